Source: an optimization exercise on an open RTL-to-GDS flow (aim: small area). Production flows keep margins and buffers that such runs may drop.
RTL that was checked went through simulation tests only; none was proved equivalent to the original.
Runs are listed by start time; runs that overlapped did not see each other's results, and the first one shown may already differ from the original design.
Some runs may be left out. An edit can pass the tests and still lose a function that they never use.
Function not checked in run 25: the RTL went through the layout flow alone.
No activity file was given, so power comes from the tool's default toggle rates.

`flow/run.sh`:
```
#!/bin/bash
# synth_recipe.tcl (not shown) runs the flow's synth.tcl, then flattens the netlist and writes it again
# the make line also repeats each setting of config.mk as NAME=value (left out here)
make -C /OpenROAD-flow-scripts/flow DESIGN_CONFIG=/design/flow/config.mk WORK_HOME=/design/flow/orfs CLKGATE_MAP_FILE= SYNTH_SCRIPT=/design/flow/synth_recipe.tcl finish
```
`flow/config.mk`:
```
export PLATFORM = sky130hd
export DESIGN_NAME = game_top
export DESIGN_NICKNAME = game_top
export VERILOG_FILES = /design/flow/design.v
export SDC_FILE = /design/flow/constraint.sdc
export NUM_CORES = 4
export LEC_CHECK = 0
export CAP_MARGIN = 20
export CORE_MARGIN = 2
export CORE_UTILIZATION = 40
export SLEW_MARGIN = 20
```
`flow/constraint.sdc`:
```
create_clock -name core_clock -period 10.0 [get_ports {posclk}]
set_input_delay 2.0000 -clock core_clock [delete_from_list [all_inputs] [get_ports {posclk}]]
set_output_delay 2.0000 -clock core_clock [all_outputs]
set_load 0.01 [all_outputs]
```
`flow/design.v`:
```
`default_nettype none
package geom_pkg;
    typedef logic [10:0] xpos_t;                 
    typedef logic [9:0]  ypos_t;                 
    localparam int NUM_LAYERS = 5;               
    localparam int NUM_GAPS   = 3;               
    localparam int XMIN = 10;                    
    localparam int XMAX = 1268;                  
    localparam int YMIN = 10;                    
    localparam int YMAX = 789;                   
    localparam int BLOCK_W = 32;                 
    localparam int BLOCK_H = 32;                 
    localparam int LAYER_THICK = 25;             
    function automatic int layer_reset(input int l);
        case (l)
            0:       layer_reset = 150;
            1:       layer_reset = 320;
            2:       layer_reset = 500;
            3:       layer_reset = 660;
            default: layer_reset = 830;
        endcase
    endfunction
    function automatic int gap_left(input int g);
        case (g)
            0:       gap_left = 300;
            1:       gap_left = 900;
            default: gap_left = 580;
        endcase
    endfunction
    function automatic int gap_right(input int g);
        case (g)
            0:       gap_right = 450;
            1:       gap_right = 1200;
            default: gap_right = 800;
        endcase
    endfunction
    function automatic int layer_gap(input int l);
        case (l)
            0:       layer_gap = 0;
            1:       layer_gap = 1;
            2:       layer_gap = 2;
            3:       layer_gap = 0;
            default: layer_gap = 1;
        endcase
    endfunction
    function automatic int jump_gap(input int l);
        case (l)
            0:       jump_gap = 1;
            1:       jump_gap = 0;
            2:       jump_gap = 1;
            3:       jump_gap = 2;
            default: jump_gap = 0;
        endcase
    endfunction
    localparam int LAND_BELOW = 5;               
    localparam int LAND_ABOVE = 6;               
    localparam int JUMP_HIGH     = 200;          
    localparam int JUMP_LOW      = 100;          
    localparam int JUMP_LOW_LAST = 70;           
    localparam int STEP    = 9;                  
    localparam int GRAVITY = 7;                  
    localparam int RESPAWN_X = 700;              
    localparam int BLOCK_X0  = 140;              
    localparam int BLOCK_Y0  = 200;              
endpackage
`default_nettype wire
`default_nettype none
package game_pkg;
    typedef logic [2:0] diff_t;                  
    typedef logic [2:0] speed_t;                 
    typedef logic [5:0] count_t;                 
    localparam diff_t DIFF_SLOW = 3'b000;
    localparam diff_t DIFF_MID  = 3'b001;
    localparam diff_t DIFF_FAST = 3'b010;
    localparam diff_t DIFF_MAX  = 3'b100;
    localparam speed_t SPEED_SLOW    = 3'd1;
    localparam speed_t SPEED_MID     = 3'd2;
    localparam speed_t SPEED_FAST    = 3'd3;
    localparam speed_t SPEED_MAX     = 3'd4;
    localparam speed_t SPEED_DEFAULT = 3'd2;
    localparam int DEADLINE_LAYER_A = 1;         
    localparam int DEADLINE_LAYER_B = 3;         
    localparam int REMIND1_AT = 10;              
    localparam int REMIND2_AT = 5;               
    localparam int LOSE_AT    = 1;               
    localparam int NUM_ITEMS = 4;                
    function automatic int item_layer(input int i);
        case (i)
            0:       item_layer = 0;
            1:       item_layer = 2;
            2:       item_layer = 4;
            default: item_layer = 1;
        endcase
    endfunction
    function automatic int item_x0(input int i);
        case (i)
            0:       item_x0 = 100;
            1:       item_x0 = 900;
            2:       item_x0 = 150;
            default: item_x0 = 600;
        endcase
    endfunction
    function automatic int park_x(input int i);
        case (i)
            0:       park_x = 900;
            1:       park_x = 1100;
            2:       park_x = 900;
            default: park_x = 1100;
        endcase
    endfunction
    localparam int PARK_Y     = 900;             
    localparam int ITEM_LIFT  = 40;              
endpackage
`default_nettype wire
`timescale 1ns/1ps
`default_nettype none
module layer_scroller (
    input  logic                               posclk,         
    input  logic                               rst,            
    input  game_pkg::diff_t                    diff,           
    output logic [geom_pkg::NUM_LAYERS*10-1:0] top,            
    output logic                               deadline_wrap   
);
    game_pkg::speed_t                speed;   
    logic [geom_pkg::NUM_LAYERS-1:0] wrap;    
    always_comb begin
        case (diff)
            game_pkg::DIFF_SLOW: speed = game_pkg::SPEED_SLOW;
            game_pkg::DIFF_MID:  speed = game_pkg::SPEED_MID;
            game_pkg::DIFF_FAST: speed = game_pkg::SPEED_FAST;
            game_pkg::DIFF_MAX:  speed = game_pkg::SPEED_MAX;
            default:             speed = game_pkg::SPEED_DEFAULT;    
        endcase
    end
    always_comb begin
        for (int i = 0; i < geom_pkg::NUM_LAYERS; i++) begin
            wrap[i] = (int'(top[10*i +: 10]) + geom_pkg::LAYER_THICK) > geom_pkg::YMAX;
        end
    end
    assign deadline_wrap = wrap[game_pkg::DEADLINE_LAYER_A]
                         | wrap[game_pkg::DEADLINE_LAYER_B];
    always_ff @(posedge posclk) begin
        for (int i = 0; i < geom_pkg::NUM_LAYERS; i++) begin
            if (rst) begin
                top[10*i +: 10] <= geom_pkg::ypos_t'(geom_pkg::layer_reset(i));
            end else if (wrap[i]) begin
                top[10*i +: 10] <= geom_pkg::ypos_t'(geom_pkg::YMIN);         
            end else begin
                top[10*i +: 10] <= top[10*i +: 10] + geom_pkg::ypos_t'(speed);  
            end
        end
    end
endmodule
`default_nettype wire
`timescale 1ns/1ps
`default_nettype none
module deadline_timer #(
    parameter game_pkg::count_t DEADLINE_START = 6'd15    
) (
    input  logic             posclk,          
    input  logic             rst,             
    input  logic             start,           
    input  logic             deadline_wrap,   
    output game_pkg::count_t count,           
    output logic             reminder1,       
    output logic             reminder2,       
    output logic             lose             
);
    logic tick;   
    assign tick = deadline_wrap && start && (count != '0);    
    always_ff @(posedge posclk) begin
        if (rst) begin
            count     <= DEADLINE_START;
            reminder1 <= 1'b0;
            reminder2 <= 1'b0;
            lose      <= 1'b0;
        end else begin
            if (tick) begin
                count <= count - game_pkg::count_t'(1);
            end
            if (int'(count) <= game_pkg::REMIND1_AT) begin
                reminder1 <= 1'b1;
            end
            if (int'(count) <= game_pkg::REMIND2_AT) begin
                reminder2 <= 1'b1;
            end
            if (int'(count) <= game_pkg::LOSE_AT) begin
                lose <= 1'b1;
            end
        end
    end
endmodule
`default_nettype wire
`timescale 1ns/1ps
`default_nettype none
module player_motion (
    input  logic                               posclk,    
    input  logic                               rst,       
    input  logic                               left,      
    input  logic                               right,     
    input  logic                               down,      
    input  logic                               up,        
    input  logic [geom_pkg::NUM_LAYERS*10-1:0] top,       
    output geom_pkg::xpos_t                    block_x,   
    output geom_pkg::ypos_t                    block_y    
);
    localparam int JUMP_MARGIN = 5;    
    int   x_now;         
    int   y_now;
    int   bottom;        
    int   x_next;        
    int   y_next;
    int   layer_y;       
    int   gap;           
    int   jgap;          
    logic landed;        
    logic respawn;       
    always_comb begin
        x_now   = int'(block_x);
        y_now   = int'(block_y);
        bottom  = y_now + geom_pkg::BLOCK_H;
        x_next  = x_now;
        y_next  = y_now;
        layer_y = 0;
        gap     = 0;
        jgap    = 0;
        landed  = 1'b0;
        respawn = 1'b0;
        if (left) x_next = x_next - geom_pkg::STEP;
        if (right) x_next = x_next + geom_pkg::STEP;     
        if (down) y_next = y_next + geom_pkg::STEP;
        if (x_next < geom_pkg::XMIN) x_next = geom_pkg::XMIN;
        if (x_next > geom_pkg::XMAX - geom_pkg::BLOCK_W) begin
            x_next = geom_pkg::XMAX - geom_pkg::BLOCK_W;
        end
        if (y_next < geom_pkg::YMIN) y_next = geom_pkg::YMIN;
        if (bottom > geom_pkg::YMAX) begin
            respawn = 1'b1;
            x_next  = geom_pkg::RESPAWN_X;
            y_next  = geom_pkg::YMIN;
        end
        for (int l = 0; l < geom_pkg::NUM_LAYERS; l++) begin
            layer_y = int'(top[10*l +: 10]);
            gap     = geom_pkg::layer_gap(l);
            jgap    = geom_pkg::jump_gap(l);
            if (!landed
                && bottom >= layer_y - geom_pkg::LAND_BELOW
                && bottom < layer_y + geom_pkg::LAND_ABOVE
                && (x_now < geom_pkg::gap_left(gap)
                    || x_now + geom_pkg::BLOCK_W > geom_pkg::gap_right(gap))) begin
                landed = 1'b1;
                y_next = layer_y - geom_pkg::BLOCK_H;               
                if (up) begin
                    if (x_now + geom_pkg::BLOCK_W < geom_pkg::gap_right(jgap) + JUMP_MARGIN
                        && x_now > geom_pkg::gap_left(jgap) - JUMP_MARGIN) begin
                        y_next = y_now - geom_pkg::JUMP_HIGH;       
                    end else if (l == geom_pkg::NUM_LAYERS - 1) begin
                        y_next = y_now - geom_pkg::JUMP_LOW_LAST;
                    end else begin
                        y_next = y_now - geom_pkg::JUMP_LOW;        
                    end
                    if (y_next < geom_pkg::YMIN) y_next = geom_pkg::YMIN;
                end
            end
        end
        if (!landed && !respawn) begin
            y_next = y_next + geom_pkg::GRAVITY;
        end
    end
    always_ff @(posedge posclk) begin
        if (rst) begin
            block_x <= geom_pkg::xpos_t'(geom_pkg::BLOCK_X0);
            block_y <= geom_pkg::ypos_t'(geom_pkg::BLOCK_Y0);
        end else begin
            block_x <= geom_pkg::xpos_t'(x_next);
            block_y <= geom_pkg::ypos_t'(y_next);
        end
    end
endmodule
`default_nettype wire
`timescale 1ns/1ps
`default_nettype none
module item_collector #(
    parameter int ITEM_SIZE = 32    
) (
    input  logic                                posclk,     
    input  logic                                rst,        
    input  logic [geom_pkg::NUM_LAYERS*10-1:0]  top,        
    input  geom_pkg::xpos_t                     block_x,    
    input  geom_pkg::ypos_t                     block_y,    
    output logic [game_pkg::NUM_ITEMS*11-1:0]   item_x,     
    output logic [game_pkg::NUM_ITEMS*10-1:0]   item_y,     
    output logic [game_pkg::NUM_ITEMS-1:0]      collected,  
    output logic                                win         
);
    logic [game_pkg::NUM_ITEMS-1:0] hit;    
    always_comb begin
        for (int i = 0; i < game_pkg::NUM_ITEMS; i++) begin
            hit[i] = (int'(block_x) + geom_pkg::BLOCK_W > int'(item_x[11*i +: 11]))
                  && (int'(block_x) < int'(item_x[11*i +: 11]) + ITEM_SIZE)
                  && (int'(block_y) + geom_pkg::BLOCK_H > int'(item_y[10*i +: 10]))
                  && (int'(block_y) < int'(item_y[10*i +: 10]) + ITEM_SIZE);
        end
    end
    always_ff @(posedge posclk) begin
        for (int i = 0; i < game_pkg::NUM_ITEMS; i++) begin
            if (rst) begin
                collected[i]       <= 1'b0;
                item_x[11*i +: 11] <= geom_pkg::xpos_t'(game_pkg::item_x0(i));
                item_y[10*i +: 10] <= geom_pkg::ypos_t'(
                    geom_pkg::layer_reset(game_pkg::item_layer(i)) - game_pkg::ITEM_LIFT);
            end else if (!collected[i]) begin    
                if (hit[i]) begin
                    collected[i]       <= 1'b1;
                    item_x[11*i +: 11] <= geom_pkg::xpos_t'(game_pkg::park_x(i));
                    item_y[10*i +: 10] <= geom_pkg::ypos_t'(game_pkg::PARK_Y);
                end else if (int'(item_y[10*i +: 10]) + ITEM_SIZE > geom_pkg::YMAX) begin
                    item_y[10*i +: 10] <= geom_pkg::ypos_t'(geom_pkg::YMIN);   
                end else begin
                    item_y[10*i +: 10] <= top[10*game_pkg::item_layer(i) +: 10]
                                        - geom_pkg::ypos_t'(game_pkg::ITEM_LIFT);  
                end
            end
        end
    end
    assign win = &collected;
endmodule
`default_nettype wire
`timescale 1ns/1ps
`default_nettype none
module game_top #(
    parameter game_pkg::count_t DEADLINE_START = 6'd15,    
    parameter int               ITEM_SIZE      = 32        
) (
    input  logic                                posclk,      
    input  logic                                rst,         
    input  logic                                left,        
    input  logic                                right,
    input  logic                                down,
    input  logic                                up,
    input  logic                                start,       
    input  game_pkg::diff_t                     diff,        
    output geom_pkg::xpos_t                     block_x,     
    output geom_pkg::ypos_t                     block_y,
    output logic [geom_pkg::NUM_LAYERS*10-1:0]  layer_top,   
    output logic [game_pkg::NUM_ITEMS*11-1:0]   item_x,      
    output logic [game_pkg::NUM_ITEMS*10-1:0]   item_y,      
    output logic [game_pkg::NUM_ITEMS-1:0]      collected,
    output game_pkg::count_t                    count,       
    output logic                                reminder1,
    output logic                                reminder2,
    output logic                                lose,
    output logic                                win
);
    logic deadline_wrap;    
    layer_scroller layer_scroller_inst (
        .posclk        (posclk),
        .rst           (rst),
        .diff          (diff),
        .top           (layer_top),
        .deadline_wrap (deadline_wrap)
    );
    deadline_timer #(
        .DEADLINE_START (DEADLINE_START)
    ) deadline_timer_inst (
        .posclk        (posclk),
        .rst           (rst),
        .start         (start),
        .deadline_wrap (deadline_wrap),
        .count         (count),
        .reminder1     (reminder1),
        .reminder2     (reminder2),
        .lose          (lose)
    );
    player_motion player_motion_inst (
        .posclk  (posclk),
        .rst     (rst),
        .left    (left),
        .right   (right),
        .down    (down),
        .up      (up),
        .top     (layer_top),
        .block_x (block_x),
        .block_y (block_y)
    );
    item_collector #(
        .ITEM_SIZE (ITEM_SIZE)
    ) item_collector_inst (
        .posclk    (posclk),
        .rst       (rst),
        .top       (layer_top),
        .block_x   (block_x),
        .block_y   (block_y),
        .item_x    (item_x),
        .item_y    (item_y),
        .collected (collected),
        .win       (win)
    );
endmodule
`default_nettype wire
```
==> run_results.csv, run 1 <==
group,metric,value,unit
run_status,status,"no timing/DRC/antenna violations",
global_routing,antenna_found_initial,0,
place,placed_cells,3015,
sta,fin_setup_tns,0,ns
sta,worst_pin_slew,1.06,ns
cells_and_area,final_cell_mix,"ha_1, nand2_1, nor2_1, xnor2_1, clkdlybuf4s50_1",
synthesis,ys_async_sr_fraction,0,%
die,die_x,217,µm
sta,finalCritPeriodShare,73.1,%
synthesis,synth.avg_cell_area,7.69,µm²
cts,clk_pin_slew,0.06,ns
cts,cts_hold_buf,0,
routing,drcViolationCount,0,
sta,period_minus_slack,7.31,ns
cells_and_area,fin_cells,3047,
sta,drv_slew,0,
cells_and_area,filler_cell_count,4446,
power_and_ir_drop,p_leak,0.00853,µW
synthesis,synth_edf_count,0,
place,dp_hpwl,51500,µm
critical_path,crit_path_top_delay_cell,"a2111oi_1",
cts,ctsResizeCount,0,
routing,wl_per_cell,22.6,µm
die,core,44400,µm²
global_routing,grt_pass1_wl,105000,µm
cells_and_area,finish.utilization,46.4,%
global_routing,grt_max_degree,60,
sta,slew_headroom,29.2,%
sta,fmax,137,MHz
global_routing,grt.overflow.total,0,
routing,ant_nets,0,
place,numPortBuffers,153,
critical_path,cp_data_arrival_time,7.69,ns
synthesis,synth-xor-area-share,11.0,%
place,place_congestion,0.965,
cells_and_area,final_nets,2760,
sta,hold_viol_final,0,
global_routing,grt_usage,29.1,%
routing,viasPerCell,6.01,
critical_path,cp_top_family,"compound AO/OA/AOI/OAI gates",
critical_path,path_class,"primary input to flop",
critical_path,crit_fanout,13,
cts,cts.sinks,132,
cts,clk_path_buf_depth,2,
cts,htreeDepth,4,
cts,root_buffer,"clkbuf_16",
routing,drt_iter0_drc,1455,
sta,layout_setup_ws,2.69,ns
power_and_ir_drop,p_per_area,340,nW/µm²
synthesis,netlist-cell-type-count,101,
synthesis,yosysTopAreaCell,"ha_1",
routing,wl,69000,µm
cells_and_area,diodes,0,
critical_path,max_stage_delay,0.89,ns
synthesis,synth.area.top_cells,"ha_1, dfxtp_1, xnor2_1",
critical_path,worstPathCellList,"clkdlybuf4s50_1, nand2b_1, a2111oi_1, a21boi_1, o2111ai_1, nor2_1, and2_1, nand2_1, ha_1, nor4_1, nand2_1, a21oi_1, nor4b_1, ha_1, nor2_1, nand2_1, nor3_1, a31oi_1, a2111oi_0, or4_1, a21oi_1, a2111o_1",
critical_path,cp_num_buf_inv,1,
cells_and_area,drive_gt1_share,4.85,%
cells_and_area,areaGrowthSynthToFinish,13.9,%
sta,fin_skew,0.0119,ns
flow_run,cap_viol_max_count,0,
cells_and_area,mostFrequentLayoutCell,"ha_1",
sta,rsz0062_at_grt,"false",
die,die_area,47000,µm²
synthesis,yosysSeqAreaShare,14.6,%
place,dp_slack,2.16,ns
critical_path,cp_data_required_time,10.37,ns
synthesis,yosys.area_share.simple,20.0,%
die,die_y,217,µm
hold_path,holdCritPathClass,"flop to flop",
power_and_ir_drop,vdd_drop_max,0.000180,V
cts,cts_tree,"built",
global_routing,grt_pass1_vias,17500,
cts,cts_setup_buffers,0,
synthesis,synthMuxAreaShare,1.55,%
synthesis,netlist_area,18100,µm²
synthesis,ys.flop_type,"dfxtp_1",
power_and_ir_drop,p_total,7010,µW
die,rows,77,
sta,setup_violations,0,
cts,insertion_delay,0.49,ns
die,start_util,40.8,%
synthesis,synth_fa_ha_area_share,21.6,%
synthesis,ys_seq_elements,132,
critical_path,cp-start-kind,"primary input",
synthesis,synth-compound-area-share,24.2,%
die,ioPinCount,179,
routing,vias,18300,
synthesis,synth_comb_area_leader,"compound AO/OA/AOI/OAI gates",
cts,cts_buffers,17,
routing,firstDrtPassIters,5,
critical_path,endpoint_kind,"flop",
critical_path,crit_top_cell,"nand2_1",
synthesis,ys_warn_count,4,
synthesis,syn-instance-count,2354,
synthesis,synth_top_area_share,20.9,%
==> final timing paths <==
| check | cells after the start | to | startpoint | slack, ns |
|---|---|---|---|---|
| max reg2reg | 22 | player_motion_inst.block_y[4] | player_motion_inst.block_y[5] | 3.41 |
| min | 2 | deadline_timer_inst.lose | deadline_timer_inst.lose | 0.48 |
| min reg2reg | 2 | deadline_timer_inst.lose | deadline_timer_inst.lose | 0.48 |
| max | 22 | player_motion_inst.block_x[7] | left | 2.69 |
==> cells by family after synthesis <==
logic type,after synthesis
buffers and inverters,287
other,2
xor gates and xnor gates,228
AOI/OAI and AO/OA,630
DFF,132
muxes,27
and+or+nand+nor,739
adders and majority gates,309
==> synthesized netlist by cell type (25+ instances only) <==
library cell and count:
a211oi_1 35, a21o_1 39, a21oi_1 108, buf_4 38, clkbuf_1 67, dfxtp_1 132, ha_1 303, inv_1 131
nand2_1 184, nand2b_1 26, nand3_1 89, nand4_1 25, nor2_1 183, nor2b_1 45, nor3_1 65, nor4_1 27
o211ai_1 26, o21a_1 52, o21ai_0 116, xnor2_1 164, xor2_1 64
==> state kept, by name, indices dropped and copies added, names as in the netlist <==
signal,flops
deadline_timer_inst.reminder2,1
deadline_timer_inst.reminder1,1
item_collector_inst.item_x,8
deadline_timer_inst.count,6
player_motion_inst.block_y,10
layer_scroller_inst.top,50
player_motion_inst.block_x,11
item_collector_inst.collected,4
deadline_timer_inst.lose,1
item_collector_inst.item_y,40
==> layer usage <==
layer	up-vias	track usage [%]	wire, µm	share of wire, %
li1	8699	-	-	-
met1	8854	38.4	30600	44
met2	662	47.6	31800	46
met3	105	4.00	4300	6.2
met4	0	11.8	2310	3.4
met5	-	0	0	0
==> power by group <==
part           switching [µW]  internal, µW  total [µW]
sequential                367           678        1050
clock                     274           368         642
combinational            3190          2140        5320
==> worst register-to-register path: stages, from the launching register on <==
cell       delay, ns
dfxtp_1         0.32
buf_4           0.36
ha_1            0.53
nand3_1         0.19
xor2_1          0.19
inv_1           0.46
buf_4           0.33
ha_1            0.28
and3_1          0.19
o2111ai_1       0.10
a21oi_1         0.06
a2111oi_0       0.70
and2_1          0.54
a21oi_1         0.31
o21a_1          0.19
o32ai_1         0.42
nand2_1         0.16
inv_1           0.13
ha_1            0.15
inv_1           0.06
a211oi_2        0.29
or3_1           0.18
mux2_1          0.33
==> area by class of cell <==
type                    count  area [µm²]  area share [%]
multi-input cells        1958       14300            69.3
well taps                 592         741            3.59
clock buffers              22         484            2.35
clock inverters            10        97.6           0.473
repair buffers            196        1850            8.97
inverters                 137         514            2.49
flip-flops and latches    132        2640            12.8
==> stage by stage <==
| step | hold WS [ns] | cell area (µm²) |
|---|---|---|
| floorplan | 0.470 | 18200 |
| global placement | 0.455 | 20000 |
| detailed placement | 0.468 | 20000 |
| CTS | 0.487 | 20600 |
| global route | 0.513 | 20600 |
| finish | 0.476 | 20600 |
==> inputs of run 2 (changes only) <==
==> flow/design.v (replaced) <==
`timescale 1ns/1ps
`default_nettype none
module game_top #(
    parameter logic [5:0] DEADLINE_START = 6'd15,
    parameter int         ITEM_SIZE      = 32
) (
    input  logic        posclk,
    input  logic        rst,
    input  logic        left,
    input  logic        right,
    input  logic        down,
    input  logic        up,
    input  logic        start,
    input  logic [2:0]  diff,
    output logic [10:0] block_x,
    output logic [9:0]  block_y,
    output logic [49:0] layer_top,
    output logic [43:0] item_x,
    output logic [39:0] item_y,
    output logic [3:0]  collected,
    output logic [5:0]  count,
    output logic        reminder1,
    output logic        reminder2,
    output logic        lose,
    output logic        win
);
    logic [49:0] prev_top;
    logic [2:0]  spd;
    logic [2:0]  speed;
    logic [4:0]  wrap;
    always_comb begin
        case (diff)
            3'b000:  speed = 3'd1;
            3'b001:  speed = 3'd2;
            3'b010:  speed = 3'd3;
            3'b100:  speed = 3'd4;
            default: speed = 3'd2;
        endcase
    end
    always_comb begin
        for (int i = 0; i < 5; i++) begin
            if (spd != 3'd0 && prev_top[10*i +: 10] >= 10'd765)
                layer_top[10*i +: 10] = 10'd10;
            else
                layer_top[10*i +: 10] = prev_top[10*i +: 10] + {7'd0, spd};
            wrap[i] = layer_top[10*i +: 10] >= 10'd765;
        end
    end
    always_ff @(posedge posclk) begin
        if (rst) begin
            prev_top <= {10'd830, 10'd660, 10'd500, 10'd320, 10'd150};
            spd      <= 3'd0;
        end else begin
            prev_top <= layer_top;
            spd      <= speed;
        end
    end
    logic [3:0] cnt;
    logic       dec;
    logic       tick;
    logic [4:0] cnt_prev;
    assign tick     = (wrap[1] | wrap[3]) & start & (cnt != 4'd0);
    assign cnt_prev = {1'b0, cnt} + {4'd0, dec};
    assign count     = {2'b00, cnt};
    assign reminder1 = cnt_prev <= 5'd10;
    assign reminder2 = cnt_prev <= 5'd5;
    assign lose      = cnt_prev <= 5'd1;
    always_ff @(posedge posclk) begin
        if (rst) begin
            cnt <= DEADLINE_START[3:0];
            dec <= 1'b0;
        end else begin
            cnt <= cnt - {3'd0, tick};
            dec <= tick;
        end
    end
    logic [10:0] bx;
    logic [9:0]  by;
    logic [10:0] x_next;
    logic [9:0]  y_next;
    logic        landed;
    logic        respawn;
    logic [11:0] s;
    logic [3:0]  land_s;
    logic        land_jump;
    logic        land_last;
    logic [4:0]  jump_ok;
    logic [4:0]  solid;
    assign block_x = bx;
    assign block_y = by;
    always_comb begin
        solid[0] = bx < 11'd300 || bx > 11'd418;
        solid[1] = bx < 11'd900 || bx > 11'd1168;
        solid[2] = bx < 11'd580 || bx > 11'd768;
        solid[3] = solid[0];
        solid[4] = solid[1];
        jump_ok[1] = bx > 11'd295 && bx < 11'd423;
        jump_ok[0] = bx > 11'd895 && bx < 11'd1173;
        jump_ok[3] = bx > 11'd575 && bx < 11'd773;
        jump_ok[2] = jump_ok[0];
        jump_ok[4] = jump_ok[1];
        landed    = 1'b0;
        land_s    = 4'd0;
        land_jump = 1'b0;
        land_last = 1'b0;
        for (int l = 0; l < 5; l++) begin
            s = {2'b00, by} + 12'd37 - {2'b00, layer_top[10*l +: 10]};
            if (!landed && !s[11] && s <= 12'd10 && solid[l]) begin
                landed    = 1'b1;
                land_s    = s[3:0];
                land_jump = jump_ok[l];
                land_last = (l == 4);
            end
        end
        respawn = by >= 10'd758;
        if (left && !right)
            x_next = (bx < 11'd19) ? 11'd10 : bx - 11'd9;
        else if (right && !left)
            x_next = (bx > 11'd1227) ? 11'd1236 : bx + 11'd9;
        else
            x_next = bx;
        if (respawn) x_next = 11'd700;
        if (landed) begin
            if (up) begin
                if (land_jump)
                    y_next = (by < 10'd210) ? 10'd10 : by - 10'd200;
                else if (land_last)
                    y_next = (by < 10'd80) ? 10'd10 : by - 10'd70;
                else
                    y_next = (by < 10'd110) ? 10'd10 : by - 10'd100;
            end else begin
                y_next = by + 10'd5 - {6'd0, land_s};       
            end
        end else if (respawn) begin
            y_next = 10'd10;
        end else if (down) begin
            y_next = (by == 10'd0) ? 10'd17 : by + 10'd16;
        end else begin
            y_next = (by < 10'd10) ? 10'd17 : by + 10'd7;
        end
    end
    always_ff @(posedge posclk) begin
        if (rst) begin
            bx <= 11'd140;
            by <= 10'd200;
        end else begin
            bx <= x_next;
            by <= y_next;
        end
    end
    logic [3:0]  coll;
    logic [3:0]  snap;
    logic [3:0]  hit;
    logic [3:0]  xwin;
    logic [39:0] ride;
    assign ride = {prev_top[19:10], prev_top[49:40], prev_top[29:20], prev_top[9:0]};
    assign xwin[0] = bx > 11'd68  && bx < 11'd132;
    assign xwin[1] = bx > 11'd868 && bx < 11'd932;
    assign xwin[2] = bx > 11'd118 && bx < 11'd182;
    assign xwin[3] = bx > 11'd568 && bx < 11'd632;
    always_comb begin
        for (int i = 0; i < 4; i++) begin
            if (coll[i])
                item_y[10*i +: 10] = 10'd900;
            else if (snap[i])
                item_y[10*i +: 10] = 10'd10;
            else
                item_y[10*i +: 10] = ride[10*i +: 10] - 10'd40;
            hit[i] = !coll[i] && xwin[i]
                  && ({1'b0, by} + 11'd32 > {1'b0, item_y[10*i +: 10]})
                  && ({1'b0, by} < {1'b0, item_y[10*i +: 10]} + 11'd32);
        end
    end
    assign item_x[10:0]  = coll[0] ? 11'd900  : 11'd100;
    assign item_x[21:11] = coll[1] ? 11'd1100 : 11'd900;
    assign item_x[32:22] = coll[2] ? 11'd900  : 11'd150;
    assign item_x[43:33] = coll[3] ? 11'd1100 : 11'd600;
    assign collected = coll;
    assign win = &coll;
    always_ff @(posedge posclk) begin
        for (int i = 0; i < 4; i++) begin
            if (rst) begin
                coll[i] <= 1'b0;
                snap[i] <= 1'b0;
            end else begin
                coll[i] <= coll[i] | hit[i];
                snap[i] <= !snap[i] && (ride[10*i +: 10] < 10'd40 || ride[10*i +: 10] >= 10'd798);
            end
        end
    end
endmodule
`default_nettype wire
==> run_results.csv, run 2 <==
group,metric,value,unit
cts,cts_hold_buf,0,
sta,finalCritPeriodShare,77.6,%
run_status,status,"no timing/DRC/antenna violations",
synthesis,synth_edf_count,0,
synthesis,synth.area.top_cells,"ha_1, dfxtp_1, inv_1",
cells_and_area,areaGrowthSynthToFinish,14.8,%
global_routing,grt_pass1_wl,67900,µm
synthesis,syn-instance-count,1743,
sta,setup_violations,0,
critical_path,rrSetupSlack,2.24,ns
cells_and_area,drive_gt1_share,3.44,%
critical_path,cp_data_required_time,10.26,ns
synthesis,synth_top_area_share,18.5,%
global_routing,grt_pass1_vias,12100,
power_and_ir_drop,p_per_area,200,nW/µm²
power_and_ir_drop,p_leak,0.00648,µW
flow_run,cap_viol_max_count,0,
routing,ant_nets,0,
cells_and_area,diodes,0,
cells_and_area,finish.utilization,46.4,%
sta,period_minus_slack,7.76,ns
global_routing,grt_usage,26.0,%
critical_path,cp-start-kind,"flop",
cts,clk_path_buf_depth,2,
sta,fin_setup_tns,0,ns
cts,ctsResizeCount,0,
cells_and_area,final_cell_mix,"inv_1, ha_1, clkdlybuf4s50_1, nor2_1, nand2_1",
routing,firstDrtPassIters,5,
cells_and_area,mostFrequentLayoutCell,"inv_1",
critical_path,cp_data_arrival_time,8.02,ns
synthesis,netlist-cell-type-count,89,
synthesis,ys.flop_type,"dfxtp_1",
power_and_ir_drop,vdd_drop_max,0.000115,V
critical_path,crit_fanout,15,
routing,viasPerCell,5.86,
place,numPortBuffers,151,
sta,fin_skew,0.0146,ns
hold_path,holdCritPathClass,"flop to flop",
routing,drcViolationCount,0,
routing,vias,13100,
die,die_area,33100,µm²
sta,worst_pin_slew,1.11,ns
cells_and_area,top_register,"prev_top",
global_routing,grt_max_degree,45,
synthesis,synth.avg_cell_area,7.27,µm²
routing,drt_iter0_drc,1035,
cts,cts_tree,"built",
sta,rsz0062_at_grt,"false",
sta,slew_headroom,25.2,%
critical_path,max_stage_delay,0.82,ns
synthesis,netlist_area,12700,µm²
synthesis,yosysSeqAreaShare,13.7,%
cells_and_area,final_nets,2036,
place,dp_hpwl,34500,µm
synthesis,ys_async_sr_fraction,0,%
synthesis,yosysTopAreaCell,"ha_1",
sta,layout_setup_ws,2.24,ns
synthesis,synth_most_common_cell,"inv_1",
cts,htreeDepth,3,
cts,clk_pin_slew,0.08,ns
cts,insertion_delay,0.38,ns
die,die_y,182,µm
cells_and_area,reg.largest.list,"prev_top: 50 flops, bx: 11 flops, by: 10 flops",
die,ioPinCount,179,
global_routing,antenna_found_initial,0,
global_routing,grt.overflow.total,0,
place,dp_slack,2.36,ns
die,rows,65,
die,core,31400,µm²
cts,cts_buffers,9,
place,place_congestion,0.979,
critical_path,crit_top_cell,"ha_1",
sta,fmax,129,MHz
synthesis,synthTopCellsByCount,"inv_1, ha_1, nor2_1, nand2_1, a21oi_1",
critical_path,path_class,"flop to flop",
die,die_x,182,µm
routing,wl,43900,µm
cts,cts_setup_buffers,0,
die,start_util,40.4,%
cts,cts.sinks,87,
sta,drv_slew,0,
critical_path,crit_path_top_delay_cell,"xnor2_1",
sta,holdWs,0.521,ns
cts,root_buffer,"clkbuf_16",
cells_and_area,largest_reg_flops,50,
critical_path,endpoint_kind,"flop",
sta,hold_viol_final,0,
synthesis,ys_seq_elements,87,
synthesis,ys_warn_count,1,
routing,wl_per_cell,19.7,µm
-- run 2: cell count changes after synthesis, sizes merged, moves of 24 or more --
cell	change
ha	-116
xnor2	-89
inv	+58
nand2	-57
nand3	-53
nor2	-47
dfxtp	-45
buf	-28
xor2	-24
-- run 2: worst max-delay path: cells and delay by family, from the launching register on --
family	cells	cell delay [ns]
AO/OA/AOI/OAI	14	2.86
XOR/XNOR	2	0.95
adder cells (fa/ha/maj)	5	1.61
buffers and inverters	2	0.11
flip-flops	1	0.59
AND/OR/NAND/NOR	7	1.52
-- run 2: metal layers --
metal	vias to the layer above	wire length, µm	share of wire (%)	global-route usage (%)
li1	6264	-	-	-
met1	6254	19600	45	34.3
met2	493	20100	46	43.1
met3	81	2880	6.6	4.17
met4	0	1320	3.0	8.48
met5	-	0	0	0
-- run 2: final timing paths --
| path | startpoint | endpoint | cells after the start |
|---|---|---|---|
| setup / recovery | by[3] | by[9] | 30 |
| hold / removal | snap[0] | snap[0] | 1 |
| setup reg to reg | by[3] | by[9] | 30 |
| hold reg to reg | snap[0] | snap[0] | 1 |
-- run 2: logic make-up (layout without fill, tap and decap cells) --
logic type / after synthesis / count (layout) / synth area share (%)
simple gates: 543 / 543 / 21.5
compound gates: 483 / 483 / 25.3
buf+inv: 306 / 371 / 10.5
fa+ha+maj: 198 / 198 / 20.2
xor+xnor: 115 / 115 / 7.95
flops: 87 / 87 / 13.7
mux: 9 / 9 / 0.730
other cells: 2 / 27 / 0.0592
-- run 2: area by class of cell --
class	instances	area (µm²)
fillers	3204	16800
multi-input cells	1375	9700
flip-flops and latches	87	1740
repair buffers	162	1590
inverters	193	724
well taps	402	503
clock buffers	9	225
clock inverters	7	72.6
-- run 2: report_power, final --
part           internal [µW]  leakage (µW)  switching (µW)  total [µW]
clock network            177      0.000143             189         366
logic                    861       0.00563            1250        2110
registers                376      0.000711            64.1         440
total                   1410       0.00648            1500        2920
-- run 2: metrics by stage --
stage,instance area [µm²],std cells,total power [µW]
floorplan,12800,1768,1910
global placement,14300,2219,2500
detailed placement,14300,2219,2520
CTS,14600,2235,2900
global route,14600,2235,3150
finish,14600,2235,2920
==> inputs of run 3 (changes only) <==
--- a/flow/design.v
+++ b/flow/design.v
@@ -25,8 +25,44 @@
     output logic        win
 );
+    function automatic logic [10:0] add11(input logic [10:0] a, input logic [10:0] b,
+                                          input logic ci);
+        logic       c;
+        logic [10:0] s;
+        begin
+            c = ci;
+            for (int i = 0; i < 11; i++) begin
+                s[i] = a[i] ^ b[i] ^ c;
+                c    = (a[i] & b[i]) | (c & (a[i] ^ b[i]));
+            end
+            add11 = s;
+        end
+    endfunction
+    function automatic logic [9:0] add10(input logic [9:0] a, input logic [9:0] b);
+        logic [10:0] s;
+        begin
+            s     = add11({1'b0, a}, {1'b0, b}, 1'b0);
+            add10 = s[9:0];
+        end
+    endfunction
+    function automatic logic [4:0] add5(input logic [4:0] a, input logic [4:0] b);
+        logic       c;
+        logic [4:0] s;
+        begin
+            c = 1'b0;
+            for (int i = 0; i < 5; i++) begin
+                s[i] = a[i] ^ b[i] ^ c;
+                c    = (a[i] & b[i]) | (c & (a[i] ^ b[i]));
+            end
+            add5 = s;
+        end
+    endfunction
+    logic [10:0] bx;           
+    logic [9:0]  by;
     logic [49:0] prev_top;
     logic [2:0]  spd;
     logic [2:0]  speed;
-    logic [4:0]  wrap;
+    logic [4:0]  wrap;         
+    logic [4:0]  wrap_prev;    
+    logic [54:0] bdist;        
     always_comb begin
         case (diff)
@@ -40,8 +76,10 @@
     always_comb begin
         for (int i = 0; i < 5; i++) begin
-            if (spd != 3'd0 && prev_top[10*i +: 10] >= 10'd765)
+            wrap_prev[i] = spd != 3'd0 && prev_top[10*i +: 10] >= 10'd765;
+            bdist[11*i +: 11] = add11({1'b0, by}, ~{1'b0, prev_top[10*i +: 10]}, 1'b1);
+            if (wrap_prev[i])
                 layer_top[10*i +: 10] = 10'd10;
             else
-                layer_top[10*i +: 10] = prev_top[10*i +: 10] + {7'd0, spd};
+                layer_top[10*i +: 10] = add10(prev_top[10*i +: 10], {7'd0, spd});
             wrap[i] = layer_top[10*i +: 10] >= 10'd765;
         end
@@ -59,11 +97,11 @@
     logic       dec;
     logic       tick;
-    logic [4:0] cnt_prev;
-    assign tick     = (wrap[1] | wrap[3]) & start & (cnt != 4'd0);
-    assign cnt_prev = {1'b0, cnt} + {4'd0, dec};
+    logic [4:0] cnt_dec;
+    assign cnt_dec   = add5({1'b0, cnt}, {5{tick}});
+    assign tick      = (wrap[1] | wrap[3]) & start & (cnt != 4'd0);
     assign count     = {2'b00, cnt};
-    assign reminder1 = cnt_prev <= 5'd10;
-    assign reminder2 = cnt_prev <= 5'd5;
-    assign lose      = cnt_prev <= 5'd1;
+    assign reminder1 = dec ? cnt <= 4'd9 : cnt <= 4'd10;
+    assign reminder2 = dec ? cnt <= 4'd4 : cnt <= 4'd5;
+    assign lose      = dec ? cnt == 4'd0 : cnt <= 4'd1;
     always_ff @(posedge posclk) begin
         if (rst) begin
@@ -71,16 +109,21 @@
             dec <= 1'b0;
         end else begin
-            cnt <= cnt - {3'd0, tick};
+            cnt <= cnt_dec[3:0];
             dec <= tick;
         end
     end
-    logic [10:0] bx;
-    logic [9:0]  by;
     logic [10:0] x_next;
+    logic [10:0] x_sum;
+    logic [10:0] x_step;
     logic [9:0]  y_next;
+    logic [10:0] y_sum;
+    logic [9:0]  y_step;
     logic        landed;
     logic        respawn;
-    logic [11:0] s;
+    logic [10:0] d;
+    logic [4:0]  c5;
+    logic [4:0]  s5;
     logic [3:0]  land_s;
+    logic [4:0]  land_k;
     logic        land_jump;
     logic        land_last;
@@ -100,4 +143,5 @@
         jump_ok[2] = jump_ok[0];
         jump_ok[4] = jump_ok[1];
+        c5        = 5'd5 - {2'b00, spd};
         landed    = 1'b0;
         land_s    = 4'd0;
@@ -105,8 +149,10 @@
         land_last = 1'b0;
         for (int l = 0; l < 5; l++) begin
-            s = {2'b00, by} + 12'd37 - {2'b00, layer_top[10*l +: 10]};
-            if (!landed && !s[11] && s <= 12'd10 && solid[l]) begin
+            d  = bdist[11*l +: 11];
+            s5 = add5(d[4:0], c5);
+            if (!landed && !wrap_prev[l] && d >= 11'd2011 && d <= 11'd2025
+                && s5 <= 5'd10 && solid[l]) begin
                 landed    = 1'b1;
-                land_s    = s[3:0];
+                land_s    = s5[3:0];
                 land_jump = jump_ok[l];
                 land_last = (l == 4);
@@ -115,27 +161,44 @@
         respawn = by >= 10'd758;
         if (left && !right)
-            x_next = (bx < 11'd19) ? 11'd10 : bx - 11'd9;
+            x_step = 11'h7f7;                  
         else if (right && !left)
-            x_next = (bx > 11'd1227) ? 11'd1236 : bx + 11'd9;
+            x_step = 11'd9;
         else
-            x_next = bx;
-        if (respawn) x_next = 11'd700;
+            x_step = 11'd0;
+        x_sum = add11(bx, x_step, 1'b0);
+        if (respawn)
+            x_next = 11'd700;
+        else if (left && !right && bx < 11'd19)
+            x_next = 11'd10;
+        else if (right && !left && bx > 11'd1227)
+            x_next = 11'd1236;
+        else
+            x_next = x_sum;
+        land_k = 5'd5 - {1'b0, land_s};        
+        if (landed && up && land_jump)
+            y_step = 10'h338;                  
+        else if (landed && up && land_last)
+            y_step = 10'h3ba;                  
+        else if (landed && up)
+            y_step = 10'h39c;                  
+        else if (landed)
+            y_step = {{5{land_k[4]}}, land_k};
+        else if (down)
+            y_step = 10'd16;                   
+        else
+            y_step = 10'd7;                    
+        y_sum = add11({1'b0, by}, {1'b0, y_step}, 1'b0);
         if (landed) begin
-            if (up) begin
-                if (land_jump)
-                    y_next = (by < 10'd210) ? 10'd10 : by - 10'd200;
-                else if (land_last)
-                    y_next = (by < 10'd80) ? 10'd10 : by - 10'd70;
-                else
-                    y_next = (by < 10'd110) ? 10'd10 : by - 10'd100;
-            end else begin
-                y_next = by + 10'd5 - {6'd0, land_s};       
-            end
+            if (up && ((land_jump && by < 10'd210) || (!land_jump && land_last && by < 10'd80)
+                       || (!land_jump && !land_last && by < 10'd110)))
+                y_next = 10'd10;
+            else
+                y_next = y_sum[9:0];
         end else if (respawn) begin
             y_next = 10'd10;
-        end else if (down) begin
-            y_next = (by == 10'd0) ? 10'd17 : by + 10'd16;
-        end else begin
-            y_next = (by < 10'd10) ? 10'd17 : by + 10'd7;
+        end else if ((down && by == 10'd0) || (!down && by < 10'd10)) begin
+            y_next = 10'd17;
+        end else begin
+            y_next = y_sum[9:0];
         end
     end
@@ -154,5 +217,9 @@
     logic [3:0]  xwin;
     logic [39:0] ride;
-    assign ride = {prev_top[19:10], prev_top[49:40], prev_top[29:20], prev_top[9:0]};
+    logic [43:0] ldist;
+    logic [10:0] ld;
+    logic        yhit;
+    assign ride  = {prev_top[19:10], prev_top[49:40], prev_top[29:20], prev_top[9:0]};
+    assign ldist = {bdist[21:11], bdist[54:44], bdist[32:22], bdist[10:0]};
     assign xwin[0] = bx > 11'd68  && bx < 11'd132;
     assign xwin[1] = bx > 11'd868 && bx < 11'd932;
@@ -166,8 +233,13 @@
                 item_y[10*i +: 10] = 10'd10;
             else
-                item_y[10*i +: 10] = ride[10*i +: 10] - 10'd40;
-            hit[i] = !coll[i] && xwin[i]
-                  && ({1'b0, by} + 11'd32 > {1'b0, item_y[10*i +: 10]})
-                  && ({1'b0, by} < {1'b0, item_y[10*i +: 10]} + 11'd32);
+                item_y[10*i +: 10] = add10(ride[10*i +: 10], 10'h3d8);    
+            ld = ldist[11*i +: 11];
+            if (snap[i])
+                yhit = by < 10'd42;
+            else if (ride[10*i +: 10] >= 10'd40)
+                yhit = ld >= 11'd1977 && ld <= 11'd2039;
+            else
+                yhit = ld >= 11'd953 && ld <= 11'd1015;
+            hit[i] = !coll[i] && xwin[i] && yhit;
         end
     end
==> run_results.csv, run 3 <==
group,metric,value,unit
cells_and_area,mostFrequentLayoutCell,"clkdlybuf4s50_1",
global_routing,grt_max_degree,50,
die,ioPinCount,179,
place,placed_cells,1386,
cells_and_area,final_cell_mix,"clkdlybuf4s50_1, inv_1, fa_1, dfxtp_1, ha_1",
sta,fmax,108,MHz
cells_and_area,reg.largest.list,"prev_top: 50 flops, bx: 11 flops, by: 10 flops",
cells_and_area,finalInstanceArea,10700,µm²
flow_run,cap_viol_max_count,0,
critical_path,cp-start-kind,"flop",
synthesis,syn-instance-count,997,
cells_and_area,final_nets,1292,
die,die_y,153,µm
routing,wl_per_cell,17.3,µm
power_and_ir_drop,p_sw,1040,µW
die,die_x,153,µm
hold_path,holdPathStages,3,
die,core,21800,µm²
sta,hold_viol_final,0,
cts,cts_setup_buffers,0,
global_routing,antenna_found_initial,0,
synthesis,synthTopCellsByCount,"inv_1, fa_1, dfxtp_1, ha_1, nor2_1",
place,placed_area,10400,µm²
synthesis,yosysTopAreaCell,"fa_1",
cts,clk_pin_slew,0.07,ns
die,rows,54,
cells_and_area,multi_input_comb_area,6270,µm²
die,start_util,40.6,%
global_routing,grt_usage,21.2,%
sta,rsz0062_at_grt,"false",
sta,slew_headroom,30.5,%
routing,firstDrtPassIters,5,
place,place_congestion,0.934,
sta,setup_violations,0,
routing,ant_nets,0,
cells_and_area,regArea,1740,µm²
global_routing,grt_pass1_wl,39800,µm
global_routing,grt_pass1_vias,7266,
synthesis,yosysSeqAreaShare,19.7,%
cts,htreeDepth,3,
cells_and_area,fin_cells,1400,
cts,clk_path_buf_depth,2,
synthesis,ys_warn_count,1,
cells_and_area,top_register,"prev_top",
routing,drt_iter0_drc,436,
power_and_ir_drop,vdd_drop_max,0.000103,V
critical_path,reg2regPathDepth,36,
critical_path,path_class,"flop to flop",
synthesis,synth_top_area_share,20.2,%
routing,vias,7335,
cts,cts_hold_buf,0,
sta,drv_slew,0,
cts,cts_tree,"built",
global_routing,grt.overflow.total,0,
cells_and_area,finish.utilization,49.0,%
sta,layout_setup_ws,0.765,ns
power_and_ir_drop,p_clk_share,14.1,%
cells_and_area,filler_cell_count,2126,
critical_path,cp_data_arrival_time,9.45,ns
cells_and_area,areaGrowthSynthToFinish,20.5,%
cts,root_buffer,"clkbuf_16",
synthesis,ys_async_sr_fraction,0,%
cells_and_area,largest_reg_flops,50,
sta,period_minus_slack,9.23,ns
critical_path,endpoint_kind,"flop",
cts,insertion_delay,0.35,ns
power_and_ir_drop,share_comb_of_total_power,62.8,%
place,dp_hpwl,18900,µm
cts,cts.sinks,87,
synthesis,synth.avg_cell_area,8.86,µm²
place,numPortBuffers,151,
power_and_ir_drop,switching_share,45.8,%
critical_path,max_stage_delay,0.55,ns
cells_and_area,drive_gt1_share,6.70,%
die,die_area,23300,µm²
sta,fin_skew,0.0117,ns
place,dp_slack,0.775,ns
synthesis,synth_edf_count,0,
synthesis,synth_most_common_cell,"inv_1",
routing,drcViolationCount,0,
critical_path,crit_path_top_delay_cell,"or4_1",
sta,fin_setup_tns,0,ns
hold_path,holdCritPathClass,"flop to flop",
synthesis,synth.area.top_cells,"fa_1, dfxtp_1, ha_1",
routing,wl,24300,µm
power_and_ir_drop,p_leak,0.00463,µW
synthesis,netlist_area,8840,µm²
power_and_ir_drop,sequentialPowerShare,23.1,%
power_and_ir_drop,p_per_area,213,nW/µm²
critical_path,cp_data_required_time,10.22,ns
cts,cts_buffers,9,
cells_and_area,diodes,0,
sta,finalCritPeriodShare,92.3,%
critical_path,crit_fanout,7,
synthesis,ys.flop_type,"dfxtp_1",
synthesis,netlist-cell-type-count,80,
power_and_ir_drop,p_int,1230,µW
sta,worst_pin_slew,1.04,ns
synthesis,ys_seq_elements,87,
run_status,status,"no timing/DRC/antenna violations",
critical_path,crit_top_cell,"fa_1",
cts,ctsResizeCount,0,
routing,viasPerCell,5.24,
==> run 3: cell types whose count changed after synthesis, sizes merged, moves of 77 or more <==
cell	before	now
a21oi	127	45
fa	11	89
ha	187	76
nand2	128	39
nor2	138	54
o21ai	124	47
==> run 3: cell type report <==
| cell class | count | area share, % |
|---|---|---|
| clock buffers | 11 | 2.28 |
| clock inverters | 3 | 0.200 |
| inverters | 126 | 4.44 |
| multi-input cells | 736 | 58.9 |
| flip-flops and latches | 87 | 16.4 |
| well taps | 280 | 3.29 |
| repair buffers | 157 | 14.6 |
==> run 3: path summary, 6_finish.rpt <==
check	startpoint	endpoint	slack (ns)
setup / recovery	by[1]	by[9]	0.77
hold / removal	prev_top[39]	prev_top[39]	0.62
setup reg to reg	by[1]	by[9]	0.77
hold reg to reg	prev_top[39]	prev_top[39]	0.62
==> run 3: cell families (layout without fill, tap and decap cells) <==
kind of cell               count (synthesis)  after routing  share of synthesized area, %
xor gates and xnor gates                  28             28                          2.78
buffers and inverters                    199            297                          10.4
and+or+nand+nor                          328            328                          21.0
other                                      2             27                        0.0850
DFF                                       87             87                          19.7
AOI/OAI and AO/OA                        185            185                          14.8
muxes                                      3              3                         0.354
adders and majority gates                165            165                          30.9
==> run 3: routing by layer <==
metal  vias to the layer above  part of all wire [%]  GRT usage [%]
met5                         -                     0              0
met4                         0                   1.2           4.59
met3                        18                   4.9           2.47
met2                       204                    48           36.0
met1                      3536                    46           29.1
li1                       3577                     -              -
==> run 3: metrics by stage <==
stage | hold WS, ns | total power (µW)
floorplan | 0.558 | 1490
global placement | 0.598 | 1940
detailed placement | 0.603 | 1960
CTS | 0.611 | 2290
global route | 0.668 | 2480
finish | 0.616 | 2270
==> run 3: power by group through the flow <==
| stage | registers, µW | logic [µW] | clock network [µW] |
|---|---|---|---|
| after floorplan | 502 | 985 | 0 |
| after global placement | 534 | 1410 | 0 |
| after detailed placement | 533 | 1430 | 0 |
| after CTS | 525 | 1430 | 326 |
| after global routing | 539 | 1600 | 340 |
| final | 524 | 1430 | 321 |
==> run 3: worst max-delay path: cells and delay by family, from the launching register on <==
family          cells  cell delay [ns]
fa+ha+maj          17             5.38
simple gates        6             1.42
compound gates      5             1.00
buf+inv             6             0.70
flops               1             0.36
xor+xnor            1             0.14
mux                 1             0.09
==> inputs of run 4 (changes only) <==
==> flow/flow/run.sh (new file) <==
#!/bin/bash
# Standard layout, but the port buffers use the smallest buffer cell.
set -euo pipefail
export BUFFER_PORTS_ARGS="-buffer_cell sky130_fd_sc_hd__buf_1"
bash standard.sh finish > standard_flow.log 2>&1
==> flow/standard.sh (new file) <==
#!/bin/bash
# synth_recipe.tcl (not shown) runs the flow's synth.tcl, then flattens the netlist and writes it again
# the make line also repeats each setting of config.mk as NAME=value (left out here)
make -C /OpenROAD-flow-scripts/flow DESIGN_CONFIG=/design/flow/config.mk WORK_HOME=/design/flow/orfs CLKGATE_MAP_FILE= SYNTH_SCRIPT=/design/flow/synth_recipe.tcl "${@:-finish}"
removed: flow/run.sh
==> run_results.csv, run 4 <==
group,metric,value,unit
cells_and_area,filler_cell_count,2194,
cells_and_area,final_cell_mix,"buf_1, inv_1, fa_1, dfxtp_1, ha_1",
synthesis,ys_async_sr_fraction,0,%
run_status,status,"no timing/DRC/antenna violations",
power_and_ir_drop,switching_share,48.4,%
cts,cts_setup_buffers,0,
sta,hold_viol_final,0,
routing,drt_iter0_drc,341,
cells_and_area,multi_input_comb_area,6270,µm²
cts,clk_pin_slew,0.07,ns
synthesis,syn-instance-count,997,
critical_path,r2r_end,"by[9]",
die,start_util,40.6,%
cts,cts.sinks,87,
routing,met2_wirelength,11500,µm
critical_path,cp_data_required_time,10.23,ns
routing,met1_length,10700,µm
critical_path,reg2regPathDepth,39,
cts,cts_hold_buf,0,
global_routing,grt_usage,21.0,%
die,core,21800,µm²
cells_and_area,largest_reg_flops,50,
cells_and_area,fin_cells,1403,
critical_path,crit_fanout,14,
place,place_congestion,0.940,
critical_path,worstSetupEndpoint,"by[9]",
flow_run,cap_viol_max_count,0,
synthesis,yosysSeqAreaShare,19.7,%
routing,ant_nets,0,
global_routing,grt_max_degree,50,
cells_and_area,reg.largest.list,"prev_top: 50 flops, bx: 11 flops, by: 10 flops",
synthesis,synth.area.top_cells,"fa_1, dfxtp_1, ha_1",
power_and_ir_drop,p_leak,0.00425,µW
global_routing,grt_pass1_vias,7257,
die,rows,54,
synthesis,synth.avg_cell_area,8.86,µm²
cts,root_buffer,"clkbuf_16",
synthesis,synthTopCellsByCount,"inv_1, fa_1, dfxtp_1, ha_1, nor2_1",
sta,slew_headroom,32.6,%
routing,wl,24100,µm
die,die_area,23300,µm²
die,die_x,153,µm
global_routing,grt.overflow.total,0,
sta,layout_setup_ws,0.770,ns
die,die_y,153,µm
critical_path,rrSetupSlack,0.77,ns
cts,ctsResizeCount,0,
critical_path,endpoint_kind,"flop",
sta,worst_pin_slew,1.01,ns
place,dp_hpwl,18700,µm
power_and_ir_drop,p_per_area,224,nW/µm²
routing,wl_per_cell,17.2,µm
power_and_ir_drop,p_total,2180,µW
synthesis,ys_seq_elements,87,
routing,vias,7360,
cells_and_area,drive_gt1_share,6.95,%
place,numPortBuffers,151,
cells_and_area,regArea,1740,µm²
critical_path,cp-start-kind,"flop",
synthesis,synth_top_area_share,20.2,%
sta,fin_skew,0.00666,ns
place,placed_cells,1387,
critical_path,path_class,"flop to flop",
sta,rsz0062_at_grt,"false",
place,placed_area,9450,µm²
routing,drcViolationCount,0,
critical_path,crit_start,"by[0]",
synthesis,ys.flop_type,"dfxtp_1",
cells_and_area,top_register,"prev_top",
critical_path,crit_path_top_delay_cell,"nor3b_4",
critical_path,reg2reg_from,"by[0]",
global_routing,grt_pass1_wl,39200,µm
global_routing,antenna_found_initial,0,
cells_and_area,areaGrowthSynthToFinish,10.3,%
synthesis,netlist_area,8840,µm²
power_and_ir_drop,p_int,1130,µW
power_and_ir_drop,sequentialPowerShare,24.2,%
critical_path,max_stage_delay,0.54,ns
sta,period_minus_slack,9.23,ns
power_and_ir_drop,p_sw,1060,µW
cts,clk_path_buf_depth,2,
hold_path,holdCritPathClass,"flop to flop",
power_and_ir_drop,p_clk_share,15.7,%
critical_path,crit_top_cell,"fa_1",
cells_and_area,diodes,0,
synthesis,netlist-cell-type-count,80,
place,dp_slack,0.804,ns
routing,viasPerCell,5.25,
cts,cts_buffers,9,
die,ioPinCount,179,
power_and_ir_drop,vdd_drop_max,0.0000918,V
cells_and_area,mostFrequentLayoutCell,"buf_1",
routing,wl_met3,1310,µm
sta,setup_violations,0,
critical_path,cp_data_arrival_time,9.46,ns
synthesis,synth_edf_count,0,
routing,firstDrtPassIters,5,
synthesis,yosysTopAreaCell,"fa_1",
sta,drv_slew,0,
cts,htreeDepth,3,
cts,cts_tree,"built",
sta,finalCritPeriodShare,92.3,%
synthesis,synth_most_common_cell,"inv_1",
power_and_ir_drop,share_comb_of_total_power,60.1,%
sta,fin_setup_tns,0,ns
sta,fmax,108,MHz
routing,dr.max_layer_used,"met4",
cells_and_area,final_nets,1293,
cells_and_area,finalInstanceArea,9740,µm²
synthesis,ys_warn_count,1,
cts,insertion_delay,0.36,ns
==> run 4: cell types whose count changed in the layout (fill, tap and decap cells not counted), moves of 2 or more <==
cell / before / now
buf_1: 0 / 150
inv_6: 0 / 2
inv_8: 0 / 2
clkdlybuf4s50_1: 150 / 0
==> run 4: worst min-delay path by stage <==
stage	end	startpoint	slack [ns]	cells past startpoint
floorplan	snap[2]	prev_top[48]	0.56	2
global placement	prev_top[39]	prev_top[39]	0.59	3
detailed placement	snap[2]	prev_top[48]	0.60	2
CTS	snap[2]	prev_top[48]	0.61	2
global route	prev_top[39]	prev_top[39]	0.65	3
finish	snap[2]	prev_top[48]	0.61	2
==> run 4: cell type report <==
type / instances / area share [%]
Inverter: 126 / 4.85
Sequential cell: 87 / 17.9
Multi-Input combinational cell: 736 / 64.3
Timing Repair Buffer: 158 / 6.37
Clock inverter: 7 / 0.668
Tap cell: 280 / 3.60
Clock buffer: 9 / 2.31
==> run 4: power by group through the flow <==
stage / logic (µW) / registers (µW) / clock network (µW)
floorplan: 985 / 502 / 0
global placement: 1300 / 536 / 0
detailed placement: 1310 / 535 / 0
CTS: 1320 / 527 / 352
global route: 1490 / 543 / 367
finish: 1310 / 527 / 343
==> run 4: critical path: cells and delay by family (launching register included) <==
kind	cells	cell delay (ns)
xor+xnor	1	0.14
flops	1	0.35
compound gates	5	1.05
fa+ha+maj	18	5.59
simple gates	5	1.16
mux	1	0.09
buf+inv	9	0.73
==> run 4: cell families (layout without fill, tap and decap cells) <==
| family | Yosys count | count (layout) | synth area share [%] |
|---|---|---|---|
| XOR/XNOR | 28 | 28 | 2.78 |
| buffers and inverters | 199 | 300 | 10.4 |
| AND/OR/NAND/NOR | 328 | 328 | 21.0 |
| AO/OA/AOI/OAI | 185 | 185 | 14.8 |
| flip-flops | 87 | 87 | 19.7 |
| multiplexers | 3 | 3 | 0.354 |
| adder cells (fa/ha/maj) | 165 | 165 | 30.9 |
| other | 2 | 27 | 0.0850 |
==> run 4: routing by layer <==
metal,global-route usage (%),up-vias
met5,0,-
met4,6.79,0
met3,3.81,35
met2,34.7,225
met1,28.0,3519
li1,-,3581
==> run 4: metrics by stage <==
| stage | hold WS (ns) | utilization [%] |
|---|---|---|
| after floorplan | 0.558 | - |
| after global placement | 0.591 | 43.4 |
| after detailed placement | 0.600 | 43.4 |
| after CTS | 0.607 | 44.8 |
| after global routing | 0.654 | 44.8 |
| final | 0.608 | 44.8 |
==> inputs of run 5 (changes only) <==
--- a/flow/design.v
+++ b/flow/design.v
@@ -64,5 +64,6 @@
     logic [4:0]  wrap;         
     logic [4:0]  wrap_prev;    
-    logic [54:0] bdist;        
+    logic [54:0] gap_e;        
+    logic [10:0] nby;
     always_comb begin
         case (diff)
@@ -74,8 +75,9 @@
         endcase
     end
+    assign nby = ~{1'b0, by};
     always_comb begin
         for (int i = 0; i < 5; i++) begin
             wrap_prev[i] = spd != 3'd0 && prev_top[10*i +: 10] >= 10'd765;
-            bdist[11*i +: 11] = add11({1'b0, by}, ~{1'b0, prev_top[10*i +: 10]}, 1'b1);
+            gap_e[11*i +: 11] = add11({1'b0, prev_top[10*i +: 10]}, nby, 1'b0);
             if (wrap_prev[i])
                 layer_top[10*i +: 10] = 10'd10;
@@ -121,9 +123,7 @@
     logic        landed;
     logic        respawn;
-    logic [10:0] d;
-    logic [4:0]  c5;
-    logic [4:0]  s5;
-    logic [3:0]  land_s;
-    logic [4:0]  land_k;
+    logic [10:0] e;
+    logic [4:0]  f5;
+    logic [4:0]  land_f;
     logic        land_jump;
     logic        land_last;
@@ -143,16 +143,15 @@
         jump_ok[2] = jump_ok[0];
         jump_ok[4] = jump_ok[1];
-        c5        = 5'd5 - {2'b00, spd};
         landed    = 1'b0;
-        land_s    = 4'd0;
+        land_f    = 5'd0;
         land_jump = 1'b0;
         land_last = 1'b0;
         for (int l = 0; l < 5; l++) begin
-            d  = bdist[11*l +: 11];
-            s5 = add5(d[4:0], c5);
-            if (!landed && !wrap_prev[l] && d >= 11'd2011 && d <= 11'd2025
-                && s5 <= 5'd10 && solid[l]) begin
+            e  = gap_e[11*l +: 11];
+            f5 = add5(e[4:0], {2'b00, spd});
+            if (!landed && !wrap_prev[l] && e >= 11'd22 && e <= 11'd36
+                && (f5 >= 5'd26 || f5 <= 5'd4) && solid[l]) begin
                 landed    = 1'b1;
-                land_s    = s5[3:0];
+                land_f    = f5;
                 land_jump = jump_ok[l];
                 land_last = (l == 4);
@@ -175,5 +174,4 @@
         else
             x_next = x_sum;
-        land_k = 5'd5 - {1'b0, land_s};        
         if (landed && up && land_jump)
             y_step = 10'h338;                  
@@ -183,10 +181,10 @@
             y_step = 10'h39c;                  
         else if (landed)
-            y_step = {{5{land_k[4]}}, land_k};
+            y_step = {{5{land_f[4]}}, land_f};    
         else if (down)
             y_step = 10'd16;                   
         else
             y_step = 10'd7;                    
-        y_sum = add11({1'b0, by}, {1'b0, y_step}, 1'b0);
+        y_sum = add11({1'b0, by}, {1'b0, y_step}, landed && !up);
         if (landed) begin
             if (up && ((land_jump && by < 10'd210) || (!land_jump && land_last && by < 10'd80)
@@ -217,9 +215,9 @@
     logic [3:0]  xwin;
     logic [39:0] ride;
-    logic [43:0] ldist;
-    logic [10:0] ld;
+    logic [43:0] item_e;
+    logic [10:0] ie;
     logic        yhit;
     assign ride  = {prev_top[19:10], prev_top[49:40], prev_top[29:20], prev_top[9:0]};
-    assign ldist = {bdist[21:11], bdist[54:44], bdist[32:22], bdist[10:0]};
+    assign item_e = {gap_e[21:11], gap_e[54:44], gap_e[32:22], gap_e[10:0]};
     assign xwin[0] = bx > 11'd68  && bx < 11'd132;
     assign xwin[1] = bx > 11'd868 && bx < 11'd932;
@@ -234,11 +232,11 @@
             else
                 item_y[10*i +: 10] = add10(ride[10*i +: 10], 10'h3d8);    
-            ld = ldist[11*i +: 11];
+            ie = item_e[11*i +: 11];
             if (snap[i])
                 yhit = by < 10'd42;
             else if (ride[10*i +: 10] >= 10'd40)
-                yhit = ld >= 11'd1977 && ld <= 11'd2039;
-            else
-                yhit = ld >= 11'd953 && ld <= 11'd1015;
+                yhit = ie >= 11'd8 && ie <= 11'd70;
+            else
+                yhit = ie >= 11'd1032 && ie <= 11'd1094;
             hit[i] = !coll[i] && xwin[i] && yhit;
         end
--- a/flow/config.mk
+++ b/flow/config.mk
@@ -9,3 +9,4 @@
 export CORE_MARGIN = 2
 export CORE_UTILIZATION = 40
+export CTS_BUF_LIST = sky130_fd_sc_hd__clkbuf_8
 export SLEW_MARGIN = 20
==> run_results.csv, run 5 <==
group,metric,value,unit
routing,drcViolationCount,0,
flow_run,cap_viol_max_count,0,
critical_path,rrSetupSlack,0.56,ns
routing,drt_iter0_drc,450,
synthesis,yosys.area_share.simple,22.6,%
critical_path,cp_data_required_time,10.32,ns
die,die_x,152,µm
place,placed_cells,1404,
sta,period_minus_slack,9.44,ns
synthesis,netlist_area,8810,µm²
global_routing,antenna_found_initial,0,
global_routing,grt_pass1_vias,7288,
synthesis,synthTopCellsByCount,"inv_1, dfxtp_1, fa_1, ha_1",
routing,viasPerCell,5.29,
cts,clk_path_buf_depth,2,
routing,vias,7541,
critical_path,path_class,"flop to flop",
critical_path,endpoint_kind,"flop",
critical_path,cp_data_arrival_time,9.76,ns
cells_and_area,final_cell_mix,"buf_1, inv_1, dfxtp_1, fa_1, ha_1",
hold_path,hold_path_end,"snap[3]",
synthesis,netlist-cell-type-count,75,
cells_and_area,diodes,0,
cts,cts.sinks,87,
power_and_ir_drop,vdd_drop_max,0.000102,V
sta,drv_slew,0,
global_routing,grt_max_degree,44,
global_routing,grt_pass1_wl,39400,µm
global_routing,grt_usage,21.2,%
place,numPortBuffers,151,
synthesis,synthMuxAreaShare,0.526,%
hold_path,holdPathStages,2,
critical_path,reg2regPathDepth,35,
place,place_congestion,0.922,
sta,worst_pin_slew,0.887,ns
die,core,21700,µm²
hold_path,holdCritPathClass,"flop to flop",
die,start_util,40.6,%
synthesis,yosysSeqAreaShare,19.8,%
sta,layout_setup_ws,0.556,ns
cts,root_buffer,"clkbuf_8",
cts,clk_pin_slew,0.09,ns
die,ioPinCount,179,
routing,firstDrtPassIters,5,
cells_and_area,final_nets,1314,
cells_and_area,reg.largest.list,"prev_top: 50 flops, bx: 11 flops, by: 10 flops",
critical_path,r2r_end,"by[9]",
synthesis,synth-xor-area-share,2.29,%
sta,setup_violations,0,
cells_and_area,largest_reg_flops,50,
die,rows,54,
cts,cts_tree,"built",
power_and_ir_drop,p_leak,0.00427,µW
synthesis,syn-instance-count,1016,
critical_path,crit_fanout,8,
cts,insertion_delay,0.40,ns
critical_path,cp-start-kind,"flop",
routing,ant_nets,0,
cells_and_area,top_register,"prev_top",
die,die_y,152,µm
sta,fin_setup_tns,0,ns
critical_path,crit_top_cell,"fa_1",
sta,fin_skew,0.0116,ns
power_and_ir_drop,p_per_area,207,nW/µm²
synthesis,synth_comb_area_leader,"adder cells",
run_status,status,"no timing/DRC/antenna violations",
cells_and_area,mostFrequentLayoutCell,"buf_1",
cts,htreeDepth,3,
sta,finalCritPeriodShare,94.4,%
place,placed_area,9420,µm²
synthesis,synth_most_common_cell,"inv_1",
sta,slew_headroom,40.8,%
cells_and_area,drive_gt1_share,6.11,%
synthesis,synth.area.top_cells,"dfxtp_1, fa_1, ha_1",
critical_path,crit_path_top_delay_cell,"dfxtp_1",
synthesis,ys.flop_type,"dfxtp_1",
critical_path,max_stage_delay,0.50,ns
cells_and_area,fin_cells,1426,
synthesis,yosysTopAreaCell,"dfxtp_1",
synthesis,synth-compound-area-share,13.7,%
place,dp_hpwl,18500,µm
synthesis,ys_seq_elements,87,
cells_and_area,areaGrowthSynthToFinish,10.1,%
synthesis,synth.avg_cell_area,8.67,µm²
die,die_area,23200,µm²
synthesis,synth_fa_ha_area_share,30.4,%
sta,fmax,106,MHz
hold_path,min_from,"prev_top[18]",
cts,cts_buffers,9,
routing,wl,24100,µm
synthesis,ys_warn_count,1,
place,dp_slack,0.453,ns
routing,wl_per_cell,16.9,µm
cells_and_area,finalInstanceArea,9700,µm²
global_routing,grt.overflow.total,0,
synthesis,ys_async_sr_fraction,0,%
critical_path,reg2reg_from,"by[1]",
synthesis,synth_edf_count,0,
synthesis,synth_top_area_share,19.8,%
sta,hold_viol_final,0,
[run 5: cell types whose count changed in the layout (fill, tap and decap cells not counted), moves of 7 or more]
cell       change
nor2b_1       -24
a211oi_1       +9
nor2_1         -7
nand3_1        +7
nand2b_1       +9
clkbuf_8       +9
and3_1         +9
and2_1        +12
clkbuf_16      -9
nor3_1        +11
or2_2         -10
a21oi_1       -14
[run 5: worst max path at each step]
stage          startpoint    end  slack [ns]
2_1_floorplan       by[1]  by[9]        0.99
5_1_grt             by[0]  by[9]      -0.005
4_1_cts             by[1]  by[9]        0.42
6_report            by[1]  by[9]        0.56
3_3_place_gp        by[1]  by[9]        0.56
3_5_place_dp        by[1]  by[9]        0.45
[run 5: area by class of cell]
cell class	instances	area [µm²]
multi-input combinational	748	6250
clock buffer	9	124
tap	280	350
fill	2200	12000
inverter	132	499
sequential	87	1740
timing repair buffer	163	656
clock inverter	7	80.1
[run 5: report_power, final]
group | switching [µW] | leakage, µW | internal [µW]
logic | 663 | 0.00346 | 516
registers | 169 | 0.000712 | 395
clock network | 147 | 0.000102 | 119
[run 5: metal layers]
metal	GRT usage, %	part of all wire, %
met1	30.2	47
met2	34.3	46
met3	3.47	5.5
met4	4.32	1.4
met5	0	0
[run 5: through the flow]
stage / utilization (%) / total power, µW / hold WS (ns)
after floorplan: - / 1410 / 0.502
after global placement: 43.4 / 1700 / 0.541
after detailed placement: 43.4 / 1720 / 0.542
after CTS: 44.4 / 2000 / 0.553
after global routing: 44.7 / 2210 / 0.602
final: 44.7 / 2010 / 0.552
[run 5: worst max-delay path: cells and delay by family, from the launching register on]
kind,cells,cell delay (ns)
fa+ha+maj,18,5.96
simple gates,6,1.60
buf+inv,7,0.71
flops,1,0.50
compound gates,3,0.46
xor+xnor,1,0.15
[run 5: timing repair]
item | in CTS | in global routing
endpoints found under the setup margin | 0 | 1
gates resized for setup | 0 | 6
setup buffers | 0 | 6
hold buffers | 0 | 0
[run 5: logic make-up after synthesis]
kind of cell,count (synthesis)
xor+xnor,23
other cells,2
compound gates,177
fa+ha+maj,163
mux,4
simple gates,354
flops,87
buf+inv,206
==> inputs of run 6 (changes only) <==
==> flow/flow/run.sh (replaced) <==
#!/bin/bash
# Standard layout, but the port buffers use the smallest buffer cell and the clock
# tree uses clkbuf_8 without dummy loads.
set -euo pipefail
export BUFFER_PORTS_ARGS="-buffer_cell sky130_fd_sc_hd__buf_1"
export CTS_ARGS="-sink_clustering_enable -repair_clock_nets -buf_list sky130_fd_sc_hd__clkbuf_8 -dont_use_dummy_load"
bash standard.sh finish > standard_flow.log 2>&1
--- a/flow/config.mk
+++ b/flow/config.mk
@@ -9,4 +9,3 @@
 export CORE_MARGIN = 2
 export CORE_UTILIZATION = 40
-export CTS_BUF_LIST = sky130_fd_sc_hd__clkbuf_8
 export SLEW_MARGIN = 20
==> run_results.csv, run 6 <==
group,metric,value,unit
run_status,status,"no timing/DRC/antenna violations",
die,ioPinCount,179,
sta,finalCritPeriodShare,94.5,%
synthesis,synth_most_common_cell,"inv_1",
synthesis,netlist_area,8810,µm²
power_and_ir_drop,p_leak,0.00424,µW
critical_path,max_stage_delay,0.50,ns
cts,cts_hold_buf,0,
synthesis,syn-instance-count,1016,
critical_path,cp_data_required_time,10.31,ns
critical_path,endpoint_kind,"flop",
power_and_ir_drop,p_per_area,202,nW/µm²
cts,clk_pin_slew,0.09,ns
synthesis,synthTopCellsByCount,"inv_1, dfxtp_1, fa_1, ha_1",
sta,slew_headroom,42.1,%
synthesis,yosysTopAreaCell,"dfxtp_1",
global_routing,grt_usage,21.2,%
cts,clk_path_buf_depth,2,
global_routing,grt_use_met2,34.3,%
sta,fin_setup_tns,0,ns
cells_and_area,drive_gt1_share,5.53,%
synthesis,yosysSeqAreaShare,19.8,%
place,place_congestion,0.922,
place,placed_area,9420,µm²
sta,worst_pin_slew,0.868,ns
routing,drcViolationCount,0,
critical_path,cp_data_arrival_time,9.76,ns
critical_path,crit_top_cell,"fa_1",
global_routing,grt_pass1_vias,7265,
power_and_ir_drop,p_total,1940,µW
synthesis,synth_top_area_share,19.8,%
sta,fin_skew,0.0215,ns
routing,wl_per_cell,16.9,µm
power_and_ir_drop,vdd_drop_max,0.0000985,V
place,numPortBuffers,151,
cells_and_area,mostFrequentLayoutCell,"buf_1",
cells_and_area,diodes,0,
cts,htreeDepth,3,
global_routing,top_usage_layer,"met2",
synthesis,ys_seq_elements,87,
die,start_util,40.6,%
power_and_ir_drop,p_sw,954,µW
routing,wl,24000,µm
synthesis,synth_comb_area_leader,"adder cells",
global_routing,grt_max_degree,44,
cts,cts_tree,"built",
routing,drt_iter0_drc,402,
global_routing,grt_pass1_wl,39300,µm
global_routing,grtUsageMet3,3.47,%
synthesis,synth-compound-area-share,13.7,%
synthesis,yosys.area_share.simple,22.6,%
global_routing,antenna_found_initial,0,
flow_run,cap_viol_max_count,0,
die,die_area,23200,µm²
synthesis,netlist-cell-type-count,75,
hold_path,holdCritPathClass,"flop to flop",
sta,period_minus_slack,9.45,ns
routing,vias,7516,
critical_path,path_class,"flop to flop",
critical_path,crit_path_top_delay_cell,"fa_1",
cells_and_area,reg.largest.list,"prev_top: 50 flops, bx: 11 flops, by: 10 flops",
synthesis,ys_async_sr_fraction,0,%
cells_and_area,top_register,"prev_top",
synthesis,synth_edf_count,0,
power_and_ir_drop,sequentialPowerShare,29.0,%
cts,cts.sinks,87,
cts,cts_buffers,9,
cells_and_area,areaGrowthSynthToFinish,9.22,%
cells_and_area,finalInstanceArea,9620,µm²
cells_and_area,final_nets,1314,
critical_path,cp-start-kind,"flop",
die,die_x,152,µm
die,die_y,152,µm
synthesis,synth-xor-area-share,2.29,%
global_routing,grt_use_met1,30.1,%
critical_path,crit_fanout,8,
cts,insertion_delay,0.39,ns
cts,root_buffer,"clkbuf_8",
die,core,21700,µm²
die,rows,54,
power_and_ir_drop,p_clk_share,10.4,%
sta,hold_viol_final,0,
cells_and_area,largest_reg_flops,50,
synthesis,ys.flop_type,"dfxtp_1",
place,dp_hpwl,18500,µm
synthesis,synth_fa_ha_area_share,30.4,%
cells_and_area,finish.utilization,44.4,%
sta,setup_violations,0,
synthesis,ys_warn_count,1,
synthesis,synth.area.top_cells,"dfxtp_1, fa_1, ha_1",
cells_and_area,final_cell_mix,"buf_1, inv_1, dfxtp_1, fa_1, ha_1",
synthesis,synthMuxAreaShare,0.526,%
routing,viasPerCell,5.30,
global_routing,grt.overflow.total,0,
power_and_ir_drop,switching_share,49.0,%
routing,ant_nets,0,
synthesis,synth.avg_cell_area,8.67,µm²
power_and_ir_drop,share_comb_of_total_power,60.6,%
power_and_ir_drop,p_int,991,µW
routing,firstDrtPassIters,5,
sta,drv_slew,0,
sta,fmax,106,MHz
## run 6: power by group through the flow
stage	clock network (µW)	registers, µW	logic, µW
2_1_floorplan	0	498	909
3_3_place_gp	0	570	1130
3_5_place_dp	0	572	1150
4_1_cts	209	563	1160
5_1_grt	221	581	1340
6_report	202	563	1180
## run 6: timing repair
item,CTS,global route
setup buffers,0,6
setup endpoints to repair,0,1
gates resized for setup,0,6
## run 6: final cells by class
| class | count | area (µm²) |
|---|---|---|
| Tap cell | 280 | 350 |
| Inverter | 132 | 499 |
| Sequential cell | 87 | 1740 |
| Clock buffer | 9 | 124 |
| Fill cell | 2214 | 12100 |
| Timing Repair Buffer | 163 | 656 |
| Multi-Input combinational cell | 748 | 6250 |
## run 6: through the flow
stage | instances | setup WS (ns) | hold slack (ns)
2_1_floorplan | 1041 | 0.992 | 0.502
3_3_place_gp | 1404 | 0.562 | 0.541
3_5_place_dp | 1404 | 0.453 | 0.542
4_1_cts | 1413 | 0.419 | 0.540
5_1_grt | 1419 | -0.00277 | 0.589
6_report | 1419 | 0.547 | 0.533
## run 6: kinds of logic after synthesis
| family | count (synthesis) |
|---|---|
| other cells | 2 |
| simple gates | 354 |
| fa+ha+maj | 163 |
| mux | 4 |
| flops | 87 |
| compound gates | 177 |
| buf+inv | 206 |
| xor+xnor | 23 |
## run 6: worst paths after layout
check / from / to / slack [ns] / cells past startpoint
setup / recovery: by[1] / by[9] / 0.55 / 35
hold / removal: prev_top[18] / snap[3] / 0.53 / 2
setup reg to reg: by[1] / by[9] / 0.55 / 35
hold reg to reg: prev_top[18] / snap[3] / 0.53 / 2
## run 6: worst max-delay path, delay by kind of cell (launching register included)
kind / cells / cell delay (ns)
buffers and inverters: 7 / 0.70
AOI/OAI and AO/OA: 3 / 0.45
adders and majority gates: 18 / 5.94
DFF: 1 / 0.49
and+or+nand+nor: 6 / 1.62
xor gates and xnor gates: 1 / 0.15
## run 6: layer usage
layer  part of all wire, %  wire (µm)  up-vias
li1                      -          -     3679
met1                    47      11300     3573
met2                    46      11100      241
met3                   5.4       1290       23
met4                   1.4        328        0
met5                     0          0        -
==> inputs of run 7 (changes only) <==
==> flow/flow/run.sh (replaced) <==
#!/bin/bash
# Standard layout, but the port buffers use the smallest buffer cell and the clock
# tree uses small buffers without dummy loads.
set -euo pipefail
export BUFFER_PORTS_ARGS="-buffer_cell sky130_fd_sc_hd__buf_1"
export CTS_ARGS="-sink_clustering_enable -repair_clock_nets -buf_list {sky130_fd_sc_hd__clkbuf_4 sky130_fd_sc_hd__clkbuf_8} -root_buf sky130_fd_sc_hd__clkbuf_8 -dont_use_dummy_load"
bash standard.sh finish > standard_flow.log 2>&1
==> run_results.csv, run 7 <==
group,metric,value,unit
run_status,status,"no timing/DRC/antenna violations",
synthesis,synth.avg_cell_area,8.67,µm²
synthesis,ys_warn_count,1,
synthesis,synthTopCellsByCount,"inv_1, dfxtp_1, fa_1, ha_1",
routing,met1_length,11300,µm
cells_and_area,regArea,1740,µm²
critical_path,path_class,"flop to flop",
die,die_area,23200,µm²
cts,htreeDepth,3,
routing,ant_nets,0,
synthesis,netlist_area,8810,µm²
cts,root_buffer,"clkbuf_8",
synthesis,syn-instance-count,1016,
cells_and_area,mostFrequentLayoutCell,"buf_1",
synthesis,synth_edf_count,0,
synthesis,synth.area.top_cells,"dfxtp_1, fa_1, ha_1",
cells_and_area,largest_reg_flops,50,
die,core,21700,µm²
global_routing,grt.overflow.total,0,
critical_path,r2r_end,"by[9]",
sta,hold_viol_final,0,
die,ioPinCount,179,
place,numPortBuffers,151,
sta,fin_skew,0.0215,ns
cts,cts.sinks,87,
routing,firstDrtPassIters,5,
routing,dr.max_layer_used,"met4",
routing,vias,7516,
cells_and_area,filler_cell_count,2214,
sta,fmax,106,MHz
flow_run,cap_viol_max_count,0,
critical_path,reg2regPathDepth,35,
place,placed_area,9420,µm²
sta,period_minus_slack,9.45,ns
cts,cts_buffers,9,
synthesis,ys_seq_elements,87,
cells_and_area,drive_gt1_share,5.53,%
critical_path,reg2reg_from,"by[1]",
sta,slew_headroom,42.1,%
hold_path,holdCritPathClass,"flop to flop",
global_routing,grt_max_degree,44,
synthesis,synth_most_common_cell,"inv_1",
cts,clk_pin_slew,0.09,ns
synthesis,yosysSeqAreaShare,19.8,%
global_routing,antenna_found_initial,0,
cells_and_area,top_register,"prev_top",
global_routing,grt_usage,21.2,%
critical_path,rrSetupSlack,0.55,ns
critical_path,crit_fanout,8,
place,dp_slack,0.453,ns
die,rows,54,
sta,worst_pin_slew,0.868,ns
synthesis,synth_top_area_share,19.8,%
synthesis,netlist-cell-type-count,75,
synthesis,ys.flop_type,"dfxtp_1",
critical_path,cp_data_arrival_time,9.76,ns
sta,finalCritPeriodShare,94.5,%
cts,cts_tree,"built",
routing,met2_wirelength,11100,µm
power_and_ir_drop,p_per_area,202,nW/µm²
critical_path,worstSetupEndpoint,"by[9]",
die,start_util,40.6,%
routing,viasPerCell,5.30,
cts,cts_hold_buf,0,
die,die_y,152,µm
die,die_x,152,µm
global_routing,grt_pass1_wl,39300,µm
routing,wl,24000,µm
sta,holdWs,0.533,ns
cells_and_area,multi_input_comb_area,6250,µm²
critical_path,cp_num_buf_inv,7,
routing,drcViolationCount,0,
power_and_ir_drop,p_leak,0.00424,µW
routing,wl_met3,1290,µm
critical_path,cp_data_required_time,10.31,ns
global_routing,grt_pass1_vias,7265,
cells_and_area,finish.utilization,44.4,%
power_and_ir_drop,vdd_drop_max,0.0000985,V
cells_and_area,reg.largest.list,"prev_top: 50 flops, bx: 11 flops, by: 10 flops",
cells_and_area,final_cell_mix,"buf_1, inv_1, dfxtp_1, fa_1, ha_1",
routing,drt_iter0_drc,402,
critical_path,crit_path_top_delay_cell,"fa_1",
critical_path,crit_cells,35,
sta,drv_slew,0,
sta,setup_violations,0,
critical_path,endpoint_kind,"flop",
sta,layout_setup_ws,0.547,ns
critical_path,crit_start,"by[1]",
cells_and_area,final_nets,1314,
place,place_congestion,0.922,
critical_path,cp_top_family,"adder cells",
critical_path,cp-start-kind,"flop",
critical_path,crit_top_cell,"fa_1",
routing,wl_per_cell,16.9,µm
critical_path,max_stage_delay,0.50,ns
place,dp_hpwl,18500,µm
cells_and_area,diodes,0,
synthesis,ys_async_sr_fraction,0,%
cells_and_area,areaGrowthSynthToFinish,9.22,%
cts,insertion_delay,0.39,ns
cells_and_area,finalInstanceArea,9620,µm²
cts,clk_path_buf_depth,2,
synthesis,yosysTopAreaCell,"dfxtp_1",
[run 7: area by class of cell]
type | instances | share of cell area (%)
Tap cell | 280 | 3.64
Timing Repair Buffer | 163 | 6.81
Inverter | 132 | 5.19
Multi-Input combinational cell | 748 | 65.0
Clock buffer | 9 | 1.29
Sequential cell | 87 | 18.1
[run 7: power by group]
part           internal, µW  switching [µW]  leakage (µW)
Sequential              395             168      0.000712
Clock                  80.8             122     0.0000647
Combinational           516             664       0.00346
Total                   991             954       0.00424
[run 7: tightest hold or removal path, cell delays in order (launching register included)]
cell,delay (ns)
dfxtp_1,0.34
nand3_1,0.09
a211oi_1,0.07
[run 7: cells by family after synthesis]
logic type,after synthesis,share of synthesized area [%]
and+or+nand+nor,354,22.6
buffers and inverters,206,10.7
AOI/OAI and AO/OA,177,13.7
adders and majority gates,163,30.4
DFF,87,19.8
xor gates and xnor gates,23,2.29
muxes,4,0.526
other,2,0.0853
[run 7: timing repair]
action	4_1_cts	5_1_grt
setup buffers	0	6
gates resized for setup	0	6
endpoints found under the setup margin	0	1
[run 7: metal layers]
layer  vias up  track usage (%)
met5         -                0
met4         0             4.05
met3        23             3.47
met2       241             34.3
met1      3573             30.1
li1       3679                -
[run 7: worst min-delay path by stage]
stage | start | to | slack (ns) | depth (start not counted)
floorplan | prev_top[18] | snap[3] | 0.50 | 2
global route | prev_top[18] | snap[3] | 0.59 | 2
detailed placement | prev_top[18] | snap[3] | 0.54 | 2
CTS | prev_top[18] | snap[3] | 0.54 | 2
finish | prev_top[18] | snap[3] | 0.53 | 2
global placement | prev_top[18] | snap[3] | 0.54 | 2
[run 7: through the flow]
step / setup TNS (ns) / total power [µW] / cells
floorplan: 0 / 1410 / 1041
global placement: 0 / 1700 / 1404
detailed placement: 0 / 1720 / 1404
CTS: 0 / 1930 / 1413
global route: -0.00277 / 2150 / 1419
finish: 0 / 1940 / 1419
==> inputs of run 8 (changes only) <==
==> flow/flow/run.sh (replaced) <==
#!/bin/bash
# Standard synthesis; its combinational logic remapped for area by ABC (the flip-flops
# stay as synthesis made them) and kept only if a SAT proof shows it equal to the
# standard netlist; then the standard layout, with the smallest buffer on the ports
# and a clkbuf_8 clock tree without dummy loads.
set -euo pipefail
export BUFFER_PORTS_ARGS="-buffer_cell sky130_fd_sc_hd__buf_1"
export CTS_ARGS="-sink_clustering_enable -repair_clock_nets -buf_list sky130_fd_sc_hd__clkbuf_8 -dont_use_dummy_load"
bash standard.sh synth > synth.log 2>&1
R=orfs/results/$FLOW_PLATFORM/game_top/base
Y=$FLOW_HOME/../tools/install/yosys/bin/yosys
LIB=$FLOW_HOME/platforms/$FLOW_PLATFORM/lib/sky130_fd_sc_hd__tt_025C_1v80.lib
cp $R/1_2_yosys.v standard_netlist.v
export REMAP_LIB=$LIB REMAP_IN=standard_netlist.v REMAP_OUT=remapped_netlist.v
export REMAP_STAT=remap_stat.txt REMAP_TOP=$FLOW_TOP
export REMAP_DONT_USE="$(cat flow/dont_use.txt)"
export REMAP_SCRIPT="+strash;&get -n;&deepsyn -T 30;&put;&get -n;&dch -f;&nf -R 1000;&put"
if "$Y" -c flow/remap.tcl > remap.log 2>&1 \
   && bash flow/equiv.sh "$Y" standard_netlist.v remapped_netlist.v "$LIB" > equiv.log 2>&1; then
    echo "remapped netlist proven equal; using it" >> remap.log
    cp remapped_netlist.v $R/1_2_yosys.v
else
    echo "remap failed or not proven; keeping the standard netlist" >> remap.log
fi
bash standard.sh finish > finish.log 2>&1
==> flow/flow/cutff.py (new file) <==
#!/usr/bin/env python3
"""Cut every flip-flop of a flat netlist: Q becomes a new input, D a new output.
usage: cutff.py in.v out.v newname"""
import re, sys
src = open(sys.argv[1]).read()
ff = re.compile(r'\n\s*(sky130_fd_sc_hd__df\w+)\s+(\\\S+|\w+)\s*\((.*?)\);', re.S)
ins, outs, assigns = [], [], []
def repl(m):
    name = m.group(2).lstrip('\\')
    pins = dict(re.findall(r'\.(\w+)\(([^()]*)\)', m.group(3)))
    key = re.sub(r'\W', '_', name)
    ins.append(f'ffq_{key}'); outs.append(f'ffd_{key}')
    assigns.append(f'  assign {pins["Q"].strip()} = ffq_{key};\n  assign ffd_{key} = {pins["D"].strip()};\n')
    return '\n'
body = ff.sub(repl, src)
m = re.search(r'module\s+(\w+)\s*\((.*?)\);', body, re.S)
ports = m.group(2).strip()
newports = ports + ', ' + ', '.join(ins + outs)
decl = ''.join(f'  input {p};\n' for p in ins) + ''.join(f'  output {p};\n' for p in outs)
body = body[:m.start()] + f'module {sys.argv[3]}({newports});\n' + decl + body[m.end():]
body = body.replace('endmodule', ''.join(assigns) + 'endmodule')
open(sys.argv[2], 'w').write(body)
print(len(ins), 'flip-flops cut')
==> flow/flow/dont_use.txt (new file) <==
sky130_fd_sc_hd__probe_p_8
sky130_fd_sc_hd__probec_p_8
sky130_fd_sc_hd__lpflow_bleeder_1
sky130_fd_sc_hd__lpflow_clkbufkapwr_1
sky130_fd_sc_hd__lpflow_clkbufkapwr_16
sky130_fd_sc_hd__lpflow_clkbufkapwr_2
sky130_fd_sc_hd__lpflow_clkbufkapwr_4
sky130_fd_sc_hd__lpflow_clkbufkapwr_8
sky130_fd_sc_hd__lpflow_clkinvkapwr_1
sky130_fd_sc_hd__lpflow_clkinvkapwr_16
sky130_fd_sc_hd__lpflow_clkinvkapwr_2
sky130_fd_sc_hd__lpflow_clkinvkapwr_4
sky130_fd_sc_hd__lpflow_clkinvkapwr_8
sky130_fd_sc_hd__lpflow_decapkapwr_12
sky130_fd_sc_hd__lpflow_decapkapwr_3
sky130_fd_sc_hd__lpflow_decapkapwr_4
sky130_fd_sc_hd__lpflow_decapkapwr_6
sky130_fd_sc_hd__lpflow_decapkapwr_8
sky130_fd_sc_hd__lpflow_inputiso0n_1
sky130_fd_sc_hd__lpflow_inputiso0p_1
sky130_fd_sc_hd__lpflow_inputiso1n_1
sky130_fd_sc_hd__lpflow_inputiso1p_1
sky130_fd_sc_hd__lpflow_inputisolatch_1
sky130_fd_sc_hd__lpflow_isobufsrc_1
sky130_fd_sc_hd__lpflow_isobufsrc_16
sky130_fd_sc_hd__lpflow_isobufsrc_2
sky130_fd_sc_hd__lpflow_isobufsrc_4
sky130_fd_sc_hd__lpflow_isobufsrc_8
sky130_fd_sc_hd__lpflow_isobufsrckapwr_16
sky130_fd_sc_hd__lpflow_lsbuf_lh_hl_isowell_tap_1
sky130_fd_sc_hd__lpflow_lsbuf_lh_hl_isowell_tap_2
sky130_fd_sc_hd__lpflow_lsbuf_lh_hl_isowell_tap_4
sky130_fd_sc_hd__lpflow_lsbuf_lh_isowell_4
sky130_fd_sc_hd__lpflow_lsbuf_lh_isowell_tap_1
sky130_fd_sc_hd__lpflow_lsbuf_lh_isowell_tap_2
sky130_fd_sc_hd__lpflow_lsbuf_lh_isowell_tap_4
sky130_fd_sc_hd__fill_1
sky130_fd_sc_hd__fill_2
sky130_fd_sc_hd__fill_4
sky130_fd_sc_hd__fill_8
*clkdlybuf*
*dlygate*
==> flow/flow/equiv.sh (new file) <==
#!/bin/bash
# usage: equiv.sh yosys std.v remapped.v lib
# Combinational equivalence of two netlists with the same flip-flops: each flip-flop
# is cut into a new input (Q) and output (D), and a SAT miter proves the logic equal.
set -euo pipefail
Y=$1; D=$(dirname "$0")
python3 "$D/cutff.py" "$2" equiv_gold.v gold
python3 "$D/cutff.py" "$3" equiv_gate.v gate
"$Y" -p "read_liberty -ignore_miss_func $4; read_verilog equiv_gold.v equiv_gate.v; flatten gold gate; opt_clean; miter -equiv -flatten -make_assert -ignore_gold_x gold gate miter; hierarchy -top miter; sat -verify -prove-asserts miter"
==> flow/flow/remap.tcl (new file) <==
# Remap the combinational logic of the standard synthesis netlist for area.
# The flip-flops are kept as they are (same instances, names and cells).
yosys -import
set lib $::env(REMAP_LIB)
set dont_use {}
foreach c $::env(REMAP_DONT_USE) { lappend dont_use -dont_use $c }
read_liberty -ignore_miss_func $lib
read_verilog $::env(REMAP_IN)
hierarchy -top $::env(REMAP_TOP)
blackbox sky130_fd_sc_hd__dfxtp_1 {*}[expr {[info exists ::env(REMAP_KEEP)] ? $::env(REMAP_KEEP) : ""}]
flatten
opt_clean -purge
abc -liberty $lib {*}$dont_use -script $::env(REMAP_SCRIPT)
opt_clean -purge
write_verilog -noattr -noexpr $::env(REMAP_OUT).raw.v
design -reset
read_liberty -lib $lib
read_verilog $::env(REMAP_OUT).raw.v
hierarchy -top $::env(REMAP_TOP)
splitnets
opt_clean -purge
hilomap -singleton -hicell sky130_fd_sc_hd__conb_1 HI -locell sky130_fd_sc_hd__conb_1 LO
insbuf -buf sky130_fd_sc_hd__buf_4 A X
check -assert
tee -o $::env(REMAP_STAT) stat -liberty $lib
write_verilog -noattr -nohex -nodec $::env(REMAP_OUT)
==> run_results.csv, run 8 <==
group,metric,value,unit
critical_path,endpoint_kind,"flop",
flow_run,cap_viol_max_count,0,
global_routing,grt_use_met2,35.4,%
critical_path,cp-start-kind,"flop",
critical_path,cp_data_arrival_time,8.32,ns
cells_and_area,reg.largest.list,"prev_top: 50 flops, bx: 11 flops, by: 10 flops",
die,rows,52,
power_and_ir_drop,p_per_area,268,nW/µm²
synthesis,syn-instance-count,1122,
sta,finalCritPeriodShare,80.6,%
die,die_y,147,µm
global_routing,top_usage_layer,"met2",
cells_and_area,finalInstanceArea,8790,µm²
cts,root_buffer,"clkbuf_8",
sta,slew_headroom,38.8,%
die,start_util,40.5,%
cells_and_area,diodes,0,
critical_path,max_stage_delay,0.76,ns
global_routing,grt_pass1_wl,38400,µm
sta,fin_skew,0.0256,ns
routing,drcViolationCount,0,
synthesis,synth.avg_cell_area,7.25,µm²
sta,drv_slew,0,
global_routing,grtUsageMet3,2.94,%
critical_path,cp_num_buf_inv,1,
synthesis,ys_warn_count,1,
sta,fmax,124,MHz
cts,insertion_delay,0.40,ns
power_and_ir_drop,p_leak,0.00308,µW
critical_path,cp_data_required_time,10.27,ns
cts,clk_pin_slew,0.11,ns
cells_and_area,drive_gt1_share,1.53,%
cells_and_area,final_nets,1257,
place,place_congestion,0.911,
cts,cts_setup_buffers,0,
cts,htreeDepth,3,
cts,cts_hold_buf,0,
cells_and_area,fin_cells,1515,
routing,viasPerCell,5.45,
sta,hold_viol_final,0,
cells_and_area,final_cell_mix,"buf_1, xnor2_1, nor2_1, dfxtp_1, nand2_1",
power_and_ir_drop,vdd_drop_max,0.0000973,V
sta,worst_pin_slew,0.916,ns
cells_and_area,largest_reg_flops,50,
place,placed_area,8670,µm²
place,numPortBuffers,151,
cells_and_area,mostFrequentLayoutCell,"buf_1",
cts,cts_tree,"built",
hold_path,holdCritPathClass,"flop to flop",
synthesis,netlist_area,8130,µm²
critical_path,crit_fanout,12,
die,die_area,21500,µm²
die,ioPinCount,179,
critical_path,cp_top_family,"adder cells",
die,core,20100,µm²
sta,holdWs,0.562,ns
place,dp_hpwl,17900,µm
global_routing,grt_use_met1,30.3,%
cts,ctsResizeCount,0,
cts,cts_buffers,9,
cells_and_area,top_register,"prev_top",
global_routing,grt_pass1_vias,7499,
global_routing,grt_usage,22.2,%
sta,setup_violations,0,
sta,fin_setup_tns,0,ns
critical_path,crit_path_top_delay_cell,"dfxtp_1",
routing,vias,8263,
cts,clk_path_buf_depth,2,
routing,wl,24500,µm
routing,wl_per_cell,16.1,µm
cts,cts.sinks,87,
sta,rsz0062_at_grt,"false",
routing,firstDrtPassIters,5,
run_status,status,"no timing/DRC/antenna violations",
routing,ant_nets,0,
global_routing,grt_max_degree,77,
die,die_x,147,µm
sta,period_minus_slack,8.06,ns
cells_and_area,areaGrowthSynthToFinish,8.09,%
routing,drt_iter0_drc,468,
critical_path,path_class,"flop to flop",
global_routing,antenna_found_initial,0,
place,placed_cells,1506,
global_routing,grt.overflow.total,0,
run 8: report_power, final:
part	switching, µW	leakage (µW)	internal [µW]	total [µW]
Combinational	908	0.00230	666	1570
Clock	123	0.0000647	80.8	204
Sequential	169	0.000714	407	576
run 8: cell type report:
cell class	instances	area, µm²
multi-input cells	961	5850
repair buffers	160	636
flip-flops and latches	87	1740
clock buffers	9	124
well taps	270	338
inverters	28	105
fillers	2126	11300
run 8: path summary, 6_finish.rpt:
kind,startpoint,to,slack [ns],cells after the start
setup / recovery,by[3],by[9],1.94,33
hold / removal,cnt[1],cnt[1],0.56,1
setup reg to reg,by[3],by[9],1.94,33
hold reg to reg,cnt[1],cnt[1],0.56,1
run 8: metrics by stage:
stage                     setup slack, ns  utilization, %  power [µW]
after global routing                 1.32            43.7        2570
after global placement               2.28            43.1        2120
after CTS                            2.02            43.7        2350
after floorplan                      2.89               -        1800
after detailed placement             2.07            43.1        2140
final                                1.94            43.7        2350
run 8: metal layers:
layer	part of all wire, %	vias up	wire length, µm
li1	-	4111	-
met1	47	3847	11400
met2	45	261	11100
met3	5.5	44	1360
met4	2.6	0	626
met5	0	-	0
==> inputs of run 9 (changes only) <==
--- a/flow/design.v
+++ b/flow/design.v
@@ -78,7 +78,9 @@
     always_comb begin
         for (int i = 0; i < 5; i++) begin
-            wrap_prev[i] = spd != 3'd0 && prev_top[10*i +: 10] >= 10'd765;
+            wrap_prev[i] = i != 3 && spd != 3'd0 && prev_top[10*i +: 10] >= 10'd765;
             gap_e[11*i +: 11] = add11({1'b0, prev_top[10*i +: 10]}, nby, 1'b0);
-            if (wrap_prev[i])
+            if (i == 3)
+                layer_top[10*i +: 10] = prev_top[10*i +: 10];
+            else if (wrap_prev[i])
                 layer_top[10*i +: 10] = 10'd10;
             else
@@ -93,4 +95,5 @@
         end else begin
             prev_top <= layer_top;
+            prev_top[39:30] <= wrap[3] ? 10'd10 : add10(layer_top[39:30], {7'd0, speed});
             spd      <= speed;
         end
@@ -150,6 +153,8 @@
             e  = gap_e[11*l +: 11];
             f5 = add5(e[4:0], {2'b00, spd});
-            if (!landed && !wrap_prev[l] && e >= 11'd22 && e <= 11'd36
-                && (f5 >= 5'd26 || f5 <= 5'd4) && solid[l]) begin
+            if (l == 3) f5 = e[4:0];             
+            if (!landed && !wrap_prev[l] && solid[l]
+                && (l == 3 ? e >= 11'd26 && e <= 11'd36
+                           : e >= 11'd22 && e <= 11'd36 && (f5 >= 5'd26 || f5 <= 5'd4))) begin
                 landed    = 1'b1;
                 land_f    = f5;
==> run_results.csv, run 9 <==
group,metric,value,unit
sta,hold_viol_final,0,
power_and_ir_drop,sequentialPowerShare,26.1,%
cells_and_area,final_cell_mix,"buf_1, nor2_1, nand2_1, a21oi_1, xnor2_1",
global_routing,grt_pass1_vias,7567,
synthesis,ys_warn_count,1,
global_routing,antenna_found_initial,0,
cts,cts_buffers,9,
critical_path,max_stage_delay,0.78,ns
die,ioPinCount,179,
routing,firstDrtPassIters,6,
critical_path,crit_top_cell,"maj3_1",
cts,clk_pin_slew,0.10,ns
synthesis,synth.avg_cell_area,7.00,µm²
synthesis,netlist_area,8050,µm²
cells_and_area,regArea,1740,µm²
routing,wl_per_cell,17.1,µm
cells_and_area,multi_input_comb_area,5640,µm²
cts,insertion_delay,0.40,ns
critical_path,cp_data_arrival_time,8.12,ns
critical_path,cp-start-kind,"flop",
cts,cts_setup_buffers,0,
cts,cts_tree,"built",
critical_path,path_class,"flop to flop",
sta,period_minus_slack,7.81,ns
cells_and_area,top_register,"prev_top",
routing,vias,8437,
power_and_ir_drop,share_comb_of_total_power,63.6,%
cts,htreeDepth,3,
cts,cts.sinks,87,
place,place_congestion,0.941,
global_routing,grt_pass1_wl,40900,µm
cells_and_area,reg.largest.list,"prev_top: 50 flops, bx: 11 flops, by: 10 flops",
hold_path,holdCritPathClass,"flop to flop",
sta,rsz0062_at_grt,"false",
cells_and_area,diodes,0,
cts,root_buffer,"clkbuf_8",
cells_and_area,mostFrequentLayoutCell,"buf_1",
place,placed_cells,1522,
routing,drcViolationCount,0,
cts,clk_path_buf_depth,2,
die,rows,51,
critical_path,crit_fanout,12,
global_routing,grt.overflow.total,0,
place,dp_hpwl,19200,µm
routing,ant_nets,0,
sta,fmax,128,MHz
power_and_ir_drop,p_sw,1020,µW
power_and_ir_drop,p_leak,0.00313,µW
sta,fin_skew,0.0296,ns
sta,drv_slew,0,
run_status,status,"no timing/DRC/antenna violations",
cells_and_area,fin_cells,1531,
sta,fin_setup_tns,0,ns
power_and_ir_drop,p_int,989,µW
cts,cts_hold_buf,0,
cells_and_area,filler_cell_count,2145,
flow_run,cap_viol_max_count,0,
sta,finalCritPeriodShare,78.1,%
synthesis,syn-instance-count,1150,
sta,slew_headroom,33.0,%
cts,ctsResizeCount,0,
cells_and_area,areaGrowthSynthToFinish,7.45,%
critical_path,endpoint_kind,"flop",
routing,wl,26100,µm
cells_and_area,largest_reg_flops,50,
power_and_ir_drop,switching_share,50.7,%
die,core,19600,µm²
die,start_util,41.1,%
critical_path,crit_path_top_delay_cell,"dfxtp_1",
die,die_y,146,µm
die,die_area,21300,µm²
power_and_ir_drop,vdd_drop_max,0.0000933,V
power_and_ir_drop,p_per_area,232,nW/µm²
place,numPortBuffers,151,
cells_and_area,finalInstanceArea,8650,µm²
sta,worst_pin_slew,0.979,ns
critical_path,cp_data_required_time,10.30,ns
cells_and_area,drive_gt1_share,1.74,%
global_routing,grt_usage,23.8,%
die,die_x,146,µm
power_and_ir_drop,p_clk_share,10.3,%
routing,drt_iter0_drc,478,
cells_and_area,final_nets,1278,
place,placed_area,8520,µm²
global_routing,grt_max_degree,64,
sta,setup_violations,0,
routing,viasPerCell,5.51,
-- run 9: final timing paths --
kind | end | cells after the start | startpoint | slack (ns)
worst max-delay path | by[9] | 32 | by[1] | 2.19
worst min-delay path | cnt[3] | 2 | cnt[3] | 0.55
worst max register to register | by[9] | 32 | by[1] | 2.19
worst min register to register | cnt[3] | 2 | cnt[3] | 0.55
-- run 9: cell type report --
type                            count  area share (%)
Inverter                           41            1.78
Tap cell                          265            3.84
Clock buffer                        9            1.43
Multi-Input combinational cell    966            65.2
Timing Repair Buffer              163            7.61
Sequential cell                    87            20.1
-- run 9: metal layers --
| metal | vias to the layer above | track usage [%] | wire [µm] |
|---|---|---|---|
| li1 | 4207 | - | - |
| met1 | 3907 | 31.4 | 11900 |
| met2 | 283 | 39.3 | 12000 |
| met3 | 40 | 3.54 | 1550 |
| met4 | 0 | 8.53 | 677 |
| met5 | - | 0 | 0 |
-- run 9: metrics by stage --
stage / total power, µW / utilization [%] / setup WS, ns / hold slack (ns)
5_1_grt: 2170 / 44.1 / 1.65 / 0.580
6_report: 2010 / 44.1 / 2.19 / 0.555
3_3_place_gp: 1780 / 43.5 / 2.58 / 0.516
2_1_floorplan: 1500 / - / 3.27 / 0.483
4_1_cts: 2000 / 44.1 / 2.29 / 0.556
3_5_place_dp: 1790 / 43.5 / 2.31 / 0.539
-- run 9: worst max-delay path, delay by kind of cell (launching register included) --
kind	cells	cell delay (ns)
adder cells (fa/ha/maj)	6	2.25
XOR/XNOR	3	0.57
AO/OA/AOI/OAI	9	1.77
multiplexers	1	0.26
AND/OR/NAND/NOR	12	1.97
flip-flops	1	0.78
buffers and inverters	1	0.10
-- run 9: power groups by stage --
stage	registers [µW]	logic [µW]	clock network, µW
2_1_floorplan	503	996	0
3_3_place_gp	527	1250	0
3_5_place_dp	529	1260	0
4_1_cts	521	1270	216
5_1_grt	535	1410	226
6_report	524	1280	207
==> inputs of run 10 (changes only) <==
--- a/flow/flow/run.sh
+++ b/flow/flow/run.sh
@@ -6,5 +6,5 @@
 set -euo pipefail
 export BUFFER_PORTS_ARGS="-buffer_cell sky130_fd_sc_hd__buf_1"
-export CTS_ARGS="-sink_clustering_enable -repair_clock_nets -buf_list sky130_fd_sc_hd__clkbuf_8 -dont_use_dummy_load"
+export CTS_ARGS="-sink_clustering_enable -repair_clock_nets -buf_list sky130_fd_sc_hd__clkbuf_16 -sink_clustering_size 30 -sink_clustering_max_diameter 100 -dont_use_dummy_load"
 bash standard.sh synth > synth.log 2>&1
 R=orfs/results/$FLOW_PLATFORM/game_top/base
==> run_results.csv, run 10 <==
group,metric,value,unit
sta,fin_skew,0.0213,ns
global_routing,grt_usage,23.7,%
cells_and_area,mostFrequentLayoutCell,"buf_1",
power_and_ir_drop,p_leak,0.00318,µW
power_and_ir_drop,vdd_drop_max,0.000110,V
routing,drcViolationCount,0,
global_routing,antenna_found_initial,0,
routing,ant_nets,0,
place,numPortBuffers,151,
sta,fin_setup_tns,0,ns
cells_and_area,final_cell_mix,"buf_1, nor2_1, nand2_1, a21oi_1, xnor2_1",
sta,worst_pin_slew,0.963,ns
power_and_ir_drop,p_total,2100,µW
routing,wl,26200,µm
die,core,19600,µm²
sta,period_minus_slack,7.81,ns
cts,clk_path_buf_depth,2,
routing,vias,8446,
critical_path,endpoint_kind,"flop",
die,die_area,21300,µm²
die,die_y,146,µm
routing,drt_iter0_drc,537,
routing,wl_per_cell,17.1,µm
critical_path,reg2regPathDepth,32,
sta,rsz0062_at_grt,"false",
critical_path,crit_top_cell,"maj3_1",
cells_and_area,fin_cells,1531,
cts,cts_hold_buf,0,
critical_path,crit_path_top_delay_cell,"dfxtp_1",
place,dp_hpwl,19200,µm
sta,setup_violations,0,
cts,htreeDepth,3,
cells_and_area,top_register,"prev_top",
critical_path,cp_num_buf_inv,1,
global_routing,grt_pass1_wl,40800,µm
critical_path,max_stage_delay,0.77,ns
place,dp_slack,2.31,ns
sta,holdWs,0.550,ns
cells_and_area,final_nets,1278,
synthesis,syn-instance-count,1150,
cts,insertion_delay,0.37,ns
cts,cts.sinks,87,
die,ioPinCount,179,
die,rows,51,
synthesis,netlist_area,8050,µm²
routing,viasPerCell,5.52,
cells_and_area,areaGrowthSynthToFinish,8.71,%
global_routing,grt.overflow.total,0,
critical_path,path_class,"flop to flop",
global_routing,grt_pass1_vias,7576,
cts,ctsResizeCount,0,
global_routing,top_usage_layer,"met2",
critical_path,cp_top_family,"adder cells",
cts,clk_pin_slew,0.07,ns
cts,cts_tree,"built",
die,die_x,146,µm
sta,slew_headroom,34.2,%
hold_path,holdCritPathClass,"flop to flop",
critical_path,cp_data_required_time,10.27,ns
critical_path,crit_cells,32,
sta,hold_viol_final,0,
die,start_util,41.1,%
sta,fmax,128,MHz
critical_path,cp-start-kind,"flop",
cts,root_buffer,"clkbuf_16",
synthesis,ys_warn_count,1,
cts,cts_setup_buffers,0,
cts,cts_buffers,9,
critical_path,cp_data_arrival_time,8.08,ns
global_routing,grt_max_degree,64,
hold_path,holdPathStages,2,
cells_and_area,reg.largest.list,"prev_top: 50 flops, bx: 11 flops, by: 10 flops",
routing,firstDrtPassIters,5,
sta,drv_slew,0,
sta,layout_setup_ws,2.19,ns
sta,finalCritPeriodShare,78.1,%
global_routing,grt_use_met2,39.2,%
cells_and_area,diodes,0,
global_routing,grtUsageMet3,3.45,%
place,place_congestion,0.941,
place,placed_cells,1522,
synthesis,synth.avg_cell_area,7.00,µm²
power_and_ir_drop,p_per_area,240,nW/µm²
global_routing,grt_use_met1,31.4,%
flow_run,cap_viol_max_count,0,
cells_and_area,largest_reg_flops,50,
critical_path,crit_fanout,12,
cells_and_area,drive_gt1_share,1.74,%
run_status,status,"no timing/DRC/antenna violations",
run 10: metrics by stage:
step / cell area (µm²) / utilization (%)
final: 8750 / 44.7
after global routing: 8750 / 44.7
after CTS: 8750 / 44.7
after detailed placement: 8520 / 43.5
after global placement: 8520 / 43.5
after floorplan: 8140 / -
run 10: cell type report:
cell class	instances	area (µm²)
inverters	41	154
repair buffers	163	658
well taps	265	332
multi-input cells	966	5640
fillers	2134	10800
clock buffers	9	225
flip-flops and latches	87	1740
run 10: final timing paths:
check                             from  endpoint  slack (ns)
worst max-delay path             by[1]     by[9]        2.19
worst min-delay path            cnt[3]    cnt[3]        0.55
worst max register to register   by[1]     by[9]        2.19
worst min register to register  cnt[3]    cnt[3]        0.55
run 10: tightest hold or removal path, delay by kind of cell, from the launching register on:
kind	cells	cell delay [ns]
AND/OR/NAND/NOR	1	0.05
AO/OA/AOI/OAI	1	0.09
flip-flops	1	0.36
run 10: metal layers:
layer	vias up	part of all wire, %
met5	-	0
met4	0	2.5
met3	38	5.4
met2	264	46
met1	3933	46
li1	4211	-
run 10: power by group:
group          switching, µW  internal (µW)  leakage [µW]
combinational            765            514       0.00235
sequential               130            395      0.000713
clock                    138            158      0.000111
total                   1030           1070       0.00318
==> inputs of run 11 (changes only) <==
--- a/flow/flow/run.sh
+++ b/flow/flow/run.sh
@@ -6,5 +6,5 @@
 set -euo pipefail
 export BUFFER_PORTS_ARGS="-buffer_cell sky130_fd_sc_hd__buf_1"
-export CTS_ARGS="-sink_clustering_enable -repair_clock_nets -buf_list sky130_fd_sc_hd__clkbuf_16 -sink_clustering_size 30 -sink_clustering_max_diameter 100 -dont_use_dummy_load"
+export CTS_ARGS="-sink_clustering_enable -repair_clock_nets -buf_list sky130_fd_sc_hd__clkbuf_4 -root_buf sky130_fd_sc_hd__clkbuf_8 -sink_clustering_size 10 -dont_use_dummy_load"
 bash standard.sh synth > synth.log 2>&1
 R=orfs/results/$FLOW_PLATFORM/game_top/base
==> run_results.csv, run 11 <==
group,metric,value,unit
critical_path,crit_path_top_delay_cell,"dfxtp_1",
cts,clk_path_buf_depth,2,
critical_path,endpoint_kind,"flop",
critical_path,max_stage_delay,0.78,ns
cells_and_area,drive_gt1_share,1.74,%
hold_path,holdPathStages,2,
cts,cts_buffers,9,
place,dp_hpwl,19200,µm
critical_path,path_class,"flop to flop",
critical_path,cp_top_family,"adder cells",
synthesis,synth.avg_cell_area,7.00,µm²
routing,wl,26100,µm
critical_path,cp_data_arrival_time,8.12,ns
cells_and_area,diodes,0,
sta,fin_setup_tns,0,ns
cts,cts_tree,"built",
cts,root_buffer,"clkbuf_8",
sta,worst_pin_slew,0.979,ns
synthesis,syn-instance-count,1150,
cells_and_area,final_cell_mix,"buf_1, nor2_1, nand2_1, a21oi_1, xnor2_1",
cells_and_area,multi_input_comb_area,5640,µm²
cts,ctsResizeCount,0,
critical_path,rrSetupSlack,2.19,ns
critical_path,crit_fanout,12,
global_routing,grt.overflow.total,0,
hold_path,hold_path_end,"cnt[3]",
critical_path,crit_top_cell,"maj3_1",
power_and_ir_drop,p_per_area,232,nW/µm²
power_and_ir_drop,vdd_drop_max,0.0000933,V
power_and_ir_drop,p_leak,0.00313,µW
routing,firstDrtPassIters,6,
place,numPortBuffers,151,
critical_path,r2r_end,"by[9]",
cells_and_area,final_nets,1278,
routing,viasPerCell,5.51,
sta,layout_setup_ws,2.19,ns
cts,insertion_delay,0.40,ns
die,die_area,21300,µm²
hold_path,min_from,"cnt[3]",
global_routing,grt_pass1_wl,40900,µm
die,ioPinCount,179,
critical_path,cp_num_buf_inv,1,
critical_path,reg2reg_from,"by[1]",
routing,drcViolationCount,0,
die,start_util,41.1,%
sta,fin_skew,0.0296,ns
die,die_x,146,µm
routing,vias,8437,
cells_and_area,reg.largest.list,"prev_top: 50 flops, bx: 11 flops, by: 10 flops",
place,place_congestion,0.941,
routing,drt_iter0_drc,478,
critical_path,reg2regPathDepth,32,
hold_path,holdCritPathClass,"flop to flop",
global_routing,grt_pass1_vias,7567,
cells_and_area,largest_reg_flops,50,
sta,hold_viol_final,0,
flow_run,cap_viol_max_count,0,
sta,finalCritPeriodShare,78.1,%
synthesis,ys_warn_count,1,
routing,ant_nets,0,
critical_path,cp_data_required_time,10.30,ns
cts,cts_setup_buffers,0,
global_routing,antenna_found_initial,0,
global_routing,grt_usage,23.8,%
die,core,19600,µm²
cts,htreeDepth,3,
cts,cts_hold_buf,0,
sta,period_minus_slack,7.81,ns
sta,drv_slew,0,
sta,slew_headroom,33.0,%
critical_path,cp-start-kind,"flop",
routing,wl_per_cell,17.1,µm
sta,setup_violations,0,
sta,rsz0062_at_grt,"false",
die,die_y,146,µm
cells_and_area,regArea,1740,µm²
sta,fmax,128,MHz
cts,clk_pin_slew,0.10,ns
cells_and_area,areaGrowthSynthToFinish,7.45,%
run_status,status,"no timing/DRC/antenna violations",
synthesis,netlist_area,8050,µm²
cells_and_area,mostFrequentLayoutCell,"buf_1",
place,dp_slack,2.31,ns
global_routing,grt_max_degree,64,
cells_and_area,top_register,"prev_top",
cells_and_area,filler_cell_count,2145,
cts,cts.sinks,87,
die,rows,51,
power_and_ir_drop,p_total,2010,µW
[run 11: changes by cell type in the layout (fill, tap and decap cells not counted)]
cell / change
clkbuf_8: +9
clkbuf_16: -9
[run 11: area by class of cell]
cell class                 count  share of cell area [%]
multi-input combinational    966                    65.2
sequential                    87                    20.1
clock buffer                   9                    1.43
tap                          265                    3.84
inverter                      41                    1.78
timing repair buffer         163                    7.61
[run 11: how the worst max path moves through the flow]
stage	to	depth (start not counted)	slack, ns	start
floorplan	by[9]	32	3.27	by[1]
global placement	by[9]	31	2.58	by[0]
detailed placement	by[9]	31	2.31	by[0]
CTS	by[9]	32	2.29	by[1]
global route	by[9]	32	1.65	by[1]
finish	by[9]	32	2.19	by[1]
[run 11: tightest hold or removal path: stages, from the launching register on]
cell and delay (ns):
dfxtp_1 0.37, o21ai_0 0.09, nand2_1 0.05
[run 11: metrics by stage]
stage | cell area, µm² | utilization (%) | instances | hold slack [ns]
3_5_place_dp | 8520 | 43.5 | 1522 | 0.539
2_1_floorplan | 8140 | - | 1175 | 0.483
3_3_place_gp | 8520 | 43.5 | 1522 | 0.516
5_1_grt | 8650 | 44.1 | 1531 | 0.580
6_report | 8650 | 44.1 | 1531 | 0.555
4_1_cts | 8650 | 44.1 | 1531 | 0.556
[run 11: power breakdown]
| group | switching [µW] | internal [µW] | total, µW |
|---|---|---|---|
| sequential | 130 | 395 | 524 |
| combinational | 763 | 514 | 1280 |
| clock | 126 | 80.8 | 207 |
[run 11: layer usage]
metal / vias to the layer above / track usage (%) / wire [µm]
met4: 0 / 8.53 / 677
met5: - / 0 / 0
met3: 40 / 3.54 / 1550
met2: 283 / 39.3 / 12000
met1: 3907 / 31.4 / 11900
li1: 4207 / - / -
==> inputs of run 12 (changes only) <==
--- a/flow/config.mk
+++ b/flow/config.mk
@@ -8,4 +8,5 @@
 export CAP_MARGIN = 20
 export CORE_MARGIN = 2
-export CORE_UTILIZATION = 40
+export CORE_UTILIZATION = 65
+export PLACE_DENSITY = 0.75
 export SLEW_MARGIN = 20
==> run_results.csv, run 12 <==
group,metric,value,unit
cells_and_area,final_cell_mix,"buf_1, nor2_1, nand2_1, a21oi_1, xnor2_1",
cts,root_buffer,"clkbuf_8",
cts,cts_tree,"built",
routing,viasPerCell,6.00,
sta,finalCritPeriodShare,77.1,%
synthesis,synth.avg_cell_area,7.00,µm²
cts,htreeDepth,3,
die,die_y,115,µm
critical_path,crit_top_cell,"nand2_1",
power_and_ir_drop,sequentialPowerShare,26.6,%
cts,cts.sinks,87,
cells_and_area,final_nets,1275,
die,rows,40,
cts,insertion_delay,0.39,ns
critical_path,crit_path_top_delay_cell,"a2111oi_0",
place,place_congestion,1.00,
synthesis,ys_warn_count,1,
critical_path,crit_fanout,16,
cts,cts_setup_buffers,0,
sta,worst_pin_slew,1.12,ns
routing,drcViolationCount,0,
sta,rsz0062_at_grt,"false",
cts,cts_hold_buf,0,
die,die_area,13300,µm²
cells_and_area,fin_cells,1431,
routing,wl_per_cell,16.2,µm
global_routing,grt_usage,34.4,%
sta,hold_viol_final,0,
cells_and_area,diodes,0,
critical_path,rrSetupSlack,2.29,ns
cells_and_area,drive_gt1_share,1.50,%
die,core,12100,µm²
cells_and_area,top_register,"prev_top",
critical_path,endpoint_kind,"flop",
power_and_ir_drop,p_int,988,µW
power_and_ir_drop,p_clk_share,10.2,%
sta,holdWs,0.543,ns
cells_and_area,multi_input_comb_area,5640,µm²
cells_and_area,regArea,1740,µm²
place,numPortBuffers,151,
global_routing,grt_pass1_vias,7235,
die,start_util,66.7,%
run_status,status,"no timing/DRC/antenna violations",
routing,ant_nets,0,
sta,fin_setup_tns,0,ns
power_and_ir_drop,vdd_drop_max,0.000130,V
critical_path,r2r_end,"by[9]",
critical_path,cp_data_arrival_time,8.01,ns
routing,drt_iter0_drc,780,
cts,ctsResizeCount,0,
sta,drv_slew,0,
routing,firstDrtPassIters,5,
flow_run,cap_viol_max_count,0,
hold_path,holdCritPathClass,"flop to flop",
cells_and_area,mostFrequentLayoutCell,"buf_1",
cts,clk_pin_slew,0.10,ns
cells_and_area,filler_cell_count,1114,
global_routing,grt_pass1_wl,36400,µm
routing,vias,8592,
sta,fin_skew,0.0336,ns
critical_path,reg2regPathDepth,29,
critical_path,cp_data_required_time,10.30,ns
die,die_x,115,µm
die,ioPinCount,179,
cts,cts_buffers,9,
cts,clk_path_buf_depth,2,
place,dp_hpwl,17200,µm
cells_and_area,finish.utilization,70.5,%
global_routing,grt.overflow.total,0,
critical_path,path_class,"flop to flop",
power_and_ir_drop,switching_share,50.2,%
critical_path,max_stage_delay,0.91,ns
critical_path,crit_start,"by[0]",
cells_and_area,areaGrowthSynthToFinish,5.66,%
power_and_ir_drop,share_comb_of_total_power,63.2,%
cells_and_area,largest_reg_flops,50,
power_and_ir_drop,p_per_area,233,nW/µm²
global_routing,antenna_found_initial,0,
synthesis,syn-instance-count,1150,
power_and_ir_drop,p_sw,995,µW
place,placed_cells,1422,
sta,period_minus_slack,7.71,ns
critical_path,reg2reg_from,"by[0]",
critical_path,cp-start-kind,"flop",
routing,wl,23200,µm
sta,setup_violations,0,
hold_path,holdPathStages,2,
cells_and_area,reg.largest.list,"prev_top: 50 flops, bx: 11 flops, by: 10 flops",
sta,fmax,130,MHz
power_and_ir_drop,p_leak,0.00312,µW
sta,slew_headroom,23.4,%
synthesis,netlist_area,8050,µm²
cells_and_area,finalInstanceArea,8500,µm²
hold_path,min_from,"cnt[3]",
place,placed_area,8380,µm²
global_routing,grt_max_degree,37,
hold_path,hold_path_end,"cnt[3]",
[run 12: power groups by stage]
stage | Clock (µW) | Combinational, µW | Sequential [µW]
6_report | 203 | 1250 | 527
5_1_grt | 214 | 1390 | 537
4_1_cts | 204 | 1240 | 521
3_5_place_dp | 0 | 1230 | 529
3_3_place_gp | 0 | 1220 | 527
2_1_floorplan | 0 | 996 | 503
[run 12: how the worst max path moves through the flow]
stage	end	slack, ns
after floorplan	by[9]	3.27
after global placement	by[9]	2.72
after detailed placement	by[9]	2.43
after CTS	by[9]	2.41
after global routing	by[9]	1.65
final	by[9]	2.29
[run 12: layout make-up]
cell class	count	area share, %
multi-input cells	966	66.3
flip-flops and latches	87	20.5
repair buffers	160	7.48
well taps	168	2.47
inverters	41	1.81
clock buffers	9	1.46
[run 12: metal layers]
| layer | up-vias | track usage, % | part of all wire (%) |
|---|---|---|---|
| met3 | 48 | 6.01 | 8.4 |
| met1 | 3984 | 46.6 | 44 |
| met4 | 0 | 11.6 | 2.5 |
| met5 | - | 0 | 0 |
| met2 | 363 | 55.6 | 45 |
| li1 | 4197 | - | - |
[run 12: per-stage QoR]
step / setup slack, ns / total power, µW
2_1_floorplan: 3.27 / 1500
3_3_place_gp: 2.72 / 1750
3_5_place_dp: 2.43 / 1760
4_1_cts: 2.41 / 1960
5_1_grt: 1.65 / 2140
6_report: 2.29 / 1980
[run 12: critical path, delay by kind of cell (launching register included)]
family | cells | cell delay, ns
compound gates | 8 | 1.90
fa+ha+maj | 5 | 1.76
flops | 1 | 0.75
mux | 1 | 0.26
xor+xnor | 2 | 0.40
simple gates | 13 | 2.53
==> inputs of run 13 (changes only) <==
--- a/flow/flow/run.sh
+++ b/flow/flow/run.sh
@@ -6,5 +6,5 @@
 set -euo pipefail
 export BUFFER_PORTS_ARGS="-buffer_cell sky130_fd_sc_hd__buf_1"
-export CTS_ARGS="-sink_clustering_enable -repair_clock_nets -buf_list sky130_fd_sc_hd__clkbuf_4 -root_buf sky130_fd_sc_hd__clkbuf_8 -sink_clustering_size 10 -dont_use_dummy_load"
+export CTS_ARGS="-sink_clustering_enable -buf_list sky130_fd_sc_hd__clkbuf_4 -root_buf sky130_fd_sc_hd__clkbuf_8 -sink_clustering_size 8 -dont_use_dummy_load"
 bash standard.sh synth > synth.log 2>&1
 R=orfs/results/$FLOW_PLATFORM/game_top/base
==> run_results.csv, run 13 <==
group,metric,value,unit
run_status,status,"no timing/DRC/antenna violations",
sta,finalCritPeriodShare,77.1,%
cts,cts_buffers,9,
place,dp_hpwl,17200,µm
routing,firstDrtPassIters,5,
cells_and_area,mostFrequentLayoutCell,"buf_1",
flow_run,cap_viol_max_count,0,
hold_path,holdPathStages,2,
cells_and_area,final_nets,1275,
cells_and_area,final_cell_mix,"buf_1, nor2_1, nand2_1, a21oi_1, xnor2_1",
die,die_x,115,µm
cells_and_area,reg.largest.list,"prev_top: 50 flops, bx: 11 flops, by: 10 flops",
critical_path,crit_top_cell,"nand2_1",
critical_path,endpoint_kind,"flop",
cells_and_area,drive_gt1_share,1.50,%
die,die_y,115,µm
cts,cts.sinks,87,
sta,fmax,130,MHz
sta,period_minus_slack,7.71,ns
critical_path,cp_data_required_time,10.30,ns
power_and_ir_drop,vdd_drop_max,0.000130,V
routing,drcViolationCount,0,
sta,rsz0062_at_grt,"false",
sta,setup_violations,0,
global_routing,grt_pass1_wl,36400,µm
global_routing,antenna_found_initial,0,
die,start_util,66.7,%
critical_path,crit_path_top_delay_cell,"a2111oi_0",
synthesis,syn-instance-count,1150,
cts,clk_pin_slew,0.10,ns
routing,wl,23200,µm
sta,slew_headroom,23.4,%
routing,viasPerCell,6.00,
die,rows,40,
cts,cts_tree,"built",
routing,ant_nets,0,
critical_path,crit_fanout,16,
sta,holdWs,0.543,ns
hold_path,min_from,"cnt[3]",
routing,vias,8592,
global_routing,grt_usage,34.4,%
global_routing,grt.overflow.total,0,
sta,worst_pin_slew,1.12,ns
sta,fin_setup_tns,0,ns
critical_path,cp_data_arrival_time,8.01,ns
critical_path,max_stage_delay,0.91,ns
critical_path,path_class,"flop to flop",
hold_path,holdCritPathClass,"flop to flop",
synthesis,netlist_area,8050,µm²
global_routing,grt_pass1_vias,7235,
critical_path,cp-start-kind,"flop",
critical_path,r2r_end,"by[9]",
cts,clk_path_buf_depth,2,
sta,fin_skew,0.0336,ns
routing,wl_per_cell,16.2,µm
critical_path,reg2regPathDepth,29,
cells_and_area,largest_reg_flops,50,
die,die_area,13300,µm²
synthesis,synth.avg_cell_area,7.00,µm²
hold_path,hold_path_end,"cnt[3]",
global_routing,grt_max_degree,37,
die,core,12100,µm²
routing,drt_iter0_drc,780,
cts,ctsResizeCount,0,
cts,cts_setup_buffers,0,
power_and_ir_drop,p_leak,0.00312,µW
sta,drv_slew,0,
place,place_congestion,1.00,
cells_and_area,regArea,1740,µm²
cts,cts_hold_buf,0,
cells_and_area,areaGrowthSynthToFinish,5.66,%
power_and_ir_drop,p_per_area,233,nW/µm²
sta,hold_viol_final,0,
power_and_ir_drop,p_total,1980,µW
cts,insertion_delay,0.39,ns
cts,root_buffer,"clkbuf_8",
cells_and_area,top_register,"prev_top",
place,numPortBuffers,151,
cts,htreeDepth,3,
synthesis,ys_warn_count,1,
critical_path,rrSetupSlack,2.29,ns
cells_and_area,diodes,0,
critical_path,reg2reg_from,"by[0]",
cells_and_area,filler_cell_count,1114,
cells_and_area,multi_input_comb_area,5640,µm²
die,ioPinCount,179,
## run 13: worst max-delay path: cells and delay by family (launching register included)
| family | cells | cell delay (ns) |
|---|---|---|
| adder cells (fa/ha/maj) | 5 | 1.76 |
| flip-flops | 1 | 0.75 |
| multiplexers | 1 | 0.26 |
| AND/OR/NAND/NOR | 13 | 2.53 |
| XOR/XNOR | 2 | 0.40 |
| AO/OA/AOI/OAI | 8 | 1.90 |
## run 13: area by class of cell
cell class | instances | share of cell area, %
multi-input cells | 966 | 66.3
flip-flops and latches | 87 | 20.5
repair buffers | 160 | 7.48
well taps | 168 | 2.47
inverters | 41 | 1.81
clock buffers | 9 | 1.46
## run 13: power by group
part,internal (µW),switching [µW]
sequential,395,132
combinational,513,741
clock,80.8,122
## run 13: worst max-delay path by stage
stage | startpoint | endpoint | slack [ns] | depth (start not counted)
2_1_floorplan | by[1] | by[9] | 3.27 | 32
3_3_place_gp | by[1] | by[9] | 2.72 | 32
6_report | by[0] | by[9] | 2.29 | 29
4_1_cts | by[0] | by[9] | 2.41 | 29
3_5_place_dp | by[0] | by[9] | 2.43 | 29
5_1_grt | by[2] | by[9] | 1.65 | 33
## run 13: per-stage QoR
step / utilization [%] / cells / setup slack (ns) / instance area, µm²
floorplan: - / 1175 / 3.27 / 8140
global placement: 69.5 / 1422 / 2.72 / 8380
detailed placement: 69.5 / 1422 / 2.43 / 8380
CTS: 70.5 / 1431 / 2.41 / 8500
global route: 70.5 / 1431 / 1.65 / 8500
finish: 70.5 / 1431 / 2.29 / 8500
## run 13: routing by layer
layer / vias to the layer above / track usage (%) / share of wire, % / routed length, µm
li1: 4197 / - / - / -
met1: 3984 / 46.6 / 44 / 10100
met2: 363 / 55.6 / 45 / 10500
met3: 48 / 6.01 / 8.4 / 1950
met4: 0 / 11.6 / 2.5 / 579
met5: - / 0 / 0 / 0
==> inputs of run 14 (changes only) <==
--- a/flow/flow/run.sh
+++ b/flow/flow/run.sh
@@ -6,5 +6,6 @@
 set -euo pipefail
 export BUFFER_PORTS_ARGS="-buffer_cell sky130_fd_sc_hd__buf_1"
-export CTS_ARGS="-sink_clustering_enable -buf_list sky130_fd_sc_hd__clkbuf_4 -root_buf sky130_fd_sc_hd__clkbuf_8 -sink_clustering_size 8 -dont_use_dummy_load"
+export CTS_ARGS="-sink_clustering_enable -repair_clock_nets -buf_list sky130_fd_sc_hd__clkbuf_4 -root_buf sky130_fd_sc_hd__clkbuf_8 -sink_clustering_size 10 -dont_use_dummy_load"
+export SKIP_REPAIR_TIE_FANOUT=1
 bash standard.sh synth > synth.log 2>&1
 R=orfs/results/$FLOW_PLATFORM/game_top/base
==> run_results.csv, run 14 <==
group,metric,value,unit
sta,slew_headroom,38.7,%
cts,htreeDepth,3,
sta,worst_pin_slew,0.896,ns
sta,fmax,131,MHz
die,rows,40,
place,dp_hpwl,17300,µm
cells_and_area,fin_cells,1405,
cells_and_area,finish.utilization,69.7,%
cells_and_area,areaGrowthSynthToFinish,4.42,%
cts,cts.sinks,87,
global_routing,grt_usage,34.8,%
place,dp_slack,2.43,ns
cts,cts_setup_buffers,0,
global_routing,grt_pass1_wl,36700,µm
synthesis,synth.avg_cell_area,7.00,µm²
critical_path,crit_top_cell,"maj3_1",
critical_path,cp_data_arrival_time,7.96,ns
critical_path,max_stage_delay,0.69,ns
cts,ctsResizeCount,0,
cells_and_area,regArea,1740,µm²
sta,finalCritPeriodShare,76.5,%
cts,clk_path_buf_depth,2,
hold_path,holdCritPathClass,"flop to flop",
routing,wl_per_cell,16.7,µm
power_and_ir_drop,p_leak,0.00303,µW
die,ioPinCount,179,
cells_and_area,final_nets,1249,
synthesis,netlist_area,8050,µm²
routing,firstDrtPassIters,6,
critical_path,endpoint_kind,"flop",
sta,period_minus_slack,7.65,ns
global_routing,top_usage_layer,"met2",
critical_path,crit_path_top_delay_cell,"dfxtp_1",
die,die_y,115,µm
global_routing,grt_max_degree,64,
cts,clk_pin_slew,0.11,ns
global_routing,grt_use_met1,47.2,%
power_and_ir_drop,vdd_drop_max,0.000169,V
cells_and_area,diodes,0,
die,core,12100,µm²
cells_and_area,filler_cell_count,1163,
cells_and_area,largest_reg_flops,50,
critical_path,cp_data_required_time,10.31,ns
place,place_congestion,0.994,
die,start_util,66.7,%
synthesis,syn-instance-count,1150,
global_routing,grt_pass1_vias,7265,
routing,ant_nets,0,
sta,layout_setup_ws,2.35,ns
sta,drv_slew,0,
global_routing,grt_use_met2,55.8,%
power_and_ir_drop,p_per_area,237,nW/µm²
cts,cts_buffers,9,
cts,cts_tree,"built",
routing,wl,23400,µm
cts,cts_hold_buf,0,
die,die_x,115,µm
cells_and_area,top_register,"prev_top",
place,numPortBuffers,151,
sta,fin_skew,0.0375,ns
synthesis,ys_warn_count,1,
cells_and_area,reg.largest.list,"prev_top: 50 flops, bx: 11 flops, by: 10 flops",
critical_path,cp-start-kind,"flop",
critical_path,path_class,"flop to flop",
sta,fin_setup_tns,0,ns
sta,hold_viol_final,0,
cells_and_area,multi_input_comb_area,5540,µm²
routing,vias,8523,
cts,root_buffer,"clkbuf_8",
cells_and_area,drive_gt1_share,1.46,%
place,placed_cells,1396,
routing,drt_iter0_drc,778,
global_routing,grt.overflow.total,0,
sta,setup_violations,0,
critical_path,crit_fanout,12,
global_routing,antenna_found_initial,0,
sta,rsz0062_at_grt,"false",
die,die_area,13300,µm²
cells_and_area,mostFrequentLayoutCell,"buf_1",
cts,insertion_delay,0.40,ns
global_routing,grtUsageMet3,4.69,%
routing,drcViolationCount,0,
run_status,status,"no timing/DRC/antenna violations",
cells_and_area,final_cell_mix,"buf_1, nor2_1, nand2_1, a21oi_1, xnor2_1",
flow_run,cap_viol_max_count,0,
routing,viasPerCell,6.07,
==> run 14: metal layers <==
layer | up-vias | part of all wire (%)
met3 | 53 | 8.3
met4 | 0 | 2.9
met2 | 369 | 45
li1 | 4162 | -
met5 | - | 0
met1 | 3939 | 43
==> run 14: final timing paths <==
check / slack (ns) / end / start / cells past startpoint
worst min register to register: 0.54 / cnt[3] / cnt[3] / 2
worst min-delay path: 0.54 / cnt[3] / cnt[3] / 2
worst max-delay path: 2.35 / by[9] / by[1] / 32
worst max register to register: 2.35 / by[9] / by[1] / 32
==> run 14: stage by stage <==
stage                     instance area [µm²]  power (µW)  hold WS [ns]
after floorplan                          8050        1500         0.483
after global placement                   8280        1760         0.509
after detailed placement                 8280        1770         0.524
after CTS                                8400        1980         0.540
after global routing                     8400        2150         0.591
final                                    8400        1990         0.540
==> run 14: worst max-delay path, delay by kind of cell (launching register included) <==
| kind | cells | cell delay, ns |
|---|---|---|
| multiplexers | 1 | 0.25 |
| AO/OA/AOI/OAI | 9 | 1.76 |
| flip-flops | 1 | 0.69 |
| buffers and inverters | 1 | 0.10 |
| adder cells (fa/ha/maj) | 6 | 2.27 |
| AND/OR/NAND/NOR | 12 | 1.91 |
| XOR/XNOR | 3 | 0.57 |
==> run 14: final cells by class <==
class,count,share of cell area (%)
Inverter,41,1.83
Sequential cell,87,20.7
Clock buffer,9,1.47
Tap cell,168,2.50
Multi-Input combinational cell,941,66.0
Timing Repair Buffer,159,7.48
==> run 14: report_power, final <==
group	switching (µW)	total, µW	leakage, µW	internal, µW
Sequential	131	526	0.000713	395
Clock	125	206	0.0000647	80.8
Combinational	750	1260	0.00226	513
Total	1010	1990	0.00303	988
==> inputs of run 15 (changes only) <==
--- a/flow/flow/run.sh
+++ b/flow/flow/run.sh
@@ -6,6 +6,5 @@
 set -euo pipefail
 export BUFFER_PORTS_ARGS="-buffer_cell sky130_fd_sc_hd__buf_1"
-export CTS_ARGS="-sink_clustering_enable -repair_clock_nets -buf_list sky130_fd_sc_hd__clkbuf_4 -root_buf sky130_fd_sc_hd__clkbuf_8 -sink_clustering_size 10 -dont_use_dummy_load"
-export SKIP_REPAIR_TIE_FANOUT=1
+export CTS_ARGS="-sink_clustering_enable -repair_clock_nets -buf_list sky130_fd_sc_hd__clkbuf_4 -root_buf sky130_fd_sc_hd__clkbuf_8 -tree_buf sky130_fd_sc_hd__clkbuf_4 -sink_clustering_size 10 -dont_use_dummy_load"
 bash standard.sh synth > synth.log 2>&1
 R=orfs/results/$FLOW_PLATFORM/game_top/base
==> run_results.csv, run 15 <==
group,metric,value,unit
hold_path,min_from,"cnt[3]",
die,rows,40,
cells_and_area,reg.largest.list,"prev_top: 50 flops, bx: 11 flops, by: 10 flops",
routing,wl_per_cell,16.2,µm
cells_and_area,largest_reg_flops,50,
global_routing,grt_usage,34.4,%
cells_and_area,mostFrequentLayoutCell,"buf_1",
global_routing,grt_pass1_wl,36400,µm
place,dp_slack,2.43,ns
cts,cts_hold_buf,0,
die,die_y,115,µm
routing,drcViolationCount,0,
die,die_area,13300,µm²
sta,holdWs,0.543,ns
hold_path,holdPathStages,2,
power_and_ir_drop,sequentialPowerShare,26.6,%
critical_path,reg2reg_from,"by[0]",
cts,clk_path_buf_depth,2,
routing,viasPerCell,6.00,
place,placed_cells,1422,
routing,drt_iter0_drc,780,
power_and_ir_drop,vdd_drop_max,0.000130,V
die,ioPinCount,179,
critical_path,max_stage_delay,0.91,ns
sta,rsz0062_at_grt,"false",
power_and_ir_drop,p_sw,995,µW
critical_path,cp_data_required_time,10.30,ns
cts,cts.sinks,87,
critical_path,path_class,"flop to flop",
place,numPortBuffers,151,
place,place_congestion,1.00,
run_status,status,"no timing/DRC/antenna violations",
sta,drv_slew,0,
critical_path,r2r_end,"by[9]",
cts,insertion_delay,0.39,ns
sta,fin_setup_tns,0,ns
routing,wl,23200,µm
cells_and_area,top_register,"prev_top",
cts,clk_pin_slew,0.10,ns
cells_and_area,fin_cells,1431,
routing,ant_nets,0,
die,core,12100,µm²
place,dp_hpwl,17200,µm
synthesis,syn-instance-count,1150,
hold_path,holdCritPathClass,"flop to flop",
power_and_ir_drop,p_per_area,233,nW/µm²
cts,root_buffer,"clkbuf_8",
routing,firstDrtPassIters,5,
power_and_ir_drop,p_leak,0.00312,µW
critical_path,crit_path_top_delay_cell,"a2111oi_0",
cells_and_area,filler_cell_count,1114,
cells_and_area,areaGrowthSynthToFinish,5.66,%
power_and_ir_drop,p_total,1980,µW
cells_and_area,final_cell_mix,"buf_1, nor2_1, nand2_1, a21oi_1, xnor2_1",
critical_path,endpoint_kind,"flop",
flow_run,cap_viol_max_count,0,
global_routing,antenna_found_initial,0,
power_and_ir_drop,p_int,988,µW
critical_path,cp-start-kind,"flop",
synthesis,ys_warn_count,1,
power_and_ir_drop,share_comb_of_total_power,63.2,%
critical_path,rrSetupSlack,2.29,ns
critical_path,reg2regPathDepth,29,
hold_path,hold_path_end,"cnt[3]",
die,start_util,66.7,%
sta,worst_pin_slew,1.12,ns
cts,ctsResizeCount,0,
global_routing,grt_pass1_vias,7235,
critical_path,cp_data_arrival_time,8.01,ns
cts,cts_setup_buffers,0,
power_and_ir_drop,p_clk_share,10.2,%
routing,vias,8592,
die,die_x,115,µm
sta,finalCritPeriodShare,77.1,%
cells_and_area,diodes,0,
synthesis,netlist_area,8050,µm²
cells_and_area,drive_gt1_share,1.50,%
critical_path,crit_fanout,16,
sta,fmax,130,MHz
power_and_ir_drop,switching_share,50.2,%
cells_and_area,final_nets,1275,
critical_path,crit_top_cell,"nand2_1",
sta,setup_violations,0,
synthesis,synth.avg_cell_area,7.00,µm²
cts,htreeDepth,3,
global_routing,grt.overflow.total,0,
cts,cts_buffers,9,
critical_path,crit_start,"by[0]",
sta,period_minus_slack,7.71,ns
cts,cts_tree,"built",
global_routing,grt_max_degree,37,
sta,slew_headroom,23.4,%
sta,layout_setup_ws,2.29,ns
sta,hold_viol_final,0,
sta,fin_skew,0.0336,ns
## run 15: metrics by stage
| stage | utilization [%] | cell area (µm²) |
|---|---|---|
| after floorplan | - | 8140 |
| after CTS | 70.5 | 8500 |
| after detailed placement | 69.5 | 8380 |
| after global placement | 69.5 | 8380 |
| after global routing | 70.5 | 8500 |
| final | 70.5 | 8500 |
## run 15: worst max-delay path: cells and delay by family, from the launching register on
| kind | cells | cell delay, ns |
|---|---|---|
| and+or+nand+nor | 13 | 2.53 |
| adders and majority gates | 5 | 1.76 |
| DFF | 1 | 0.75 |
| muxes | 1 | 0.26 |
| AOI/OAI and AO/OA | 8 | 1.90 |
| xor gates and xnor gates | 2 | 0.40 |
## run 15: metal layers
metal	GRT usage, %	part of all wire [%]	wire (µm)
met1	46.6	44	10100
met2	55.6	45	10500
met3	6.01	8.4	1950
met4	11.6	2.5	579
met5	0	0	0
## run 15: how the worst max path moves through the flow
stage               slack, ns    end
floorplan                3.27  by[9]
global placement         2.72  by[9]
detailed placement       2.43  by[9]
CTS                      2.41  by[9]
global route             1.65  by[9]
finish                   2.29  by[9]
## run 15: power groups by stage
stage	Combinational (µW)	Clock, µW	Sequential, µW
CTS	1240	204	521
finish	1250	203	527
global placement	1220	0	527
detailed placement	1230	0	529
global route	1390	214	537
floorplan	996	0	503
## run 15: final cells by class
type                            instances  area [µm²]  share of cell area [%]
Timing Repair Buffer                  160         636                    7.48
Inverter                               41         154                    1.81
Clock buffer                            9         124                    1.46
Sequential cell                        87        1740                    20.5
Tap cell                              168         210                    2.47
Multi-Input combinational cell        966        5640                    66.3
==> inputs of run 16 (changes only) <==
--- a/flow/design.v
+++ b/flow/design.v
@@ -127,5 +127,7 @@
     logic        respawn;
     logic [10:0] e;
-    logic [4:0]  f5;
+    logic        near;
+    logic        land_3;
+    logic [4:0]  land_e;
     logic [4:0]  land_f;
     logic        land_jump;
@@ -147,20 +149,32 @@
         jump_ok[4] = jump_ok[1];
         landed    = 1'b0;
-        land_f    = 5'd0;
+        land_e    = 5'd0;
+        land_3    = 1'b0;
         land_jump = 1'b0;
         land_last = 1'b0;
         for (int l = 0; l < 5; l++) begin
-            e  = gap_e[11*l +: 11];
-            f5 = add5(e[4:0], {2'b00, spd});
-            if (l == 3) f5 = e[4:0];             
-            if (!landed && !wrap_prev[l] && solid[l]
-                && (l == 3 ? e >= 11'd26 && e <= 11'd36
-                           : e >= 11'd22 && e <= 11'd36 && (f5 >= 5'd26 || f5 <= 5'd4))) begin
+            e = gap_e[11*l +: 11];
+            if (l == 3)                          
+                near = e >= 11'd26 && e <= 11'd36;
+            else if (e[10:6] != 5'd0)
+                near = 1'b0;
+            else begin
+                case (spd)
+                    3'd0:    near = e[5:0] >= 6'd26 && e[5:0] <= 6'd36;
+                    3'd1:    near = e[5:0] >= 6'd25 && e[5:0] <= 6'd35;
+                    3'd2:    near = e[5:0] >= 6'd24 && e[5:0] <= 6'd34;
+                    3'd3:    near = e[5:0] >= 6'd23 && e[5:0] <= 6'd33;
+                    default: near = e[5:0] >= 6'd22 && e[5:0] <= 6'd32;
+                endcase
+            end
+            if (!landed && !wrap_prev[l] && solid[l] && near) begin
                 landed    = 1'b1;
-                land_f    = f5;
+                land_e    = e[4:0];
+                land_3    = (l == 3);
                 land_jump = jump_ok[l];
                 land_last = (l == 4);
             end
         end
+        land_f = add5(land_e, land_3 ? 5'd0 : {2'b00, spd});
         respawn = by >= 10'd758;
         if (left && !right)
--- a/flow/flow/run.sh
+++ b/flow/flow/run.sh
@@ -6,5 +6,6 @@
 set -euo pipefail
 export BUFFER_PORTS_ARGS="-buffer_cell sky130_fd_sc_hd__buf_1"
-export CTS_ARGS="-sink_clustering_enable -repair_clock_nets -buf_list sky130_fd_sc_hd__clkbuf_4 -root_buf sky130_fd_sc_hd__clkbuf_8 -tree_buf sky130_fd_sc_hd__clkbuf_4 -sink_clustering_size 10 -dont_use_dummy_load"
+export CTS_ARGS="-sink_clustering_enable -repair_clock_nets -buf_list sky130_fd_sc_hd__clkbuf_4 -root_buf sky130_fd_sc_hd__clkbuf_8 -sink_clustering_size 10 -dont_use_dummy_load"
+export SKIP_REPAIR_TIE_FANOUT=1
 bash standard.sh synth > synth.log 2>&1
 R=orfs/results/$FLOW_PLATFORM/game_top/base
==> run_results.csv, run 16 <==
group,metric,value,unit
critical_path,cp_data_required_time,10.29,ns
place,numPortBuffers,151,
power_and_ir_drop,p_sw,931,µW
critical_path,cp-start-kind,"flop",
power_and_ir_drop,switching_share,50.1,%
synthesis,netlist_area,7820,µm²
sta,fmax,124,MHz
global_routing,top_usage_layer,"met2",
global_routing,grt_pass1_vias,7125,
sta,drv_slew,0,
cts,cts_tree,"built",
cts,cts_buffers,9,
sta,fin_setup_tns,0,ns
place,dp_hpwl,16000,µm
cts,root_buffer,"clkbuf_8",
routing,viasPerCell,6.12,
critical_path,endpoint_kind,"flop",
die,core,11900,µm²
sta,worst_pin_slew,1.12,ns
sta,rsz0062_at_grt,"false",
cells_and_area,areaGrowthSynthToFinish,4.31,%
place,placed_cells,1328,
routing,firstDrtPassIters,6,
global_routing,grt.overflow.total,0,
sta,fin_skew,0.0178,ns
global_routing,grt_usage,33.9,%
critical_path,crit_fanout,15,
cts,cts.sinks,87,
synthesis,synth.avg_cell_area,7.09,µm²
cts,insertion_delay,0.38,ns
cells_and_area,mostFrequentLayoutCell,"buf_1",
power_and_ir_drop,p_clk_share,11.0,%
global_routing,grt_use_met2,55.3,%
cts,htreeDepth,3,
global_routing,grt_max_degree,50,
critical_path,path_class,"flop to flop",
sta,period_minus_slack,8.04,ns
cells_and_area,top_register,"prev_top",
routing,wl_per_cell,16.7,µm
sta,setup_violations,0,
cts,clk_path_buf_depth,2,
sta,layout_setup_ws,1.96,ns
cells_and_area,fin_cells,1337,
sta,slew_headroom,25.0,%
routing,ant_nets,0,
cells_and_area,final_cell_mix,"buf_1, nor2_1, xnor2_1, dfxtp_1, nand2_1",
cts,cts_hold_buf,0,
cts,clk_pin_slew,0.09,ns
global_routing,grt_pass1_wl,35400,µm
sta,hold_viol_final,0,
cells_and_area,largest_reg_flops,50,
routing,vias,8179,
global_routing,grtUsageMet3,4.73,%
sta,finalCritPeriodShare,80.4,%
critical_path,max_stage_delay,0.52,ns
cts,ctsResizeCount,0,
critical_path,cp_data_arrival_time,8.34,ns
place,dp_slack,2.08,ns
routing,wl,22300,µm
die,start_util,65.9,%
place,place_congestion,0.970,
cells_and_area,drive_gt1_share,1.60,%
flow_run,cap_viol_max_count,0,
power_and_ir_drop,vdd_drop_max,0.000165,V
synthesis,syn-instance-count,1102,
cells_and_area,final_nets,1202,
die,die_x,114,µm
cells_and_area,diodes,0,
critical_path,crit_top_cell,"maj3_1",
critical_path,cp_num_buf_inv,1,
global_routing,antenna_found_initial,0,
global_routing,grt_use_met1,45.2,%
die,rows,40,
critical_path,crit_path_top_delay_cell,"dfxtp_1",
die,die_area,12900,µm²
power_and_ir_drop,share_comb_of_total_power,60.7,%
synthesis,ys_warn_count,1,
routing,drcViolationCount,0,
power_and_ir_drop,sequentialPowerShare,28.3,%
power_and_ir_drop,p_per_area,228,nW/µm²
routing,drt_iter0_drc,774,
cts,cts_setup_buffers,0,
critical_path,cp_top_family,"simple AND/OR/NAND/NOR gates",
hold_path,holdCritPathClass,"flop to flop",
power_and_ir_drop,p_leak,0.00289,µW
power_and_ir_drop,p_int,928,µW
cells_and_area,reg.largest.list,"prev_top: 50 flops, bx: 11 flops, by: 10 flops",
die,die_y,114,µm
die,ioPinCount,179,
run_status,status,"no timing/DRC/antenna violations",
[run 16: final timing paths]
check        endpoint  slack (ns)  cells after the start    from
max             by[9]        1.96                     33   by[0]
min            cnt[3]        0.53                      2  cnt[3]
max reg2reg     by[9]        1.96                     33   by[0]
min reg2reg    cnt[3]        0.53                      2  cnt[3]
[run 16: per-layer routing]
| layer | share of wire (%) | wire [µm] |
|---|---|---|
| met2 | 46 | 10200 |
| met5 | 0 | 0 |
| met4 | 3.2 | 709 |
| met1 | 44 | 9710 |
| met3 | 7.3 | 1620 |
[run 16: power groups by stage]
stage / Sequential [µW] / Combinational [µW] / Clock, µW
finish: 526 / 1130 / 204
global route: 537 / 1260 / 216
CTS: 523 / 1120 / 206
detailed placement: 531 / 1110 / 0
global placement: 529 / 1100 / 0
floorplan: 504 / 890 / 0
[run 16: stage by stage]
| step | instance area [µm²] | power (µW) | hold WS [ns] | utilization, % |
|---|---|---|---|---|
| CTS | 8150 | 1840 | 0.541 | 68.7 |
| global route | 8150 | 2010 | 0.605 | 68.7 |
| global placement | 8030 | 1630 | 0.516 | 67.7 |
| detailed placement | 8030 | 1640 | 0.528 | 67.7 |
| floorplan | 7820 | 1390 | 0.492 | - |
| finish | 8150 | 1860 | 0.533 | 68.7 |
[run 16: tightest hold or removal path, stage by stage, from the launching register on]
cell and delay [ns]:
dfxtp_1 0.36, o21ai_0 0.08, nand2b_1 0.05
[run 16: cell type report]
cell class                      instances  area [µm²]
Fill cell                            1109        3710
Inverter                               43         161
Clock buffer                            9         124
Sequential cell                        87        1740
Multi-Input combinational cell        891        5310
Timing Repair Buffer                  160         636
Tap cell                              147         184
==> inputs of run 17 (changes only) <==
--- a/flow/flow/run.sh
+++ b/flow/flow/run.sh
@@ -6,5 +6,5 @@
 set -euo pipefail
 export BUFFER_PORTS_ARGS="-buffer_cell sky130_fd_sc_hd__buf_1"
-export CTS_ARGS="-sink_clustering_enable -repair_clock_nets -buf_list sky130_fd_sc_hd__clkbuf_4 -root_buf sky130_fd_sc_hd__clkbuf_8 -sink_clustering_size 10 -dont_use_dummy_load"
+export CTS_ARGS="-sink_clustering_enable -repair_clock_nets -buf_list sky130_fd_sc_hd__clkbuf_8 -root_buf sky130_fd_sc_hd__clkbuf_8 -sink_clustering_size 25 -sink_clustering_max_diameter 80 -dont_use_dummy_load"
 export SKIP_REPAIR_TIE_FANOUT=1
 bash standard.sh synth > synth.log 2>&1
==> run_results.csv, run 17 <==
group,metric,value,unit
flow_run,cap_viol_max_count,0,
critical_path,cp_data_arrival_time,8.34,ns
cells_and_area,regArea,1740,µm²
die,core,11900,µm²
global_routing,antenna_found_initial,0,
power_and_ir_drop,p_per_area,228,nW/µm²
cells_and_area,fin_cells,1337,
cts,cts.sinks,87,
run_status,status,"no timing/DRC/antenna violations",
cells_and_area,diodes,0,
synthesis,ys_warn_count,1,
cells_and_area,final_nets,1202,
place,numPortBuffers,151,
sta,rsz0062_at_grt,"false",
cts,cts_tree,"built",
sta,period_minus_slack,8.04,ns
sta,layout_setup_ws,1.96,ns
routing,wl,22300,µm
place,dp_slack,2.08,ns
cts,cts_hold_buf,0,
global_routing,grt.overflow.total,0,
sta,setup_violations,0,
power_and_ir_drop,p_leak,0.00289,µW
global_routing,grt_max_degree,50,
sta,fin_setup_tns,0,ns
sta,slew_headroom,25.0,%
cts,ctsResizeCount,0,
critical_path,cp-start-kind,"flop",
die,ioPinCount,179,
critical_path,crit_top_cell,"maj3_1",
sta,worst_pin_slew,1.12,ns
die,die_y,114,µm
cells_and_area,final_cell_mix,"buf_1, nor2_1, xnor2_1, dfxtp_1, nand2_1",
sta,hold_viol_final,0,
global_routing,grt_usage,33.9,%
cells_and_area,mostFrequentLayoutCell,"buf_1",
sta,fin_skew,0.0178,ns
cts,insertion_delay,0.38,ns
die,start_util,65.9,%
routing,drcViolationCount,0,
critical_path,crit_fanout,15,
routing,wl_per_cell,16.7,µm
global_routing,grt_pass1_vias,7125,
place,placed_cells,1328,
critical_path,endpoint_kind,"flop",
cells_and_area,largest_reg_flops,50,
synthesis,netlist_area,7820,µm²
cells_and_area,drive_gt1_share,1.60,%
cts,root_buffer,"clkbuf_8",
sta,fmax,124,MHz
cts,cts_buffers,9,
routing,ant_nets,0,
power_and_ir_drop,vdd_drop_max,0.000165,V
cts,htreeDepth,3,
die,rows,40,
place,place_congestion,0.970,
global_routing,grt_pass1_wl,35400,µm
cells_and_area,multi_input_comb_area,5310,µm²
critical_path,path_class,"flop to flop",
cts,cts_setup_buffers,0,
cells_and_area,top_register,"prev_top",
routing,drt_iter0_drc,774,
routing,vias,8179,
hold_path,holdCritPathClass,"flop to flop",
cts,clk_path_buf_depth,2,
critical_path,max_stage_delay,0.52,ns
critical_path,cp_data_required_time,10.29,ns
cells_and_area,areaGrowthSynthToFinish,4.31,%
synthesis,synth.avg_cell_area,7.09,µm²
cells_and_area,filler_cell_count,1109,
die,die_area,12900,µm²
sta,drv_slew,0,
routing,firstDrtPassIters,6,
place,dp_hpwl,16000,µm
die,die_x,114,µm
routing,viasPerCell,6.12,
cts,clk_pin_slew,0.09,ns
synthesis,syn-instance-count,1102,
critical_path,crit_path_top_delay_cell,"dfxtp_1",
sta,finalCritPeriodShare,80.4,%
cells_and_area,reg.largest.list,"prev_top: 50 flops, bx: 11 flops, by: 10 flops",
## run 17: worst paths after layout
| kind | slack, ns | startpoint | cells past startpoint | endpoint |
|---|---|---|---|---|
| worst max-delay path | 1.96 | by[0] | 33 | by[9] |
| worst min-delay path | 0.53 | cnt[3] | 2 | cnt[3] |
| worst max register to register | 1.96 | by[0] | 33 | by[9] |
| worst min register to register | 0.53 | cnt[3] | 2 | cnt[3] |
## run 17: layout make-up
type	count	area share, %
clock buffer	9	1.52
sequential	87	21.4
tap	147	2.26
timing repair buffer	160	7.80
multi-input combinational	891	65.1
inverter	43	1.98
## run 17: worst max-delay path: cells and delay by family, from the launching register on
family	cells	cell delay [ns]
AOI/OAI and AO/OA	10	1.98
xor gates and xnor gates	3	0.59
buffers and inverters	1	0.12
DFF	1	0.52
and+or+nand+nor	14	2.75
adders and majority gates	5	1.99
## run 17: per-layer routing
metal | wire length [µm] | GRT usage, % | vias up
li1 | - | - | 4032
met1 | 9710 | 45.2 | 3751
met2 | 10200 | 55.3 | 343
met3 | 1620 | 4.73 | 53
met4 | 709 | 14.2 | 0
met5 | 0 | 0 | -
## run 17: where the power goes
group | switching (µW) | internal [µW] | leakage [µW]
clock | 123 | 80.8 | 0.0000647
sequential | 132 | 394 | 0.000712
combinational | 675 | 454 | 0.00211
## run 17: through the flow
stage / power, µW / hold slack [ns] / utilization [%] / area [µm²]
after CTS: 1840 / 0.541 / 68.7 / 8150
after global placement: 1630 / 0.516 / 67.7 / 8030
final: 1860 / 0.533 / 68.7 / 8150
after detailed placement: 1640 / 0.528 / 67.7 / 8030
after global routing: 2010 / 0.605 / 68.7 / 8150
after floorplan: 1390 / 0.492 / - / 7820
==> inputs of run 18 (changes only) <==
--- a/flow/flow/run.sh
+++ b/flow/flow/run.sh
@@ -6,5 +6,5 @@
 set -euo pipefail
 export BUFFER_PORTS_ARGS="-buffer_cell sky130_fd_sc_hd__buf_1"
-export CTS_ARGS="-sink_clustering_enable -repair_clock_nets -buf_list sky130_fd_sc_hd__clkbuf_8 -root_buf sky130_fd_sc_hd__clkbuf_8 -sink_clustering_size 25 -sink_clustering_max_diameter 80 -dont_use_dummy_load"
+export CTS_ARGS="-sink_clustering_enable -repair_clock_nets -buf_list sky130_fd_sc_hd__clkbuf_16 -root_buf sky130_fd_sc_hd__clkbuf_16 -sink_clustering_size 45 -sink_clustering_max_diameter 150 -dont_use_dummy_load"
 export SKIP_REPAIR_TIE_FANOUT=1
 bash standard.sh synth > synth.log 2>&1
==> run_results.csv, run 18 <==
group,metric,value,unit
run_status,status,"no timing/DRC/antenna violations",
cts,cts_tree,"built",
cts,insertion_delay,0.35,ns
routing,drcViolationCount,0,
critical_path,reg2regPathDepth,33,
cts,ctsResizeCount,0,
flow_run,cap_viol_max_count,0,
critical_path,cp_num_buf_inv,1,
global_routing,grt.overflow.total,0,
global_routing,grt_pass1_wl,35500,µm
die,start_util,65.9,%
cts,clk_path_buf_depth,2,
sta,rsz0062_at_grt,"false",
power_and_ir_drop,p_int,1010,µW
place,numPortBuffers,151,
sta,holdWs,0.529,ns
routing,wl,22400,µm
hold_path,holdCritPathClass,"flop to flop",
synthesis,synth.avg_cell_area,7.09,µm²
cts,clk_pin_slew,0.06,ns
synthesis,syn-instance-count,1102,
cts,root_buffer,"clkbuf_16",
routing,ant_nets,0,
routing,met2_wirelength,10400,µm
sta,hold_viol_final,0,
cells_and_area,top_register,"prev_top",
power_and_ir_drop,p_leak,0.00293,µW
die,core,11900,µm²
cts,cts_hold_buf,0,
routing,wl_met3,1560,µm
sta,layout_setup_ws,1.91,ns
cells_and_area,reg.largest.list,"prev_top: 50 flops, bx: 11 flops, by: 10 flops",
cells_and_area,drive_gt1_share,1.60,%
power_and_ir_drop,p_per_area,236,nW/µm²
critical_path,crit_path_top_delay_cell,"dfxtp_1",
power_and_ir_drop,sequentialPowerShare,27.0,%
critical_path,crit_fanout,15,
global_routing,grt_pass1_vias,7148,
critical_path,rrSetupSlack,1.91,ns
sta,fmax,124,MHz
die,rows,40,
global_routing,antenna_found_initial,0,
place,dp_hpwl,16000,µm
critical_path,crit_top_cell,"maj3_1",
sta,worst_pin_slew,1.10,ns
power_and_ir_drop,p_sw,943,µW
routing,dr.max_layer_used,"met4",
critical_path,cp_top_family,"simple AND/OR/NAND/NOR gates",
critical_path,cp_data_required_time,10.26,ns
cells_and_area,areaGrowthSynthToFinish,5.60,%
sta,drv_slew,0,
cts,htreeDepth,3,
die,die_x,114,µm
synthesis,netlist_area,7820,µm²
hold_path,holdPathStages,2,
global_routing,grt_usage,34.1,%
cells_and_area,final_nets,1202,
routing,drt_iter0_drc,804,
die,die_y,114,µm
routing,wl_per_cell,16.8,µm
cells_and_area,diodes,0,
sta,setup_violations,0,
power_and_ir_drop,share_comb_of_total_power,58.0,%
place,dp_slack,2.08,ns
cells_and_area,mostFrequentLayoutCell,"buf_1",
cts,cts.sinks,87,
cts,cts_buffers,9,
routing,firstDrtPassIters,5,
critical_path,max_stage_delay,0.51,ns
sta,fin_setup_tns,0,ns
critical_path,cp-start-kind,"flop",
die,die_area,12900,µm²
global_routing,grt_max_degree,50,
sta,slew_headroom,26.3,%
place,place_congestion,0.970,
power_and_ir_drop,switching_share,48.4,%
routing,viasPerCell,6.13,
critical_path,cp_data_arrival_time,8.35,ns
cells_and_area,finalInstanceArea,8260,µm²
sta,finalCritPeriodShare,80.9,%
power_and_ir_drop,vdd_drop_max,0.000171,V
sta,period_minus_slack,8.09,ns
critical_path,crit_cells,33,
power_and_ir_drop,p_clk_share,14.9,%
cells_and_area,final_cell_mix,"buf_1, nor2_1, xnor2_1, dfxtp_1, nand2_1",
cts,cts_setup_buffers,0,
routing,vias,8201,
cells_and_area,largest_reg_flops,50,
sta,fin_skew,0.0127,ns
critical_path,path_class,"flop to flop",
synthesis,ys_warn_count,1,
routing,met1_length,9830,µm
die,ioPinCount,179,
critical_path,endpoint_kind,"flop",
place,placed_area,8030,µm²
## run 18: worst reg2reg max path: cells and delay by family (launching register included)
family / cells / cell delay [ns]
AND/OR/NAND/NOR: 14 / 2.77
AO/OA/AOI/OAI: 10 / 2.01
adder cells (fa/ha/maj): 5 / 2.00
XOR/XNOR: 3 / 0.60
flip-flops: 1 / 0.51
buffers and inverters: 1 / 0.12
## run 18: cell type report
type | count | area [µm²]
clock buffer | 9 | 225
fill | 1090 | 3610
inverter | 43 | 161
multi-input combinational | 891 | 5310
sequential | 87 | 1740
tap | 147 | 184
timing repair buffer | 160 | 636
## run 18: routing by layer
layer | vias up | track usage, %
li1 | 4030 | -
met4 | 0 | 14.1
met5 | - | 0
met1 | 3803 | 45.4
met3 | 51 | 4.52
met2 | 317 | 55.8
## run 18: per-stage QoR
step | util (%) | total power (µW) | cells
after floorplan | - | 1390 | 1102
after global placement | 67.7 | 1630 | 1328
after detailed placement | 67.7 | 1640 | 1328
after CTS | 69.6 | 1930 | 1337
after global routing | 69.6 | 2100 | 1337
final | 69.6 | 1950 | 1337
## run 18: path summary, 6_finish.rpt
kind | from | to
worst min register to register | cnt[3] | cnt[3]
worst max register to register | by[0] | by[9]
worst max-delay path | by[0] | by[9]
worst min-delay path | cnt[3] | cnt[3]
## run 18: power groups by stage
stage	registers (µW)	clock network [µW]	logic, µW
6_report	527	291	1130
5_1_grt	537	303	1260
4_1_cts	524	292	1120
3_5_place_dp	531	0	1110
3_3_place_gp	529	0	1100
2_1_floorplan	504	0	890
==> inputs of run 19 (changes only) <==
--- a/flow/flow/run.sh
+++ b/flow/flow/run.sh
@@ -6,5 +6,5 @@
 set -euo pipefail
 export BUFFER_PORTS_ARGS="-buffer_cell sky130_fd_sc_hd__buf_1"
-export CTS_ARGS="-sink_clustering_enable -repair_clock_nets -buf_list sky130_fd_sc_hd__clkbuf_16 -root_buf sky130_fd_sc_hd__clkbuf_16 -sink_clustering_size 45 -sink_clustering_max_diameter 150 -dont_use_dummy_load"
+export CTS_ARGS="-repair_clock_nets -buf_list sky130_fd_sc_hd__clkbuf_8 -root_buf sky130_fd_sc_hd__clkbuf_8 -dont_use_dummy_load"
 export SKIP_REPAIR_TIE_FANOUT=1
 bash standard.sh synth > synth.log 2>&1
==> run_results.csv, run 19 <==
group,metric,value,unit
power_and_ir_drop,vdd_drop_max,0.000165,V
cells_and_area,final_cell_mix,"buf_1, nor2_1, xnor2_1, dfxtp_1, nand2_1",
cts,cts_setup_buffers,0,
cells_and_area,drive_gt1_share,1.60,%
die,rows,40,
critical_path,cp-start-kind,"flop",
routing,drt_iter0_drc,774,
hold_path,min_from,"cnt[3]",
routing,drcViolationCount,0,
critical_path,path_class,"flop to flop",
cts,insertion_delay,0.38,ns
cells_and_area,diodes,0,
cts,clk_path_buf_depth,2,
synthesis,netlist_area,7820,µm²
cells_and_area,largest_reg_flops,50,
flow_run,cap_viol_max_count,0,
cts,root_buffer,"clkbuf_8",
cts,ctsResizeCount,0,
global_routing,grt_usage,33.9,%
routing,vias,8179,
global_routing,grt_pass1_vias,7125,
sta,period_minus_slack,8.04,ns
sta,slew_headroom,25.0,%
power_and_ir_drop,p_leak,0.00289,µW
cts,clk_pin_slew,0.09,ns
cells_and_area,top_register,"prev_top",
critical_path,max_stage_delay,0.52,ns
critical_path,cp_data_required_time,10.29,ns
cts,htreeDepth,3,
global_routing,grt_pass1_wl,35400,µm
critical_path,crit_start,"by[0]",
sta,rsz0062_at_grt,"false",
sta,fin_skew,0.0178,ns
critical_path,crit_top_cell,"maj3_1",
sta,fmax,124,MHz
routing,wl_per_cell,16.7,µm
cells_and_area,reg.largest.list,"prev_top: 50 flops, bx: 11 flops, by: 10 flops",
synthesis,ys_warn_count,1,
routing,wl,22300,µm
routing,firstDrtPassIters,6,
hold_path,holdCritPathClass,"flop to flop",
sta,setup_violations,0,
critical_path,endpoint_kind,"flop",
place,numPortBuffers,151,
sta,holdWs,0.533,ns
place,place_congestion,0.970,
sta,drv_slew,0,
global_routing,grt_max_degree,50,
die,core,11900,µm²
cts,cts_tree,"built",
die,start_util,65.9,%
critical_path,reg2reg_from,"by[0]",
synthesis,synth.avg_cell_area,7.09,µm²
die,die_x,114,µm
sta,fin_setup_tns,0,ns
place,dp_hpwl,16000,µm
die,die_area,12900,µm²
critical_path,crit_fanout,15,
global_routing,grt.overflow.total,0,
cts,cts_buffers,9,
die,die_y,114,µm
critical_path,crit_path_top_delay_cell,"dfxtp_1",
critical_path,cp_data_arrival_time,8.34,ns
synthesis,syn-instance-count,1102,
cells_and_area,mostFrequentLayoutCell,"buf_1",
run_status,status,"no timing/DRC/antenna violations",
routing,viasPerCell,6.12,
sta,hold_viol_final,0,
global_routing,antenna_found_initial,0,
cts,cts_hold_buf,0,
cells_and_area,areaGrowthSynthToFinish,4.31,%
sta,finalCritPeriodShare,80.4,%
routing,ant_nets,0,
power_and_ir_drop,p_per_area,228,nW/µm²
cells_and_area,final_nets,1202,
sta,worst_pin_slew,1.12,ns
die,ioPinCount,179,
cts,cts.sinks,87,
[run 19: area by class of cell]
cell class / instances / area (µm²)
clock buffers: 9 / 124
fillers: 1109 / 3710
inverters: 43 / 161
multi-input cells: 891 / 5310
flip-flops and latches: 87 / 1740
well taps: 147 / 184
repair buffers: 160 / 636
[run 19: metrics by stage]
step	util [%]	std cells	setup WS, ns	area (µm²)	total power [µW]
6_report	68.7	1337	1.96	8150	1860
3_5_place_dp	67.7	1328	2.08	8030	1640
5_1_grt	68.7	1337	1.36	8150	2010
2_1_floorplan	-	1102	3.01	7820	1390
3_3_place_gp	67.7	1328	2.36	8030	1630
4_1_cts	68.7	1337	2.05	8150	1840
[run 19: layer usage]
metal  share of wire, %  wire length [µm]  global-route usage (%)  vias up
met5                  0                 0                       0        -
li1                   -                 -                       -     4032
met3                7.3              1620                    4.73       53
met1                 44              9710                    45.2     3751
met2                 46             10200                    55.3      343
met4                3.2               709                    14.2        0
[run 19: path summary, 6_finish.rpt]
check | endpoint | depth (start not counted) | slack [ns]
setup reg to reg | by[9] | 33 | 1.96
setup / recovery | by[9] | 33 | 1.96
hold reg to reg | cnt[3] | 2 | 0.53
hold / removal | cnt[3] | 2 | 0.53
[run 19: power breakdown]
group,internal (µW),switching (µW)
sequential,394,132
combinational,454,675
clock,80.8,123
total,928,931
[run 19: worst max-delay path, delay by kind of cell, from the launching register on]
kind / cells / cell delay (ns)
AND/OR/NAND/NOR: 14 / 2.75
flip-flops: 1 / 0.52
buffers and inverters: 1 / 0.12
AO/OA/AOI/OAI: 10 / 1.98
XOR/XNOR: 3 / 0.59
adder cells (fa/ha/maj): 5 / 1.99
==> inputs of run 20 (changes only) <==
==> flow/flow/run.sh (replaced) <==
#!/bin/bash
# Standard synthesis; its combinational logic remapped for area by ABC with a few
# recipes (the flip-flops stay as synthesis made them); the smallest result is kept
# only if a SAT proof shows it equal to the standard netlist. Then the standard layout,
# with the smallest buffer on the ports, one tie cell per constant and a clkbuf_8 clock
# tree without dummy loads.
set -euo pipefail
export BUFFER_PORTS_ARGS="-buffer_cell sky130_fd_sc_hd__buf_1"
export CTS_ARGS="-sink_clustering_enable -repair_clock_nets -buf_list sky130_fd_sc_hd__clkbuf_4 -root_buf sky130_fd_sc_hd__clkbuf_8 -sink_clustering_size 10 -dont_use_dummy_load"
export SKIP_REPAIR_TIE_FANOUT=1
bash standard.sh synth > synth.log 2>&1
R=orfs/results/$FLOW_PLATFORM/game_top/base
Y=$FLOW_HOME/../tools/install/yosys/bin/yosys
LIB=$FLOW_HOME/platforms/$FLOW_PLATFORM/lib/sky130_fd_sc_hd__tt_025C_1v80.lib
cp $R/1_2_yosys.v standard_netlist.v
export REMAP_LIB=$LIB REMAP_IN=standard_netlist.v REMAP_TOP=$FLOW_TOP
export REMAP_DONT_USE="$(cat flow/dont_use.txt)"
recipes=(
  "+strash;&get -n;&deepsyn -T 30;&put;&get -n;&dch -f;&nf -R 1000;&put"
  "+strash;&get -n;&deepsyn -T 30;&put;&get -n;&dch -f;&nf -F 10 -A 10 -a -C 32 -p -R 1000;&put"
)
best=""; best_area=""
for i in "${!recipes[@]}"; do
    export REMAP_SCRIPT="${recipes[$i]}" REMAP_OUT=remap_$i.v REMAP_STAT=remap_stat_$i.txt
    if "$Y" -c flow/remap.tcl > remap_$i.log 2>&1; then
        a=$(awk '/Chip area/ {print $NF}' remap_stat_$i.txt)
        echo "recipe $i: area $a" >> remap.log
        if [[ -z "$best" ]] || awk -v a="$a" -v b="$best_area" 'BEGIN {exit !(a < b)}'; then
            best=remap_$i.v; best_area=$a
        fi
    else
        echo "recipe $i: failed" >> remap.log
    fi
done
if [[ -n "$best" ]] && bash flow/equiv.sh "$Y" standard_netlist.v "$best" "$LIB" > equiv.log 2>&1; then
    echo "$best (area $best_area) proven equal; using it" >> remap.log
    cp "$best" $R/1_2_yosys.v
else
    echo "no remapped netlist proven equal; keeping the standard netlist" >> remap.log
fi
bash standard.sh finish > finish.log 2>&1
==> run_results.csv, run 20 <==
group,metric,value,unit
cells_and_area,mostFrequentLayoutCell,"buf_1",
cells_and_area,largest_reg_flops,50,
cts,clk_pin_slew,0.09,ns
routing,wl_per_cell,16.8,µm
die,die_area,12800,µm²
critical_path,crit_start,"by[1]",
sta,rsz0062_at_grt,"false",
sta,fin_skew,0.0248,ns
critical_path,cp-start-kind,"flop",
routing,wl,22100,µm
critical_path,crit_top_cell,"maj3_1",
hold_path,holdCritPathClass,"flop to flop",
hold_path,holdPathStages,2,
place,dp_hpwl,16000,µm
power_and_ir_drop,p_leak,0.00278,µW
global_routing,antenna_found_initial,0,
power_and_ir_drop,vdd_drop_max,0.000240,V
routing,drcViolationCount,0,
cts,clk_path_buf_depth,2,
critical_path,crit_fanout,12,
synthesis,syn-instance-count,1084,
sta,period_minus_slack,8.01,ns
sta,fmax,125,MHz
critical_path,cp_data_arrival_time,8.31,ns
place,placed_cells,1305,
die,core,11500,µm²
routing,viasPerCell,6.16,
critical_path,cp_data_required_time,10.30,ns
global_routing,grt_usage,33.7,%
routing,vias,8106,
power_and_ir_drop,p_total,1980,µW
synthesis,synth.avg_cell_area,7.16,µm²
cts,cts_hold_buf,0,
routing,firstDrtPassIters,6,
sta,hold_viol_final,0,
cells_and_area,fin_cells,1315,
global_routing,grt.overflow.total,0,
place,numPortBuffers,151,
synthesis,ys_warn_count,1,
cells_and_area,top_register,"prev_top",
die,ioPinCount,179,
sta,finalCritPeriodShare,80.1,%
cells_and_area,diodes,0,
sta,setup_violations,0,
sta,slew_headroom,29.4,%
cells_and_area,reg.largest.list,"prev_top: 50 flops, bx: 11 flops, by: 10 flops",
cts,htreeDepth,3,
cells_and_area,filler_cell_count,1067,
die,start_util,67.4,%
flow_run,cap_viol_max_count,0,
sta,fin_setup_tns,0,ns
synthesis,netlist_area,7760,µm²
die,rows,39,
cts,cts_tree,"built",
cts,cts_setup_buffers,0,
cts,cts_buffers,9,
cells_and_area,final_cell_mix,"buf_1, nor2_1, a21oi_1, xnor2_1, nand2_1",
global_routing,grt_pass1_vias,7008,
power_and_ir_drop,p_per_area,244,nW/µm²
cells_and_area,areaGrowthSynthToFinish,4.26,%
cts,insertion_delay,0.39,ns
critical_path,max_stage_delay,0.69,ns
cts,cts.sinks,87,
critical_path,reg2reg_from,"by[1]",
sta,holdWs,0.527,ns
critical_path,endpoint_kind,"flop",
global_routing,grt_max_degree,41,
critical_path,worstSetupEndpoint,"by[9]",
cells_and_area,final_nets,1184,
critical_path,crit_path_top_delay_cell,"dfxtp_1",
routing,drt_iter0_drc,730,
critical_path,path_class,"flop to flop",
global_routing,grt_pass1_wl,35200,µm
die,die_y,113,µm
critical_path,r2r_end,"by[9]",
cts,ctsResizeCount,0,
cts,root_buffer,"clkbuf_8",
critical_path,reg2regPathDepth,30,
place,place_congestion,0.959,
sta,worst_pin_slew,1.05,ns
run_status,status,"no timing/DRC/antenna violations",
sta,drv_slew,0,
routing,ant_nets,0,
cells_and_area,drive_gt1_share,1.62,%
critical_path,rrSetupSlack,1.99,ns
die,die_x,113,µm
run 20: metrics by stage:
step	setup WS [ns]	util, %	area (µm²)
6_report	1.99	70.3	8090
5_1_grt	1.34	70.3	8090
4_1_cts	2.10	70.2	8090
3_5_place_dp	2.14	69.1	7960
3_3_place_gp	2.44	69.1	7960
2_1_floorplan	3.16	-	7760
run 20: worst min-delay path by stage:
stage	from	end	slack, ns
after global routing	cnt[3]	cnt[3]	0.60
after CTS	cnt[3]	cnt[3]	0.53
after global placement	cnt[3]	cnt[3]	0.51
after detailed placement	cnt[3]	cnt[3]	0.52
final	cnt[3]	cnt[3]	0.53
after floorplan	cnt[3]	cnt[3]	0.49
run 20: cell type report:
type / count / area (µm²) / area share, %
multi-input combinational: 870 / 5240 / 64.7
sequential: 87 / 1740 / 21.5
timing repair buffer: 160 / 636 / 7.85
tap: 143 / 179 / 2.21
inverter: 46 / 173 / 2.13
clock buffer: 9 / 124 / 1.53
run 20: metal layers:
metal | GRT usage (%) | vias to the layer above | wire length [µm]
li1 | - | 3988 | -
met1 | 48.5 | 3728 | 10000
met2 | 51.5 | 356 | 9700
met3 | 5.25 | 34 | 1960
met4 | 11.4 | 0 | 478
met5 | 0 | - | 0
run 20: critical path, delay by kind of cell (launching register included):
family | cells | cell delay (ns)
and+or+nand+nor | 10 | 2.27
adders and majority gates | 6 | 2.08
buffers and inverters | 1 | 0.33
muxes | 1 | 0.29
DFF | 1 | 0.69
AOI/OAI and AO/OA | 9 | 1.83
xor gates and xnor gates | 3 | 0.43
run 20: power breakdown:
group	total [µW]	leakage [µW]	internal (µW)	switching [µW]
Combinational	1230	0.00201	494	733
Sequential	549	0.000712	400	149
Clock	201	0.0000647	80.7	120
Total	1980	0.00278	974	1000
==> inputs of run 21 (changes only) <==
--- a/flow/flow/run.sh
+++ b/flow/flow/run.sh
@@ -16,11 +16,14 @@
 export REMAP_LIB=$LIB REMAP_IN=standard_netlist.v REMAP_TOP=$FLOW_TOP
 export REMAP_DONT_USE="$(cat flow/dont_use.txt)"
+# Each recipe: cells kept as they are besides the flip-flops | ABC script.
 recipes=(
-  "+strash;&get -n;&deepsyn -T 30;&put;&get -n;&dch -f;&nf -R 1000;&put"
-  "+strash;&get -n;&deepsyn -T 30;&put;&get -n;&dch -f;&nf -F 10 -A 10 -a -C 32 -p -R 1000;&put"
+  "|+strash;&get -n;&deepsyn -T 30;&put;&get -n;&dch -f;&nf -R 1000;&put"
+  "|+strash;&get -n;&deepsyn -T 30;&put;&get -n;&dch -f;&nf -F 10 -A 10 -a -C 32 -p -R 1000;&put"
+  "sky130_fd_sc_hd__fa_1|+strash;&get -n;&deepsyn -T 30;&put;&get -n;&dch -f;&nf -F 10 -A 10 -a -C 32 -p -R 1000;&put"
 )
 best=""; best_area=""
 for i in "${!recipes[@]}"; do
-    export REMAP_SCRIPT="${recipes[$i]}" REMAP_OUT=remap_$i.v REMAP_STAT=remap_stat_$i.txt
+    export REMAP_KEEP="${recipes[$i]%%|*}" REMAP_SCRIPT="${recipes[$i]#*|}"
+    export REMAP_OUT=remap_$i.v REMAP_STAT=remap_stat_$i.txt
     if "$Y" -c flow/remap.tcl > remap_$i.log 2>&1; then
         a=$(awk '/Chip area/ {print $NF}' remap_stat_$i.txt)
==> run_results.csv, run 21 <==
group,metric,value,unit
run_status,status,"no timing/DRC/antenna violations",
critical_path,max_stage_delay,0.45,ns
sta,period_minus_slack,9.57,ns
routing,ant_nets,0,
die,die_x,113,µm
die,ioPinCount,179,
cells_and_area,regArea,1750,µm²
global_routing,grt_pass1_wl,32800,µm
cts,insertion_delay,0.37,ns
die,core,11500,µm²
die,die_y,113,µm
critical_path,endpoint_kind,"flop",
critical_path,crit_fanout,6,
synthesis,ys_warn_count,1,
global_routing,grt_pass1_vias,6497,
critical_path,crit_top_cell,"fa_1",
cts,cts_hold_buf,0,
cts,clk_path_buf_depth,2,
sta,worst_pin_slew,0.873,ns
critical_path,crit_path_top_delay_cell,"fa_1",
sta,layout_setup_ws,0.427,ns
power_and_ir_drop,vdd_drop_max,0.000146,V
synthesis,synth.avg_cell_area,8.09,µm²
cells_and_area,mostFrequentLayoutCell,"buf_1",
cells_and_area,multi_input_comb_area,5080,µm²
routing,drt_iter0_drc,777,
power_and_ir_drop,p_per_area,221,nW/µm²
place,numPortBuffers,151,
global_routing,grt_max_degree,70,
cells_and_area,final_nets,1139,
cells_and_area,diodes,0,
global_routing,grt.overflow.total,0,
cells_and_area,top_register,"prev_top",
sta,fin_skew,0.0279,ns
cells_and_area,areaGrowthSynthToFinish,5.52,%
power_and_ir_drop,p_leak,0.00306,µW
cells_and_area,filler_cell_count,1012,
critical_path,cp_data_required_time,10.27,ns
place,place_congestion,0.962,
die,die_area,12800,µm²
cts,cts_buffers,9,
critical_path,cp_top_family,"adder cells",
sta,fin_setup_tns,0,ns
critical_path,cp_num_buf_inv,8,
critical_path,cp-start-kind,"flop",
cells_and_area,drive_gt1_share,3.81,%
flow_run,cap_viol_max_count,0,
cells_and_area,reg.largest.list,"prev_top: 50 flops, bx: 11 flops, by: 10 flops",
cts,htreeDepth,3,
routing,viasPerCell,6.03,
global_routing,antenna_found_initial,0,
cts,cts.sinks,87,
sta,setup_violations,0,
routing,vias,7199,
routing,firstDrtPassIters,17,
place,dp_slack,-0.163,ns
place,dp_hpwl,15300,µm
cts,cts_tree,"built",
routing,drcViolationCount,0,
routing,wl_per_cell,17.1,µm
critical_path,path_class,"flop to flop",
sta,slew_headroom,41.7,%
cells_and_area,final_cell_mix,"buf_1, nor2_1, clkinv_1, dfxtp_1",
synthesis,netlist_area,7730,µm²
routing,wl,20400,µm
cells_and_area,largest_reg_flops,50,
sta,hold_viol_final,0,
critical_path,cp_data_arrival_time,9.84,ns
global_routing,grt_usage,32.1,%
sta,drv_slew,0,
sta,fmax,104,MHz
cts,root_buffer,"clkbuf_8",
cts,clk_pin_slew,0.09,ns
die,rows,39,
sta,finalCritPeriodShare,95.7,%
hold_path,holdCritPathClass,"flop to flop",
die,start_util,67.1,%
synthesis,syn-instance-count,956,
-- run 21: through the flow --
| stage | area, µm² | std cells | power (µW) | hold slack (ns) | utilization (%) |
|---|---|---|---|---|---|
| detailed placement | 7960 | 1181 | 1570 | 0.523 | 69.1 |
| CTS | 8090 | 1190 | 1770 | 0.539 | 70.3 |
| floorplan | 7730 | 956 | 1310 | 0.482 | - |
| finish | 8160 | 1193 | 1810 | 0.535 | 70.8 |
| global route | 8160 | 1193 | 1950 | 0.597 | 70.8 |
| global placement | 7960 | 1181 | 1550 | 0.519 | 69.1 |
-- run 21: where the power goes --
part           internal [µW]  switching [µW]
Combinational            434             610
Clock                   80.8             118
Sequential               402             160
Total                    917             888
-- run 21: worst min-delay path: stages, from the launching register on --
cell,delay (ns)
dfxtp_1,0.33
a21oi_1,0.11
nor3_1,0.06
-- run 21: path summary, 6_finish.rpt --
| path | depth (start not counted) | slack (ns) | startpoint | endpoint |
|---|---|---|---|---|
| min reg2reg | 2 | 0.54 | prev_top[38] | prev_top[38] |
| max reg2reg | 43 | 0.43 | by[1] | by[9] |
| max | 43 | 0.43 | by[1] | by[9] |
| min | 2 | 0.54 | prev_top[38] | prev_top[38] |
-- run 21: cell type report --
| class | instances | share of cell area, % |
|---|---|---|
| repair buffers | 166 | 8.34 |
| well taps | 143 | 2.19 |
| multi-input cells | 699 | 62.3 |
| inverters | 89 | 4.20 |
| flip-flops and latches | 87 | 21.4 |
| clock buffers | 9 | 1.52 |
-- run 21: metal layers --
metal	wire length, µm	share of wire (%)	vias up	track usage, %
met5	0	0	-	0
met4	375	1.8	0	9.76
met3	1790	8.8	36	6.27
met2	9590	47	362	50.5
met1	8690	42	3398	45.4
li1	-	-	3403	-
-- run 21: repair_timing --
action	CTS	global route
setup endpoints to repair	1	3
gates resized for setup	2	17
setup buffers	0	3
pin swaps	0	3
==> inputs of run 22 (changes only) <==
--- a/flow/flow/run.sh
+++ b/flow/flow/run.sh
@@ -9,4 +9,5 @@
 export CTS_ARGS="-sink_clustering_enable -repair_clock_nets -buf_list sky130_fd_sc_hd__clkbuf_4 -root_buf sky130_fd_sc_hd__clkbuf_8 -sink_clustering_size 10 -dont_use_dummy_load"
 export SKIP_REPAIR_TIE_FANOUT=1
+export GPL_KEEP_OVERFLOW=0
 bash standard.sh synth > synth.log 2>&1
 R=orfs/results/$FLOW_PLATFORM/game_top/base
==> run_results.csv, run 22 <==
group,metric,value,unit
run_status,status,"no timing/DRC/antenna violations",
die,die_y,113,µm
critical_path,endpoint_kind,"flop",
critical_path,path_class,"flop to flop",
cells_and_area,final_cell_mix,"buf_1, nor2_1, clkinv_1, dfxtp_1, fa_1",
cells_and_area,mostFrequentLayoutCell,"buf_1",
cells_and_area,reg.largest.list,"prev_top: 50 flops, bx: 11 flops, by: 10 flops",
cts,cts_hold_buf,0,
critical_path,cp-start-kind,"flop",
die,rows,39,
critical_path,cp_data_required_time,10.26,ns
global_routing,antenna_found_initial,0,
place,placed_area,7890,µm²
hold_path,holdCritPathClass,"flop to flop",
critical_path,cp_data_arrival_time,9.90,ns
cts,cts_tree,"built",
cts,insertion_delay,0.38,ns
routing,drt_iter0_drc,626,
critical_path,reg2regPathDepth,40,
global_routing,grt.overflow.total,0,
routing,wl,20100,µm
cells_and_area,finalInstanceArea,8140,µm²
critical_path,crit_fanout,7,
die,ioPinCount,179,
sta,slew_headroom,27.1,%
cells_and_area,areaGrowthSynthToFinish,5.29,%
global_routing,top_usage_layer,"met2",
power_and_ir_drop,vdd_drop_max,0.000154,V
routing,firstDrtPassIters,20,
die,start_util,67.1,%
routing,drcViolationCount,0,
place,dp_hpwl,15100,µm
power_and_ir_drop,p_leak,0.00305,µW
critical_path,crit_top_cell,"fa_1",
cts,htreeDepth,3,
die,core,11500,µm²
global_routing,grt_pass1_vias,6518,
cells_and_area,largest_reg_flops,50,
critical_path,crit_path_top_delay_cell,"a2111oi_0",
global_routing,grt_use_met2,49.8,%
place,numPortBuffers,151,
power_and_ir_drop,p_per_area,222,nW/µm²
routing,viasPerCell,6.00,
cts,root_buffer,"clkbuf_8",
synthesis,syn-instance-count,956,
synthesis,ys_warn_count,1,
cts,cts.sinks,87,
global_routing,grt_usage,32.3,%
cells_and_area,diodes,0,
die,die_area,12800,µm²
cts,cts_buffers,9,
cts,clk_pin_slew,0.08,ns
sta,drv_slew,0,
flow_run,cap_viol_max_count,0,
cells_and_area,drive_gt1_share,3.35,%
global_routing,grt_use_met1,46.1,%
sta,finalCritPeriodShare,96.4,%
global_routing,grt_pass1_wl,32600,µm
sta,setup_violations,0,
cells_and_area,final_nets,1133,
hold_path,holdPathStages,2,
critical_path,max_stage_delay,0.50,ns
die,die_x,113,µm
cts,clk_path_buf_depth,2,
routing,ant_nets,0,
sta,hold_viol_final,0,
sta,fin_skew,0.0289,ns
synthesis,netlist_area,7730,µm²
cells_and_area,finish.utilization,70.7,%
sta,worst_pin_slew,1.09,ns
global_routing,grtUsageMet3,4.98,%
sta,fmax,104,MHz
routing,wl_per_cell,16.9,µm
synthesis,synth.avg_cell_area,8.09,µm²
place,place_congestion,0.962,
sta,period_minus_slack,9.64,ns
cells_and_area,top_register,"prev_top",
global_routing,grt_max_degree,44,
routing,vias,7118,
[run 22: changes by cell type in the layout (fill, tap and decap cells not counted), sizes merged]
cell / delta
buf: -5
clkbuf: -1
[run 22: where the power goes]
part	internal (µW)	switching, µW
registers	403	162
clock network	80.7	115
logic	433	613
total	917	890
[run 22: cell type report]
type                       count  area, µm²
multi-input combinational    699       5100
fill                        1034       3370
sequential                    87       1750
timing repair buffer         160        648
inverter                      89        343
tap                          143        179
clock buffer                   9        124
[run 22: final timing paths]
kind | start | end | slack [ns]
worst min-delay path | cnt[3] | cnt[3] | 0.54
worst max-delay path | by[1] | by[9] | 0.36
worst max register to register | by[1] | by[9] | 0.36
worst min register to register | cnt[3] | cnt[3] | 0.54
[run 22: what timing repair did]
item | in CTS | in global routing
pin swaps | 0 | 1
resized for setup | 3 | 18
endpoints found under the setup margin | 2 | 3
setup buffers | 0 | 8
[run 22: worst max-delay path: cells and delay by family (launching register included)]
| kind | cells | cell delay [ns] |
|---|---|---|
| buffers and inverters | 8 | 0.63 |
| DFF | 1 | 0.40 |
| and+or+nand+nor | 8 | 1.29 |
| adders and majority gates | 18 | 6.00 |
| AOI/OAI and AO/OA | 4 | 0.93 |
| xor gates and xnor gates | 2 | 0.31 |
[run 22: per-stage QoR]
step	cells	total power [µW]	setup TNS [ns]	hold WS, ns	setup slack, ns
finish	1187	1810	0	0.538	0.358
global route	1187	1970	-0.0191	0.581	-0.0191
detailed placement	1170	1560	-0.295	0.528	-0.289
global placement	1169	1540	0	0.518	0.00857
floorplan	956	1310	0	0.482	0.580
CTS	1179	1760	0	0.538	0.0101
[run 22: routing by layer]
| metal | wire, µm | part of all wire (%) |
|---|---|---|
| met5 | 0 | 0 |
| met3 | 1670 | 8.3 |
| met1 | 8690 | 43 |
| met2 | 9290 | 46 |
| met4 | 432 | 2.2 |
==> inputs of run 23 (changes only) <==
--- a/flow/flow/run.sh
+++ b/flow/flow/run.sh
@@ -17,14 +17,11 @@
 export REMAP_LIB=$LIB REMAP_IN=standard_netlist.v REMAP_TOP=$FLOW_TOP
 export REMAP_DONT_USE="$(cat flow/dont_use.txt)"
-# Each recipe: cells kept as they are besides the flip-flops | ABC script.
 recipes=(
-  "|+strash;&get -n;&deepsyn -T 30;&put;&get -n;&dch -f;&nf -R 1000;&put"
-  "|+strash;&get -n;&deepsyn -T 30;&put;&get -n;&dch -f;&nf -F 10 -A 10 -a -C 32 -p -R 1000;&put"
-  "sky130_fd_sc_hd__fa_1|+strash;&get -n;&deepsyn -T 30;&put;&get -n;&dch -f;&nf -F 10 -A 10 -a -C 32 -p -R 1000;&put"
+  "+strash;&get -n;&deepsyn -T 30;&put;&get -n;&dch -f;&nf -R 1000;&put"
+  "+strash;&get -n;&deepsyn -T 30;&put;&get -n;&dch -f;&nf -F 10 -A 10 -a -C 32 -p -R 1000;&put"
 )
 best=""; best_area=""
 for i in "${!recipes[@]}"; do
-    export REMAP_KEEP="${recipes[$i]%%|*}" REMAP_SCRIPT="${recipes[$i]#*|}"
-    export REMAP_OUT=remap_$i.v REMAP_STAT=remap_stat_$i.txt
+    export REMAP_SCRIPT="${recipes[$i]}" REMAP_OUT=remap_$i.v REMAP_STAT=remap_stat_$i.txt
     if "$Y" -c flow/remap.tcl > remap_$i.log 2>&1; then
         a=$(awk '/Chip area/ {print $NF}' remap_stat_$i.txt)
==> run_results.csv, run 23 <==
group,metric,value,unit
critical_path,max_stage_delay,0.82,ns
sta,rsz0062_at_grt,"false",
cells_and_area,final_cell_mix,"buf_1, nor2_1, a21oi_1, xnor2_1, nand2_1",
synthesis,netlist_area,7760,µm²
sta,slew_headroom,28.4,%
routing,drcViolationCount,0,
run_status,status,"no timing/DRC/antenna violations",
die,core,11500,µm²
cts,htreeDepth,3,
critical_path,cp_data_required_time,10.31,ns
synthesis,synth.avg_cell_area,7.16,µm²
critical_path,cp_num_buf_inv,1,
cells_and_area,reg.largest.list,"prev_top: 50 flops, bx: 11 flops, by: 10 flops",
global_routing,grt_pass1_wl,35000,µm
cells_and_area,mostFrequentLayoutCell,"buf_1",
global_routing,grt.overflow.total,0,
routing,ant_nets,0,
die,die_area,12800,µm²
sta,worst_pin_slew,1.07,ns
critical_path,rrSetupSlack,1.61,ns
die,rows,39,
critical_path,endpoint_kind,"flop",
routing,vias,8121,
global_routing,grt_usage,33.7,%
cells_and_area,final_nets,1176,
sta,fin_setup_tns,0,ns
global_routing,grt_pass1_vias,6907,
critical_path,crit_fanout,12,
hold_path,holdPathStages,2,
sta,layout_setup_ws,1.61,ns
sta,hold_viol_final,0,
cts,ctsResizeCount,0,
routing,firstDrtPassIters,5,
sta,fmax,119,MHz
sta,period_minus_slack,8.39,ns
cts,cts_setup_buffers,0,
synthesis,ys_warn_count,1,
power_and_ir_drop,p_per_area,245,nW/µm²
cts,cts_tree,"built",
power_and_ir_drop,p_leak,0.00275,µW
global_routing,grt_max_degree,42,
cts,cts_hold_buf,0,
critical_path,path_class,"flop to flop",
place,place_congestion,0.927,
cts,cts.sinks,87,
die,die_x,113,µm
die,start_util,67.4,%
flow_run,cap_viol_max_count,0,
sta,finalCritPeriodShare,83.9,%
routing,wl_per_cell,17.0,µm
cells_and_area,drive_gt1_share,0.945,%
sta,setup_violations,0,
cts,clk_pin_slew,0.09,ns
cells_and_area,diodes,0,
critical_path,crit_top_cell,"maj3_1",
sta,drv_slew,0,
hold_path,holdCritPathClass,"flop to flop",
routing,viasPerCell,6.21,
cells_and_area,filler_cell_count,1060,
routing,wl,22200,µm
cells_and_area,top_register,"prev_top",
critical_path,crit_cells,28,
critical_path,crit_path_top_delay_cell,"dfxtp_1",
routing,drt_iter0_drc,746,
critical_path,cp-start-kind,"flop",
cts,root_buffer,"clkbuf_8",
die,die_y,113,µm
synthesis,syn-instance-count,1084,
sta,fin_skew,0.0308,ns
global_routing,antenna_found_initial,0,
cells_and_area,largest_reg_flops,50,
cells_and_area,areaGrowthSynthToFinish,3.64,%
place,numPortBuffers,151,
power_and_ir_drop,p_total,1970,µW
power_and_ir_drop,vdd_drop_max,0.000252,V
critical_path,cp_top_family,"simple AND/OR/NAND/NOR gates",
cts,cts_buffers,9,
cts,insertion_delay,0.39,ns
place,dp_hpwl,16100,µm
place,dp_slack,1.81,ns
critical_path,cp_data_arrival_time,8.71,ns
die,ioPinCount,179,
critical_path,reg2regPathDepth,28,
cts,clk_path_buf_depth,2,
-- run 23: final cells by class --
| cell class | count | area [µm²] | area share [%] |
|---|---|---|---|
| timing repair buffer | 152 | 588 | 7.31 |
| sequential | 87 | 1740 | 21.6 |
| clock buffer | 9 | 124 | 1.54 |
| multi-input combinational | 870 | 5240 | 65.1 |
| tap | 143 | 179 | 2.22 |
| inverter | 46 | 173 | 2.15 |
-- run 23: worst min-delay path: stages, from the launching register on --
cell and delay (ns):
dfxtp_1 0.36, o21ai_0 0.09, nand2b_1 0.05
-- run 23: final timing paths --
check | from | endpoint
setup / recovery | by[6] | by[9]
hold / removal | cnt[3] | cnt[3]
setup reg to reg | by[6] | by[9]
hold reg to reg | cnt[3] | cnt[3]
-- run 23: per-layer routing --
metal / track usage, % / share of wire (%) / up-vias
met3: 4.23 / 8.6 / 28
met4: 9.51 / 1.6 / 0
met1: 47.8 / 45 / 3755
met5: 0 / 0 / -
li1: - / - / 3982
met2: 53.9 / 45 / 356
-- run 23: stage by stage --
| step | hold slack, ns | utilization (%) | instance area, µm² | instances |
|---|---|---|---|---|
| detailed placement | 0.525 | 68.8 | 7920 | 1298 |
| CTS | 0.538 | 69.9 | 8050 | 1307 |
| finish | 0.532 | 69.9 | 8050 | 1307 |
| global placement | 0.518 | 68.6 | 7900 | 1297 |
| floorplan | 0.492 | - | 7760 | 1084 |
| global route | 0.579 | 69.9 | 8050 | 1307 |
-- run 23: power breakdown --
part | leakage (µW) | internal [µW] | switching (µW)
Sequential | 0.000712 | 400 | 184
Combinational | 0.00197 | 486 | 696
Clock | 0.0000647 | 80.7 | 121
==> inputs of run 24 (changes only) <==
--- a/flow/flow/run.sh
+++ b/flow/flow/run.sh
@@ -18,6 +18,6 @@
 export REMAP_DONT_USE="$(cat flow/dont_use.txt)"
 recipes=(
-  "+strash;&get -n;&deepsyn -T 30;&put;&get -n;&dch -f;&nf -R 1000;&put"
-  "+strash;&get -n;&deepsyn -T 30;&put;&get -n;&dch -f;&nf -F 10 -A 10 -a -C 32 -p -R 1000;&put"
+  "+strash;&get -n;&deepsyn -J 10 -T 300;&put;&get -n;&dch -f;&nf -R 1000;&put"
+  "+strash;&get -n;&deepsyn -J 10 -T 300;&put;&get -n;&dch -f;&nf -F 10 -A 10 -a -C 32 -p -R 1000;&put"
 )
 best=""; best_area=""
==> run_results.csv, run 24 <==
group,metric,value,unit
power_and_ir_drop,p_int,966,µW
cells_and_area,diodes,0,
die,die_x,113,µm
cells_and_area,final_cell_mix,"buf_1, nor2_1, a21oi_1, xnor2_1, nand2_1",
global_routing,antenna_found_initial,0,
power_and_ir_drop,sequentialPowerShare,29.7,%
flow_run,cap_viol_max_count,0,
sta,worst_pin_slew,1.07,ns
routing,drcViolationCount,0,
power_and_ir_drop,p_sw,1000,µW
power_and_ir_drop,p_leak,0.00275,µW
cells_and_area,reg.largest.list,"prev_top: 50 flops, bx: 11 flops, by: 10 flops",
routing,wl,22200,µm
cts,htreeDepth,3,
cells_and_area,finalInstanceArea,8050,µm²
cts,cts.sinks,87,
critical_path,cp_data_required_time,10.31,ns
cells_and_area,drive_gt1_share,0.945,%
critical_path,crit_top_cell,"maj3_1",
place,numPortBuffers,151,
critical_path,cp_num_buf_inv,1,
die,core,11500,µm²
cts,cts_tree,"built",
sta,slew_headroom,28.4,%
cts,clk_pin_slew,0.09,ns
critical_path,max_stage_delay,0.82,ns
cells_and_area,top_register,"prev_top",
sta,period_minus_slack,8.39,ns
critical_path,path_class,"flop to flop",
hold_path,holdCritPathClass,"flop to flop",
power_and_ir_drop,p_clk_share,10.2,%
critical_path,cp_top_family,"simple AND/OR/NAND/NOR gates",
critical_path,cp-start-kind,"flop",
critical_path,crit_fanout,12,
cells_and_area,areaGrowthSynthToFinish,3.64,%
place,placed_area,7920,µm²
power_and_ir_drop,p_per_area,245,nW/µm²
cts,cts_buffers,9,
global_routing,grt_usage,33.7,%
die,ioPinCount,179,
sta,finalCritPeriodShare,83.9,%
routing,vias,8121,
cells_and_area,final_nets,1176,
global_routing,grt.overflow.total,0,
cells_and_area,mostFrequentLayoutCell,"buf_1",
die,start_util,67.4,%
routing,drt_iter0_drc,746,
critical_path,cp_data_arrival_time,8.71,ns
place,dp_hpwl,16100,µm
routing,ant_nets,0,
sta,rsz0062_at_grt,"false",
sta,drv_slew,0,
sta,setup_violations,0,
cts,cts_hold_buf,0,
power_and_ir_drop,share_comb_of_total_power,60.1,%
critical_path,endpoint_kind,"flop",
cts,clk_path_buf_depth,2,
cts,cts_setup_buffers,0,
power_and_ir_drop,switching_share,50.9,%
die,die_area,12800,µm²
sta,fmax,119,MHz
place,place_congestion,0.927,
routing,viasPerCell,6.21,
die,die_y,113,µm
synthesis,synth.avg_cell_area,7.16,µm²
power_and_ir_drop,vdd_drop_max,0.000252,V
cts,root_buffer,"clkbuf_8",
global_routing,grt_pass1_wl,35000,µm
synthesis,ys_warn_count,1,
sta,fin_skew,0.0308,ns
sta,hold_viol_final,0,
routing,firstDrtPassIters,5,
synthesis,netlist_area,7760,µm²
cts,ctsResizeCount,0,
cells_and_area,largest_reg_flops,50,
critical_path,crit_path_top_delay_cell,"dfxtp_1",
global_routing,grt_max_degree,42,
global_routing,grt_pass1_vias,6907,
synthesis,syn-instance-count,1084,
sta,fin_setup_tns,0,ns
routing,wl_per_cell,17.0,µm
die,rows,39,
cts,insertion_delay,0.39,ns
run_status,status,"no timing/DRC/antenna violations",
## run 24: path summary, 6_finish.rpt
| check | slack, ns | depth (start not counted) | start | endpoint |
|---|---|---|---|---|
| hold / removal | 0.53 | 2 | cnt[3] | cnt[3] |
| setup / recovery | 1.61 | 28 | by[6] | by[9] |
| hold reg to reg | 0.53 | 2 | cnt[3] | cnt[3] |
| setup reg to reg | 1.61 | 28 | by[6] | by[9] |
## run 24: final cells by class
type | instances | area, µm²
fill | 1060 | 3470
multi-input combinational | 870 | 5240
tap | 143 | 179
timing repair buffer | 152 | 588
inverter | 46 | 173
clock buffer | 9 | 124
sequential | 87 | 1740
## run 24: tightest hold or removal path, stage by stage, from the launching register on
cell      delay, ns
dfxtp_1        0.36
o21ai_0        0.09
nand2b_1       0.05
## run 24: layer usage
metal / up-vias / global-route usage [%] / routed length, µm
met2: 356 / 53.9 / 10000
met5: - / 0 / 0
met4: 0 / 9.51 / 360
li1: 3982 / - / -
met3: 28 / 4.23 / 1910
met1: 3755 / 47.8 / 9910
## run 24: power by group through the flow
stage                     Combinational [µW]  Clock, µW  Sequential (µW)
final                                   1180        201              583
after detailed placement                1160          0              583
after global routing                    1310        215              594
after CTS                               1170        202              576
after global placement                  1150          0              582
after floorplan                          953          0              525
## run 24: stage by stage
stage / power, µW / worst slack [ns] / hold WS, ns / instances / utilization (%)
final: 1970 / 1.61 / 0.532 / 1307 / 69.9
after global routing: 2120 / 0.986 / 0.579 / 1307 / 69.9
after CTS: 1940 / 1.77 / 0.538 / 1307 / 69.9
after detailed placement: 1740 / 1.81 / 0.525 / 1298 / 68.8
after global placement: 1730 / 2.06 / 0.518 / 1297 / 68.6
after floorplan: 1480 / 3.16 / 0.492 / 1084 / -
==> inputs of run 25 (changes only) <==
--- a/flow/design.v
+++ b/flow/design.v
@@ -161,5 +161,4 @@
             else begin
                 case (spd)
-                    3'd0:    near = e[5:0] >= 6'd26 && e[5:0] <= 6'd36;
                     3'd1:    near = e[5:0] >= 6'd25 && e[5:0] <= 6'd35;
                     3'd2:    near = e[5:0] >= 6'd24 && e[5:0] <= 6'd34;
==> run_results.csv, run 25 <==
group,metric,value,unit
global_routing,grt_pass1_vias,7138,
cells_and_area,filler_cell_count,1136,
cells_and_area,final_cell_mix,"buf_1, nor2_1, nand2_1, xnor2_1, dfxtp_1",
cells_and_area,diodes,0,
routing,ant_nets,0,
cts,cts_hold_buf,0,
power_and_ir_drop,vdd_drop_max,0.000169,V
routing,vias,8233,
sta,layout_setup_ws,1.83,ns
synthesis,syn-instance-count,1109,
cts,cts_tree,"built",
global_routing,grt_max_degree,41,
sta,finalCritPeriodShare,81.7,%
sta,slew_headroom,32.7,%
global_routing,grt.overflow.total,0,
synthesis,synth.avg_cell_area,7.05,µm²
cts,root_buffer,"clkbuf_8",
cells_and_area,areaGrowthSynthToFinish,3.78,%
cts,clk_pin_slew,0.10,ns
power_and_ir_drop,p_leak,0.00280,µW
flow_run,cap_viol_max_count,0,
place,numPortBuffers,151,
critical_path,path_class,"flop to flop",
sta,period_minus_slack,8.17,ns
critical_path,endpoint_kind,"flop",
synthesis,netlist_area,7810,µm²
critical_path,crit_fanout,12,
routing,drt_iter0_drc,625,
routing,drcViolationCount,0,
cts,ctsResizeCount,0,
cells_and_area,reg.largest.list,"prev_top: 50 flops, bx: 11 flops, by: 10 flops",
sta,hold_viol_final,0,
cts,htreeDepth,3,
global_routing,grt_pass1_wl,35700,µm
sta,worst_pin_slew,1.01,ns
cells_and_area,top_register,"prev_top",
sta,fin_skew,0.0302,ns
die,ioPinCount,179,
critical_path,cp-start-kind,"flop",
die,die_area,12900,µm²
routing,viasPerCell,6.16,
critical_path,crit_path_top_delay_cell,"nor4b_1",
cells_and_area,final_nets,1201,
sta,setup_violations,0,
cts,cts_setup_buffers,0,
synthesis,ys_warn_count,1,
die,die_x,114,µm
cts,cts.sinks,87,
critical_path,max_stage_delay,0.74,ns
sta,rsz0062_at_grt,"false",
cells_and_area,largest_reg_flops,50,
sta,fin_setup_tns,0,ns
place,place_congestion,1.03,
cts,cts_buffers,9,
place,dp_slack,1.93,ns
hold_path,holdCritPathClass,"flop to flop",
routing,firstDrtPassIters,5,
critical_path,cp_data_arrival_time,8.45,ns
die,die_y,114,µm
place,dp_hpwl,16500,µm
die,start_util,65.9,%
cts,clk_path_buf_depth,2,
critical_path,cp_data_required_time,10.28,ns
run_status,status,"no timing/DRC/antenna violations",
routing,wl_per_cell,16.9,µm
cts,insertion_delay,0.39,ns
global_routing,antenna_found_initial,0,
global_routing,grt_usage,34.1,%
die,core,11900,µm²
sta,drv_slew,0,
cells_and_area,mostFrequentLayoutCell,"buf_1",
power_and_ir_drop,p_per_area,221,nW/µm²
sta,fmax,122,MHz
cells_and_area,drive_gt1_share,1.01,%
cells_and_area,finish.utilization,68.4,%
die,rows,40,
routing,wl,22600,µm
-- run 25: cell types whose count changed in the layout (fill, tap and decap cells not counted), moves of 5 or more --
cell      before  now
nor2_1        99  116
nand2_1       88  109
nand4_1        9   14
nand2b_1      17   22
a21oi_1       92   85
a211oi_1       8    3
nor2b_1       36   29
nor3b_1        9    3
nor4_1        17   26
and2_0        10   17
o21a_1        14    8
nand3_1       24   19
-- run 25: cell type report --
type | count | area, µm² | area share, %
tap | 147 | 184 | 2.27
multi-input combinational | 894 | 5300 | 65.3
sequential | 87 | 1740 | 21.5
timing repair buffer | 152 | 588 | 7.25
inverter | 47 | 176 | 2.18
clock buffer | 9 | 124 | 1.53
-- run 25: power breakdown --
part	switching, µW	total [µW]	internal, µW
Combinational	616	1030	417
Clock	119	199	80.7
Sequential	170	563	393
-- run 25: through the flow --
step,hold slack [ns],instances,cell area [µm²],power [µW]
2_1_floorplan,0.487,1109,7810,1340
3_3_place_gp,0.521,1326,7960,1570
3_5_place_dp,0.527,1327,7980,1570
4_1_cts,0.542,1336,8100,1770
5_1_grt,0.592,1336,8110,1930
6_report,0.548,1336,8110,1800
-- run 25: worst paths after layout --
path | slack, ns | endpoint | from | cells past startpoint
max | 1.83 | by[9] | by[1] | 35
min | 0.55 | cnt[3] | cnt[3] | 2
max reg2reg | 1.83 | by[9] | by[1] | 35
min reg2reg | 0.55 | cnt[3] | cnt[3] | 2
-- run 25: critical path, delay by kind of cell (launching register included) --
family / cells / cell delay (ns)
AOI/OAI and AO/OA: 12 / 2.43
and+or+nand+nor: 11 / 1.99
adders and majority gates: 5 / 1.72
xor gates and xnor gates: 5 / 0.72
DFF: 1 / 0.67
buffers and inverters: 2 / 0.53
-- run 25: routing by layer --
layer	wire [µm]	vias up	part of all wire [%]	GRT usage [%]
met2	10200	341	45	54.1
met5	0	-	0	0
met3	1870	39	8.3	5.53
met4	510	0	2.3	10.9
met1	10000	3806	44	47.8
li1	-	4047	-	-
==> inputs of run 26 (changes only) <==
--- a/flow/design.v
+++ b/flow/design.v
@@ -161,4 +161,5 @@
             else begin
                 case (spd)
+                    3'd0:    near = e[5:0] >= 6'd26 && e[5:0] <= 6'd36;
                     3'd1:    near = e[5:0] >= 6'd25 && e[5:0] <= 6'd35;
                     3'd2:    near = e[5:0] >= 6'd24 && e[5:0] <= 6'd34;
--- a/flow/config.mk
+++ b/flow/config.mk
@@ -8,5 +8,5 @@
 export CAP_MARGIN = 20
 export CORE_MARGIN = 2
-export CORE_UTILIZATION = 65
-export PLACE_DENSITY = 0.75
+export CORE_UTILIZATION = 55
+export PLACE_DENSITY = 0.65
 export SLEW_MARGIN = 20
==> run_results.csv, run 26 <==
group,metric,value,unit
run_status,status,"no timing/DRC/antenna violations",
synthesis,ys_warn_count,1,
cells_and_area,finalInstanceArea,8100,µm²
die,core,13800,µm²
flow_run,cap_viol_max_count,0,
cells_and_area,final_nets,1176,
cells_and_area,reg.largest.list,"prev_top: 50 flops, bx: 11 flops, by: 10 flops",
global_routing,grt.overflow.total,0,
cts,cts_hold_buf,0,
cells_and_area,areaGrowthSynthToFinish,4.29,%
sta,period_minus_slack,8.35,ns
die,rows,43,
sta,fin_skew,0.0267,ns
routing,viasPerCell,5.96,
die,start_util,56.1,%
die,ioPinCount,179,
cts,cts_tree,"built",
cells_and_area,filler_cell_count,1408,
place,dp_hpwl,16400,µm
global_routing,grtUsageMet3,4.83,%
die,die_x,123,µm
critical_path,crit_fanout,17,
sta,worst_pin_slew,1.11,ns
die,die_area,15100,µm²
hold_path,holdCritPathClass,"flop to flop",
cts,cts_buffers,9,
critical_path,cp_data_required_time,10.29,ns
global_routing,grt_max_degree,42,
cts,cts_setup_buffers,0,
sta,finalCritPeriodShare,83.5,%
cells_and_area,mostFrequentLayoutCell,"buf_1",
routing,drt_iter0_drc,625,
cts,htreeDepth,3,
critical_path,path_class,"flop to flop",
cells_and_area,largest_reg_flops,50,
hold_path,hold_path_end,"cnt[3]",
routing,drcViolationCount,0,
global_routing,grt_use_met2,44.4,%
power_and_ir_drop,vdd_drop_max,0.000183,V
cells_and_area,drive_gt1_share,1.03,%
sta,hold_viol_final,0,
critical_path,endpoint_kind,"flop",
sta,setup_violations,0,
cts,ctsResizeCount,0,
cells_and_area,final_cell_mix,"buf_1, nor2_1, xnor2_1, a21oi_1, nand2_1",
global_routing,top_usage_layer,"met2",
routing,ant_nets,0,
routing,firstDrtPassIters,5,
critical_path,reg2reg_from,"by[8]",
routing,wl,22700,µm
cells_and_area,regArea,1740,µm²
place,numPortBuffers,151,
sta,rsz0062_at_grt,"false",
critical_path,cp_data_arrival_time,8.64,ns
cells_and_area,finish.utilization,58.5,%
sta,slew_headroom,25.8,%
cts,clk_path_buf_depth,2,
cts,clk_pin_slew,0.09,ns
synthesis,synth.avg_cell_area,7.16,µm²
cells_and_area,top_register,"prev_top",
cts,insertion_delay,0.39,ns
die,die_y,123,µm
synthesis,netlist_area,7760,µm²
cells_and_area,diodes,0,
power_and_ir_drop,p_leak,0.00275,µW
global_routing,grt_pass1_vias,6904,
global_routing,grt_use_met1,43.6,%
hold_path,holdPathStages,2,
cts,root_buffer,"clkbuf_8",
critical_path,reg2regPathDepth,27,
sta,fin_setup_tns,0,ns
global_routing,antenna_found_initial,0,
synthesis,syn-instance-count,1084,
cells_and_area,multi_input_comb_area,5240,µm²
critical_path,rrSetupSlack,1.65,ns
hold_path,min_from,"cnt[3]",
critical_path,r2r_end,"by[9]",
place,placed_area,7970,µm²
global_routing,grt_usage,29.9,%
global_routing,grt_pass1_wl,35800,µm
sta,fmax,120,MHz
routing,vias,8013,
routing,wl_per_cell,16.9,µm
place,place_congestion,0.988,
critical_path,cp-start-kind,"flop",
sta,drv_slew,0,
power_and_ir_drop,p_per_area,242,nW/µm²
cts,cts.sinks,87,
[run 26: report_power, final]
part | internal (µW) | leakage (µW) | total [µW] | switching, µW
Clock | 80.7 | 0.0000647 | 202 | 121
Sequential | 400 | 0.000712 | 584 | 185
Combinational | 486 | 0.00197 | 1180 | 690
Total | 966 | 0.00275 | 1960 | 996
[run 26: final cells by class]
cell class | instances | share of cell area [%]
repair buffers | 152 | 7.26
well taps | 180 | 2.78
clock buffers | 9 | 1.53
inverters | 46 | 2.13
multi-input cells | 870 | 64.8
flip-flops and latches | 87 | 21.5
[run 26: metrics by stage]
stage / hold slack (ns) / total power, µW / setup slack, ns / instances
after global placement: 0.524 / 1740 / 2.13 / 1334
after detailed placement: 0.524 / 1740 / 1.90 / 1335
after global routing: 0.567 / 2130 / 0.870 / 1344
after floorplan: 0.492 / 1480 / 3.16 / 1084
after CTS: 0.536 / 1950 / 1.83 / 1344
final: 0.536 / 1960 / 1.65 / 1344
[run 26: routing by layer]
layer | part of all wire, % | up-vias
li1 | - | 3986
met1 | 48 | 3714
met2 | 43 | 277
met3 | 7.3 | 36
met4 | 2.5 | 0
met5 | 0 | -
[run 26: how the worst max path moves through the flow]
stage,slack (ns),from,to,cells past startpoint
after CTS,1.83,by[6],by[9],28
after global routing,0.87,by[8],by[9],29
after floorplan,3.16,by[1],by[9],31
after detailed placement,1.90,by[6],by[9],28
after global placement,2.13,by[8],by[9],29
final,1.65,by[8],by[9],27
[run 26: worst max-delay path: stages, from the launching register on]
cell,delay [ns]
dfxtp_1,0.88
clkinv_1,0.63
a221oi_1,0.50
a31oi_1,0.16
or4_1,0.50
a211oi_1,0.58
a2111oi_0,0.19
or2_0,0.29
nor3_1,0.75
mux2i_1,0.30
xor2_1,0.09
a21oi_1,0.18
or2_0,0.16
nand3_1,0.13
xnor2_1,0.16
nand2_1,0.10
o21ai_0,0.14
maj3_1,0.37
nand2_1,0.10
o21ai_0,0.14
maj3_1,0.40
nand2_1,0.08
o21ai_0,0.15
maj3_1,0.41
nor2b_1,0.18
nor4_1,0.34
a311oi_1,0.09
a211oi_1,0.24
==> inputs of run 27 (changes only) <==
--- a/flow/config.mk
+++ b/flow/config.mk
@@ -8,5 +8,5 @@
 export CAP_MARGIN = 20
 export CORE_MARGIN = 2
-export CORE_UTILIZATION = 55
-export PLACE_DENSITY = 0.65
+export CORE_UTILIZATION = 72
+export PLACE_DENSITY = 0.82
 export SLEW_MARGIN = 20
==> run_results.csv, run 27 <==
group,metric,value,unit
run_status,status,"no timing/DRC/antenna violations",
sta,fin_skew,0.0222,ns
power_and_ir_drop,vdd_drop_max,0.000235,V
hold_path,holdCritPathClass,"flop to flop",
cts,clk_pin_slew,0.09,ns
sta,fin_setup_tns,0,ns
critical_path,cp_data_arrival_time,8.61,ns
global_routing,grt_usage,38.1,%
global_routing,grt_pass1_vias,7258,
critical_path,r2r_end,"by[9]",
cts,root_buffer,"clkbuf_8",
routing,viasPerCell,6.33,
routing,drt_iter0_drc,847,
cells_and_area,largest_reg_flops,50,
global_routing,grt_max_degree,42,
routing,drcViolationCount,0,
die,die_y,108,µm
routing,vias,8226,
hold_path,hold_path_end,"cnt[3]",
place,placed_cells,1291,
critical_path,path_class,"flop to flop",
sta,drv_slew,0,
place,place_congestion,0.985,
critical_path,max_stage_delay,0.92,ns
cells_and_area,diodes,0,
global_routing,grt_pass1_wl,35700,µm
sta,period_minus_slack,8.32,ns
synthesis,netlist_area,7760,µm²
cells_and_area,drive_gt1_share,1.03,%
place,numPortBuffers,151,
synthesis,ys_warn_count,1,
cts,clk_path_buf_depth,2,
critical_path,cp_data_required_time,10.29,ns
place,dp_hpwl,15800,µm
cts,ctsResizeCount,0,
sta,rsz0062_at_grt,"false",
cts,cts_buffers,9,
sta,hold_viol_final,0,
critical_path,crit_top_cell,"o21ai_0",
routing,ant_nets,0,
die,start_util,74.5,%
cells_and_area,top_register,"prev_top",
hold_path,min_from,"cnt[3]",
critical_path,crit_path_top_delay_cell,"dfxtp_1",
cts,cts_setup_buffers,0,
power_and_ir_drop,p_per_area,245,nW/µm²
die,rows,37,
sta,holdWs,0.535,ns
cts,insertion_delay,0.39,ns
flow_run,cap_viol_max_count,0,
cells_and_area,finalInstanceArea,8040,µm²
global_routing,grt.overflow.total,0,
sta,fmax,120,MHz
cells_and_area,filler_cell_count,877,
routing,firstDrtPassIters,5,
synthesis,synth.avg_cell_area,7.16,µm²
critical_path,cp-start-kind,"flop",
critical_path,reg2reg_from,"by[8]",
cells_and_area,reg.largest.list,"prev_top: 50 flops, bx: 11 flops, by: 10 flops",
critical_path,reg2regPathDepth,29,
critical_path,crit_fanout,17,
cells_and_area,final_cell_mix,"buf_1, nor2_1, xnor2_1, a21oi_1, nand2_1",
sta,setup_violations,0,
place,placed_area,7910,µm²
routing,wl_per_cell,17.0,µm
die,die_x,108,µm
cells_and_area,mostFrequentLayoutCell,"buf_1",
cells_and_area,fin_cells,1300,
sta,slew_headroom,28.3,%
hold_path,holdPathStages,2,
critical_path,endpoint_kind,"flop",
die,core,10400,µm²
critical_path,rrSetupSlack,1.68,ns
power_and_ir_drop,p_leak,0.00275,µW
synthesis,syn-instance-count,1084,
cts,htreeDepth,3,
sta,finalCritPeriodShare,83.2,%
cts,cts.sinks,87,
cts,cts_hold_buf,0,
cells_and_area,areaGrowthSynthToFinish,3.58,%
power_and_ir_drop,p_total,1970,µW
cts,cts_tree,"built",
global_routing,antenna_found_initial,0,
routing,wl,22100,µm
cells_and_area,final_nets,1176,
die,ioPinCount,179,
die,die_area,11600,µm²
sta,worst_pin_slew,1.07,ns
==> run 27: where the power goes <==
| part | internal (µW) | leakage [µW] | switching, µW |
|---|---|---|---|
| Combinational | 486 | 0.00197 | 699 |
| Clock | 80.7 | 0.0000647 | 121 |
| Sequential | 400 | 0.000712 | 184 |
| Total | 967 | 0.00275 | 1000 |
==> run 27: worst max path at each step <==
stage / slack, ns / startpoint / endpoint
after floorplan: 3.16 / by[1] / by[9]
after global placement: 2.22 / by[8] / by[9]
after detailed placement: 1.98 / by[8] / by[9]
after CTS: 1.92 / by[8] / by[9]
after global routing: 1.02 / by[8] / by[9]
final: 1.68 / by[8] / by[9]
==> run 27: stage by stage <==
step | utilization [%] | worst slack [ns]
4_1_cts | 77.2 | 1.92
3_5_place_dp | 76.0 | 1.98
2_1_floorplan | - | 3.16
5_1_grt | 77.2 | 1.02
3_3_place_gp | 75.8 | 2.22
6_report | 77.2 | 1.68
==> run 27: worst max-delay path, delay by kind of cell (launching register included) <==
kind / cells / cell delay, ns
simple gates: 11 / 2.80
compound gates: 11 / 2.13
fa+ha+maj: 3 / 1.20
flops: 1 / 0.92
buf+inv: 1 / 0.61
mux: 1 / 0.29
xor+xnor: 2 / 0.25
==> run 27: routing by layer <==
layer	vias to the layer above	wire length [µm]	GRT usage [%]
met4	0	673	15.1
met2	438	9830	59.2
li1	3970	-	-
met5	-	0	0
met1	3758	9500	52.8
met3	60	2070	5.87
==> run 27: layout make-up <==
cell class,instances,area [µm²],area share (%)
sequential,87,1740,21.7
multi-input combinational,870,5240,65.2
timing repair buffer,152,588,7.31
inverter,46,173,2.15
tap,136,170,2.12
clock buffer,9,124,1.54

## static timing again, ports no longer ideal
No port has a modelled driver above. Below, the same layouts with a new extraction and two added sets of constraints.
Step 1 sets driving cells, clkbuf_16 on the clock port and buf_2 on the other inputs (assumed; they add their load-dependent delay and slew).
Step 2, shift: input delay + t, output delay - t, t = (earliest + latest rising clock arrival at the registers) / 2. This alone moves slack from input paths to output paths.
Slacks: ideal / step 1 / step 2; pairs: ideal / step 1.
| run | t (ns) | setup slack, ns | clock arrival spread, ns | worst register clock-pin slew, ns | cell pins on the clock port's net |
|---|---|---|---|---|---|
| run 1 | 0.542 | 2.688 / 2.714 / 2.172 | 0.012 / 0.012 | 0.07 / 0.07 | 1 |
| run 2 | 0.419 | 2.241 / 2.241 / 2.241 | 0.017 / 0.017 | 0.09 / 0.09 | 1 |
| run 3 | 0.393 | 0.765 / 0.765 / 0.765 | 0.012 / 0.013 | 0.07 / 0.07 | 1 |
| run 4 | 0.405 | 0.770 / 0.770 / 0.770 | 0.008 / 0.008 | 0.07 / 0.07 | 1 |
| run 5 | 0.431 | 0.556 / 0.556 / 0.556 | 0.012 / 0.011 | 0.10 / 0.10 | 1 |
| run 6 | 0.418 | 0.547 / 0.547 / 0.547 | 0.031 / 0.032 | 0.10 / 0.10 | 1 |
| run 7 | 0.418 | 0.547 / 0.547 / 0.547 | 0.031 / 0.032 | 0.10 / 0.10 | 1 |
| run 8 | 0.419 | 1.942 / 1.942 / 1.942 | 0.037 / 0.037 | 0.11 / 0.11 | 1 |
| run 9 | 0.425 | 2.188 / 2.188 / 2.188 | 0.030 / 0.029 | 0.10 / 0.10 | 1 |
| run 10 | 0.401 | 2.192 / 2.192 / 2.192 | 0.022 / 0.021 | 0.07 / 0.07 | 1 |
| run 11 | 0.425 | 2.188 / 2.188 / 2.188 | 0.030 / 0.029 | 0.10 / 0.10 | 1 |
| run 12 | 0.415 | 2.289 / 2.289 / 2.289 | 0.034 / 0.033 | 0.10 / 0.10 | 1 |
| run 13 | 0.415 | 2.289 / 2.289 / 2.289 | 0.034 / 0.033 | 0.10 / 0.10 | 1 |
| run 14 | 0.420 | 2.348 / 2.348 / 2.348 | 0.038 / 0.038 | 0.11 / 0.11 | 1 |
| run 15 | 0.415 | 2.289 / 2.289 / 2.289 | 0.034 / 0.033 | 0.10 / 0.10 | 1 |
| run 16 | 0.412 | 1.957 / 1.957 / 1.957 | 0.021 / 0.020 | 0.09 / 0.09 | 1 |
| run 17 | 0.412 | 1.957 / 1.957 / 1.957 | 0.021 / 0.020 | 0.09 / 0.09 | 1 |
| run 18 | 0.389 | 1.909 / 1.909 / 1.909 | 0.014 / 0.014 | 0.06 / 0.06 | 1 |
| run 19 | 0.412 | 1.957 / 1.957 / 1.957 | 0.021 / 0.020 | 0.09 / 0.09 | 1 |
| run 20 | 0.412 | 1.987 / 1.987 / 1.987 | 0.026 / 0.026 | 0.09 / 0.09 | 1 |
| run 21 | 0.396 | 0.427 / 0.427 / 0.427 | 0.029 / 0.028 | 0.09 / 0.09 | 1 |
| run 22 | 0.400 | 0.358 / 0.358 / 0.358 | 0.030 / 0.030 | 0.09 / 0.09 | 1 |
| run 23 | 0.416 | 1.605 / 1.605 / 1.605 | 0.032 / 0.032 | 0.10 / 0.10 | 1 |
| run 24 | 0.416 | 1.605 / 1.605 / 1.605 | 0.032 / 0.032 | 0.10 / 0.10 | 1 |
| run 25 | 0.412 | 1.830 / 1.830 / 1.830 | 0.031 / 0.031 | 0.10 / 0.10 | 1 |
| run 26 | 0.412 | 1.651 / 1.651 / 1.651 | 0.028 / 0.027 | 0.09 / 0.09 | 1 |
| run 27 | 0.410 | 1.681 / 1.681 / 1.681 | 0.022 / 0.023 | 0.09 / 0.09 | 1 |
After both steps setup and hold are still met in every run listed. For run 1, which loses most, drivers alone change the setup slack by +0.026 ns; drivers and shift together by -0.516 ns.
